What follows belongs to an exercise in optimizing a design on an open flow for a short achievable clock period and few clock cycles per item; a production flow would make more cautious choices.
The RTL was checked by simulation tests, not by an equivalence proof against the original design.
Order is by start time. A run may have started before the one above it ended, and the first run may already hold edits.
Not every run is shown, and edits may drop behaviour that the tests do not exercise.

## flow/design.v

```verilog
`default_nettype none
package fcpu_pkg;
   localparam int DATA_W      = 32;
   localparam int GMEM_ADDR_W = 32;
   localparam int RSV_ID_W    = 4;
   typedef enum logic [1:0] {
      OP_LW  = 2'd0,
      OP_SW  = 2'd1,
      OP_LBU = 2'd2,
      OP_SB  = 2'd3
   } mem_op_t;
   typedef enum logic [1:0] {
      REG_CTRL   = 2'd0,
      REG_BASE   = 2'd1,
      REG_LIMIT  = 2'd2,
      REG_FAULTS = 2'd3
   } cfg_addr_t;
   localparam int CTRL_XLAT_EN_BIT = 0;
   typedef struct packed {
      logic [RSV_ID_W-1:0] rsv_id;
      mem_op_t             opcode;
      logic [DATA_W-1:0]   addr;
      logic [DATA_W-1:0]   data;
   } mem_req_t;
   typedef struct packed {
      logic [RSV_ID_W-1:0] rsv_id;
      logic [DATA_W-1:0]   data;
      logic                fault;
   } cdb_t;
   localparam int CDB_W = RSV_ID_W + DATA_W + 1;
   localparam int REQ_W = RSV_ID_W + 2 + DATA_W + DATA_W;
endpackage
`default_nettype wire
`timescale 1ns/100ps
`default_nettype none
module op_fifo #(
   parameter int  WIDTH     = 8,
   parameter int  DEPTH     = 4
) (
   input  logic     clk,
   input  logic     arst_n,
   input  logic     push,
   input  logic [WIDTH-1:0] push_data,
   output logic     full,
   input  logic     pop,
   output logic [WIDTH-1:0] pop_data,
   output logic     empty
);
   localparam int PTR_W = (DEPTH > 1) ? $clog2(DEPTH) : 1;
   localparam int CNT_W = $clog2(DEPTH + 1);
   logic [WIDTH-1:0] mem [DEPTH];
   logic [PTR_W-1:0] wr_ptr;
   logic [PTR_W-1:0] rd_ptr;
   logic [CNT_W-1:0] count;
   logic             do_push;
   logic             do_pop;
   assign full     = (count == CNT_W'(DEPTH));
   assign empty    = (count == '0);
   assign do_push  = push && !full;
   assign do_pop   = pop && !empty;
   assign pop_data = mem[rd_ptr];
   always_ff @(posedge clk) begin
      if (do_push) begin
         mem[wr_ptr] <= push_data;
      end
   end
   always_ff @(posedge clk or negedge arst_n) begin
      if (!arst_n) begin
         wr_ptr <= '0;
         rd_ptr <= '0;
         count  <= '0;
      end else begin
         if (do_push) begin
            wr_ptr <= (wr_ptr == PTR_W'(DEPTH - 1)) ? '0 : wr_ptr + 1'b1;
         end
         if (do_pop) begin
            rd_ptr <= (rd_ptr == PTR_W'(DEPTH - 1)) ? '0 : rd_ptr + 1'b1;
         end
         case ({do_push, do_pop})
            2'b10:   count <= count + 1'b1;
            2'b01:   count <= count - 1'b1;
            default: count <= count;
         endcase
      end
   end
endmodule
`default_nettype wire
`timescale 1ns/100ps
`default_nettype none
import fcpu_pkg::*;
module mmu_cfg_regs
(
   input  logic                   clk,
   input  logic                   arst_n,
   input  logic                   cfg_we,
   input  logic [1:0]             cfg_addr,
   input  logic [DATA_W-1:0]      cfg_wdata,
   input  logic                   fault_pulse,
   output logic [DATA_W-1:0]      cfg_rdata,
   output logic [GMEM_ADDR_W-1:0] seg_base,
   output logic [DATA_W-1:0]      seg_limit,
   output logic                   xlat_en
);
   logic [DATA_W-1:0] fault_cnt;
   always_ff @(posedge clk or negedge arst_n) begin
      if (!arst_n) begin
         xlat_en   <= 1'b0;
         seg_base  <= '0;
         seg_limit <= '0;
      end else if (cfg_we) begin
         case (cfg_addr)
            REG_CTRL:  xlat_en   <= cfg_wdata[CTRL_XLAT_EN_BIT];
            REG_BASE:  seg_base  <= GMEM_ADDR_W'(cfg_wdata);
            REG_LIMIT: seg_limit <= cfg_wdata;
            default:   ;
         endcase
      end
   end
   always_ff @(posedge clk or negedge arst_n) begin
      if (!arst_n) begin
         fault_cnt <= '0;
      end else if (cfg_we && cfg_addr == REG_FAULTS) begin
         fault_cnt <= '0;
      end else if (fault_pulse && fault_cnt != '1) begin
         fault_cnt <= fault_cnt + 1'b1;
      end
   end
   always_comb begin
      cfg_rdata = '0;
      case (cfg_addr)
         REG_CTRL:   cfg_rdata[CTRL_XLAT_EN_BIT] = xlat_en;
         REG_BASE:   cfg_rdata = DATA_W'(seg_base);
         REG_LIMIT:  cfg_rdata = seg_limit;
         REG_FAULTS: cfg_rdata = fault_cnt;
         default:    cfg_rdata = '0;
      endcase
   end
endmodule
`default_nettype wire
`timescale 1ns/100ps
`default_nettype none
import fcpu_pkg::*;
module address_translator
(
   input  logic                   clk,
   input  logic                   arst_n,
   input  logic                   in_valid,
   input  fcpu_pkg::mem_req_t               in_req,
   input  logic [GMEM_ADDR_W-1:0] seg_base,
   input  logic [DATA_W-1:0]      seg_limit,
   input  logic                   xlat_en,
   input  logic                   stall,
   output logic                   out_valid,
   output fcpu_pkg::mem_req_t               out_req,
   output logic [GMEM_ADDR_W-1:0] out_paddr,
   output logic                   out_fault
);
   logic                   advance;
   logic                   is_word;
   logic                   misaligned;
   logic                   over_limit;
   logic [GMEM_ADDR_W-1:0] paddr;
   assign advance = !out_valid || !stall;
   assign is_word    = (in_req.opcode == OP_LW) || (in_req.opcode == OP_SW);
   assign misaligned = is_word && (in_req.addr[1:0] != 2'b00);
   assign over_limit = xlat_en && (in_req.addr >= seg_limit);
   assign paddr      = xlat_en ? seg_base + GMEM_ADDR_W'(in_req.addr)
                               : GMEM_ADDR_W'(in_req.addr);
   always_ff @(posedge clk or negedge arst_n) begin
      if (!arst_n) begin
         out_valid <= 1'b0;
      end else if (advance) begin
         out_valid <= in_valid;
      end
   end
   always_ff @(posedge clk) begin
      if (advance && in_valid) begin
         out_req   <= in_req;
         out_paddr <= paddr;
         out_fault <= misaligned || over_limit;
      end
   end
endmodule
`default_nettype wire
`timescale 1ns/100ps
`default_nettype none
import fcpu_pkg::*;
module memory_management_unit
#(
   parameter int QUEUE_DEPTH = 4
) (
   input  logic                   clk,
   input  logic                   arst_n,
   input  logic [RSV_ID_W-1:0]    rsv_id,
   input  logic                   valid,
   input  logic [1:0]             opcode,
   input  logic [DATA_W-1:0]      address,
   input  logic [DATA_W-1:0]      data,
   output logic                   ready,
   output logic [RSV_ID_W-1:0]    cdb_rsv_id,
   output logic [DATA_W-1:0]      cdb_data,
   output logic                   cdb_fault,
   output logic                   cdb_valid,
   input  logic                   cdb_ready,
   input  logic [GMEM_ADDR_W-1:0] seg_base,
   input  logic [DATA_W-1:0]      seg_limit,
   input  logic                   xlat_en,
   output logic                   fault_pulse,
   output logic [GMEM_ADDR_W-1:0] araddr,
   output logic                   arvalid,
   input  logic                   arready,
   input  logic [DATA_W-1:0]      rdata,
   input  logic [1:0]             rresp,
   input  logic                   rvalid,
   output logic                   rready,
   output logic [GMEM_ADDR_W-1:0] awaddr,
   output logic                   awvalid,
   input  logic                   awready,
   output logic [DATA_W-1:0]      wdata,
   output logic [DATA_W/8-1:0]    wstrb,
   output logic                   wvalid,
   input  logic                   wready,
   input  logic [1:0]             bresp,
   input  logic                   bvalid,
   output logic                   bready
);
   typedef enum logic [2:0] {
      S_IDLE,
      S_READ,
      S_WRITE,
      S_RESP,
      S_RETIRE
   } seq_state_t;
   seq_state_t             state;
   logic                   issue_en;
   logic                   req_push;
   fcpu_pkg::mem_req_t             req_push_data;
   logic                   req_full;
   logic                   req_pop;
   fcpu_pkg::mem_req_t             req_pop_data;
   logic                   req_empty;
   logic                   xl_stall;
   logic                   xl_valid;
   fcpu_pkg::mem_req_t             xl_req;
   logic [GMEM_ADDR_W-1:0] xl_paddr;
   logic                   xl_fault;
   logic                   xl_is_load;
   fcpu_pkg::mem_req_t             op_req;
   logic [GMEM_ADDR_W-1:0] op_paddr;
   logic                   op_fault;
   logic                   op_is_load;
   logic                   aw_done;
   logic                   w_done;
   logic                   aw_ok;
   logic                   w_ok;
   logic                   resp_done;
   logic [7:0]             lane_byte;
   logic [DATA_W-1:0]      load_word;
   logic [DATA_W-1:0]      res_data;
   logic                   res_fault;
   logic                   res_push;
   fcpu_pkg::cdb_t             res_push_data;
   logic                   res_full;
   logic                   res_pop;
   fcpu_pkg::cdb_t             res_pop_data;
   logic                   res_empty;
   always_ff @(posedge clk or negedge arst_n) begin
      if (!arst_n) begin
         issue_en <= 1'b0;
      end else begin
         issue_en <= 1'b1;
      end
   end
   assign ready         = issue_en && !req_full;
   assign req_push      = valid && ready;
   assign req_push_data = {rsv_id, opcode, address, data};
   op_fifo #(
      .WIDTH     (REQ_W),
      .DEPTH     (QUEUE_DEPTH)
   ) req_fifo (
      .clk       (clk),
      .arst_n    (arst_n),
      .push      (req_push),
      .push_data (req_push_data),
      .full      (req_full),
      .pop       (req_pop),
      .pop_data  (req_pop_data),
      .empty     (req_empty)
   );
   assign xl_stall = (state != S_IDLE);
   assign req_pop  = !req_empty && (!xl_valid || !xl_stall);
   address_translator xlat (
      .clk       (clk),
      .arst_n    (arst_n),
      .in_valid  (!req_empty),
      .in_req    (req_pop_data),
      .seg_base  (seg_base),
      .seg_limit (seg_limit),
      .xlat_en   (xlat_en),
      .stall     (xl_stall),
      .out_valid (xl_valid),
      .out_req   (xl_req),
      .out_paddr (xl_paddr),
      .out_fault (xl_fault)
   );
   assign xl_is_load = (xl_req.opcode == OP_LW) || (xl_req.opcode == OP_LBU);
   assign op_is_load = (op_req.opcode == OP_LW) || (op_req.opcode == OP_LBU);
   assign aw_ok     = aw_done || (awvalid && awready);
   assign w_ok      = w_done || (wvalid && wready);
   assign resp_done = op_fault || (rvalid && rready) || (bvalid && bready);
   always_ff @(posedge clk or negedge arst_n) begin
      if (!arst_n) begin
         state   <= S_IDLE;
         aw_done <= 1'b0;
         w_done  <= 1'b0;
      end else begin
         case (state)
            S_IDLE: begin
               if (xl_valid) begin
                  if (xl_fault) begin
                     state <= S_RESP;
                  end else begin
                     state <= xl_is_load ? S_READ : S_WRITE;
                  end
               end
            end
            S_READ: begin
               if (arready) begin
                  state <= S_RESP;
               end
            end
            S_WRITE: begin
               if (aw_ok && w_ok) begin
                  state   <= S_RESP;
                  aw_done <= 1'b0;
                  w_done  <= 1'b0;
               end else begin
                  aw_done <= aw_ok;
                  w_done  <= w_ok;
               end
            end
            S_RESP: begin
               if (resp_done) begin
                  state <= S_RETIRE;
               end
            end
            S_RETIRE: begin
               if (!res_full) begin
                  state <= S_IDLE;
               end
            end
            default: state <= S_IDLE;
         endcase
      end
   end
   assign lane_byte = rdata[{op_paddr[1:0], 3'b000} +: 8];
   assign load_word = (op_req.opcode == OP_LBU) ? {{(DATA_W-8){1'b0}}, lane_byte} : rdata;
   always_ff @(posedge clk) begin
      if (state == S_IDLE && xl_valid) begin
         op_req   <= xl_req;
         op_paddr <= xl_paddr;
         op_fault <= xl_fault;
      end
      if (state == S_RESP && resp_done) begin
         if (op_fault) begin
            res_data  <= '0;
            res_fault <= 1'b1;
         end else if (op_is_load) begin
            res_data  <= (rresp != 2'b00) ? '0 : load_word;
            res_fault <= (rresp != 2'b00);
         end else begin
            res_data  <= '0;
            res_fault <= (bresp != 2'b00);
         end
      end
   end
   assign araddr  = {op_paddr[GMEM_ADDR_W-1:2], 2'b00};
   assign arvalid = (state == S_READ);
   assign rready  = (state == S_RESP) && op_is_load && !op_fault;
   assign awaddr  = {op_paddr[GMEM_ADDR_W-1:2], 2'b00};
   assign awvalid = (state == S_WRITE) && !aw_done;
   assign wvalid  = (state == S_WRITE) && !w_done;
   assign wdata   = (op_req.opcode == OP_SB) ? {(DATA_W/8){op_req.data[7:0]}} : op_req.data;
   assign wstrb   = (op_req.opcode == OP_SB) ? (DATA_W/8)'(1) << op_paddr[1:0] : '1;
   assign bready  = (state == S_RESP) && !op_is_load && !op_fault;
   assign res_push      = (state == S_RETIRE) && !res_full;
   assign res_push_data = {op_req.rsv_id, res_data, res_fault};
   assign fault_pulse   = res_push && res_fault;
   op_fifo #(
      .WIDTH     (CDB_W),
      .DEPTH     (QUEUE_DEPTH)
   ) res_fifo (
      .clk       (clk),
      .arst_n    (arst_n),
      .push      (res_push),
      .push_data (res_push_data),
      .full      (res_full),
      .pop       (res_pop),
      .pop_data  (res_pop_data),
      .empty     (res_empty)
   );
   assign cdb_valid  = !res_empty;
   assign res_pop    = cdb_valid && cdb_ready;
   assign cdb_rsv_id = res_pop_data.rsv_id;
   assign cdb_data   = res_pop_data.data;
   assign cdb_fault  = res_pop_data.fault;
endmodule
`default_nettype wire
`timescale 1ns/100ps
`default_nettype none
import fcpu_pkg::*;
module fcpu
#(
   parameter int QUEUE_DEPTH = 4
) (
   input  logic                   clk,
   input  logic                   arst_n,
   input  logic [RSV_ID_W-1:0]    rsv_id,
   input  logic                   valid,
   input  logic [1:0]             opcode,
   input  logic [DATA_W-1:0]      address,
   input  logic [DATA_W-1:0]      data,
   output logic                   ready,
   output logic [RSV_ID_W-1:0]    cdb_rsv_id,
   output logic [DATA_W-1:0]      cdb_data,
   output logic                   cdb_fault,
   output logic                   cdb_valid,
   input  logic                   cdb_ready,
   input  logic                   cfg_we,
   input  logic [1:0]             cfg_addr,
   input  logic [DATA_W-1:0]      cfg_wdata,
   output logic [DATA_W-1:0]      cfg_rdata,
   output logic [GMEM_ADDR_W-1:0] araddr,
   output logic                   arvalid,
   input  logic                   arready,
   input  logic [DATA_W-1:0]      rdata,
   input  logic [1:0]             rresp,
   input  logic                   rvalid,
   output logic                   rready,
   output logic [GMEM_ADDR_W-1:0] awaddr,
   output logic                   awvalid,
   input  logic                   awready,
   output logic [DATA_W-1:0]      wdata,
   output logic [DATA_W/8-1:0]    wstrb,
   output logic                   wvalid,
   input  logic                   wready,
   input  logic [1:0]             bresp,
   input  logic                   bvalid,
   output logic                   bready
);
   logic [GMEM_ADDR_W-1:0] seg_base;
   logic [DATA_W-1:0]      seg_limit;
   logic                   xlat_en;
   logic                   fault_pulse;
   mmu_cfg_regs cfg_inst (
      .*
   );
   memory_management_unit #(
      .QUEUE_DEPTH (QUEUE_DEPTH)
   ) mmu_inst (
      .*
   );
endmodule
`default_nettype wire
```

## flow/run.sh

```bash
#!/bin/bash
# synth_recipe.tcl (not shown) runs the flow's synth.tcl, then flattens the netlist and writes it again
# the make line also repeats each setting of config.mk as NAME=value (left out here)
make -C /OpenROAD-flow-scripts/flow DESIGN_CONFIG=/design/flow/config.mk WORK_HOME=/design/flow/orfs CLKGATE_MAP_FILE= SYNTH_SCRIPT=/design/flow/synth_recipe.tcl finish
```

## flow/config.mk

```make
export PLATFORM = sky130hd
export DESIGN_NAME = fcpu
export DESIGN_NICKNAME = fcpu
export VERILOG_FILES = /design/flow/design.v
export SDC_FILE = /design/flow/constraint.sdc
export NUM_CORES = 4
export LEC_CHECK = 0
export CAP_MARGIN = 20
export CORE_MARGIN = 2
export CORE_UTILIZATION = 40
export SLEW_MARGIN = 20
```

## flow/constraint.sdc

```tcl
create_clock -name core_clock -period 5.0 [get_ports {clk}]
set_input_delay 1.0000 -clock core_clock [delete_from_list [all_inputs] [get_ports {clk}]]
set_output_delay 1.0000 -clock core_clock [all_outputs]
set_load 0.01 [all_outputs]
```

==> results_dict.tcl, run 1 <==
set metrics [dict create \
    synth_common_cells "edfxtp_1, dfrtp_1, mux4_2" \
    maxCapViolCount 0 \
    grt_pass1_vias 17600 \
    die_area_um2 78800 \
    cts.reportedPaths.clkPinSlew_ps 60 \
    yosysSeqAreaShare 0.687 \
    synthesis.area_um2 30600 \
    cts_buffers 78 \
    postCtsHoldBufs 0 \
    antenna_found_initial 17 \
    vias 17000 \
    slew_viol_final 0 \
    critPathTopFamily "compound AO/OA/AOI/OAI gates" \
    path_buf_inv 1 \
    avgSynthCellArea_um2 16.2 \
    coreArea_um2 75900 \
    path_class "register to register" \
    setup_tns_ps 0 \
    h-tree-depth 3 \
    grt_pass1_wl_um 110000 \
    crit_fanout 10 \
    nets 2405 \
    ant_nets 0 \
    ios 326 \
    slew_headroom 0.262 \
    startpoint_type "register" \
    synth_edf_count 603 \
    critPathArrivalTime_ps 4630 \
    grt_start_max_net_pins 69 \
    layout_min_cycle_time_ps 4300 \
    tightest_slew_ps 1110 \
    slowest_delay_ps 880 \
    synthFlopType "edfxtp_1" \
    avgViaCountPerCell 5.18 \
    ys_top_cells_by_area "edfxtp_1, dfrtp_1, mux4_2, ha_1, mux2_2" \
    hpwlAfterDp_um 50200 \
    synth-seq-cells 721 \
    clock_latency_ps 630 \
    ys_warn_count 5 \
    grt_overflow 0 \
    rr_worst_depth 13 \
    cts_tree "built" \
    fin_crit_sh 0.860 \
    synth_top_cell_by_area "edfxtp_1" \
    drt-initial-drc-count 1107 \
    crit_chain "mux2_2, o21ai_0, inv_1, ha_1, a211oi_1, nor2_1, o31ai_1, o31ai_1, nand3_1, a21oi_1, o221ai_1, xor2_1, o21ai_1" \
    endpoint_kind "register" \
    max_freq_mhz 233 \
    drc 0 \
    setup_viol 0 \
    fp.dieH_um 281 \
    synthToLayoutAreaGrowth_pct 21.9 \
    slowest_stage "o31ai_1" \
    cp.required_ps 5330 \
    root_buffer "clkbuf_16" \
    drt_wl_total_um 73700 \
    hold_depth 0 \
    fin_skew_ps 26.1 \
    rows 101 \
    outcome "no timing/DRC/antenna violations" \
    cts.sinks 721 \
    die_x_um 281 \
    rsz0062_at_grt "no" \
    finalHoldViolCount 0 \
    cts_resized 0 \
    drt_pass1_iterations 5 \
    cts_setup_buffers 0 \
    initial_core_util 0.404 \
    grt_usage 0.188 \
    nFillCells 6366 \
    synth_top_area_share 0.591 \
    ff2ff_setup_slack_ps 700 \
    place.port_buffers 321 \
    crit_top_cell "o31ai_1" \
    ys_async_sr_fraction 0.164 \
    synth.distinct_cells 72 \
    drive_above_1_share 0.164 \
    globalplace.congestion 0.887 \
    clk_path_buf_depth 3 \
    hp-class "register to register" \
    synthCells 1889 \
    synth.most_common_cell "edfxtp_1" \
    cp_num_cells 13 \
    avgRoutedWirePerCell_um 22.5 \
]
==> path summary, 6_finish.rpt <==
path / start / end
max: mmu_inst.req_fifo.rd_ptr[1] / mmu_inst.xlat.out_paddr[29]
min: mmu_inst.xlat.out_paddr[7] / mmu_inst.op_paddr[7]
max reg2reg: mmu_inst.req_fifo.rd_ptr[1] / mmu_inst.xlat.out_paddr[29]
min reg2reg: mmu_inst.xlat.out_paddr[7] / mmu_inst.op_paddr[7]
max in group asynchronous: arst_n / cfg_inst.fault_cnt[25]
min in group asynchronous: arst_n / cfg_inst.seg_base[9]
==> cell type report <==
type	instances	area [um^2]	area share
inverters	61	229	0.00613
flip-flops and latches	721	21100	0.564
well taps	1030	1290	0.0345
multi-input cells	962	8570	0.229
clock buffers	100	2110	0.0564
repair buffers	352	3450	0.0924
clock inverters	44	631	0.0169
diodes	5	12.5	0.000335
==> flip-flops by register name, indices dropped and copies added, names as in the netlist, 2 cells and up <==
| register | count |
|---|---|
| mmu_inst.op_req | 38 |
| mmu_inst.xlat.out_paddr | 32 |
| mmu_inst.req_fifo.rd_ptr | 2 |
| mmu_inst.req_fifo.mem | 280 |
| mmu_inst.xlat.out_req | 38 |
| mmu_inst.res_fifo.wr_ptr | 2 |
| mmu_inst.res_data | 32 |
| cfg_inst.seg_base | 32 |
| mmu_inst.req_fifo.count | 3 |
| mmu_inst.req_fifo.wr_ptr | 2 |
| mmu_inst.res_fifo.rd_ptr | 2 |
| mmu_inst.res_fifo.mem | 148 |
| mmu_inst.state | 3 |
| cfg_inst.seg_limit | 32 |
| mmu_inst.op_paddr | 32 |
| cfg_inst.fault_cnt | 32 |
| mmu_inst.res_fifo.count | 3 |
==> cell usage in the layout (no fill, tap or decap), drive strengths merged, types with 4 or more instances in the layout <==
cell and count:
a211oi 12, a21o 59, a21oi 55, a22o 31, a31oi 6, and2 30
and3 23, and4 5, buf 33, bufinv 14, clkbuf 100, clkdlybuf4s50 319
clkinv 28, conb 5, dfrtp 118, diode 5, edfxtp 603, ha 76
inv 62, mux2 82, mux2i 10, mux4 107, nand2 92, nand2b 7
nand3 23, nand3b 4, nand4 12, nor2 100, nor2b 9, nor3 12
o211ai 4, o21a 4, o21ai 72, o31ai 4, or2 6, or3 11
xnor2 25, xor2 33
==> stage by stage <==
step / worst slack [ps] / std cells / hold WS, ps / util / instance area [um^2]
final: 702 / 3275 / 415 / 0.492 / 37400
after global routing: 312 / 3274 / 425 / 0.492 / 37300
after CTS: 809 / 3270 / 408 / 0.492 / 37300
after detailed placement: 813 / 3126 / 405 / 0.456 / 34600
after global placement: 883 / 3126 / 403 / 0.456 / 34600
after floorplan: 574 / 1892 / 400 / - / 30700
==> metal layers <==
| metal | track usage | up-vias | part of all wire |
|---|---|---|---|
| li1 | - | 7765 | - |
| met1 | 0.238 | 8594 | 0.41 |
| met2 | 0.317 | 470 | 0.50 |
| met3 | 0.0486 | 126 | 0.066 |
| met4 | 0.0601 | 22 | 0.024 |
| met5 | 0 | - | 0.0018 |
==> cells by family after synthesis <==
kind of cell	Yosys count	synth area share
compound gates	273	0.0599
mux	199	0.112
flops	721	0.687
simple gates	348	0.0557
fa+ha+maj	79	0.0330
buf+inv	209	0.0354
xor+xnor	58	0.0166
other cells	2	0.000245
Testbench counts, summed over its fixed seeds: cycles 11,100, items 2,400.
Power of run 1 is not shown: the default activity estimate is doubtful for this run.
==> run 2: changes to the inputs <==
--- a/flow/design.v
+++ b/flow/design.v
@@ -187,7 +187,8 @@
 import fcpu_pkg::*;
 module memory_management_unit
 #(
-   parameter int QUEUE_DEPTH = 4
+   parameter int QUEUE_DEPTH = 4,
+   parameter int ROB_DEPTH   = 8
 ) (
    input  logic                   clk,
    input  logic                   arst_n,
@@ -224,46 +225,24 @@
    input  logic                   bvalid,
    output logic                   bready
 );
-   typedef enum logic [2:0] {
-      S_IDLE,
-      S_READ,
-      S_WRITE,
-      S_RESP,
-      S_RETIRE
-   } seq_state_t;
-   seq_state_t             state;
+   localparam int BQ_D  = QUEUE_DEPTH;
+   localparam int BQ_CW = $clog2(BQ_D + 1);
+   localparam int ROB_W = $clog2(ROB_DEPTH);
+   localparam int ROB_CW = $clog2(ROB_DEPTH + 1);
+   localparam int BQ_W = (GMEM_ADDR_W - 2) + 4 + DATA_W + DATA_W/8 + ROB_W;
    logic                   issue_en;
-   logic                   req_push;
-   fcpu_pkg::mem_req_t             req_push_data;
-   logic                   req_full;
-   logic                   req_pop;
-   fcpu_pkg::mem_req_t             req_pop_data;
-   logic                   req_empty;
-   logic                   xl_stall;
-   logic                   xl_valid;
-   fcpu_pkg::mem_req_t             xl_req;
-   logic [GMEM_ADDR_W-1:0] xl_paddr;
-   logic                   xl_fault;
-   logic                   xl_is_load;
-   fcpu_pkg::mem_req_t             op_req;
-   logic [GMEM_ADDR_W-1:0] op_paddr;
-   logic                   op_fault;
-   logic                   op_is_load;
-   logic                   aw_done;
-   logic                   w_done;
-   logic                   aw_ok;
-   logic                   w_ok;
-   logic                   resp_done;
-   logic [7:0]             lane_byte;
-   logic [DATA_W-1:0]      load_word;
-   logic [DATA_W-1:0]      res_data;
-   logic                   res_fault;
-   logic                   res_push;
-   fcpu_pkg::cdb_t             res_push_data;
-   logic                   res_full;
-   logic                   res_pop;
-   fcpu_pkg::cdb_t             res_pop_data;
-   logic                   res_empty;
+   logic                   r0_v;
+   logic [RSV_ID_W-1:0]    r0_rsv;
+   logic [1:0]             r0_op;
+   logic [DATA_W-1:0]      r0_addr;
+   logic [DATA_W-1:0]      r0_data;
+   logic                   r0_fault;
+   logic                   space;
+   logic                   adv;
+   logic                   accept;
+   logic                   in_fault;
+   logic [ROB_CW-1:0]      rob_cnt;
+   logic [BQ_CW-1:0]       bq_cnt;
    always_ff @(posedge clk or negedge arst_n) begin
       if (!arst_n) begin
          issue_en <= 1'b0;
@@ -271,139 +250,207 @@
          issue_en <= 1'b1;
       end
    end
-   assign ready         = issue_en && !req_full;
-   assign req_push      = valid && ready;
-   assign req_push_data = {rsv_id, opcode, address, data};
-   op_fifo #(
-      .WIDTH     (REQ_W),
-      .DEPTH     (QUEUE_DEPTH)
-   ) req_fifo (
-      .clk       (clk),
-      .arst_n    (arst_n),
-      .push      (req_push),
-      .push_data (req_push_data),
-      .full      (req_full),
-      .pop       (req_pop),
-      .pop_data  (req_pop_data),
-      .empty     (req_empty)
-   );
-   assign xl_stall = (state != S_IDLE);
-   assign req_pop  = !req_empty && (!xl_valid || !xl_stall);
-   address_translator xlat (
-      .clk       (clk),
-      .arst_n    (arst_n),
-      .in_valid  (!req_empty),
-      .in_req    (req_pop_data),
-      .seg_base  (seg_base),
-      .seg_limit (seg_limit),
-      .xlat_en   (xlat_en),
-      .stall     (xl_stall),
-      .out_valid (xl_valid),
-      .out_req   (xl_req),
-      .out_paddr (xl_paddr),
-      .out_fault (xl_fault)
-   );
-   assign xl_is_load = (xl_req.opcode == OP_LW) || (xl_req.opcode == OP_LBU);
-   assign op_is_load = (op_req.opcode == OP_LW) || (op_req.opcode == OP_LBU);
-   assign aw_ok     = aw_done || (awvalid && awready);
-   assign w_ok      = w_done || (wvalid && wready);
-   assign resp_done = op_fault || (rvalid && rready) || (bvalid && bready);
+   assign space  = (rob_cnt != ROB_CW'(ROB_DEPTH)) && (bq_cnt != BQ_CW'(BQ_D));
+   assign adv    = r0_v && space;
+   assign ready  = issue_en && (!r0_v || space);
+   assign accept = valid && ready;
+   assign in_fault = (!opcode[1] && (address[1:0] != 2'b00)) ||
+                     (xlat_en && (address >= seg_limit));
+   always_ff @(posedge clk or negedge arst_n) begin
+      if (!arst_n) begin
+         r0_v <= 1'b0;
+      end else if (accept || adv) begin
+         r0_v <= accept;
+      end
+   end
+   always_ff @(posedge clk) begin
+      if (accept) begin
+         r0_rsv   <= rsv_id;
+         r0_op    <= opcode;
+         r0_addr  <= address;
+         r0_data  <= data;
+         r0_fault <= in_fault;
+      end
+   end
+   logic [GMEM_ADDR_W-1:0] paddr;
+   logic [BQ_W-1:0]        new_op;
+   logic                   bq_push;
+   assign paddr = xlat_en ? seg_base + GMEM_ADDR_W'(r0_addr) : GMEM_ADDR_W'(r0_addr);
+   logic [ROB_W-1:0]       rob_head;
+   logic [ROB_W-1:0]       rob_tail;
+   assign new_op = {paddr[GMEM_ADDR_W-1:2],
+                    !r0_op[0],
+                    r0_op == OP_LBU,
+                    paddr[1:0],
+                    (r0_op == OP_SB) ? {(DATA_W/8){r0_data[7:0]}} : r0_data,
+                    (r0_op == OP_SB) ? (DATA_W/8)'(1) << paddr[1:0] : {(DATA_W/8){1'b1}},
+                    rob_tail};
+   assign bq_push = adv && !r0_fault;
+   logic [BQ_W-1:0]        bq [BQ_D];
+   logic                   hv;
+   logic [GMEM_ADDR_W-1:2] h_paddr;
+   logic                   h_load;
+   logic                   h_lbu;
+   logic [1:0]             h_lane;
+   logic [DATA_W-1:0]      h_wdata;
+   logic [DATA_W/8-1:0]    h_wstrb;
+   logic [ROB_W-1:0]       h_idx;
+   logic                   f_wait;
+   logic                   f_load;
+   logic                   f_lbu;
+   logic [1:0]             f_lane;
+   logic [ROB_W-1:0]       f_idx;
+   logic                   aw_done;
+   logic                   w_done;
+   logic                   resp_now;
+   logic                   start_ok;
+   logic                   h_done;
+   assign hv = (bq_cnt != '0);
+   assign {h_paddr, h_load, h_lbu, h_lane, h_wdata, h_wstrb, h_idx} = bq[0];
+   assign resp_now = f_wait && (f_load ? rvalid : bvalid);
+   assign start_ok = !f_wait || resp_now;
+   assign araddr  = {h_paddr, 2'b00};
+   assign awaddr  = {h_paddr, 2'b00};
+   assign wdata   = h_wdata;
+   assign wstrb   = h_wstrb;
+   assign arvalid = hv && h_load && start_ok;
+   assign awvalid = hv && !h_load && !aw_done && start_ok;
+   assign wvalid  = hv && !h_load && !w_done && start_ok;
+   assign rready  = f_wait && f_load;
+   assign bready  = f_wait && !f_load;
+   assign h_done = hv && start_ok &&
+                   (h_load ? arready : ((aw_done || awready) && (w_done || wready)));
+   always_ff @(posedge clk or negedge arst_n) begin
+      if (!arst_n) begin
+         bq_cnt <= '0;
+      end else begin
+         case ({bq_push, h_done})
+            2'b10:   bq_cnt <= bq_cnt + 1'b1;
+            2'b01:   bq_cnt <= bq_cnt - 1'b1;
+            default: bq_cnt <= bq_cnt;
+         endcase
+      end
+   end
+   always_ff @(posedge clk) begin
+      for (int i = 0; i < BQ_D; i++) begin
+         if (h_done) begin
+            if (bq_push && BQ_CW'(i + 1) == bq_cnt) begin
+               bq[i] <= new_op;
+            end else if (i + 1 < BQ_D) begin
+               bq[i] <= bq[i + 1];
+            end
+         end else if (bq_push && BQ_CW'(i) == bq_cnt) begin
+            bq[i] <= new_op;
+         end
+      end
+   end
    always_ff @(posedge clk or negedge arst_n) begin
       if (!arst_n) begin
-         state   <= S_IDLE;
+         f_wait  <= 1'b0;
          aw_done <= 1'b0;
          w_done  <= 1'b0;
       end else begin
-         case (state)
-            S_IDLE: begin
-               if (xl_valid) begin
-                  if (xl_fault) begin
-                     state <= S_RESP;
-                  end else begin
-                     state <= xl_is_load ? S_READ : S_WRITE;
-                  end
-               end
-            end
-            S_READ: begin
-               if (arready) begin
-                  state <= S_RESP;
-               end
-            end
-            S_WRITE: begin
-               if (aw_ok && w_ok) begin
-                  state   <= S_RESP;
-                  aw_done <= 1'b0;
-                  w_done  <= 1'b0;
-               end else begin
-                  aw_done <= aw_ok;
-                  w_done  <= w_ok;
-               end
-            end
-            S_RESP: begin
-               if (resp_done) begin
-                  state <= S_RETIRE;
-               end
-            end
-            S_RETIRE: begin
-               if (!res_full) begin
-                  state <= S_IDLE;
-               end
+         if (h_done) begin
+            f_wait  <= 1'b1;
+            aw_done <= 1'b0;
+            w_done  <= 1'b0;
+         end else begin
+            if (resp_now) begin
+               f_wait <= 1'b0;
             end
-            default: state <= S_IDLE;
+            aw_done <= aw_done || (awvalid && awready);
+            w_done  <= w_done || (wvalid && wready);
+         end
+      end
+   end
+   always_ff @(posedge clk) begin
+      if (h_done) begin
+         f_load <= h_load;
+         f_lbu  <= h_lbu;
+         f_lane <= h_lane;
+         f_idx  <= h_idx;
+      end
+   end
+   logic [7:0]             lane_byte;
+   logic                   resp_fault;
+   logic [DATA_W-1:0]      resp_data;
+   assign lane_byte  = rdata[{f_lane, 3'b000} +: 8];
+   assign resp_fault = f_load ? (rresp != 2'b00) : (bresp != 2'b00);
+   assign resp_data  = (!f_load || rresp != 2'b00) ? '0 :
+                       f_lbu ? {{(DATA_W-8){1'b0}}, lane_byte} : rdata;
+   logic [RSV_ID_W-1:0]    rob_rsv   [ROB_DEPTH];
+   logic [DATA_W-1:0]      rob_data  [ROB_DEPTH];
+   logic                   rob_fault [ROB_DEPTH];
+   logic                   rob_done  [ROB_DEPTH];
+   logic                   c_v;
+   logic [RSV_ID_W-1:0]    c_rsv;
+   logic [DATA_W-1:0]      c_data;
+   logic                   c_fault;
+   logic                   c_free;
+   logic                   head_ready;
+   logic                   bypass;
+   logic                   rob_pop;
+   assign c_free     = !c_v || cdb_ready;
+   assign head_ready = (rob_cnt != '0) && rob_done[rob_head];
+   assign bypass     = resp_now && (f_idx == rob_head);
+   assign rob_pop    = c_free && (head_ready || bypass);
+   always_ff @(posedge clk or negedge arst_n) begin
+      if (!arst_n) begin
+         rob_cnt  <= '0;
+         rob_head <= '0;
+         rob_tail <= '0;
+      end else begin
+         if (adv) begin
+            rob_tail <= rob_tail + 1'b1;
+         end
+         if (rob_pop) begin
+            rob_head <= rob_head + 1'b1;
+         end
+         case ({adv, rob_pop})
+            2'b10:   rob_cnt <= rob_cnt + 1'b1;
+            2'b01:   rob_cnt <= rob_cnt - 1'b1;
+            default: rob_cnt <= rob_cnt;
          endcase
       end
    end
-   assign lane_byte = rdata[{op_paddr[1:0], 3'b000} +: 8];
-   assign load_word = (op_req.opcode == OP_LBU) ? {{(DATA_W-8){1'b0}}, lane_byte} : rdata;
    always_ff @(posedge clk) begin
-      if (state == S_IDLE && xl_valid) begin
-         op_req   <= xl_req;
-         op_paddr <= xl_paddr;
-         op_fault <= xl_fault;
-      end
-      if (state == S_RESP && resp_done) begin
-         if (op_fault) begin
-            res_data  <= '0;
-            res_fault <= 1'b1;
-         end else if (op_is_load) begin
-            res_data  <= (rresp != 2'b00) ? '0 : load_word;
-            res_fault <= (rresp != 2'b00);
+      for (int i = 0; i < ROB_DEPTH; i++) begin
+         if (adv && rob_tail == ROB_W'(i)) begin
+            rob_rsv[i]   <= r0_rsv;
+            rob_data[i]  <= '0;
+            rob_fault[i] <= r0_fault;
+            rob_done[i]  <= r0_fault;
+         end else if (resp_now && f_idx == ROB_W'(i)) begin
+            rob_data[i]  <= resp_data;
+            rob_fault[i] <= resp_fault;
+            rob_done[i]  <= 1'b1;
+         end
+      end
+   end
+   always_ff @(posedge clk or negedge arst_n) begin
+      if (!arst_n) begin
+         c_v <= 1'b0;
+      end else if (c_free) begin
+         c_v <= head_ready || bypass;
+      end
+   end
+   always_ff @(posedge clk) begin
+      if (rob_pop) begin
+         c_rsv <= rob_rsv[rob_head];
+         if (bypass) begin
+            c_data  <= resp_data;
+            c_fault <= resp_fault;
          end else begin
-            res_data  <= '0;
-            res_fault <= (bresp != 2'b00);
+            c_data  <= rob_data[rob_head];
+            c_fault <= rob_fault[rob_head];
          end
       end
    end
-   assign araddr  = {op_paddr[GMEM_ADDR_W-1:2], 2'b00};
-   assign arvalid = (state == S_READ);
-   assign rready  = (state == S_RESP) && op_is_load && !op_fault;
-   assign awaddr  = {op_paddr[GMEM_ADDR_W-1:2], 2'b00};
-   assign awvalid = (state == S_WRITE) && !aw_done;
-   assign wvalid  = (state == S_WRITE) && !w_done;
-   assign wdata   = (op_req.opcode == OP_SB) ? {(DATA_W/8){op_req.data[7:0]}} : op_req.data;
-   assign wstrb   = (op_req.opcode == OP_SB) ? (DATA_W/8)'(1) << op_paddr[1:0] : '1;
-   assign bready  = (state == S_RESP) && !op_is_load && !op_fault;
-   assign res_push      = (state == S_RETIRE) && !res_full;
-   assign res_push_data = {op_req.rsv_id, res_data, res_fault};
-   assign fault_pulse   = res_push && res_fault;
-   op_fifo #(
-      .WIDTH     (CDB_W),
-      .DEPTH     (QUEUE_DEPTH)
-   ) res_fifo (
-      .clk       (clk),
-      .arst_n    (arst_n),
-      .push      (res_push),
-      .push_data (res_push_data),
-      .full      (res_full),
-      .pop       (res_pop),
-      .pop_data  (res_pop_data),
-      .empty     (res_empty)
-   );
-   assign cdb_valid  = !res_empty;
-   assign res_pop    = cdb_valid && cdb_ready;
-   assign cdb_rsv_id = res_pop_data.rsv_id;
-   assign cdb_data   = res_pop_data.data;
-   assign cdb_fault  = res_pop_data.fault;
+   assign cdb_valid   = c_v;
+   assign cdb_rsv_id  = c_rsv;
+   assign cdb_data    = c_data;
+   assign cdb_fault   = c_fault;
+   assign fault_pulse = c_v && cdb_ready && c_fault;
 endmodule
 `default_nettype wire
 `timescale 1ns/100ps
==> results_dict.tcl, run 2 <==
set metrics [dict create \
    outcome "no timing/DRC/antenna violations" \
    grt_usage 0.230 \
    synth_edf_count 309 \
    cts_tree "built" \
    crit_top_cell "clkdlybuf4s50_1" \
    slowest_stage "clkdlybuf4s50_1" \
    max_freq_mhz 246 \
    postCtsHoldBufs 0 \
    nFillCells 8943 \
    avgViaCountPerCell 5.48 \
    avgSynthCellArea_um2 9.30 \
    grt_pass1_vias 29400 \
    antenna_found_initial 2 \
    fin_skew_ps 27.2 \
    slew_viol_final 0 \
    cts_setup_buffers 0 \
    finalHoldViolCount 0 \
    avgRoutedWirePerCell_um 20.7 \
    die_x_um 314 \
    endpoint_kind "output pin" \
    cts_resized 0 \
    synthesis.area_um2 38500 \
    die_area_um2 98700 \
    critPathTopFamily "buffers and inverters" \
    synth_top_cell_by_area "edfxtp_1" \
    cts.sinks 827 \
    layout_min_cycle_time_ps 4070 \
    coreArea_um2 95200 \
    place.port_buffers 321 \
    synth.distinct_cells 80 \
    final_common_cell "nor2_1" \
    grt_pass1_wl_um 176000 \
    drt_pass1_iterations 7 \
    cts.reportedPaths.clkPinSlew_ps 60 \
    synth.most_common_cell "nor2_1" \
    clock_latency_ps 670 \
    synth_top_area_share 0.241 \
    critPathArrivalTime_ps 3070 \
    crit_chain "clkdlybuf4s50_1, nor2b_2, buf_4, a22o_1, clkdlybuf4s50_1" \
    path_buf_inv 3 \
    path_class "input pin to output pin" \
    initial_core_util 0.405 \
    synth_common_cells "nor2_1, a21oi_1, nand2_1" \
    hpwlAfterDp_um 75500 \
    drt_wl_total_um 116000 \
    synthToLayoutAreaGrowth_pct 17.7 \
    reg_top3 "mmu_inst.bq x292, mmu_inst.rob_data x256" \
    ys_async_sr_fraction 0.140 \
    synthCells 4137 \
    startpoint_type "input pin" \
    root_buffer "clkbuf_16" \
    largest_reg_flops 292 \
    drt-initial-drc-count 2704 \
    drc 0 \
    regMostFlops "mmu_inst.bq" \
    ios 326 \
    grt_overflow 0 \
    vias 30700 \
    cp.required_ps 4000 \
    clk_path_buf_depth 3 \
    rows 113 \
    h-tree-depth 3 \
    yosysSeqAreaShare 0.526 \
    slowest_delay_ps 700 \
    setup_viol 0 \
    rsz0062_at_grt "no" \
    layout_common_cells "nor2_1, a21oi_1, nand2_1" \
    ant_nets 0 \
    crit_fanout 32 \
    cts_buffers 92 \
    fp.dieH_um 314 \
    grt_start_max_net_pins 122 \
    synth-seq-cells 827 \
    synthFlopType "dfxtp_1" \
    ys_warn_count 7 \
    globalplace.congestion 0.854 \
    hp-class "register to register" \
    setup_tns_ps 0 \
    fin_crit_sh 0.813 \
    ys_top_cells_by_area "edfxtp_1, dfxtp_1, dfrtp_1, nor2_1, a21oi_1" \
    nets 4487 \
    maxCapViolCount 0 \
    slew_headroom 0.261 \
    drive_above_1_share 0.0866 \
    tightest_slew_ps 1110 \
]
## run 2: changes by cell type after synthesis, sizes merged, moves of 154 or more
cell / previous run / this run
o21ai: 72 / 272
nand2: 92 / 464
nor2: 100 / 716
dfxtp: 0 / 402
clkbuf: 54 / 208
a21oi: 55 / 504
edfxtp: 603 / 309
## run 2: kinds of logic (layout without fill, tap and decap cells)
family	after synthesis	in the layout	synth area share
and+or+nand+nor	1410	1410	0.152
AOI/OAI and AO/OA	1120	1120	0.174
DFF	827	827	0.526
buffers and inverters	449	638	0.0550
muxes	175	175	0.0498
adders and majority gates	88	88	0.0290
xor gates and xnor gates	66	66	0.0150
other	2	7	0.000195
## run 2: stage by stage
step / worst slack (ps) / area [um^2] / std cells / hold WS, ps / util
CTS: 949 / 45300 / 5594 / 419 / 0.476
finish: 935 / 45300 / 5596 / 418 / 0.476
global placement: 989 / 42200 / 5420 / 404 / 0.444
floorplan: 179 / 38500 / 4140 / 400 / -
detailed placement: 942 / 42200 / 5420 / 405 / 0.444
global route: 812 / 45300 / 5594 / 432 / 0.476
## run 2: final timing paths
path / cells past startpoint / to / slack (ps) / start
worst min-delay path: 0 / mmu_inst.f_lane[1] / 420 / mmu_inst.bq[0][40]
worst max register to register: 13 / mmu_inst.rob_cnt[3] / 1180 / mmu_inst.rob_head[2]
worst max-delay path: 5 / cfg_rdata[13] / 930 / cfg_addr[1]
max in group asynchronous: 2 / cfg_inst.seg_base[27] / 3530 / arst_n
worst min register to register: 0 / mmu_inst.f_lane[1] / 420 / mmu_inst.bq[0][40]
min in group asynchronous: 1 / mmu_inst.bq_cnt[1] / 440 / arst_n
## run 2: final cells by class
class | instances | area (um^2) | share of cell area
Clock inverter | 41 | 509 | 0.0112
Sequential cell | 827 | 20200 | 0.447
Multi-Input combinational cell | 2864 | 16300 | 0.359
Clock buffer | 133 | 2560 | 0.0564
Timing Repair Buffer | 398 | 3910 | 0.0864
Antenna cell | 2 | 5.00 | 0.000110
Inverter | 66 | 250 | 0.00552
Tap cell | 1265 | 1580 | 0.0349
## run 2: metal layers
layer / routed length (um) / share of wire / GRT usage / vias up
li1: - / - / - / 14700
met1: 48700 / 0.42 / 0.300 / 14700
met2: 55700 / 0.48 / 0.387 / 1067
met3: 7500 / 0.065 / 0.0372 / 231
met4: 4020 / 0.035 / 0.0832 / 0
met5: 0 / 0 / 0 / -
Testbench counts for the RTL of run 2, summed over its fixed seeds: cycles 3,923, items 2,400.
Power of run 2 is not shown: the default activity estimate is doubtful for this run.
==> run 3: changes to the inputs <==
--- a/flow/config.mk
+++ b/flow/config.mk
@@ -5,7 +5,10 @@
 export SDC_FILE = /design/flow/constraint.sdc
 export NUM_CORES = 4
 export LEC_CHECK = 0
+export ABC_CLOCK_PERIOD_IN_PS = 2500
 export CAP_MARGIN = 20
 export CORE_MARGIN = 2
 export CORE_UTILIZATION = 40
+export SETUP_SLACK_MARGIN = 2.4
 export SLEW_MARGIN = 20
+export TNS_END_PERCENT = 100
==> results_dict.tcl, run 3 <==
set metrics [dict create \
    outcome "no timing/DRC/antenna violations" \
    crit_fanout 4 \
    postCtsHoldBufs 0 \
    tightest_slew_ps 1050 \
    rows 113 \
    synth.distinct_cells 80 \
    final_cell_count_no_fill 5857 \
    r2r_start "mmu_inst.rob_head[0]" \
    cts.reportedPaths.clkPinSlew_ps 60 \
    largest_reg_flops 292 \
    layout_common_cells "nor2_1, a21oi_1, nand2_1" \
    nFillCells 8294 \
    ff2ff_setup_slack_ps 1800 \
    cp.required_ps 5530 \
    synthCells 4137 \
    dp_slack_ps 996 \
    r2r-end "mmu_inst.rob_cnt[3]" \
    endpoint_kind "register" \
    root_buffer "clkbuf_16" \
    slew_viol_final 0 \
    placedCellCount 5408 \
    synth_compound_area_frac 0.174 \
    grt_pass1_vias 30500 \
    fp.dieH_um 314 \
    synth.most_common_cell "nor2_1" \
    multi_input_area_um2 18800 \
    synth.mux.area_fraction 0.0498 \
    regMostFlops "mmu_inst.bq" \
    clock_latency_ps 680 \
    path_class "register to register" \
    vias 33200 \
    die_x_um 314 \
    die_area_um2 98700 \
    fin_crit_sh 0.641 \
    synth-seq-cells 827 \
    layout_min_cycle_time_ps 3200 \
    finalHoldViolCount 0 \
    rr_worst_depth 16 \
    initial_core_util 0.405 \
    avgViaCountPerCell 5.66 \
    yosysSeqAreaShare 0.526 \
    hpwlAfterDp_um 74900 \
    ant_nets 0 \
    ys_async_sr_fraction 0.140 \
    setup_tns_ps 0 \
    drive_above_1_share 0.226 \
    grt_pass1_wl_um 186000 \
    drc 0 \
    drt_pass1_iterations 8 \
    seq_area_um2 20300 \
    synthFlopType "dfxtp_1" \
    final_common_cell "nor2_1" \
    ys_warn_count 7 \
    fin_skew_ps 42.9 \
    synth_top_cell_by_area "edfxtp_1" \
    nets 4749 \
    maxCapViolCount 0 \
    cts.sinks 827 \
    drt_wl_total_um 134000 \
    h-tree-depth 3 \
    max_freq_mhz 312 \
    hp-class "register to register" \
    synthToLayoutAreaGrowth_pct 32.2 \
    cp-endpoint "mmu_inst.rob_cnt[3]" \
    synth_common_cells "nor2_1, a21oi_1, nand2_1" \
    drt-initial-drc-count 3067 \
    grt_overflow 0 \
    setup_ws_ps 1800 \
    grt_usage 0.244 \
    synth_comb_area_leader "compound AO/OA/AOI/OAI gates" \
    cts_tree "built" \
    synth-simple-area-share 0.152 \
    place_area_um2 42400 \
    globalplace.congestion 0.826 \
    synth_edf_count 309 \
    ios 326 \
    synth_top_area_share 0.241 \
    startpoint "mmu_inst.rob_head[0]" \
    grt_start_max_net_pins 92 \
    clk_path_buf_depth 3 \
    coreArea_um2 95200 \
    slew_headroom 0.292 \
    place.port_buffers 321 \
    antenna_found_initial 2 \
    synth_fa_ha_area_frac 0.0290 \
    avgRoutedWirePerCell_um 22.9 \
    synthesis.area_um2 38500 \
    reg_top3 "mmu_inst.bq x292, mmu_inst.rob_data x256" \
    synth-xor-area-share 0.0150 \
    avgSynthCellArea_um2 9.30 \
    cts_buffers 92 \
    critPathArrivalTime_ps 3740 \
    stdcell_area_um2 50900 \
    rsz0062_at_grt "yes" \
    setup_viol 0 \
    ys_top_cells_by_area "edfxtp_1, dfxtp_1, dfrtp_1, nor2_1, a21oi_1" \
    startpoint_type "register" \
]
## run 3: changes by cell type in the layout (fill, tap and decap cells not counted), sizes merged, moves of 2 or more
| cell | before | now |
|---|---|---|
| dlygate4sd2 | 0 | 80 |
| nand2 | 464 | 481 |
| bufbuf | 0 | 2 |
| clkinv | 28 | 25 |
| clkbuf | 133 | 154 |
| clkdlybuf4s50 | 319 | 181 |
| buf | 79 | 334 |
| or2 | 2 | 4 |
| dlymetal6s2s | 0 | 17 |
| and2 | 17 | 21 |
## run 3: logic make-up (layout without fill, tap and decap cells)
family	count (synthesis)	count (layout)
AOI/OAI and AO/OA	1120	1120
xor gates and xnor gates	66	66
adders and majority gates	88	88
buffers and inverters	449	872
DFF	827	827
muxes	175	175
other	2	8
and+or+nand+nor	1410	1436
## run 3: cell type report
cell class,instances,share of cell area
flip-flops and latches,827,0.398
multi-input cells,2890,0.370
repair buffers,634,0.132
clock buffers,135,0.0545
well taps,1265,0.0311
clock inverters,37,0.00856
inverters,66,0.00541
diodes,3,0.000148
## run 3: repair_timing
action | in CTS | in global routing
pin swaps | 103 | 142
endpoints found under the setup margin | 975 | 669
setup buffers | 112 | 110
gates cloned | 15 | 37
resized for setup | 575 | 359
## run 3: per-stage QoR
stage          hold WS [ps]   util
2_1_floorplan           400      -
3_3_place_gp            404  0.445
3_5_place_dp            407  0.445
4_1_cts                 419  0.504
5_1_grt                 427  0.535
6_report                421  0.535
## run 3: per-layer routing
| layer | global-route usage | part of all wire | wire length [um] | vias up |
|---|---|---|---|---|
| li1 | - | - | - | 15300 |
| met5 | 0 | 0.000097 | 13 | - |
| met2 | 0.409 | 0.48 | 64000 | 1414 |
| met3 | 0.0336 | 0.072 | 9600 | 297 |
| met4 | 0.0966 | 0.040 | 5350 | 2 |
| met1 | 0.320 | 0.41 | 55300 | 16100 |
## run 3: worst max-delay path, stage by stage, from the launching register on
cell        delay [ps]
dfrtp_2            460
ha_4               200
ha_4               170
buf_6              110
a222oi_1           310
nand2_1            130
a221oi_2           220
a21oi_2             70
o21ai_2            220
clkinvlp_4         170
ha_4               200
ha_4               210
a21o_1             160
a21oi_2            120
xnor2_1            120
nor2_1              70
xnor2_1            130
## run 3: worst min path at each step
stage                                   end  cells past startpoint  slack, ps          startpoint
after floorplan           mmu_inst.f_idx[0]                      0        400   mmu_inst.bq[0][0]
after global placement    mmu_inst.f_idx[2]                      0        400   mmu_inst.bq[0][2]
after detailed placement     mmu_inst.f_lbu                      0        410  mmu_inst.bq[0][41]
after CTS                    mmu_inst.f_lbu                      0        420  mmu_inst.bq[0][41]
after global routing      mmu_inst.f_idx[0]                      0        430   mmu_inst.bq[0][0]
final                        mmu_inst.f_lbu                      0        420  mmu_inst.bq[0][41]
Power of run 3 is not shown: the default activity estimate is doubtful for this run.
==> run 4: changes to the inputs <==
--- a/flow/design.v
+++ b/flow/design.v
@@ -99,7 +99,8 @@
    output logic [DATA_W-1:0]      cfg_rdata,
    output logic [GMEM_ADDR_W-1:0] seg_base,
    output logic [DATA_W-1:0]      seg_limit,
-   output logic                   xlat_en
+   output logic                   xlat_en,
+   output logic [GMEM_ADDR_W-1:0] xlat_base
 );
    logic [DATA_W-1:0] fault_cnt;
    always_ff @(posedge clk or negedge arst_n) begin
@@ -107,10 +108,17 @@
          xlat_en   <= 1'b0;
          seg_base  <= '0;
          seg_limit <= '0;
+         xlat_base <= '0;
       end else if (cfg_we) begin
          case (cfg_addr)
-            REG_CTRL:  xlat_en   <= cfg_wdata[CTRL_XLAT_EN_BIT];
-            REG_BASE:  seg_base  <= GMEM_ADDR_W'(cfg_wdata);
+            REG_CTRL: begin
+               xlat_en   <= cfg_wdata[CTRL_XLAT_EN_BIT];
+               xlat_base <= cfg_wdata[CTRL_XLAT_EN_BIT] ? seg_base : '0;
+            end
+            REG_BASE: begin
+               seg_base  <= GMEM_ADDR_W'(cfg_wdata);
+               xlat_base <= xlat_en ? GMEM_ADDR_W'(cfg_wdata) : '0;
+            end
             REG_LIMIT: seg_limit <= cfg_wdata;
             default:   ;
          endcase
@@ -206,6 +214,7 @@
    input  logic [GMEM_ADDR_W-1:0] seg_base,
    input  logic [DATA_W-1:0]      seg_limit,
    input  logic                   xlat_en,
+   input  logic [GMEM_ADDR_W-1:0] xlat_base,
    output logic                   fault_pulse,
    output logic [GMEM_ADDR_W-1:0] araddr,
    output logic                   arvalid,
@@ -225,68 +234,76 @@
    input  logic                   bvalid,
    output logic                   bready
 );
-   localparam int BQ_D  = QUEUE_DEPTH;
-   localparam int BQ_CW = $clog2(BQ_D + 1);
-   localparam int ROB_W = $clog2(ROB_DEPTH);
+   localparam int BQ_D   = QUEUE_DEPTH;
+   localparam int BQ_CW  = $clog2(BQ_D + 1);
+   localparam int ROB_W  = $clog2(ROB_DEPTH);
    localparam int ROB_CW = $clog2(ROB_DEPTH + 1);
    localparam int BQ_W = (GMEM_ADDR_W - 2) + 4 + DATA_W + DATA_W/8 + ROB_W;
-   logic                   issue_en;
+   logic                   ready_q;
    logic                   r0_v;
    logic [RSV_ID_W-1:0]    r0_rsv;
-   logic [1:0]             r0_op;
+   logic                   r0_load;
+   logic                   r0_lbu;
+   logic                   r0_sb;
    logic [DATA_W-1:0]      r0_addr;
-   logic [DATA_W-1:0]      r0_data;
+   logic [DATA_W-1:0]      r0_wdata;
    logic                   r0_fault;
-   logic                   space;
-   logic                   adv;
-   logic                   accept;
-   logic                   in_fault;
    logic [ROB_CW-1:0]      rob_cnt;
+   logic [ROB_W-1:0]       rob_head;
+   logic [ROB_W-1:0]       rob_tail;
+   logic [RSV_ID_W-1:0]    rob_rsv   [ROB_DEPTH];
+   logic [DATA_W-1:0]      rob_data  [ROB_DEPTH];
+   logic                   rob_fault [ROB_DEPTH];
+   logic                   rob_done  [ROB_DEPTH];
    logic [BQ_CW-1:0]       bq_cnt;
-   always_ff @(posedge clk or negedge arst_n) begin
-      if (!arst_n) begin
-         issue_en <= 1'b0;
-      end else begin
-         issue_en <= 1'b1;
-      end
-   end
-   assign space  = (rob_cnt != ROB_CW'(ROB_DEPTH)) && (bq_cnt != BQ_CW'(BQ_D));
-   assign adv    = r0_v && space;
-   assign ready  = issue_en && (!r0_v || space);
-   assign accept = valid && ready;
+   logic [BQ_W-1:0]        bq [BQ_D];
+   logic                   fw_ld;       
+   logic                   fw_st;       
+   logic                   f_lbu;
+   logic [1:0]             f_lane;
+   logic [ROB_W-1:0]       f_idx;
+   logic                   aw_done;
+   logic                   w_done;
+   logic                   ar_i, ar_r, ar_b;
+   logic                   aw_i, aw_r, aw_b;
+   logic                   w_i,  w_r,  w_b;
+   logic                   c_v;
+   logic [RSV_ID_W-1:0]    c_rsv;
+   logic [DATA_W-1:0]      c_data;
+   logic                   c_fault;
+   logic                   accept;
+   logic                   in_fault;
+   logic                   space;
+   logic                   adv;
+   assign ready  = ready_q;
+   assign accept = valid && ready_q;
    assign in_fault = (!opcode[1] && (address[1:0] != 2'b00)) ||
                      (xlat_en && (address >= seg_limit));
-   always_ff @(posedge clk or negedge arst_n) begin
-      if (!arst_n) begin
-         r0_v <= 1'b0;
-      end else if (accept || adv) begin
-         r0_v <= accept;
-      end
-   end
+   assign space = (rob_cnt != ROB_CW'(ROB_DEPTH)) && (bq_cnt != BQ_CW'(BQ_D));
+   assign adv   = r0_v && space;
    always_ff @(posedge clk) begin
       if (accept) begin
          r0_rsv   <= rsv_id;
-         r0_op    <= opcode;
+         r0_load  <= !opcode[0];
+         r0_lbu   <= (opcode == OP_LBU);
+         r0_sb    <= (opcode == OP_SB);
          r0_addr  <= address;
-         r0_data  <= data;
+         r0_wdata <= (opcode == OP_SB) ? {(DATA_W/8){data[7:0]}} : data;
          r0_fault <= in_fault;
       end
    end
    logic [GMEM_ADDR_W-1:0] paddr;
    logic [BQ_W-1:0]        new_op;
    logic                   bq_push;
-   assign paddr = xlat_en ? seg_base + GMEM_ADDR_W'(r0_addr) : GMEM_ADDR_W'(r0_addr);
-   logic [ROB_W-1:0]       rob_head;
-   logic [ROB_W-1:0]       rob_tail;
+   assign paddr = xlat_base + GMEM_ADDR_W'(r0_addr);
    assign new_op = {paddr[GMEM_ADDR_W-1:2],
-                    !r0_op[0],
-                    r0_op == OP_LBU,
+                    r0_load,
+                    r0_lbu,
                     paddr[1:0],
-                    (r0_op == OP_SB) ? {(DATA_W/8){r0_data[7:0]}} : r0_data,
-                    (r0_op == OP_SB) ? (DATA_W/8)'(1) << paddr[1:0] : {(DATA_W/8){1'b1}},
+                    r0_wdata,
+                    r0_sb ? (DATA_W/8)'(1) << paddr[1:0] : {(DATA_W/8){1'b1}},
                     rob_tail};
    assign bq_push = adv && !r0_fault;
-   logic [BQ_W-1:0]        bq [BQ_D];
    logic                   hv;
    logic [GMEM_ADDR_W-1:2] h_paddr;
    logic                   h_load;
@@ -296,123 +313,139 @@
    logic [DATA_W/8-1:0]    h_wstrb;
    logic [ROB_W-1:0]       h_idx;
    logic                   f_wait;
-   logic                   f_load;
-   logic                   f_lbu;
-   logic [1:0]             f_lane;
-   logic [ROB_W-1:0]       f_idx;
-   logic                   aw_done;
-   logic                   w_done;
    logic                   resp_now;
    logic                   start_ok;
    logic                   h_done;
    assign hv = (bq_cnt != '0);
    assign {h_paddr, h_load, h_lbu, h_lane, h_wdata, h_wstrb, h_idx} = bq[0];
-   assign resp_now = f_wait && (f_load ? rvalid : bvalid);
+   assign f_wait   = fw_ld || fw_st;
+   assign resp_now = (fw_ld && rvalid) || (fw_st && bvalid);
    assign start_ok = !f_wait || resp_now;
    assign araddr  = {h_paddr, 2'b00};
    assign awaddr  = {h_paddr, 2'b00};
    assign wdata   = h_wdata;
    assign wstrb   = h_wstrb;
-   assign arvalid = hv && h_load && start_ok;
-   assign awvalid = hv && !h_load && !aw_done && start_ok;
-   assign wvalid  = hv && !h_load && !w_done && start_ok;
-   assign rready  = f_wait && f_load;
-   assign bready  = f_wait && !f_load;
-   assign h_done = hv && start_ok &&
-                   (h_load ? arready : ((aw_done || awready) && (w_done || wready)));
-   always_ff @(posedge clk or negedge arst_n) begin
-      if (!arst_n) begin
-         bq_cnt <= '0;
-      end else begin
-         case ({bq_push, h_done})
-            2'b10:   bq_cnt <= bq_cnt + 1'b1;
-            2'b01:   bq_cnt <= bq_cnt - 1'b1;
-            default: bq_cnt <= bq_cnt;
-         endcase
-      end
-   end
-   always_ff @(posedge clk) begin
+   assign arvalid = ar_i || (ar_r && rvalid) || (ar_b && bvalid);
+   assign awvalid = aw_i || (aw_r && rvalid) || (aw_b && bvalid);
+   assign wvalid  = w_i  || (w_r  && rvalid) || (w_b  && bvalid);
+   assign rready  = fw_ld;
+   assign bready  = fw_st;
+   assign h_done = (arvalid && arready) ||
+                   (hv && !h_load && start_ok && (aw_done || awready) && (w_done || wready));
+   logic [BQ_CW-1:0]       bq_cnt_n;
+   logic [BQ_W-1:0]        bq_n [BQ_D];
+   logic                   hv_n;
+   logic                   h_load_n;
+   logic                   f_wait_n;
+   logic                   f_load_n;
+   logic                   aw_done_n;
+   logic                   w_done_n;
+   logic                   c_free;
+   logic                   head_ready;
+   logic                   bypass;
+   logic                   rob_pop;
+   logic [ROB_CW-1:0]      rob_cnt_n;
+   logic                   r0_v_n;
+   always_comb begin
+      case ({bq_push, h_done})
+         2'b10:   bq_cnt_n = bq_cnt + 1'b1;
+         2'b01:   bq_cnt_n = bq_cnt - 1'b1;
+         default: bq_cnt_n = bq_cnt;
+      endcase
       for (int i = 0; i < BQ_D; i++) begin
          if (h_done) begin
-            if (bq_push && BQ_CW'(i + 1) == bq_cnt) begin
-               bq[i] <= new_op;
-            end else if (i + 1 < BQ_D) begin
-               bq[i] <= bq[i + 1];
-            end
-         end else if (bq_push && BQ_CW'(i) == bq_cnt) begin
-            bq[i] <= new_op;
-         end
-      end
-   end
-   always_ff @(posedge clk or negedge arst_n) begin
-      if (!arst_n) begin
-         f_wait  <= 1'b0;
-         aw_done <= 1'b0;
-         w_done  <= 1'b0;
-      end else begin
-         if (h_done) begin
-            f_wait  <= 1'b1;
-            aw_done <= 1'b0;
-            w_done  <= 1'b0;
+            bq_n[i] = (i + 1 < BQ_D && BQ_CW'(i + 1) < bq_cnt) ? bq[(i + 1) % BQ_D] : new_op;
          end else begin
-            if (resp_now) begin
-               f_wait <= 1'b0;
-            end
-            aw_done <= aw_done || (awvalid && awready);
-            w_done  <= w_done || (wvalid && wready);
+            bq_n[i] = (BQ_CW'(i) == bq_cnt) ? new_op : bq[i];
          end
       end
+      hv_n      = (bq_cnt_n != '0);
+      h_load_n  = bq_n[0][BQ_W - (GMEM_ADDR_W - 2) - 1];
+      f_wait_n  = h_done || (f_wait && !resp_now);
+      f_load_n  = h_done ? h_load : fw_ld;
+      aw_done_n = !h_done && (aw_done || (awvalid && awready));
+      w_done_n  = !h_done && (w_done || (wvalid && wready));
    end
-   always_ff @(posedge clk) begin
-      if (h_done) begin
-         f_load <= h_load;
-         f_lbu  <= h_lbu;
-         f_lane <= h_lane;
-         f_idx  <= h_idx;
-      end
-   end
-   logic [7:0]             lane_byte;
-   logic                   resp_fault;
-   logic [DATA_W-1:0]      resp_data;
-   assign lane_byte  = rdata[{f_lane, 3'b000} +: 8];
-   assign resp_fault = f_load ? (rresp != 2'b00) : (bresp != 2'b00);
-   assign resp_data  = (!f_load || rresp != 2'b00) ? '0 :
-                       f_lbu ? {{(DATA_W-8){1'b0}}, lane_byte} : rdata;
-   logic [RSV_ID_W-1:0]    rob_rsv   [ROB_DEPTH];
-   logic [DATA_W-1:0]      rob_data  [ROB_DEPTH];
-   logic                   rob_fault [ROB_DEPTH];
-   logic                   rob_done  [ROB_DEPTH];
-   logic                   c_v;
-   logic [RSV_ID_W-1:0]    c_rsv;
-   logic [DATA_W-1:0]      c_data;
-   logic                   c_fault;
-   logic                   c_free;
-   logic                   head_ready;
-   logic                   bypass;
-   logic                   rob_pop;
    assign c_free     = !c_v || cdb_ready;
    assign head_ready = (rob_cnt != '0) && rob_done[rob_head];
    assign bypass     = resp_now && (f_idx == rob_head);
    assign rob_pop    = c_free && (head_ready || bypass);
+   always_comb begin
+      case ({adv, rob_pop})
+         2'b10:   rob_cnt_n = rob_cnt + 1'b1;
+         2'b01:   rob_cnt_n = rob_cnt - 1'b1;
+         default: rob_cnt_n = rob_cnt;
+      endcase
+      r0_v_n = accept || (r0_v && !adv);
+   end
    always_ff @(posedge clk or negedge arst_n) begin
       if (!arst_n) begin
+         ready_q  <= 1'b0;
+         r0_v     <= 1'b0;
+         bq_cnt   <= '0;
          rob_cnt  <= '0;
          rob_head <= '0;
          rob_tail <= '0;
+         fw_ld    <= 1'b0;
+         fw_st    <= 1'b0;
+         aw_done  <= 1'b0;
+         w_done   <= 1'b0;
+         ar_i     <= 1'b0;
+         ar_r     <= 1'b0;
+         ar_b     <= 1'b0;
+         aw_i     <= 1'b0;
+         aw_r     <= 1'b0;
+         aw_b     <= 1'b0;
+         w_i      <= 1'b0;
+         w_r      <= 1'b0;
+         w_b      <= 1'b0;
+         c_v      <= 1'b0;
       end else begin
+         ready_q  <= !r0_v_n || ((rob_cnt_n != ROB_CW'(ROB_DEPTH)) && (bq_cnt_n != BQ_CW'(BQ_D)));
+         r0_v     <= r0_v_n;
+         bq_cnt   <= bq_cnt_n;
+         rob_cnt  <= rob_cnt_n;
          if (adv) begin
             rob_tail <= rob_tail + 1'b1;
          end
          if (rob_pop) begin
             rob_head <= rob_head + 1'b1;
          end
-         case ({adv, rob_pop})
-            2'b10:   rob_cnt <= rob_cnt + 1'b1;
-            2'b01:   rob_cnt <= rob_cnt - 1'b1;
-            default: rob_cnt <= rob_cnt;
-         endcase
+         fw_ld    <= f_wait_n && f_load_n;
+         fw_st    <= f_wait_n && !f_load_n;
+         aw_done  <= aw_done_n;
+         w_done   <= w_done_n;
+         ar_i     <= hv_n && h_load_n && !f_wait_n;
+         ar_r     <= hv_n && h_load_n && f_wait_n && f_load_n;
+         ar_b     <= hv_n && h_load_n && f_wait_n && !f_load_n;
+         aw_i     <= hv_n && !h_load_n && !f_wait_n && !aw_done_n;
+         aw_r     <= hv_n && !h_load_n && f_wait_n && f_load_n;
+         aw_b     <= hv_n && !h_load_n && f_wait_n && !f_load_n;
+         w_i      <= hv_n && !h_load_n && !f_wait_n && !w_done_n;
+         w_r      <= hv_n && !h_load_n && f_wait_n && f_load_n;
+         w_b      <= hv_n && !h_load_n && f_wait_n && !f_load_n;
+         if (c_free) begin
+            c_v <= head_ready || bypass;
+         end
+      end
+   end
+   always_ff @(posedge clk) begin
+      for (int i = 0; i < BQ_D; i++) begin
+         bq[i] <= bq_n[i];
+      end
+      if (h_done) begin
+         f_lbu  <= h_lbu;
+         f_lane <= h_lane;
+         f_idx  <= h_idx;
       end
    end
+   logic [7:0]             lane_byte;
+   logic                   resp_fault;
+   logic [DATA_W-1:0]      resp_data;
+   assign lane_byte  = rdata[{f_lane, 3'b000} +: 8];
+   assign resp_fault = fw_ld ? (rresp != 2'b00) : (bresp != 2'b00);
+   assign resp_data  = (!fw_ld || rresp != 2'b00) ? '0 :
+                       f_lbu ? {{(DATA_W-8){1'b0}}, lane_byte} : rdata;
    always_ff @(posedge clk) begin
       for (int i = 0; i < ROB_DEPTH; i++) begin
          if (adv && rob_tail == ROB_W'(i)) begin
@@ -427,13 +460,6 @@
          end
       end
    end
-   always_ff @(posedge clk or negedge arst_n) begin
-      if (!arst_n) begin
-         c_v <= 1'b0;
-      end else if (c_free) begin
-         c_v <= head_ready || bypass;
-      end
-   end
    always_ff @(posedge clk) begin
       if (rob_pop) begin
          c_rsv <= rob_rsv[rob_head];
@@ -498,6 +524,7 @@
    logic [GMEM_ADDR_W-1:0] seg_base;
    logic [DATA_W-1:0]      seg_limit;
    logic                   xlat_en;
+   logic [GMEM_ADDR_W-1:0] xlat_base;
    logic                   fault_pulse;
    mmu_cfg_regs cfg_inst (
       .*
==> flow/config.mk (replaced) <==
export PLATFORM = sky130hd
export DESIGN_NAME = fcpu
export DESIGN_NICKNAME = fcpu
export VERILOG_FILES = /design/flow/design.v
export SDC_FILE = /design/flow/constraint.sdc
export NUM_CORES = 4
export LEC_CHECK = 0
export ABC_CLOCK_PERIOD_IN_PS = 2400
export CAP_MARGIN = 20
export CORE_MARGIN = 2
export CORE_UTILIZATION = 40
export SETUP_SLACK_MARGIN = 2.6
export SLEW_MARGIN = 20
export TNS_END_PERCENT = 100
==> results_dict.tcl, run 4 <==
set metrics [dict create \
    endpoint_kind "register" \
    initial_core_util 0.401 \
    critPathArrivalTime_ps 3980 \
    finalHoldViolCount 0 \
    cts.reportedPaths.clkPinSlew_ps 60 \
    synthFlopType "edfxtp_1" \
    synth_common_cells "nand2_1, nor2_1, edfxtp_1" \
    cp.required_ps 5570 \
    avgViaCountPerCell 5.55 \
    tightest_slew_ps 912 \
    antenna_found_initial 11 \
    ys_warn_count 8 \
    h-tree-depth 3 \
    layout_common_cells "nand2_1, nor2_1, edfxtp_1" \
    grt_overflow 0 \
    synthesis.area_um2 39300 \
    root_buffer "clkbuf_16" \
    drt-initial-drc-count 2760 \
    synth.most_common_cell "nand2_1" \
    slew_headroom 0.392 \
    max_freq_mhz 294 \
    slew_viol_final 0 \
    die_x_um 318 \
    synth_top_area_share 0.347 \
    hp-class "input pin to async pin" \
    maxCapViolCount 0 \
    drive_above_1_share 0.243 \
    cts.sinks 867 \
    synth.distinct_cells 80 \
    drc 0 \
    clk_path_buf_depth 3 \
    reg_top3 "mmu_inst.bq x292, mmu_inst.rob_data x256" \
    ant_nets 0 \
    grt_pass1_wl_um 185000 \
    globalplace.congestion 0.957 \
    yosysSeqAreaShare 0.577 \
    die_area_um2 101000 \
    place.port_buffers 321 \
    avgRoutedWirePerCell_um 23.4 \
    drt_wl_total_um 129000 \
    clock_latency_ps 700 \
    postCtsHoldBufs 0 \
    grt_usage 0.239 \
    outcome "no timing/DRC/antenna violations" \
    fin_crit_sh 0.681 \
    synth_top_cell_by_area "edfxtp_1" \
    startpoint_type "register" \
    layout_min_cycle_time_ps 3400 \
    synth-seq-cells 867 \
    largest_reg_flops 292 \
    coreArea_um2 98000 \
    setup_viol 0 \
    fp.dieH_um 318 \
    path_class "register to register" \
    fin_skew_ps 36.8 \
    cts_buffers 94 \
    ys_top_cells_by_area "edfxtp_1, dfxtp_1, dfrtp_1, mux2_2, nand2_1" \
    rsz0062_at_grt "yes" \
    hold_slack_ps 338 \
    drt_pass1_iterations 5 \
    grt_start_max_net_pins 82 \
    synthCells 3762 \
    avgSynthCellArea_um2 10.5 \
    crit_fanout 4 \
    rows 115 \
    hpwlAfterDp_um 75500 \
    ios 326 \
    setup_tns_ps 0 \
    ys_async_sr_fraction 0.180 \
    synth_edf_count 454 \
    cts_tree "built" \
    synthToLayoutAreaGrowth_pct 30.2 \
    vias 30700 \
    final_common_cell "nand2_1" \
    nets 4391 \
    grt_pass1_vias 29300 \
    regMostFlops "mmu_inst.bq" \
]
[run 4: metal layers]
| metal | wire [um] | vias to the layer above | share of wire | GRT usage |
|---|---|---|---|---|
| met2 | 62300 | 1155 | 0.48 | 0.403 |
| met4 | 4400 | 16 | 0.034 | 0.0820 |
| met5 | 93 | - | 0.00072 | 0 |
| met1 | 53000 | 15100 | 0.41 | 0.312 |
| li1 | - | 14100 | - | - |
| met3 | 9250 | 249 | 0.072 | 0.0415 |
[run 4: cell type report]
cell class | count | area (um^2)
diodes | 5 | 12.5
clock buffers | 137 | 2770
clock inverters | 38 | 385
fillers | 8472 | 46800
inverters | 84 | 340
multi-input cells | 2477 | 16800
flip-flops and latches | 867 | 22700
well taps | 1287 | 1610
repair buffers | 629 | 6620
[run 4: kinds of logic (layout without fill, tap and decap cells)]
family / Yosys count / in the layout / share of synthesized area
flops: 867 / 867 / 0.577
simple gates: 1249 / 1252 / 0.134
xor+xnor: 62 / 62 / 0.0138
fa+ha+maj: 88 / 88 / 0.0284
mux: 187 / 187 / 0.0535
buf+inv: 426 / 888 / 0.0507
compound gates: 882 / 884 / 0.143
other cells: 1 / 9 / 0.0000953
[run 4: path summary, 6_finish.rpt]
path / slack [ps] / end / cells past startpoint / from
max in group asynchronous: 3670 / cfg_inst.seg_limit[0] / 2 / arst_n
max: 1600 / mmu_inst.ready_q / 19 / mmu_inst.rob_head[0]
min reg2reg: 410 / mmu_inst.f_idx[1] / 0 / mmu_inst.bq[0][1]
max reg2reg: 1600 / mmu_inst.ready_q / 19 / mmu_inst.rob_head[0]
min in group core_clock: 410 / mmu_inst.f_idx[1] / 0 / mmu_inst.bq[0][1]
min: 340 / cfg_inst.xlat_base[6] / 1 / arst_n
[run 4: worst max-delay path: stages (launching register included)]
cell and delay, ps:
dfrtp_2 420, inv_2 80, ha_4 150, and2_4 160
buf_12 120, a222oi_1 260, nand2_1 120, a221oi_2 220
a21oi_2 80, o21ai_4 160, clkinvlp_4 130, ha_4 180
ha_4 200, a21o_1 160, a21oi_2 140, xnor2_1 130
nand2b_1 80, xnor2_1 180, a22oi_1 90, or2_4 230
[run 4: repair_timing]
action                      CTS  global route
setup buffers               136            68
gates resized for setup     862           223
setup endpoints to repair  1202           694
pin swaps                    82            98
gates cloned                 19            25
[run 4: stage by stage]
step | instances | setup WS [ps] | instance area (um^2) | utilization
2_1_floorplan | 3765 | 897 | 40100 | -
6_report | 5524 | 1600 | 51200 | 0.523
4_1_cts | 5426 | 1610 | 49300 | 0.504
5_1_grt | 5520 | 1440 | 51200 | 0.522
3_3_place_gp | 5096 | 839 | 43500 | 0.444
3_5_place_dp | 5096 | 786 | 43500 | 0.444
Testbench counts for the RTL of run 4, summed over its fixed seeds: cycles 3,923, items 2,400.
Power of run 4 is not shown: the default activity estimate is doubtful for this run.
==> run 5: changes to the inputs <==
--- a/flow/config.mk
+++ b/flow/config.mk
@@ -9,6 +9,8 @@
 export CAP_MARGIN = 20
 export CORE_MARGIN = 2
 export CORE_UTILIZATION = 40
+export CTS_CLUSTER_DIAMETER = 100
+export CTS_CLUSTER_SIZE = 30
 export SETUP_SLACK_MARGIN = 2.6
 export SLEW_MARGIN = 20
 export TNS_END_PERCENT = 100
==> results_dict.tcl, run 5 <==
set metrics [dict create \
    met3_usage 0.0345 \
    seq_area_um2 22700 \
    layout_common_cells "nand2_1, nor2_1, edfxtp_1" \
    postCtsHoldBufs 0 \
    grt_usage 0.232 \
    layout_min_cycle_time_ps 3480 \
    root_buffer "clkbuf_16" \
    critPathTopFamily "compound AO/OA/AOI/OAI gates" \
    dp_slack_ps 786 \
    drive_above_1_share 0.233 \
    synthFlopType "edfxtp_1" \
    synth_edf_count 454 \
    drt-initial-drc-count 3008 \
    cp-endpoint "mmu_inst.ready_q" \
    rr_worst_depth 19 \
    hp-class "input pin to async pin" \
    antenna_found_initial 13 \
    path_buf_inv 3 \
    finalHoldViolCount 0 \
    place_area_um2 43500 \
    fp.dieH_um 318 \
    gr-usage-met1 0.309 \
    initial_core_util 0.401 \
    synthToLayoutAreaGrowth_pct 26.6 \
    cp_num_cells 19 \
    startpoint_type "register" \
    regMostFlops "mmu_inst.bq" \
    synth.most_common_cell "nand2_1" \
    top_usage_layer "met2" \
    post-route-util 0.508 \
    crit_chain "inv_2, ha_4, and2_4, buf_12, a222oi_1, nand2_1, a221oi_2, a21oi_2, o21ai_4, clkinvlp_4, ha_4, ha_4, a21o_1, a21oi_2, xnor2_1, nand2b_1, xnor2_1, a22oi_1, or2_4" \
    ys_warn_count 8 \
    clock_latency_ps 640 \
    synth_top_area_share 0.347 \
    synth.distinct_cells 80 \
    ys_async_sr_fraction 0.180 \
    rsz0062_at_grt "yes" \
    largest_reg_flops 292 \
    place.port_buffers 321 \
    globalplace.congestion 0.957 \
    tightest_slew_ps 925 \
    final_common_cell "nand2_1" \
    nFillCells 8591 \
    path_class "register to register" \
    slew_headroom 0.383 \
    crit_top_cell "ha_4" \
    ant_nets 0 \
    r2r_start "mmu_inst.rob_head[1]" \
    avgSynthCellArea_um2 10.5 \
    r2r-end "mmu_inst.ready_q" \
    setup_tns_ps 0 \
    drt_pass1_iterations 6 \
    drt_wl_total_um 127000 \
    grt_overflow 0 \
    maxCapViolCount 0 \
    synthesis.area_um2 39300 \
    hpwlAfterDp_um 75500 \
    slowest_stage "dfrtp_2" \
    cts_buffers 41 \
    outcome "no timing/DRC/antenna violations" \
    synthCells 3762 \
    ff2ff_setup_slack_ps 1520 \
    cts.reportedPaths.clkPinSlew_ps 110 \
    fin_crit_sh 0.697 \
    ios 326 \
    setup_ws_ps 1520 \
    grt_pass1_vias 28500 \
    synth-seq-cells 867 \
    stdcell_area_um2 49800 \
    cts_tree "built" \
    clk_path_buf_depth 3 \
    h-tree-depth 2 \
    crit_fanout 3 \
    startpoint "mmu_inst.rob_head[1]" \
    avgRoutedWirePerCell_um 23.4 \
    reg_top3 "mmu_inst.bq x292, mmu_inst.rob_data x256" \
    nets 4354 \
    die_area_um2 101000 \
    grt_util_met2 0.395 \
    ys_top_cells_by_area "edfxtp_1, dfxtp_1, dfrtp_1, mux2_2, nand2_1" \
    endpoint_kind "register" \
    synth_top_cell_by_area "edfxtp_1" \
    setup_viol 0 \
    slowest_delay_ps 440 \
    critPathArrivalTime_ps 3990 \
    vias 30300 \
    rows 115 \
    drc 0 \
    coreArea_um2 98000 \
    avgViaCountPerCell 5.57 \
    max_freq_mhz 287 \
    slew_viol_final 0 \
    grt_pass1_wl_um 181000 \
    multi_input_area_um2 16900 \
    fin_skew_ps 54.0 \
    cts.sinks 867 \
    cp.required_ps 5510 \
    synth_common_cells "nand2_1, nor2_1, edfxtp_1" \
    die_x_um 318 \
    grt_start_max_net_pins 82 \
    yosysSeqAreaShare 0.577 \
]
run 5: cell count changes in the layout (fill, tap and decap cells not counted), moves of 12 or more:
cell / change
buf_2: -34
clkbuf_8: -12
clkbuf_16: -58
buf_4: +20
dlygate4sd2_1: +26
o21ai_1: +16
o21ai_0: -21
run 5: area by class of cell:
| type | instances | area share |
|---|---|---|
| Inverter | 84 | 0.00694 |
| Sequential cell | 867 | 0.456 |
| Clock buffer | 57 | 0.0229 |
| Antenna cell | 3 | 0.000151 |
| Timing Repair Buffer | 645 | 0.137 |
| Tap cell | 1287 | 0.0323 |
| Multi-Input combinational cell | 2477 | 0.339 |
| Clock inverter | 19 | 0.00560 |
run 5: routing by layer:
layer,vias to the layer above,wire length [um]
li1,14000,-
met1,15000,53000
met2,1148,61200
met3,187,8960
met4,18,3910
met5,-,105
run 5: timing repair:
item / in CTS / in global routing
pin swaps: 81 / 125
endpoints found under the setup margin: 1243 / 620
gates cloned: 16 / 25
gates resized for setup: 779 / 271
setup buffers: 143 / 80
run 5: cell families (layout without fill, tap and decap cells):
logic type                 after synthesis  after routing  share of synthesized area
AOI/OAI and AO/OA                      882            885                      0.143
xor gates and xnor gates                62             62                     0.0138
and+or+nand+nor                       1249           1251                      0.134
muxes                                  187            187                     0.0535
buffers and inverters                  426            805                     0.0507
DFF                                    867            867                      0.577
other                                    1              7                  0.0000953
adders and majority gates               88             88                     0.0284
run 5: worst min-delay path by stage:
stage                                  from                     to  slack, ps  cells after the start
final                                arst_n  cfg_inst.xlat_base[6]        400                      1
after global routing                 arst_n  cfg_inst.xlat_base[4]        430                      1
after CTS                            arst_n  cfg_inst.xlat_base[6]        420                      1
after detailed placement  mmu_inst.bq[0][1]      mmu_inst.f_idx[1]        400                      0
after global placement    mmu_inst.bq[0][2]      mmu_inst.f_idx[2]        400                      0
after floorplan           mmu_inst.bq[0][0]      mmu_inst.f_idx[0]        400                      0
run 5: worst register-to-register path: cells and delay by family (launching register included):
family                     cells  cell delay, ps
AOI/OAI and AO/OA              7            1140
and+or+nand+nor                4             600
adders and majority gates      3             560
DFF                            1             440
buffers and inverters          3             340
xor gates and xnor gates       2             320
run 5: through the flow:
stage | instances | hold slack, ps
5_1_grt | 5436 | 427
3_5_place_dp | 5096 | 405
4_1_cts | 5331 | 424
6_report | 5439 | 398
2_1_floorplan | 3765 | 400
3_3_place_gp | 5096 | 402
Power of run 5 is not shown: the default activity estimate is doubtful for this run.
==> run 6: changes to the inputs <==
--- a/flow/design.v
+++ b/flow/design.v
@@ -245,8 +245,15 @@
    logic                   r0_load;
    logic                   r0_lbu;
    logic                   r0_sb;
-   logic [DATA_W-1:0]      r0_addr;
+   logic [15:0]            r0_sum_lo;   
+   logic                   r0_cy_lo;    
+   logic [15:0]            r0_sum_hi0;  
+   logic [15:0]            r0_sum_hi1;  
    logic [DATA_W-1:0]      r0_wdata;
+   logic                   r0_mis;      
+   logic                   r0_hi_gt;    
+   logic                   r0_hi_eq;    
+   logic                   r0_lo_ge;    
    logic                   r0_fault;
    logic [ROB_CW-1:0]      rob_cnt;
    logic [ROB_W-1:0]       rob_head;
@@ -254,7 +261,11 @@
    logic [RSV_ID_W-1:0]    rob_rsv   [ROB_DEPTH];
    logic [DATA_W-1:0]      rob_data  [ROB_DEPTH];
    logic                   rob_fault [ROB_DEPTH];
-   logic                   rob_done  [ROB_DEPTH];
+   logic [ROB_DEPTH-1:0]   rob_done;    
+   logic [ROB_DEPTH-1:0]   head_oh;     
+   logic                   rob_full;
+   logic                   bq_full;
+   logic                   f_head;      
    logic [BQ_CW-1:0]       bq_cnt;
    logic [BQ_W-1:0]        bq [BQ_D];
    logic                   fw_ld;       
@@ -272,14 +283,13 @@
    logic [DATA_W-1:0]      c_data;
    logic                   c_fault;
    logic                   accept;
-   logic                   in_fault;
+   logic [16:0]            in_sum_lo;
    logic                   space;
    logic                   adv;
    assign ready  = ready_q;
    assign accept = valid && ready_q;
-   assign in_fault = (!opcode[1] && (address[1:0] != 2'b00)) ||
-                     (xlat_en && (address >= seg_limit));
-   assign space = (rob_cnt != ROB_CW'(ROB_DEPTH)) && (bq_cnt != BQ_CW'(BQ_D));
+   assign in_sum_lo = {1'b0, xlat_base[15:0]} + {1'b0, address[15:0]};
+   assign space = !rob_full && !bq_full;
    assign adv   = r0_v && space;
    always_ff @(posedge clk) begin
       if (accept) begin
@@ -287,15 +297,22 @@
          r0_load  <= !opcode[0];
          r0_lbu   <= (opcode == OP_LBU);
          r0_sb    <= (opcode == OP_SB);
-         r0_addr  <= address;
-         r0_wdata <= (opcode == OP_SB) ? {(DATA_W/8){data[7:0]}} : data;
-         r0_fault <= in_fault;
+         r0_sum_lo  <= in_sum_lo[15:0];
+         r0_cy_lo   <= in_sum_lo[16];
+         r0_sum_hi0 <= xlat_base[31:16] + address[31:16];
+         r0_sum_hi1 <= xlat_base[31:16] + address[31:16] + 16'd1;
+         r0_wdata   <= (opcode == OP_SB) ? {(DATA_W/8){data[7:0]}} : data;
+         r0_mis     <= !opcode[1] && (address[1:0] != 2'b00);
+         r0_hi_gt   <= xlat_en && (address[31:16] > seg_limit[31:16]);
+         r0_hi_eq   <= xlat_en && (address[31:16] == seg_limit[31:16]);
+         r0_lo_ge   <= (address[15:0] >= seg_limit[15:0]);
       end
    end
    logic [GMEM_ADDR_W-1:0] paddr;
    logic [BQ_W-1:0]        new_op;
    logic                   bq_push;
-   assign paddr = xlat_base + GMEM_ADDR_W'(r0_addr);
+   assign paddr    = {r0_cy_lo ? r0_sum_hi1 : r0_sum_hi0, r0_sum_lo};
+   assign r0_fault = r0_mis || r0_hi_gt || (r0_hi_eq && r0_lo_ge);
    assign new_op = {paddr[GMEM_ADDR_W-1:2],
                     r0_load,
                     r0_lbu,
@@ -367,16 +384,25 @@
       w_done_n  = !h_done && (w_done || (wvalid && wready));
    end
    assign c_free     = !c_v || cdb_ready;
-   assign head_ready = (rob_cnt != '0) && rob_done[rob_head];
-   assign bypass     = resp_now && (f_idx == rob_head);
+   assign head_ready = |(rob_done & head_oh);
+   assign bypass     = resp_now && f_head;
    assign rob_pop    = c_free && (head_ready || bypass);
+   logic                   rob_full_n;
+   logic                   bq_full_n;
+   logic [ROB_W-1:0]       head_p1;
+   logic                   f_head_n;
    always_comb begin
-      case ({adv, rob_pop})
-         2'b10:   rob_cnt_n = rob_cnt + 1'b1;
-         2'b01:   rob_cnt_n = rob_cnt - 1'b1;
-         default: rob_cnt_n = rob_cnt;
-      endcase
-      r0_v_n = accept || (r0_v && !adv);
+      rob_cnt_n  = rob_pop ? (adv ? rob_cnt : rob_cnt - 1'b1)
+                           : (adv ? rob_cnt + 1'b1 : rob_cnt);
+      rob_full_n = !rob_pop && (rob_full || (adv && rob_cnt == ROB_CW'(ROB_DEPTH - 1)));
+      bq_full_n  = !h_done && (bq_full || (bq_push && bq_cnt == BQ_CW'(BQ_D - 1)));
+      r0_v_n     = accept || (r0_v && !adv);
+      head_p1    = rob_head + 1'b1;
+      if (h_done) begin
+         f_head_n = rob_pop ? (h_idx == head_p1) : (h_idx == rob_head);
+      end else begin
+         f_head_n = rob_pop ? (f_idx == head_p1) : (f_idx == rob_head);
+      end
    end
    always_ff @(posedge clk or negedge arst_n) begin
       if (!arst_n) begin
@@ -385,6 +411,11 @@
          bq_cnt   <= '0;
          rob_cnt  <= '0;
          rob_head <= '0;
+         head_oh  <= ROB_DEPTH'(1);
+         rob_full <= 1'b0;
+         bq_full  <= 1'b0;
+         f_head   <= 1'b0;
+         rob_done <= '0;
          rob_tail <= '0;
          fw_ld    <= 1'b0;
          fw_st    <= 1'b0;
@@ -401,7 +432,10 @@
          w_b      <= 1'b0;
          c_v      <= 1'b0;
       end else begin
-         ready_q  <= !r0_v_n || ((rob_cnt_n != ROB_CW'(ROB_DEPTH)) && (bq_cnt_n != BQ_CW'(BQ_D)));
+         ready_q  <= !r0_v_n || (!rob_full_n && !bq_full_n);
+         rob_full <= rob_full_n;
+         bq_full  <= bq_full_n;
+         f_head   <= f_head_n;
          r0_v     <= r0_v_n;
          bq_cnt   <= bq_cnt_n;
          rob_cnt  <= rob_cnt_n;
@@ -409,7 +443,17 @@
             rob_tail <= rob_tail + 1'b1;
          end
          if (rob_pop) begin
-            rob_head <= rob_head + 1'b1;
+            rob_head <= head_p1;
+            head_oh  <= {head_oh[ROB_DEPTH-2:0], head_oh[ROB_DEPTH-1]};
+         end
+         for (int i = 0; i < ROB_DEPTH; i++) begin
+            if (adv && rob_tail == ROB_W'(i)) begin
+               rob_done[i] <= r0_fault;
+            end else if (rob_pop && head_oh[i]) begin
+               rob_done[i] <= 1'b0;
+            end else if (resp_now && f_idx == ROB_W'(i)) begin
+               rob_done[i] <= 1'b1;
+            end
          end
          fw_ld    <= f_wait_n && f_load_n;
          fw_st    <= f_wait_n && !f_load_n;
@@ -452,23 +496,34 @@
             rob_rsv[i]   <= r0_rsv;
             rob_data[i]  <= '0;
             rob_fault[i] <= r0_fault;
-            rob_done[i]  <= r0_fault;
          end else if (resp_now && f_idx == ROB_W'(i)) begin
             rob_data[i]  <= resp_data;
             rob_fault[i] <= resp_fault;
-            rob_done[i]  <= 1'b1;
          end
       end
    end
+   logic [RSV_ID_W-1:0]    hd_rsv;
+   logic [DATA_W-1:0]      hd_data;
+   logic                   hd_fault;
+   always_comb begin
+      hd_rsv   = '0;
+      hd_data  = '0;
+      hd_fault = 1'b0;
+      for (int i = 0; i < ROB_DEPTH; i++) begin
+         hd_rsv   = hd_rsv   | (rob_rsv[i]  & {RSV_ID_W{head_oh[i]}});
+         hd_data  = hd_data  | (rob_data[i] & {DATA_W{head_oh[i]}});
+         hd_fault = hd_fault | (rob_fault[i] & head_oh[i]);
+      end
+   end
    always_ff @(posedge clk) begin
       if (rob_pop) begin
-         c_rsv <= rob_rsv[rob_head];
+         c_rsv <= hd_rsv;
          if (bypass) begin
             c_data  <= resp_data;
             c_fault <= resp_fault;
          end else begin
-            c_data  <= rob_data[rob_head];
-            c_fault <= rob_fault[rob_head];
+            c_data  <= hd_data;
+            c_fault <= hd_fault;
          end
       end
    end
--- a/flow/config.mk
+++ b/flow/config.mk
@@ -8,9 +8,7 @@
 export ABC_CLOCK_PERIOD_IN_PS = 2400
 export CAP_MARGIN = 20
 export CORE_MARGIN = 2
-export CORE_UTILIZATION = 40
-export CTS_CLUSTER_DIAMETER = 100
-export CTS_CLUSTER_SIZE = 30
+export CORE_UTILIZATION = 60
 export SETUP_SLACK_MARGIN = 2.6
 export SLEW_MARGIN = 20
 export TNS_END_PERCENT = 100
==> results_dict.tcl, run 6 <==
set metrics [dict create \
    drc 0 \
    synthFlopType "edfxtp_1" \
    post-route-util 0.763 \
    rsz0062_at_grt "yes" \
    fin_skew_ps 16.1 \
    critPathArrivalTime_ps 3310 \
    maxCapViolCount 0 \
    avgSynthCellArea_um2 10.5 \
    layout_min_cycle_time_ps 2920 \
    yosysSeqAreaShare 0.588 \
    hold_slack_ps 408 \
    drive_above_1_share 0.213 \
    initial_core_util 0.607 \
    drt_wl_total_um 122000 \
    multi_input_area_um2 16500 \
    synthesis.area_um2 40000 \
    ys_async_sr_fraction 0.195 \
    slew_viol_final 0 \
    globalplace.congestion 0.926 \
    ios 326 \
    nets 4406 \
    tightest_slew_ps 990 \
    grt_pass1_vias 29900 \
    place.port_buffers 321 \
    fp.dieH_um 262 \
    antenna_found_initial 1 \
    endpoint_kind "register" \
    synthToLayoutAreaGrowth_pct 25.7 \
    grt_usage 0.329 \
    drt_pass1_iterations 7 \
    die_x_um 262 \
    path_class "input pin to register" \
    setup_tns_ps 0 \
    avgViaCountPerCell 6.21 \
    synth_common_cells "nor2_1, nand2_1, edfxtp_1" \
    ys_warn_count 7 \
    avgRoutedWirePerCell_um 23.9 \
    fin_crit_sh 0.584 \
    coreArea_um2 65900 \
    synth.most_common_cell "nor2_1" \
    synth_top_cell_by_area "edfxtp_1" \
    grt_pass1_wl_um 174000 \
    layout_common_cells "nor2_1, edfxtp_1, nand2_1" \
    synth_edf_count 466 \
    cts_tree "built" \
    max_freq_mhz 342 \
    clock_latency_ps 640 \
    grt_start_max_net_pins 91 \
    startpoint_type "input pin" \
    synth_top_area_share 0.350 \
    outcome "no timing/DRC/antenna violations" \
    finalHoldViolCount 0 \
    ys_top_cells_by_area "edfxtp_1, dfxtp_1, dfrtp_1, nor2_1, nand2_1" \
    slew_headroom 0.336 \
    postCtsHoldBufs 0 \
    cts.reportedPaths.clkPinSlew_ps 60 \
    ant_nets 0 \
    cp.required_ps 5380 \
    synth-seq-cells 898 \
    final_common_cell "nor2_1" \
    grt_overflow 0 \
    drt-initial-drc-count 3473 \
    die_area_um2 68700 \
    rows 94 \
    cts_buffers 91 \
    regMostFlops "mmu_inst.bq" \
    clk_path_buf_depth 3 \
    h-tree-depth 3 \
    cts.sinks 898 \
    synth.distinct_cells 76 \
    nFillCells 4282 \
    hpwlAfterDp_um 68900 \
    crit_fanout 3 \
    root_buffer "clkbuf_16" \
    synthCells 3824 \
    hp-class "input pin to async pin" \
    seq_area_um2 23500 \
    vias 31700 \
    largest_reg_flops 292 \
    reg_top3 "mmu_inst.bq x292, mmu_inst.rob_data x256" \
    setup_viol 0 \
]
==> run 6: metrics by stage <==
step	setup WS, ps	std cells	instance area, um^2
finish	2080	5113	50300
global route	2030	5111	50300
CTS	2090	5004	48400
detailed placement	789	4743	43900
global placement	795	4742	43900
floorplan	1530	3827	41000
==> run 6: layout make-up <==
type | count | area share
flip-flops and latches | 898 | 0.468
multi-input cells | 2507 | 0.328
repair buffers | 557 | 0.112
clock buffers | 130 | 0.0527
well taps | 864 | 0.0215
inverters | 116 | 0.0100
clock inverters | 38 | 0.00694
repair inverters | 1 | 0.000124
diodes | 2 | 0.0000996
==> run 6: timing repair <==
item | CTS | global route
gates cloned | 14 | 30
pin swaps | 68 | 68
endpoints found under the setup margin | 1219 | 830
setup buffers | 79 | 77
gates resized for setup | 609 | 238
==> run 6: kinds of logic after synthesis <==
| logic type | share of synthesized area |
|---|---|
| DFF | 0.588 |
| adders and majority gates | 0.0268 |
| muxes | 0.0438 |
| AOI/OAI and AO/OA | 0.142 |
| buffers and inverters | 0.0516 |
| xor gates and xnor gates | 0.0164 |
| and+or+nand+nor | 0.131 |
| other | 0.0000938 |
==> run 6: final timing paths <==
kind / start / endpoint / slack [ps] / cells past startpoint
worst min register to register: mmu_inst.bq[0][40] / mmu_inst.f_lane[1] / 430 / 0
worst min-delay path: arst_n / cfg_inst.seg_limit[2] / 410 / 1
max in group asynchronous: arst_n / cfg_inst.seg_limit[10] / 3480 / 2
worst max register to register: cfg_inst.xlat_base[16] / mmu_inst.r0_sum_hi1[14] / 2110 / 11
min in group core_clock: mmu_inst.bq[0][40] / mmu_inst.f_lane[1] / 430 / 0
worst max-delay path: address[16] / mmu_inst.r0_sum_hi1[14] / 2080 / 12
==> run 6: worst max-delay path, stage by stage <==
cell,delay (ps)
buf_6,90
ha_4,140
inv_2,30
fa_2,330
nand2b_4,170
a2111o_1,450
a21oi_2,120
nand3b_4,150
nand2_4,60
or4b_4,500
nand2b_4,160
xnor2_1,110
==> run 6: per-layer routing <==
layer	wire, um	vias up	part of all wire	GRT usage
met4	4460	0	0.036	0.101
met3	12600	374	0.10	0.0534
met1	47400	15400	0.39	0.452
met2	57800	1786	0.47	0.539
met5	0	-	0	0
li1	-	14100	-	-
Testbench counts for the RTL of run 6, summed over its fixed seeds: cycles 3,923, items 2,400.
Power of run 6 is not shown: the default activity estimate is doubtful for this run.
==> run 7: changes to the inputs <==
==> flow/flow/run.sh (new file) <==
#!/bin/bash
set -euo pipefail
here=$(pwd)
export PRE_IO_PLACEMENT_TCL="$here/flow/io_groups.tcl"
bash standard.sh > "$here/standard_flow.log" 2>&1
==> flow/flow/io_groups.tcl (new file) <==
# cfg_addr selects cfg_rdata combinationally
set_io_pin_constraint -group -order -pin_names {cfg_rdata[0] cfg_rdata[1] cfg_rdata[2] cfg_rdata[3] cfg_rdata[4] cfg_rdata[5] cfg_rdata[6] cfg_rdata[7] cfg_rdata[8] cfg_rdata[9] cfg_rdata[10] cfg_rdata[11] cfg_rdata[12] cfg_rdata[13] cfg_rdata[14] cfg_rdata[15] cfg_addr[0] cfg_addr[1] cfg_rdata[16] cfg_rdata[17] cfg_rdata[18] cfg_rdata[19] cfg_rdata[20] cfg_rdata[21] cfg_rdata[22] cfg_rdata[23] cfg_rdata[24] cfg_rdata[25] cfg_rdata[26] cfg_rdata[27] cfg_rdata[28] cfg_rdata[29] cfg_rdata[30] cfg_rdata[31]}
# the response valids start the next transaction in the same cycle
set_io_pin_constraint -group -order -pin_names {arready arvalid rvalid bvalid awvalid wvalid awready wready rready bready}
# each address bit drives both address ports from one register
set_io_pin_constraint -group -order -pin_names {araddr[2] awaddr[2] araddr[3] awaddr[3] araddr[4] awaddr[4] araddr[5] awaddr[5] araddr[6] awaddr[6] araddr[7] awaddr[7] araddr[8] awaddr[8] araddr[9] awaddr[9] araddr[10] awaddr[10] araddr[11] awaddr[11] araddr[12] awaddr[12] araddr[13] awaddr[13] araddr[14] awaddr[14] araddr[15] awaddr[15] araddr[16] awaddr[16] araddr[17] awaddr[17] araddr[18] awaddr[18] araddr[19] awaddr[19] araddr[20] awaddr[20] araddr[21] awaddr[21] araddr[22] awaddr[22] araddr[23] awaddr[23] araddr[24] awaddr[24] araddr[25] awaddr[25] araddr[26] awaddr[26] araddr[27] awaddr[27] araddr[28] awaddr[28] araddr[29] awaddr[29] araddr[30] awaddr[30] araddr[31] awaddr[31]}
==> flow/standard.sh (new file) <==
#!/bin/bash
# synth_recipe.tcl (not shown) runs the flow's synth.tcl, then flattens the netlist and writes it again
# the make line also repeats each setting of config.mk as NAME=value (left out here)
make -C /OpenROAD-flow-scripts/flow DESIGN_CONFIG=/design/flow/config.mk WORK_HOME=/design/flow/orfs CLKGATE_MAP_FILE= SYNTH_SCRIPT=/design/flow/synth_recipe.tcl "${@:-finish}"
removed: flow/run.sh
==> results_dict.tcl, run 7 <==
set metrics [dict create \
    slowest_delay_ps 500 \
    vias 31800 \
    ys_top_cells_by_area "edfxtp_1, dfxtp_1, dfrtp_1, nor2_1, nand2_1" \
    grt_usage 0.338 \
    ant_nets 0 \
    die_area_um2 68700 \
    synth-seq-cells 898 \
    nFillCells 4181 \
    ys_warn_count 7 \
    cts.sinks 898 \
    hp-class "input pin to async pin" \
    fin_crit_sh 0.593 \
    avgViaCountPerCell 6.24 \
    setup_tns_ps 0 \
    max_freq_mhz 337 \
    grt_pass1_vias 30500 \
    fp.dieH_um 262 \
    final_common_cell "nor2_1" \
    globalplace.congestion 0.963 \
    startpoint_type "input pin" \
    ys_async_sr_fraction 0.195 \
    synth.most_common_cell "nor2_1" \
    synthToLayoutAreaGrowth_pct 26.1 \
    regMostFlops "mmu_inst.bq" \
    initial_core_util 0.607 \
    setup_ws_ps 2040 \
    root_buffer "clkbuf_16" \
    synth_common_cells "nor2_1, nand2_1, edfxtp_1" \
    yosysSeqAreaShare 0.588 \
    avgRoutedWirePerCell_um 23.9 \
    slowest_stage "or4b_4" \
    cts.reportedPaths.clkPinSlew_ps 60 \
    path_buf_inv 1 \
    drt-initial-drc-count 3564 \
    maxCapViolCount 0 \
    cts_buffers 91 \
    largest_reg_flops 292 \
    drc 0 \
    slew_headroom 0.349 \
    synthFlopType "edfxtp_1" \
    rsz0062_at_grt "yes" \
    layout_min_cycle_time_ps 2960 \
    grt_start_max_net_pins 82 \
    clk_path_buf_depth 3 \
    grt_pass1_wl_um 178000 \
    synthCells 3824 \
    endpoint_kind "register" \
    slew_viol_final 0 \
    cts_tree "built" \
    multi_input_area_um2 16400 \
    drt_wl_total_um 122000 \
    finalHoldViolCount 0 \
    synth_edf_count 466 \
    seq_area_um2 23500 \
    critPathArrivalTime_ps 3360 \
    path_class "input pin to register" \
    cp.required_ps 5400 \
    reg_top3 "mmu_inst.bq x292, mmu_inst.rob_data x256" \
    antenna_found_initial 0 \
    outcome "no timing/DRC/antenna violations" \
    avgSynthCellArea_um2 10.5 \
    crit_chain "buf_4, ha_1, a21oi_1, o22ai_2, o41ai_4, xnor2_4, nand2_4, or4b_4, nand2b_4, xnor2_1" \
    clock_latency_ps 650 \
    hpwlAfterDp_um 69400 \
    dp_slack_ps 783 \
    tightest_slew_ps 971 \
    die_x_um 262 \
    synth_top_area_share 0.350 \
    hold_slack_ps 428 \
    synthesis.area_um2 40000 \
    drt_pass1_iterations 6 \
    fin_skew_ps 28.7 \
    synth_top_cell_by_area "edfxtp_1" \
    ff2ff_setup_slack_ps 2100 \
    crit_fanout 3 \
    rows 94 \
    layout_common_cells "nor2_1, edfxtp_1, nand2_1" \
    h-tree-depth 3 \
    nets 4389 \
    postCtsHoldBufs 0 \
    setup_viol 0 \
    drive_above_1_share 0.215 \
    ios 326 \
    grt_overflow 0 \
    antenna_cells 0 \
    critPathTopFamily "compound AO/OA/AOI/OAI gates" \
    coreArea_um2 65900 \
    synth.distinct_cells 76 \
    place.port_buffers 321 \
]
-- run 7: cell counts after synthesis --
Identical to the previous run, type by type.
-- run 7: worst paths after layout --
check / start / to / depth (start not counted)
max in group asynchronous: arst_n / mmu_inst.bq_cnt[2] / 2
setup / recovery: address[17] / mmu_inst.r0_sum_hi1[14] / 10
setup reg to reg: cfg_inst.xlat_base[16] / mmu_inst.r0_sum_hi1[14] / 11
hold reg to reg: mmu_inst.rob_data[4][7] / mmu_inst.rob_data[4][7] / 2
min in group core_clock: mmu_inst.rob_data[4][7] / mmu_inst.rob_data[4][7] / 2
hold / removal: arst_n / cfg_inst.seg_base[1] / 1
-- run 7: worst reg2reg max path, cell delays in order (launching register included) --
cell and delay (ps):
dfrtp_1 410, ha_4 170, buf_4 130, buf_6 110, a21oi_1 280, o22ai_2 170
o41ai_4 360, xnor2_4 180, nand2_4 70, or4b_4 500, nand2b_4 160, xnor2_1 110
-- run 7: logic make-up after synthesis --
kind of cell               Yosys count  synth area share
AOI/OAI and AO/OA                  908             0.142
xor gates and xnor gates            72            0.0164
adders and majority gates           84            0.0268
buffers and inverters              442            0.0516
DFF                                898             0.588
muxes                              158            0.0438
other                                1         0.0000938
and+or+nand+nor                   1261             0.131
-- run 7: cell type report --
class | instances | share of cell area
clock buffer | 117 | 0.0504
inverter | 116 | 0.0101
clock inverter | 52 | 0.0124
timing repair inverter | 1 | 0.000174
multi-input combinational | 2493 | 0.325
sequential | 898 | 0.467
tap | 864 | 0.0214
timing repair buffer | 554 | 0.113
-- run 7: timing repair --
| action | in CTS | in global routing |
|---|---|---|
| setup buffers | 87 | 62 |
| endpoints found under the setup margin | 1142 | 775 |
| endpoints found under the hold margin | 0 | 0 |
| pin swaps | 78 | 113 |
| cloned | 19 | 16 |
| resized for setup | 663 | 208 |
-- run 7: routing by layer --
metal  up-vias  GRT usage  share of wire  routed length, um
met2      1869      0.551           0.48              58000
li1      14100          -              -                  -
met1     15500      0.457           0.39              47500
met5         -          0              0                  0
met4         0      0.132          0.040               4860
met3       326     0.0547          0.095              11600
-- run 7: stage by stage --
stage,util,cells,cell area (um^2)
after floorplan,-,3827,41000
after global placement,0.667,4742,43900
after detailed placement,0.667,4742,43900
after CTS,0.743,5017,48900
after global routing,0.765,5095,50400
final,0.765,5095,50400
Power of run 7 is not shown: the default activity estimate is doubtful for this run.
==> run 8: changes to the inputs <==
--- a/flow/design.v
+++ b/flow/design.v
@@ -100,7 +100,8 @@
    output logic [GMEM_ADDR_W-1:0] seg_base,
    output logic [DATA_W-1:0]      seg_limit,
    output logic                   xlat_en,
-   output logic [GMEM_ADDR_W-1:0] xlat_base
+   output logic [GMEM_ADDR_W-1:0] xlat_base,
+   output logic [15:0]            xlat_base_hi1
 );
    logic [DATA_W-1:0] fault_cnt;
    always_ff @(posedge clk or negedge arst_n) begin
@@ -109,15 +110,18 @@
          seg_base  <= '0;
          seg_limit <= '0;
          xlat_base <= '0;
+         xlat_base_hi1 <= 16'd1;
       end else if (cfg_we) begin
          case (cfg_addr)
             REG_CTRL: begin
                xlat_en   <= cfg_wdata[CTRL_XLAT_EN_BIT];
                xlat_base <= cfg_wdata[CTRL_XLAT_EN_BIT] ? seg_base : '0;
+               xlat_base_hi1 <= (cfg_wdata[CTRL_XLAT_EN_BIT] ? seg_base[31:16] : 16'd0) + 16'd1;
             end
             REG_BASE: begin
                seg_base  <= GMEM_ADDR_W'(cfg_wdata);
                xlat_base <= xlat_en ? GMEM_ADDR_W'(cfg_wdata) : '0;
+               xlat_base_hi1 <= (xlat_en ? cfg_wdata[31:16] : 16'd0) + 16'd1;
             end
             REG_LIMIT: seg_limit <= cfg_wdata;
             default:   ;
@@ -196,7 +200,8 @@
 module memory_management_unit
 #(
    parameter int QUEUE_DEPTH = 4,
-   parameter int ROB_DEPTH   = 8
+   parameter int ROB_DEPTH   = 8,
+   parameter int RES_DEPTH   = 3
 ) (
    input  logic                   clk,
    input  logic                   arst_n,
@@ -215,6 +220,7 @@
    input  logic [DATA_W-1:0]      seg_limit,
    input  logic                   xlat_en,
    input  logic [GMEM_ADDR_W-1:0] xlat_base,
+   input  logic [15:0]            xlat_base_hi1,
    output logic                   fault_pulse,
    output logic [GMEM_ADDR_W-1:0] araddr,
    output logic                   arvalid,
@@ -259,7 +265,7 @@
    logic [ROB_W-1:0]       rob_head;
    logic [ROB_W-1:0]       rob_tail;
    logic [RSV_ID_W-1:0]    rob_rsv   [ROB_DEPTH];
-   logic [DATA_W-1:0]      rob_data  [ROB_DEPTH];
+   logic [ROB_DEPTH-1:0]   rob_bus;     
    logic                   rob_fault [ROB_DEPTH];
    logic [ROB_DEPTH-1:0]   rob_done;    
    logic [ROB_DEPTH-1:0]   head_oh;     
@@ -270,6 +276,8 @@
    logic [BQ_W-1:0]        bq [BQ_D];
    logic                   fw_ld;       
    logic                   fw_st;       
+   logic                   rr;          
+   logic                   br;          
    logic                   f_lbu;
    logic [1:0]             f_lane;
    logic [ROB_W-1:0]       f_idx;
@@ -300,7 +308,7 @@
          r0_sum_lo  <= in_sum_lo[15:0];
          r0_cy_lo   <= in_sum_lo[16];
          r0_sum_hi0 <= xlat_base[31:16] + address[31:16];
-         r0_sum_hi1 <= xlat_base[31:16] + address[31:16] + 16'd1;
+         r0_sum_hi1 <= xlat_base_hi1 + address[31:16];
          r0_wdata   <= (opcode == OP_SB) ? {(DATA_W/8){data[7:0]}} : data;
          r0_mis     <= !opcode[1] && (address[1:0] != 2'b00);
          r0_hi_gt   <= xlat_en && (address[31:16] > seg_limit[31:16]);
@@ -336,7 +344,7 @@
    assign hv = (bq_cnt != '0);
    assign {h_paddr, h_load, h_lbu, h_lane, h_wdata, h_wstrb, h_idx} = bq[0];
    assign f_wait   = fw_ld || fw_st;
-   assign resp_now = (fw_ld && rvalid) || (fw_st && bvalid);
+   assign resp_now = (rr && rvalid) || (br && bvalid);
    assign start_ok = !f_wait || resp_now;
    assign araddr  = {h_paddr, 2'b00};
    assign awaddr  = {h_paddr, 2'b00};
@@ -345,8 +353,8 @@
    assign arvalid = ar_i || (ar_r && rvalid) || (ar_b && bvalid);
    assign awvalid = aw_i || (aw_r && rvalid) || (aw_b && bvalid);
    assign wvalid  = w_i  || (w_r  && rvalid) || (w_b  && bvalid);
-   assign rready  = fw_ld;
-   assign bready  = fw_st;
+   assign rready  = rr;
+   assign bready  = br;
    assign h_done = (arvalid && arready) ||
                    (hv && !h_load && start_ok && (aw_done || awready) && (w_done || wready));
    logic [BQ_CW-1:0]       bq_cnt_n;
@@ -387,6 +395,20 @@
    assign head_ready = |(rob_done & head_oh);
    assign bypass     = resp_now && f_head;
    assign rob_pop    = c_free && (head_ready || bypass);
+   localparam int RF_W  = $clog2(RES_DEPTH);
+   localparam int RF_CW = $clog2(RES_DEPTH + 1);
+   logic [DATA_W-1:0]      rf_mem [RES_DEPTH];
+   logic [RF_W-1:0]        rf_wp;
+   logic [RF_W-1:0]        rf_rp;
+   logic [RF_CW-1:0]       rf_cnt;
+   logic                   rf_full;
+   logic                   rf_push;
+   logic                   rf_pop;
+   logic                   rf_full_n;
+   logic                   hd_bus;
+   assign hd_bus  = |(rob_bus & head_oh);
+   assign rf_push = resp_now && !(bypass && c_free);
+   assign rf_pop  = rob_pop && !bypass && hd_bus;
    logic                   rob_full_n;
    logic                   bq_full_n;
    logic [ROB_W-1:0]       head_p1;
@@ -397,6 +419,7 @@
       rob_full_n = !rob_pop && (rob_full || (adv && rob_cnt == ROB_CW'(ROB_DEPTH - 1)));
       bq_full_n  = !h_done && (bq_full || (bq_push && bq_cnt == BQ_CW'(BQ_D - 1)));
       r0_v_n     = accept || (r0_v && !adv);
+      rf_full_n  = !rf_pop && (rf_full || (rf_push && rf_cnt == RF_CW'(RES_DEPTH - 1)));
       head_p1    = rob_head + 1'b1;
       if (h_done) begin
          f_head_n = rob_pop ? (h_idx == head_p1) : (h_idx == rob_head);
@@ -419,6 +442,12 @@
          rob_tail <= '0;
          fw_ld    <= 1'b0;
          fw_st    <= 1'b0;
+         rr       <= 1'b0;
+         br       <= 1'b0;
+         rf_wp    <= '0;
+         rf_rp    <= '0;
+         rf_cnt   <= '0;
+         rf_full  <= 1'b0;
          aw_done  <= 1'b0;
          w_done   <= 1'b0;
          ar_i     <= 1'b0;
@@ -457,17 +486,31 @@
          end
          fw_ld    <= f_wait_n && f_load_n;
          fw_st    <= f_wait_n && !f_load_n;
+         rr       <= f_wait_n && f_load_n && !rf_full_n;
+         br       <= f_wait_n && !f_load_n && !rf_full_n;
+         rf_full  <= rf_full_n;
+         if (rf_push) begin
+            rf_wp <= (rf_wp == RF_W'(RES_DEPTH - 1)) ? '0 : rf_wp + 1'b1;
+         end
+         if (rf_pop) begin
+            rf_rp <= (rf_rp == RF_W'(RES_DEPTH - 1)) ? '0 : rf_rp + 1'b1;
+         end
+         case ({rf_push, rf_pop})
+            2'b10:   rf_cnt <= rf_cnt + 1'b1;
+            2'b01:   rf_cnt <= rf_cnt - 1'b1;
+            default: rf_cnt <= rf_cnt;
+         endcase
          aw_done  <= aw_done_n;
          w_done   <= w_done_n;
          ar_i     <= hv_n && h_load_n && !f_wait_n;
-         ar_r     <= hv_n && h_load_n && f_wait_n && f_load_n;
-         ar_b     <= hv_n && h_load_n && f_wait_n && !f_load_n;
+         ar_r     <= hv_n && h_load_n && f_wait_n && f_load_n && !rf_full_n;
+         ar_b     <= hv_n && h_load_n && f_wait_n && !f_load_n && !rf_full_n;
          aw_i     <= hv_n && !h_load_n && !f_wait_n && !aw_done_n;
-         aw_r     <= hv_n && !h_load_n && f_wait_n && f_load_n;
-         aw_b     <= hv_n && !h_load_n && f_wait_n && !f_load_n;
+         aw_r     <= hv_n && !h_load_n && f_wait_n && f_load_n && !rf_full_n;
+         aw_b     <= hv_n && !h_load_n && f_wait_n && !f_load_n && !rf_full_n;
          w_i      <= hv_n && !h_load_n && !f_wait_n && !w_done_n;
-         w_r      <= hv_n && !h_load_n && f_wait_n && f_load_n;
-         w_b      <= hv_n && !h_load_n && f_wait_n && !f_load_n;
+         w_r      <= hv_n && !h_load_n && f_wait_n && f_load_n && !rf_full_n;
+         w_b      <= hv_n && !h_load_n && f_wait_n && !f_load_n && !rf_full_n;
          if (c_free) begin
             c_v <= head_ready || bypass;
          end
@@ -477,6 +520,9 @@
       for (int i = 0; i < BQ_D; i++) begin
          bq[i] <= bq_n[i];
       end
+      if (rf_push) begin
+         rf_mem[rf_wp] <= resp_data;
+      end
       if (h_done) begin
          f_lbu  <= h_lbu;
          f_lane <= h_lane;
@@ -494,24 +540,20 @@
       for (int i = 0; i < ROB_DEPTH; i++) begin
          if (adv && rob_tail == ROB_W'(i)) begin
             rob_rsv[i]   <= r0_rsv;
-            rob_data[i]  <= '0;
+            rob_bus[i]   <= !r0_fault;
             rob_fault[i] <= r0_fault;
          end else if (resp_now && f_idx == ROB_W'(i)) begin
-            rob_data[i]  <= resp_data;
             rob_fault[i] <= resp_fault;
          end
       end
    end
    logic [RSV_ID_W-1:0]    hd_rsv;
-   logic [DATA_W-1:0]      hd_data;
    logic                   hd_fault;
    always_comb begin
       hd_rsv   = '0;
-      hd_data  = '0;
       hd_fault = 1'b0;
       for (int i = 0; i < ROB_DEPTH; i++) begin
          hd_rsv   = hd_rsv   | (rob_rsv[i]  & {RSV_ID_W{head_oh[i]}});
-         hd_data  = hd_data  | (rob_data[i] & {DATA_W{head_oh[i]}});
          hd_fault = hd_fault | (rob_fault[i] & head_oh[i]);
       end
    end
@@ -522,7 +564,7 @@
             c_data  <= resp_data;
             c_fault <= resp_fault;
          end else begin
-            c_data  <= hd_data;
+            c_data  <= hd_bus ? rf_mem[rf_rp] : '0;
             c_fault <= hd_fault;
          end
       end
@@ -580,6 +622,7 @@
    logic [DATA_W-1:0]      seg_limit;
    logic                   xlat_en;
    logic [GMEM_ADDR_W-1:0] xlat_base;
+   logic [15:0]            xlat_base_hi1;
    logic                   fault_pulse;
    mmu_cfg_regs cfg_inst (
       .*
--- a/flow/config.mk
+++ b/flow/config.mk
@@ -8,7 +8,7 @@
 export ABC_CLOCK_PERIOD_IN_PS = 2400
 export CAP_MARGIN = 20
 export CORE_MARGIN = 2
-export CORE_UTILIZATION = 60
+export CORE_UTILIZATION = 65
 export SETUP_SLACK_MARGIN = 2.6
 export SLEW_MARGIN = 20
 export TNS_END_PERCENT = 100
==> results_dict.tcl, run 8 <==
set metrics [dict create \
    synth_top_area_share 0.483 \
    slew_headroom 0.392 \
    ys_async_sr_fraction 0.259 \
    h-tree-depth 3 \
    path_class "input pin to output pin" \
    rows 85 \
    grt_start_max_net_pins 104 \
    antenna_found_initial 2 \
    avgRoutedWirePerCell_um 25.5 \
    startpoint_type "input pin" \
    rsz0062_at_grt "yes" \
    synth_common_cells "edfxtp_1, nand2_1, dfrtp_1, nor2_1, mux2_2" \
    cts.sinks 771 \
    coreArea_um2 53800 \
    seq_area_um2 22200 \
    largest_reg_flops 292 \
    cts_tree "built" \
    setup_tns_ps 0 \
    grt_overflow 0 \
    place.port_buffers 321 \
    nFillCells 2847 \
    synth_top_cell_by_area "edfxtp_1" \
    grt_usage 0.324 \
    layout_min_cycle_time_ps 2920 \
    globalplace.congestion 0.953 \
    tightest_slew_ps 887 \
    outcome "no timing/DRC/antenna violations" \
    critPathArrivalTime_ps 1920 \
    endpoint_kind "output pin" \
    initial_core_util 0.658 \
    yosysSeqAreaShare 0.625 \
    synthFlopType "edfxtp_1" \
    drt_pass1_iterations 6 \
    root_buffer "clkbuf_16" \
    maxCapViolCount 0 \
    grt_pass1_wl_um 139000 \
    drive_above_1_share 0.230 \
    cts.reportedPaths.clkPinSlew_ps 60 \
    crit_fanout 9 \
    vias 24500 \
    avgViaCountPerCell 6.35 \
    clock_latency_ps 610 \
    die_area_um2 56400 \
    drt_wl_total_um 98200 \
    cp.required_ps 4000 \
    synth.distinct_cells 75 \
    max_freq_mhz 342 \
    die_x_um 237 \
    final_common_cell "edfxtp_1" \
    ant_nets 0 \
    drc 0 \
    regMostFlops "mmu_inst.bq" \
    synthesis.area_um2 35400 \
    hp-class "input pin to async pin" \
    fin_skew_ps 12.4 \
    fp.dieH_um 237 \
    reg_top3 "mmu_inst.bq x292, mmu_inst.rf_mem x96" \
    ys_top_cells_by_area "edfxtp_1, dfrtp_1, mux2_2, ha_1, nand2_1" \
    slew_viol_final 0 \
    synth_edf_count 570 \
    setup_viol 0 \
    nets 3343 \
    grt_pass1_vias 24100 \
    fin_crit_sh 0.584 \
    cts_buffers 78 \
    drt-initial-drc-count 2397 \
    synthCells 2766 \
    synthToLayoutAreaGrowth_pct 24.8 \
    clk_path_buf_depth 3 \
    synth-seq-cells 771 \
    avgSynthCellArea_um2 12.8 \
    synth.most_common_cell "edfxtp_1" \
    multi_input_area_um2 13300 \
    finalHoldViolCount 0 \
    hpwlAfterDp_um 59200 \
    ys_warn_count 6 \
    layout_common_cells "edfxtp_1, nand2_1, nor2_1" \
    ios 326 \
]
[run 8: cell types whose count changed after synthesis, moves of 23 or more]
cell / change
nor2_1: -349
nand2_1: -295
dfxtp_1: -256
a21oi_1: -237
a22oi_1: -146
edfxtp_1: +104
clkbuf_1: -77
mux2_2: +51
mux2i_1: +32
nand4_1: -31
xnor2_1: +25
dfrtp_1: +24
and3_1: +23
[run 8: final timing paths]
check                                    from                     end  slack [ps]  cells after the start
min                                    arst_n  cfg_inst.seg_limit[30]         440                      1
min in group core_clock     mmu_inst.bq[0][0]       mmu_inst.f_idx[0]         480                      0
min reg2reg                 mmu_inst.bq[0][0]       mmu_inst.f_idx[0]         480                      0
max                               cfg_addr[0]           cfg_rdata[30]        2080                      5
max in group asynchronous              arst_n   cfg_inst.fault_cnt[6]        3520                      2
max reg2reg                mmu_inst.bq_cnt[0]           mmu_inst.ar_i        2250                     15
[run 8: per-layer routing]
metal  track usage  share of wire  up-vias
li1              -              -    10800
met2         0.547           0.50     1317
met1         0.403           0.37    12100
met5             0        0.00011        -
met4         0.178          0.054        2
met3        0.0531          0.079      279
[run 8: critical path, stage by stage]
cell     delay [ps]
buf_16          130
buf_12          140
o21ai_2         290
a22o_1          210
buf_2           140
[run 8: logic make-up (layout without fill, tap and decap cells)]
| kind of cell | Yosys count | count (layout) | synth area share |
|---|---|---|---|
| and+or+nand+nor | 623 | 635 | 0.0822 |
| AOI/OAI and AO/OA | 595 | 595 | 0.112 |
| other | 1 | 5 | 0.000106 |
| muxes | 241 | 241 | 0.0747 |
| adders and majority gates | 101 | 101 | 0.0365 |
| DFF | 771 | 771 | 0.625 |
| buffers and inverters | 343 | 718 | 0.0475 |
| xor gates and xnor gates | 91 | 91 | 0.0225 |
[run 8: per-stage QoR]
| step | std cells | hold slack [ps] | worst slack (ps) | util | area, um^2 |
|---|---|---|---|---|---|
| after floorplan | 2769 | 400 | 1780 | - | 35700 |
| after global routing | 3853 | 488 | 2080 | 0.821 | 44200 |
| after detailed placement | 3584 | 472 | 612 | 0.720 | 38700 |
| after CTS | 3795 | 473 | 2090 | 0.795 | 42800 |
| after global placement | 3584 | 449 | 708 | 0.720 | 38700 |
| final | 3853 | 439 | 2080 | 0.821 | 44200 |
[run 8: repair_timing]
action                                   CTS  global route
gates resized for setup                  614           232
hold buffers                               0             0
setup buffers                             54            42
pin swaps                                 71            65
endpoints found under the setup margin  1066           450
cloned                                    13            15
[run 8: final cells by class]
cell class,instances,share of cell area
Inverter,104,0.00914
Sequential cell,771,0.501
Timing Repair inverter,2,0.000283
Tap cell,696,0.0197
Clock buffer,93,0.0471
Multi-Input combinational cell,1667,0.301
Clock inverter,51,0.0136
Antenna cell,1,0.0000566
Timing Repair Buffer,468,0.107
Testbench counts for the RTL of run 8, summed over its fixed seeds: cycles 3,923, items 2,400.
Power of run 8 is not shown: the default activity estimate is doubtful for this run.
==> run 9: changes to the inputs <==
==> flow/config.mk (replaced) <==
export PLATFORM = sky130hd
export DESIGN_NAME = fcpu
export DESIGN_NICKNAME = fcpu
export VERILOG_FILES = /design/flow/design.v
export SDC_FILE = /design/flow/constraint.sdc
export NUM_CORES = 4
export LEC_CHECK = 0
export ABC_CLOCK_PERIOD_IN_PS = 1500
export CAP_MARGIN = 20
export CORE_MARGIN = 2
export CORE_UTILIZATION = 65
export SETUP_SLACK_MARGIN = 2.8
export SLEW_MARGIN = 20
export TNS_END_PERCENT = 100
==> results_dict.tcl, run 9 <==
set metrics [dict create \
    outcome "finished with violations" \
    ys_async_sr_fraction 0.259 \
    final_cell_count_no_fill 4009 \
    rsz0062_at_grt "yes" \
    synth_common_cells "edfxtp_1, nand2_1, dfrtp_1, nor2_1, mux2_2" \
    slew_viol_final 12 \
    largest_reg_flops 292 \
    slowest_stage "dfrtp_1" \
    synthFlopType "edfxtp_1" \
    drive_above_1_share 0.346 \
    slew_headroom -0.106 \
    tightest_slew_ps 1610 \
    rr_worst_depth 11 \
    grt_util_met2 0.640 \
    setup_tns_ps 0 \
    die_area_um2 56400 \
    synth-seq-cells 771 \
    h-tree-depth 3 \
    grt_start_max_net_pins 100 \
    antenna_found_initial 3 \
    layout_min_cycle_time_ps 3640 \
    ys_top_cells_by_area "edfxtp_1, dfrtp_1, mux2_2, ha_1, nand2_1" \
    grt_pass1_wl_um 161000 \
    avgViaCountPerCell 7.11 \
    grt_overflow 0 \
    regMostFlops "mmu_inst.bq" \
    cts_tree "built" \
    slowest_delay_ps 590 \
    layout_common_cells "edfxtp_1, nand2_1, dfrtp_1" \
    ys_warn_count 6 \
    gr-usage-met1 0.469 \
    hp-class "input pin to async pin" \
    max_freq_mhz 275 \
    yosysSeqAreaShare 0.625 \
    ios 326 \
    ant_nets 0 \
    synth_top_cell_by_area "edfxtp_1" \
    root_buffer "clkbuf_16" \
    avgRoutedWirePerCell_um 34.2 \
    endpoint_kind "register" \
    setup_viol 0 \
    drt_pass1_iterations 8 \
    synthesis.area_um2 35400 \
    synth.most_common_cell "edfxtp_1" \
    synthToLayoutAreaGrowth_pct 33.8 \
    hpwlAfterDp_um 60200 \
    top_usage_layer "met2" \
    coreArea_um2 53800 \
    clk_path_buf_depth 3 \
    nets 3496 \
    cts.sinks 771 \
    placedCellCount 3587 \
    synth.distinct_cells 75 \
    final_common_cell "edfxtp_1" \
    r2r_start "mmu_inst.bq_full" \
    so_faults "capacitance limit, slew limit" \
    fin_skew_ps 43.4 \
    fp.dieH_um 237 \
    cp.required_ps 5540 \
    maxCapViolCount 2 \
    critPathArrivalTime_ps 4180 \
    die_x_um 237 \
    drc 0 \
    vias 28500 \
    cts.reportedPaths.clkPinSlew_ps 80 \
    startpoint_type "register" \
    globalplace.congestion 0.944 \
    avgSynthCellArea_um2 12.8 \
    reg_top3 "mmu_inst.bq x292, mmu_inst.rf_mem x96" \
    ff2ff_setup_slack_ps 1360 \
    post-route-util 0.881 \
    drt_wl_total_um 137000 \
    met3_usage 0.0606 \
    synth_top_area_share 0.483 \
    clock_latency_ps 660 \
    drt-initial-drc-count 4022 \
    crit_chain "nor2_1, and2_1, nand2_2, inv_1, ha_4, nor2b_2, o21ai_2, o221ai_2, nor3_4, or2_4, nor3_2" \
    rows 85 \
    cts_buffers 78 \
    r2r-end "mmu_inst.w_b" \
    grt_usage 0.383 \
    crit_fanout 11 \
    path_class "register to register" \
    grt_pass1_vias 26300 \
    initial_core_util 0.658 \
    synthCells 2766 \
    place.port_buffers 321 \
    finalHoldViolCount 0 \
    fin_crit_sh 0.728 \
    synth_edf_count 570 \
]
[run 9: metal layers]
metal / vias to the layer above / share of wire
met5: - / 0.000095
li1: 11100 / -
met2: 2801 / 0.46
met4: 2 / 0.11
met1: 13700 / 0.31
met3: 926 / 0.13
[run 9: cells by family after synthesis]
group	share of synthesized area
DFF	0.625
and+or+nand+nor	0.0822
AOI/OAI and AO/OA	0.112
buffers and inverters	0.0475
muxes	0.0747
adders and majority gates	0.0365
xor gates and xnor gates	0.0225
other	0.000106
[run 9: layout make-up]
class | instances | area, um^2
Antenna cell | 2 | 5.00
Clock buffer | 113 | 2240
Clock inverter | 33 | 315
Fill cell | 2059 | 6400
Inverter | 104 | 418
Multi-Input combinational cell | 1672 | 14500
Sequential cell | 771 | 22200
Tap cell | 696 | 871
Timing Repair Buffer | 617 | 6850
Timing Repair inverter | 1 | 16.3
[run 9: worst max-delay path by stage]
stage	startpoint	end	slack (ps)	cells after the start
after floorplan	rvalid	mmu_inst.ar_i	1780	13
after global placement	rvalid	mmu_inst.bq[0][26]	870	10
after detailed placement	rvalid	mmu_inst.bq[0][30]	780	10
after CTS	cfg_addr[0]	cfg_rdata[3]	2140	6
after global routing	mmu_inst.bq_full	mmu_inst.w_b	1450	11
final	mmu_inst.bq_full	mmu_inst.w_b	1360	11
[run 9: critical path, delay by kind of cell (launching register included)]
family,cells,cell delay [ps]
AND/OR/NAND/NOR,7,1930
flip-flops,1,590
buffers and inverters,1,440
adder cells (fa/ha/maj),1,310
AO/OA/AOI/OAI,2,220
[run 9: timing repair]
item / in CTS / in global routing
setup buffers: 135 / 54
pin swaps: 160 / 151
gates cloned: 48 / 37
gates resized for setup: 1301 / 353
endpoints found under the setup margin: 1112 / 940
hold endpoints to repair: 0 / 0
hold buffers: 0 / 0
[run 9: stage by stage]
stage,worst slack [ps],cell area (um^2),hold WS [ps]
2_1_floorplan,1780,35700,400
3_3_place_gp,874,38800,448
3_5_place_dp,776,38800,457
4_1_cts,2140,44800,474
5_1_grt,1450,47400,495
6_report,1360,47400,482
Power of run 9 is not shown: the default activity estimate is doubtful for this run.
==> run 10: changes to the inputs <==
--- a/flow/design.v
+++ b/flow/design.v
@@ -272,8 +272,17 @@
    logic                   rob_full;
    logic                   bq_full;
    logic                   f_head;      
-   logic [BQ_CW-1:0]       bq_cnt;
-   logic [BQ_W-1:0]        bq [BQ_D];
+   localparam int QF_D  = BQ_D - 1;
+   localparam int QF_W  = (QF_D > 1) ? $clog2(QF_D) : 1;
+   localparam int QF_CW = $clog2(QF_D + 1);
+   logic [BQ_CW-1:0]       bq_cnt;      
+   logic                   hv;          
+   logic [BQ_W-1:0]        h_q;
+   logic [BQ_W-1:0]        qf [QF_D];
+   logic [QF_W-1:0]        qf_wp;
+   logic [QF_W-1:0]        qf_rp;
+   logic [QF_CW-1:0]       qf_cnt;
+   logic                   qf_ne;       
    logic                   fw_ld;       
    logic                   fw_st;       
    logic                   rr;          
@@ -329,7 +338,6 @@
                     r0_sb ? (DATA_W/8)'(1) << paddr[1:0] : {(DATA_W/8){1'b1}},
                     rob_tail};
    assign bq_push = adv && !r0_fault;
-   logic                   hv;
    logic [GMEM_ADDR_W-1:2] h_paddr;
    logic                   h_load;
    logic                   h_lbu;
@@ -341,8 +349,7 @@
    logic                   resp_now;
    logic                   start_ok;
    logic                   h_done;
-   assign hv = (bq_cnt != '0);
-   assign {h_paddr, h_load, h_lbu, h_lane, h_wdata, h_wstrb, h_idx} = bq[0];
+   assign {h_paddr, h_load, h_lbu, h_lane, h_wdata, h_wstrb, h_idx} = h_q;
    assign f_wait   = fw_ld || fw_st;
    assign resp_now = (rr && rvalid) || (br && bvalid);
    assign start_ok = !f_wait || resp_now;
@@ -358,7 +365,12 @@
    assign h_done = (arvalid && arready) ||
                    (hv && !h_load && start_ok && (aw_done || awready) && (w_done || wready));
    logic [BQ_CW-1:0]       bq_cnt_n;
-   logic [BQ_W-1:0]        bq_n [BQ_D];
+   logic                   h_take;
+   logic [BQ_W-1:0]        qf_head;
+   logic [BQ_W-1:0]        h_n;
+   logic                   qf_pop;
+   logic                   qf_keep;
+   logic [QF_CW-1:0]       qf_cnt_n;
    logic                   hv_n;
    logic                   h_load_n;
    logic                   f_wait_n;
@@ -377,15 +389,18 @@
          2'b01:   bq_cnt_n = bq_cnt - 1'b1;
          default: bq_cnt_n = bq_cnt;
       endcase
-      for (int i = 0; i < BQ_D; i++) begin
-         if (h_done) begin
-            bq_n[i] = (i + 1 < BQ_D && BQ_CW'(i + 1) < bq_cnt) ? bq[(i + 1) % BQ_D] : new_op;
-         end else begin
-            bq_n[i] = (BQ_CW'(i) == bq_cnt) ? new_op : bq[i];
-         end
-      end
-      hv_n      = (bq_cnt_n != '0);
-      h_load_n  = bq_n[0][BQ_W - (GMEM_ADDR_W - 2) - 1];
+      h_take    = !hv || h_done;
+      qf_head   = qf[qf_rp];
+      h_n       = h_take ? (qf_ne ? qf_head : new_op) : h_q;
+      hv_n      = h_take ? (qf_ne || bq_push) : 1'b1;
+      qf_pop    = h_take && qf_ne;
+      qf_keep   = bq_push && !(h_take && !qf_ne);
+      case ({qf_keep, qf_pop})
+         2'b10:   qf_cnt_n = qf_cnt + 1'b1;
+         2'b01:   qf_cnt_n = qf_cnt - 1'b1;
+         default: qf_cnt_n = qf_cnt;
+      endcase
+      h_load_n  = h_n[BQ_W - (GMEM_ADDR_W - 2) - 1];
       f_wait_n  = h_done || (f_wait && !resp_now);
       f_load_n  = h_done ? h_load : fw_ld;
       aw_done_n = !h_done && (aw_done || (awvalid && awready));
@@ -432,6 +447,11 @@
          ready_q  <= 1'b0;
          r0_v     <= 1'b0;
          bq_cnt   <= '0;
+         hv       <= 1'b0;
+         qf_wp    <= '0;
+         qf_rp    <= '0;
+         qf_cnt   <= '0;
+         qf_ne    <= 1'b0;
          rob_cnt  <= '0;
          rob_head <= '0;
          head_oh  <= ROB_DEPTH'(1);
@@ -467,6 +487,15 @@
          f_head   <= f_head_n;
          r0_v     <= r0_v_n;
          bq_cnt   <= bq_cnt_n;
+         hv       <= hv_n;
+         qf_cnt   <= qf_cnt_n;
+         qf_ne    <= (qf_cnt_n != '0);
+         if (qf_keep) begin
+            qf_wp <= (qf_wp == QF_W'(QF_D - 1)) ? '0 : qf_wp + 1'b1;
+         end
+         if (qf_pop) begin
+            qf_rp <= (qf_rp == QF_W'(QF_D - 1)) ? '0 : qf_rp + 1'b1;
+         end
          rob_cnt  <= rob_cnt_n;
          if (adv) begin
             rob_tail <= rob_tail + 1'b1;
@@ -517,8 +546,9 @@
       end
    end
    always_ff @(posedge clk) begin
-      for (int i = 0; i < BQ_D; i++) begin
-         bq[i] <= bq_n[i];
+      h_q <= h_n;
+      if (bq_push) begin
+         qf[qf_wp] <= new_op;
       end
       if (rf_push) begin
          rf_mem[rf_wp] <= resp_data;
==> flow/config.mk (replaced) <==
export PLATFORM = sky130hd
export DESIGN_NAME = fcpu
export DESIGN_NICKNAME = fcpu
export VERILOG_FILES = /design/flow/design.v
export SDC_FILE = /design/flow/constraint.sdc
export NUM_CORES = 4
export LEC_CHECK = 0
export ABC_CLOCK_PERIOD_IN_PS = 2400
export CAP_MARGIN = 20
export CORE_MARGIN = 2
export CORE_UTILIZATION = 65
export SETUP_SLACK_MARGIN = 2.6
export SLEW_MARGIN = 20
export TNS_END_PERCENT = 100
==> results_dict.tcl, run 10 <==
set metrics [dict create \
    final_common_cell "edfxtp_1" \
    ant_nets 0 \
    drt_pass1_iterations 6 \
    grt_start_max_net_pins 91 \
    fp.dieH_um 237 \
    fin_crit_sh 0.581 \
    nets 3339 \
    avgRoutedWirePerCell_um 23.9 \
    placedCellCount 3631 \
    coreArea_um2 53600 \
    initial_core_util 0.656 \
    slew_headroom 0.282 \
    cts_buffers 79 \
    synth_comb_area_leader "compound AO/OA/AOI/OAI gates" \
    final_cell_count_no_fill 3853 \
    crit_fanout 9 \
    ys_warn_count 4 \
    avgSynthCellArea_um2 12.8 \
    h-tree-depth 3 \
    regMostFlops "mmu_inst.qf" \
    setup_tns_ps 0 \
    synthesis.area_um2 35200 \
    hp-class "input pin to async pin" \
    reg_top3 "mmu_inst.qf x219, mmu_inst.rf_mem x96, mmu_inst.h_q x73" \
    synth_compound_area_frac 0.100 \
    grt_usage 0.325 \
    synth-xor-area-share 0.0227 \
    grt_pass1_wl_um 140000 \
    critPathArrivalTime_ps 1910 \
    hpwlAfterDp_um 60600 \
    die_area_um2 56000 \
    rows 85 \
    maxCapViolCount 0 \
    outcome "no timing/DRC/antenna violations" \
    endpoint_kind "output pin" \
    hold_slack_ps 426 \
    cts.reportedPaths.clkPinSlew_ps 60 \
    synth_edf_count 570 \
    synth-simple-area-share 0.0939 \
    startpoint_type "input pin" \
    grt_overflow 0 \
    synth_top_cell_by_area "edfxtp_1" \
    drc 0 \
    synth_top_area_share 0.487 \
    synthCells 2746 \
    path_class "input pin to output pin" \
    rsz0062_at_grt "yes" \
    clk_path_buf_depth 3 \
    clock_latency_ps 610 \
    yosysSeqAreaShare 0.636 \
    synth-seq-cells 779 \
    cp.required_ps 4000 \
    die_x_um 237 \
    ys_top_cells_by_area "edfxtp_1, dfrtp_1, mux2_2, mux2i_1, ha_1" \
    layout_common_cells "edfxtp_1, nand2_1, nor2_1" \
    slew_viol_final 0 \
    place.port_buffers 321 \
    synthFlopType "edfxtp_1" \
    synth.most_common_cell "edfxtp_1" \
    antenna_found_initial 4 \
    layout_min_cycle_time_ps 2910 \
    fin_skew_ps 13.8 \
    max_freq_mhz 344 \
    drt-initial-drc-count 1979 \
    tightest_slew_ps 1080 \
    drive_above_1_share 0.198 \
    setup_viol 0 \
    synth.distinct_cells 86 \
    vias 24000 \
    ios 326 \
    synth_common_cells "edfxtp_1, nand2_1, dfrtp_1" \
    globalplace.congestion 0.945 \
    cts_tree "built" \
    largest_reg_flops 219 \
    cts.sinks 779 \
    synth.mux.area_fraction 0.0807 \
    root_buffer "clkbuf_16" \
    ys_async_sr_fraction 0.267 \
    synth_fa_ha_area_frac 0.0356 \
    grt_pass1_vias 24200 \
    avgViaCountPerCell 6.22 \
    finalHoldViolCount 0 \
    drt_wl_total_um 92000 \
    synthToLayoutAreaGrowth_pct 23.0 \
]
## run 10: changes by cell type in the layout (fill, tap and decap cells not counted), sizes merged, moves of 20 or more
cell         change
o21ai           +31
clkbuf          -32
mux2            -44
dlygate4sd2    +125
mux2i           +65
nand2           +60
inv             -20
a22o            -52
buf            -316
## run 10: cells by family after synthesis
group	count (synthesis)
simple gates	711
fa+ha+maj	97
other cells	1
buf+inv	250
mux	262
flops	779
xor+xnor	91
compound gates	555
## run 10: worst paths after layout
path / startpoint / to / slack [ps] / depth (start not counted)
hold / removal: arst_n / cfg_inst.fault_cnt[1] / 430 / 1
setup / recovery: cfg_addr[0] / cfg_rdata[26] / 2090 / 6
hold reg to reg: mmu_inst.h_q[40] / mmu_inst.f_lane[1] / 430 / 0
setup reg to reg: mmu_inst.rr / mmu_inst.rob_cnt[1] / 2590 / 8
max in group asynchronous: arst_n / mmu_inst.qf_ne / 3460 / 2
min in group core_clock: mmu_inst.h_q[40] / mmu_inst.f_lane[1] / 430 / 0
## run 10: area by class of cell
cell class | count | area, um^2
sequential | 779 | 22400
multi-input combinational | 1720 | 13000
fill | 3039 | 10400
timing repair buffer | 430 | 4090
clock buffer | 98 | 2130
tap | 696 | 871
clock inverter | 46 | 497
inverter | 82 | 319
antenna | 2 | 5.00
## run 10: worst max-delay path, cell delays in order
cell and delay, ps:
buf_16 110, nor2b_4 130, buf_6 130, buf_12 130, a22o_1 240, buf_2 160
## run 10: per-stage QoR
| step | utilization | worst slack [ps] | instance area, um^2 |
|---|---|---|---|
| floorplan | - | 588 | 36000 |
| global placement | 0.736 | 966 | 39400 |
| detailed placement | 0.736 | 930 | 39400 |
| CTS | 0.795 | 2110 | 42600 |
| global route | 0.807 | 2090 | 43200 |
| finish | 0.807 | 2090 | 43200 |
## run 10: what timing repair did
action / 4_1_cts / 5_1_grt
setup buffers: 39 / 29
setup endpoints to repair: 823 / 173
gates resized for setup: 454 / 102
pin swaps: 28 / 49
gates cloned: 6 / 2
hold buffers: 0 / 0
## run 10: routing by layer
layer  vias up  part of all wire  track usage
met5         -           0.00029            0
met4         4             0.033        0.104
met3       201             0.067       0.0541
met2      1009              0.51        0.558
met1     12000              0.39        0.428
li1      10800                 -            -
Testbench counts for the RTL of run 10, summed over its fixed seeds: cycles 3,923, items 2,400.
Power of run 10 is not shown: the default activity estimate is doubtful for this run.
==> run 11: changes to the inputs <==
==> flow/flow/run.sh (replaced) <==
#!/bin/bash
# The standard layout (standard.sh), with two changes to how it is made:
#  - the I/O pins that share a combinational path (or a driver) are kept together on the edge;
#  - after the standard synthesis, the cfg_rdata read mux is rebuilt as two levels of 2:1
#    muxes (flow/cfg_mux.tcl), since the synthesized one puts a decoder and its fanout
#    buffers between cfg_addr and cfg_rdata. Registers are not touched.
# Each tool's output goes to a log file of its own in this folder.
set -euo pipefail
here=$(pwd)
export PRE_IO_PLACEMENT_TCL="$here/flow/io_groups.tcl"
bash standard.sh synth > "$here/synth.log" 2>&1
RESULTS_DIR="$here/orfs/results/$FLOW_PLATFORM/fcpu/base" \
  openroad -exit -no_init "$here/flow/cfg_mux.tcl" > "$here/cfg_mux.log" 2>&1
bash standard.sh > "$here/standard_flow.log" 2>&1
==> flow/flow/cfg_mux.tcl (new file) <==
# Rebuild the cfg_rdata read mux as two levels of inverting 2:1 muxes, so that each address bit
# passes through one gate before the output's own:
#   hi = !(a1 ? FAULTS : BASE)          mux2i, select cfg_addr[1]
#   lo = !(a1 ? LIMIT  : CTRL)          mux2i (bit 0) or nand2 (CTRL is 0 above bit 0)
#   cfg_rdata = !(a0 ? hi : lo)         mux2i, select cfg_addr[0]
# The logic synthesis made for cfg_rdata is left without loads and removed.
read_db $::env(RESULTS_DIR)/1_synth.odb
set db [ord::get_db]
set block [ord::get_db_block]
# Register nets keep Yosys's escaped names (cfg_inst.seg_base\[3\]); ports do not
proc net_of {name} {
  set n [$::block findNet $name]
  if {$n eq "NULL" || $n eq ""} {
    set n [$::block findNet [string map {[ \\[ ] \\]} $name]]
  }
  if {$n eq "NULL" || $n eq ""} { error "no net $name" }
  return $n
}
proc master {name} {
  set m [$::db findMaster $name]
  if {$m eq "NULL" || $m eq ""} { error "no master $name" }
  return $m
}
proc add_inst {mname iname conns} {
  set inst [odb::dbInst_create $::block [master $mname] $iname]
  foreach {pin net} $conns {
    [$inst findITerm $pin] connect $net
  }
  return $inst
}
set a0 [net_of {cfg_addr[0]}]
set a1 [net_of {cfg_addr[1]}]
for {set i 0} {$i < 32} {incr i} {
  set out [net_of "cfg_rdata\[$i\]"]
  foreach it [$out getITerms] {
    if {[$it isOutputSignal]} { $it disconnect }
  }
  set B [net_of "cfg_inst.seg_base\[$i\]"]
  set L [net_of "cfg_inst.seg_limit\[$i\]"]
  set F [net_of "cfg_inst.fault_cnt\[$i\]"]
  set hi [odb::dbNet_create $block "cfg_rd_hi_$i"]
  set lo [odb::dbNet_create $block "cfg_rd_lo_$i"]
  add_inst sky130_fd_sc_hd__mux2i_1 "cfg_rd_mhi_$i" [list A0 $B A1 $F S $a1 Y $hi]
  if {$i == 0} {
    set X [net_of "cfg_inst.xlat_en"]
    add_inst sky130_fd_sc_hd__mux2i_1 "cfg_rd_mlo_$i" [list A0 $X A1 $L S $a1 Y $lo]
  } else {
    add_inst sky130_fd_sc_hd__nand2_1 "cfg_rd_mlo_$i" [list A $a1 B $L Y $lo]
  }
  add_inst sky130_fd_sc_hd__mux2i_1 "cfg_rd_mout_$i" [list A0 $lo A1 $hi S $a0 Y $out]
}
# Remove combinational cells whose outputs reach nothing, until none is left
proc is_seq {m} {
  set n [$m getName]
  return [regexp {__(df|edf|sdf|dl|sdl|einv|conb)} $n]
}
set removed 0
while 1 {
  set dead {}
  foreach inst [$block getInsts] {
    set m [$inst getMaster]
    if {[is_seq $m]} { continue }
    set outs 0
    set used 0
    foreach it [$inst getITerms] {
      if {![$it isOutputSignal]} { continue }
      incr outs
      set n [$it getNet]
      if {$n eq "NULL" || $n eq ""} { continue }
      if {[llength [$n getBTerms]] > 0} { incr used; continue }
      foreach o [$n getITerms] {
        if {![$o isOutputSignal]} { incr used; break }
      }
    }
    if {$outs > 0 && $used == 0} { lappend dead $inst }
  }
  if {[llength $dead] == 0} { break }
  foreach inst $dead {
    set nets {}
    foreach it [$inst getITerms] {
      set n [$it getNet]
      if {$n ne "NULL" && $n ne "" && [$it isOutputSignal]} { lappend nets $n }
    }
    odb::dbInst_destroy $inst
    foreach n $nets {
      if {[llength [$n getITerms]] == 0 && [llength [$n getBTerms]] == 0} { odb::dbNet_destroy $n }
    }
    incr removed
  }
}
puts "cfg_mux: removed $removed cells"
write_db $::env(RESULTS_DIR)/1_synth.odb
==> results_dict.tcl, run 11 <==
set metrics [dict create \
    outcome "no timing/DRC/antenna violations" \
    grt_pass1_vias 23900 \
    critPathTopFamily "buffers and inverters" \
    r2r_start "mmu_inst.r0_mis" \
    startpoint_type "input pin" \
    grt_start_max_net_pins 104 \
    cts_tree "built" \
    globalplace.congestion 0.910 \
    initial_core_util 0.656 \
    drc 0 \
    nets 3377 \
    grt_usage 0.324 \
    cts.reportedPaths.clkPinSlew_ps 50 \
    synthCells 2737 \
    place.port_buffers 321 \
    final_common_cell "edfxtp_1" \
    avgRoutedWirePerCell_um 23.9 \
    endpoint_kind "output pin" \
    cts_buffers 78 \
    fin_skew_ps 15.0 \
    layout_min_cycle_time_ps 2820 \
    postCtsHoldBufs 0 \
    cp.required_ps 4000 \
    clk_path_buf_depth 3 \
    slowest_delay_ps 260 \
    tightest_slew_ps 869 \
    fp.dieH_um 237 \
    path_buf_inv 3 \
    rsz0062_at_grt "yes" \
    die_area_um2 56200 \
    grt_pass1_wl_um 139000 \
    dp_slack_ps 964 \
    setup_tns_ps 0 \
    ant_nets 0 \
    antenna_found_initial 2 \
    grt_overflow 0 \
    reg_top3 "mmu_inst.qf x219, mmu_inst.rf_mem x96, mmu_inst.h_q x73" \
    synthToLayoutAreaGrowth_pct 23.9 \
    setup_viol 0 \
    slowest_stage "mux2i_1" \
    fin_crit_sh 0.564 \
    cts.sinks 779 \
    avgSynthCellArea_um2 12.9 \
    slew_viol_final 0 \
    rows 85 \
    drt_pass1_iterations 5 \
    ff2ff_setup_slack_ps 2590 \
    crit_top_cell "mux2i_1" \
    die_x_um 237 \
    drt_wl_total_um 93100 \
    critPathArrivalTime_ps 1820 \
    setup_ws_ps 2180 \
    finalHoldViolCount 0 \
    max_freq_mhz 354 \
    r2r-end "mmu_inst.bq_cnt[2]" \
    crit_fanout 5 \
    vias 24000 \
    path_class "input pin to output pin" \
    coreArea_um2 53800 \
    ys_warn_count 4 \
    maxCapViolCount 0 \
    crit_chain "buf_16, buf_6, mux2i_1, mux2i_1, buf_2" \
    root_buffer "clkbuf_16" \
    rr_worst_depth 8 \
    hold_slack_ps 417 \
    synthesis.area_um2 35300 \
    regMostFlops "mmu_inst.qf" \
    layout_common_cells "edfxtp_1, nand2_1, dfrtp_1" \
    slew_headroom 0.421 \
    hp-class "input pin to async pin" \
    clock_latency_ps 620 \
    avgViaCountPerCell 6.18 \
    largest_reg_flops 219 \
    drt-initial-drc-count 2124 \
    ios 326 \
    h-tree-depth 3 \
    hpwlAfterDp_um 60100 \
    drive_above_1_share 0.213 \
]
-- run 11: metrics by stage --
step | std cells | area (um^2) | util
2_1_floorplan | 2740 | 36000 | -
3_3_place_gp | 3638 | 39700 | 0.737
3_5_place_dp | 3638 | 39700 | 0.737
4_1_cts | 3855 | 43000 | 0.799
5_1_grt | 3890 | 43800 | 0.813
6_report | 3892 | 43800 | 0.813
-- run 11: timing repair --
action	4_1_cts	5_1_grt
endpoints found under the hold margin	0	0
gates resized for setup	556	108
setup endpoints to repair	742	191
pin swaps	40	46
setup buffers	63	33
cloned	10	2
-- run 11: final cells by class --
type	count	area, um^2
antenna	2	5.00
clock buffer	104	2110
clock inverter	40	333
fill	3025	10100
inverter	82	318
multi-input combinational	1726	13300
sequential	779	22400
tap	696	871
timing repair buffer	463	4410
-- run 11: worst max path at each step --
stage / end / cells past startpoint / slack (ps) / startpoint
after floorplan: mmu_inst.qf_ne / 10 / 590 / rvalid
after global placement: cfg_rdata[25] / 5 / 1050 / cfg_addr[1]
after detailed placement: cfg_inst.xlat_base_hi1[14] / 9 / 960 / cfg_addr[1]
after CTS: cfg_rdata[18] / 5 / 2260 / cfg_addr[1]
after global routing: cfg_rdata[18] / 5 / 2210 / cfg_addr[1]
final: cfg_rdata[5] / 5 / 2180 / cfg_addr[1]
-- run 11: layer usage --
layer / wire, um / up-vias / part of all wire / track usage
met5: 0 / - / 0 / 0
met4: 3520 / 0 / 0.038 / 0.122
met3: 5730 / 185 / 0.062 / 0.0462
met2: 48000 / 992 / 0.52 / 0.565
met1: 35900 / 12000 / 0.39 / 0.416
li1: - / 10800 / - / -
Power of run 11 is not shown: the default activity estimate is doubtful for this run.
==> run 12: changes to the inputs <==
--- a/flow/design.v
+++ b/flow/design.v
@@ -100,8 +100,7 @@
    output logic [GMEM_ADDR_W-1:0] seg_base,
    output logic [DATA_W-1:0]      seg_limit,
    output logic                   xlat_en,
-   output logic [GMEM_ADDR_W-1:0] xlat_base,
-   output logic [15:0]            xlat_base_hi1
+   output logic [GMEM_ADDR_W-1:0] xlat_base
 );
    logic [DATA_W-1:0] fault_cnt;
    always_ff @(posedge clk or negedge arst_n) begin
@@ -110,18 +109,15 @@
          seg_base  <= '0;
          seg_limit <= '0;
          xlat_base <= '0;
-         xlat_base_hi1 <= 16'd1;
       end else if (cfg_we) begin
          case (cfg_addr)
             REG_CTRL: begin
                xlat_en   <= cfg_wdata[CTRL_XLAT_EN_BIT];
                xlat_base <= cfg_wdata[CTRL_XLAT_EN_BIT] ? seg_base : '0;
-               xlat_base_hi1 <= (cfg_wdata[CTRL_XLAT_EN_BIT] ? seg_base[31:16] : 16'd0) + 16'd1;
             end
             REG_BASE: begin
                seg_base  <= GMEM_ADDR_W'(cfg_wdata);
                xlat_base <= xlat_en ? GMEM_ADDR_W'(cfg_wdata) : '0;
-               xlat_base_hi1 <= (xlat_en ? cfg_wdata[31:16] : 16'd0) + 16'd1;
             end
             REG_LIMIT: seg_limit <= cfg_wdata;
             default:   ;
@@ -220,7 +216,6 @@
    input  logic [DATA_W-1:0]      seg_limit,
    input  logic                   xlat_en,
    input  logic [GMEM_ADDR_W-1:0] xlat_base,
-   input  logic [15:0]            xlat_base_hi1,
    output logic                   fault_pulse,
    output logic [GMEM_ADDR_W-1:0] araddr,
    output logic                   arvalid,
@@ -301,11 +296,13 @@
    logic                   c_fault;
    logic                   accept;
    logic [16:0]            in_sum_lo;
+   logic [16:0]            in_sum_hi1;
    logic                   space;
    logic                   adv;
    assign ready  = ready_q;
    assign accept = valid && ready_q;
-   assign in_sum_lo = {1'b0, xlat_base[15:0]} + {1'b0, address[15:0]};
+   assign in_sum_lo  = {1'b0, xlat_base[15:0]} + {1'b0, address[15:0]};
+   assign in_sum_hi1 = {xlat_base[31:16], 1'b1} + {address[31:16], 1'b1};
    assign space = !rob_full && !bq_full;
    assign adv   = r0_v && space;
    always_ff @(posedge clk) begin
@@ -317,7 +314,7 @@
          r0_sum_lo  <= in_sum_lo[15:0];
          r0_cy_lo   <= in_sum_lo[16];
          r0_sum_hi0 <= xlat_base[31:16] + address[31:16];
-         r0_sum_hi1 <= xlat_base_hi1 + address[31:16];
+         r0_sum_hi1 <= in_sum_hi1[16:1];
          r0_wdata   <= (opcode == OP_SB) ? {(DATA_W/8){data[7:0]}} : data;
          r0_mis     <= !opcode[1] && (address[1:0] != 2'b00);
          r0_hi_gt   <= xlat_en && (address[31:16] > seg_limit[31:16]);
@@ -652,7 +649,6 @@
    logic [DATA_W-1:0]      seg_limit;
    logic                   xlat_en;
    logic [GMEM_ADDR_W-1:0] xlat_base;
-   logic [15:0]            xlat_base_hi1;
    logic                   fault_pulse;
    mmu_cfg_regs cfg_inst (
       .*
==> results_dict.tcl, run 12 <==
set metrics [dict create \
    drc 0 \
    synthToLayoutAreaGrowth_pct 22.7 \
    min-delay-start "mmu_inst.h_q[41]" \
    startpoint_type "input pin" \
    clk_path_buf_depth 3 \
    nets 3115 \
    grt_start_max_net_pins 110 \
    fp.dieH_um 232 \
    slowest_stage "mux2i_1" \
    final_common_cell "edfxtp_1" \
    avgViaCountPerCell 6.09 \
    rsz0062_at_grt "yes" \
    largest_reg_flops 219 \
    outcome "no timing/DRC/antenna violations" \
    tightest_slew_ps 1140 \
    layout_min_cycle_time_ps 2860 \
    antenna_found_initial 2 \
    vias 22100 \
    drt_wl_total_um 84400 \
    path_class "input pin to output pin" \
    nFillCells 2919 \
    synthCells 2544 \
    rows 83 \
    slew_viol_final 0 \
    crit_chain "buf_16, buf_8, buf_16, mux2i_2, mux2i_1, buf_2" \
    hp-class "register to register" \
    critPathArrivalTime_ps 1860 \
    max_freq_mhz 350 \
    grt_pass1_wl_um 128000 \
    h-tree-depth 3 \
    die_area_um2 53700 \
    ios 326 \
    ant_nets 0 \
    drive_above_1_share 0.202 \
    hold_depth 0 \
    finalHoldViolCount 0 \
    crit_fanout 7 \
    cts.sinks 763 \
    cts.reportedPaths.clkPinSlew_ps 60 \
    avgSynthCellArea_um2 13.2 \
    synthesis.area_um2 33700 \
    setup_tns_ps 0 \
    grt_overflow 0 \
    coreArea_um2 51300 \
    clock_latency_ps 630 \
    path_buf_inv 4 \
    grt_pass1_vias 22200 \
    rr_worst_depth 9 \
    hold_end "mmu_inst.f_lbu" \
    fin_skew_ps 28.9 \
    maxCapViolCount 0 \
    place.port_buffers 321 \
    slew_headroom 0.243 \
    hpwlAfterDp_um 52700 \
    critPathTopFamily "buffers and inverters" \
    globalplace.congestion 0.918 \
    avgRoutedWirePerCell_um 23.3 \
    cp.required_ps 4000 \
    cts_tree "built" \
    layout_common_cells "edfxtp_1, nand2_1, dfrtp_1" \
    reg_top3 "mmu_inst.qf x219, mmu_inst.rf_mem x96, mmu_inst.h_q x73" \
    endpoint_kind "output pin" \
    setup_viol 0 \
    crit_top_cell "buf_16" \
    fin_crit_sh 0.572 \
    cts_buffers 76 \
    regMostFlops "mmu_inst.qf" \
    r2r-end "mmu_inst.qf_ne" \
    slowest_delay_ps 160 \
    drt-initial-drc-count 1826 \
    drt_pass1_iterations 7 \
    ff2ff_setup_slack_ps 2600 \
    grt_usage 0.312 \
    r2r_start "mmu_inst.br" \
    ys_warn_count 4 \
    initial_core_util 0.657 \
    root_buffer "clkbuf_16" \
    die_x_um 232 \
]
-- run 12: stage by stage --
step           std cells  worst slack, ps  hold WS (ps)  utilization  cell area, um^2
2_1_floorplan       2547             1750           400            -            34400
3_3_place_gp        3415             1250           427        0.738            37800
3_5_place_dp        3415             1140           433        0.738            37800
4_1_cts             3599             2180           443        0.795            40800
5_1_grt             3626             2100           443        0.806            41300
6_report            3628             2140           442        0.806            41300
-- run 12: area by class of cell --
| cell class | instances | area (um^2) | share of cell area |
|---|---|---|---|
| multi-input combinational | 1548 | 11800 | 0.285 |
| clock inverter | 53 | 473 | 0.0114 |
| sequential | 763 | 22000 | 0.531 |
| clock buffer | 88 | 2010 | 0.0487 |
| inverter | 82 | 320 | 0.00775 |
| antenna | 2 | 5.00 | 0.000121 |
| timing repair buffer | 412 | 3930 | 0.0951 |
| tap | 680 | 851 | 0.0206 |
-- run 12: repair_timing --
action	4_1_cts	5_1_grt
hold buffers	0	0
gates resized for setup	447	79
setup buffers	33	24
pin swaps	27	23
cloned	10	2
setup endpoints to repair	578	167
-- run 12: worst max-delay path by stage --
stage                 from             endpoint  slack (ps)  cells after the start
3_5_place_dp        bvalid  mmu_inst.rob_cnt[3]        1140                     10
5_1_grt        cfg_addr[1]        cfg_rdata[15]        2100                      6
2_1_floorplan       rvalid       mmu_inst.qf_ne        1750                      8
4_1_cts        cfg_addr[1]        cfg_rdata[10]        2180                      6
6_report       cfg_addr[1]        cfg_rdata[15]        2140                      6
3_3_place_gp   cfg_addr[1]         cfg_rdata[0]        1250                      5
-- run 12: routing by layer --
layer | share of wire | wire length (um) | track usage | up-vias
li1 | - | - | - | 10000
met1 | 0.41 | 34900 | 0.429 | 11000
met2 | 0.49 | 41700 | 0.518 | 916
met3 | 0.062 | 5260 | 0.0426 | 152
met4 | 0.029 | 2460 | 0.107 | 2
met5 | 0.00015 | 13 | 0 | -
-- run 12: worst register-to-register path, delay by kind of cell, from the launching register on --
kind / cells / cell delay (ps)
AO/OA/AOI/OAI: 4 / 1150
flip-flops: 1 / 420
AND/OR/NAND/NOR: 2 / 280
XOR/XNOR: 2 / 260
adder cells (fa/ha/maj): 1 / 160
Testbench counts for the RTL of run 12, summed over its fixed seeds: cycles 3,923, items 2,400.
Power of run 12 is not shown: the default activity estimate is doubtful for this run.
==> run 13: changes to the inputs <==
--- a/flow/flow/run.sh
+++ b/flow/flow/run.sh
@@ -3,7 +3,8 @@
 #  - the I/O pins that share a combinational path (or a driver) are kept together on the edge;
 #  - after the standard synthesis, the cfg_rdata read mux is rebuilt as two levels of 2:1
 #    muxes (flow/cfg_mux.tcl), since the synthesized one puts a decoder and its fanout
-#    buffers between cfg_addr and cfg_rdata. Registers are not touched.
+#    buffers between cfg_addr and cfg_rdata, and the bus valids (arvalid, awvalid, wvalid) as
+#    NAND gates on the response valids. Registers are not touched.
 # Each tool's output goes to a log file of its own in this folder.
 set -euo pipefail
 here=$(pwd)
--- a/flow/flow/cfg_mux.tcl
+++ b/flow/flow/cfg_mux.tcl
@@ -1,4 +1,5 @@
-# Rebuild the cfg_rdata read mux as two levels of inverting 2:1 muxes, so that each address bit
+# Two hand-built cones on the paths from input to output ports.
+# 1. Rebuild the cfg_rdata read mux as two levels of inverting 2:1 muxes, so that each address bit
 # passes through one gate before the output's own:
 #   hi = !(a1 ? FAULTS : BASE)          mux2i, select cfg_addr[1]
 #   lo = !(a1 ? LIMIT  : CTRL)          mux2i (bit 0) or nand2 (CTRL is 0 above bit 0)
@@ -47,7 +48,33 @@
   } else {
     add_inst sky130_fd_sc_hd__nand2_1 "cfg_rd_mlo_$i" [list A $a1 B $L Y $lo]
   }
-  add_inst sky130_fd_sc_hd__mux2i_1 "cfg_rd_mout_$i" [list A0 $lo A1 $hi S $a0 Y $out]
+  add_inst sky130_fd_sc_hd__mux2i_2 "cfg_rd_mout_$i" [list A0 $lo A1 $hi S $a0 Y $out]
+}
+# The bus valids, valid = idle | (r & rvalid) | (b & bvalid) from three registers each,
+# as one NAND level on the response valids:  !(!idle & !(r & rvalid) & !(b & bvalid))
+set rv [net_of rvalid]
+set bv [net_of bvalid]
+# aw_r/w_r and aw_b/w_b hold the same function, and synthesis keeps one net of each pair
+proc net_of_any {names} {
+  foreach n $names {
+    if {![catch {net_of $n} net]} { return $net }
+  }
+  error "no net of $names"
+}
+foreach {port fi fr fb} {
+  arvalid mmu_inst.ar_i {mmu_inst.ar_r} {mmu_inst.ar_b}
+  awvalid mmu_inst.aw_i {mmu_inst.aw_r mmu_inst.w_r} {mmu_inst.aw_b mmu_inst.w_b}
+  wvalid  mmu_inst.w_i  {mmu_inst.w_r mmu_inst.aw_r} {mmu_inst.w_b mmu_inst.aw_b}
+} {
+  set out [net_of $port]
+  foreach it [$out getITerms] {
+    if {[$it isOutputSignal]} { $it disconnect }
+  }
+  set vr [odb::dbNet_create $block "${port}_nr"]
+  set vb [odb::dbNet_create $block "${port}_nb"]
+  add_inst sky130_fd_sc_hd__nand2_1 "${port}_gr" [list A [net_of_any $fr] B $rv Y $vr]
+  add_inst sky130_fd_sc_hd__nand2_1 "${port}_gb" [list A [net_of_any $fb] B $bv Y $vb]
+  add_inst sky130_fd_sc_hd__nand3b_2 "${port}_go" [list A_N [net_of $fi] B $vr C $vb Y $out]
 }
 # Remove combinational cells whose outputs reach nothing, until none is left
 proc is_seq {m} {
==> results_dict.tcl, run 13 <==
set metrics [dict create \
    clock_latency_ps 610 \
    coreArea_um2 51400 \
    layout_common_cells "edfxtp_1, nand2_1, dfrtp_1" \
    outcome "no timing/DRC/antenna violations" \
    globalplace.congestion 0.945 \
    synthCells 2550 \
    avgRoutedWirePerCell_um 23.4 \
    ff2ff_setup_slack_ps 2580 \
    hp-class "input pin to async pin" \
    hpwlAfterDp_um 54000 \
    grt_overflow 0 \
    cp.required_ps 4000 \
    drc 0 \
    seq_area_um2 22000 \
    ys_warn_count 4 \
    avgViaCountPerCell 6.14 \
    rsz0062_at_grt "yes" \
    grt_pass1_vias 22200 \
    drt-initial-drc-count 2082 \
    rows 83 \
    r2r_start "mmu_inst.br" \
    regMostFlops "mmu_inst.qf" \
    clk_path_buf_depth 3 \
    largest_reg_flops 219 \
    reg_top3 "mmu_inst.qf x219, mmu_inst.rf_mem x96, mmu_inst.h_q x73" \
    multi_input_area_um2 12000 \
    drt_pass1_iterations 7 \
    endpoint_kind "output pin" \
    avgSynthCellArea_um2 13.3 \
    critPathArrivalTime_ps 1910 \
    fp.dieH_um 232 \
    ios 326 \
    slowest_delay_ps 210 \
    die_x_um 232 \
    cts.sinks 763 \
    nFillCells 2943 \
    slew_viol_final 0 \
    startpoint_type "input pin" \
    synthesis.area_um2 33900 \
    cts_buffers 74 \
    root_buffer "clkbuf_16" \
    r2r-end "mmu_inst.qf_ne" \
    layout_min_cycle_time_ps 2910 \
    cts_tree "built" \
    cts.reportedPaths.clkPinSlew_ps 60 \
    drive_above_1_share 0.209 \
    crit_fanout 5 \
    path_class "input pin to output pin" \
    setup_viol 0 \
    die_area_um2 53900 \
    grt_usage 0.311 \
    final_common_cell "edfxtp_1" \
    ant_nets 0 \
    antenna_found_initial 3 \
    nets 3116 \
    fin_skew_ps 23.7 \
    max_freq_mhz 344 \
    place.port_buffers 321 \
    fin_crit_sh 0.581 \
    path_buf_inv 4 \
    crit_chain "buf_16, buf_12, buf_16, mux2i_1, mux2i_2, buf_2" \
    synthToLayoutAreaGrowth_pct 22.2 \
    crit_top_cell "buf_16" \
    drt_wl_total_um 84600 \
    finalHoldViolCount 0 \
    maxCapViolCount 0 \
    tightest_slew_ps 1100 \
    rr_worst_depth 10 \
    vias 22200 \
    slowest_stage "mux2i_2" \
    initial_core_util 0.659 \
    h-tree-depth 3 \
    grt_start_max_net_pins 81 \
    slew_headroom 0.265 \
    critPathTopFamily "buffers and inverters" \
    grt_pass1_wl_um 128000 \
    setup_tns_ps 0 \
]
-- run 13: routing by layer --
layer | part of all wire | track usage
met1 | 0.40 | 0.425
met3 | 0.065 | 0.0425
met5 | 0.00032 | 0
met2 | 0.50 | 0.519
met4 | 0.029 | 0.107
-- run 13: worst max path at each step --
stage	startpoint	end	slack (ps)	cells past startpoint
floorplan	mmu_inst.r0_hi_eq	mmu_inst.qf[2][0]	1750	5
global placement	bvalid	mmu_inst.f_head	1070	9
detailed placement	bvalid	mmu_inst.f_head	950	9
CTS	cfg_addr[1]	cfg_rdata[2]	2140	6
global route	cfg_addr[1]	cfg_rdata[5]	2040	6
finish	cfg_addr[1]	cfg_rdata[5]	2090	6
-- run 13: area by class of cell --
class	count	area share
sequential	763	0.531
multi-input combinational	1553	0.290
timing repair buffer	410	0.0963
clock buffer	97	0.0476
tap	680	0.0206
inverter	82	0.00774
clock inverter	35	0.00669
antenna	1	0.0000605
-- run 13: repair_timing --
item	CTS	global route
cloned	10	2
pin swaps	22	36
setup buffers	27	27
hold buffers	0	0
endpoints found under the setup margin	548	208
endpoints found under the hold margin	0	0
resized for setup	459	65
-- run 13: through the flow --
| stage | cell area (um^2) | setup slack, ps | hold WS (ps) | util | std cells |
|---|---|---|---|---|---|
| detailed placement | 38000 | 949 | 440 | 0.740 | 3422 |
| global route | 41400 | 2040 | 458 | 0.805 | 3620 |
| finish | 41400 | 2090 | 392 | 0.805 | 3621 |
| CTS | 40900 | 2140 | 422 | 0.796 | 3591 |
| floorplan | 34500 | 1750 | 400 | - | 2553 |
| global placement | 38000 | 1070 | 434 | 0.740 | 3422 |
-- run 13: worst register-to-register path, cell delays in order, from the launching register on --
cell and delay, ps:
dfrtp_1 390, buf_6 130, a22oi_2 230, o21ai_4 110
a221o_4 470, a21o_4 240, ha_4 160, xnor2_2 120
nor2_1 130, xor2_1 100, or2_4 230
Power of run 13 is not shown: the default activity estimate is doubtful for this run.
==> run 14: changes to the inputs <==
--- a/flow/design.v
+++ b/flow/design.v
@@ -195,7 +195,7 @@
 import fcpu_pkg::*;
 module memory_management_unit
 #(
-   parameter int QUEUE_DEPTH = 4,
+   parameter int QUEUE_DEPTH = 5,
    parameter int ROB_DEPTH   = 8,
    parameter int RES_DEPTH   = 3
 ) (
@@ -264,8 +264,6 @@
    logic                   rob_fault [ROB_DEPTH];
    logic [ROB_DEPTH-1:0]   rob_done;    
    logic [ROB_DEPTH-1:0]   head_oh;     
-   logic                   rob_full;
-   logic                   bq_full;
    logic                   f_head;      
    localparam int QF_D  = BQ_D - 1;
    localparam int QF_W  = (QF_D > 1) ? $clog2(QF_D) : 1;
@@ -297,16 +295,14 @@
    logic                   accept;
    logic [16:0]            in_sum_lo;
    logic [16:0]            in_sum_hi1;
-   logic                   space;
    logic                   adv;
    assign ready  = ready_q;
    assign accept = valid && ready_q;
    assign in_sum_lo  = {1'b0, xlat_base[15:0]} + {1'b0, address[15:0]};
    assign in_sum_hi1 = {xlat_base[31:16], 1'b1} + {address[31:16], 1'b1};
-   assign space = !rob_full && !bq_full;
-   assign adv   = r0_v && space;
+   assign adv   = r0_v;
    always_ff @(posedge clk) begin
-      if (accept) begin
+      begin
          r0_rsv   <= rsv_id;
          r0_load  <= !opcode[0];
          r0_lbu   <= (opcode == OP_LBU);
@@ -421,16 +417,12 @@
    assign hd_bus  = |(rob_bus & head_oh);
    assign rf_push = resp_now && !(bypass && c_free);
    assign rf_pop  = rob_pop && !bypass && hd_bus;
-   logic                   rob_full_n;
-   logic                   bq_full_n;
    logic [ROB_W-1:0]       head_p1;
    logic                   f_head_n;
    always_comb begin
       rob_cnt_n  = rob_pop ? (adv ? rob_cnt : rob_cnt - 1'b1)
                            : (adv ? rob_cnt + 1'b1 : rob_cnt);
-      rob_full_n = !rob_pop && (rob_full || (adv && rob_cnt == ROB_CW'(ROB_DEPTH - 1)));
-      bq_full_n  = !h_done && (bq_full || (bq_push && bq_cnt == BQ_CW'(BQ_D - 1)));
-      r0_v_n     = accept || (r0_v && !adv);
+      r0_v_n     = accept;
       rf_full_n  = !rf_pop && (rf_full || (rf_push && rf_cnt == RF_CW'(RES_DEPTH - 1)));
       head_p1    = rob_head + 1'b1;
       if (h_done) begin
@@ -452,8 +444,6 @@
          rob_cnt  <= '0;
          rob_head <= '0;
          head_oh  <= ROB_DEPTH'(1);
-         rob_full <= 1'b0;
-         bq_full  <= 1'b0;
          f_head   <= 1'b0;
          rob_done <= '0;
          rob_tail <= '0;
@@ -478,9 +468,8 @@
          w_b      <= 1'b0;
          c_v      <= 1'b0;
       end else begin
-         ready_q  <= !r0_v_n || (!rob_full_n && !bq_full_n);
-         rob_full <= rob_full_n;
-         bq_full  <= bq_full_n;
+         ready_q  <= accept ? (rob_cnt_n <= ROB_CW'(ROB_DEPTH - 2) && bq_cnt_n <= BQ_CW'(BQ_D - 2))
+                            : (rob_cnt_n <= ROB_CW'(ROB_DEPTH - 1) && bq_cnt_n <= BQ_CW'(BQ_D - 1));
          f_head   <= f_head_n;
          r0_v     <= r0_v_n;
          bq_cnt   <= bq_cnt_n;
@@ -608,7 +597,7 @@
 import fcpu_pkg::*;
 module fcpu
 #(
-   parameter int QUEUE_DEPTH = 4
+   parameter int QUEUE_DEPTH = 5
 ) (
    input  logic                   clk,
    input  logic                   arst_n,
--- a/flow/flow/cfg_mux.tcl
+++ b/flow/flow/cfg_mux.tcl
@@ -1,9 +1,7 @@
 # Two hand-built cones on the paths from input to output ports.
-# 1. Rebuild the cfg_rdata read mux as two levels of inverting 2:1 muxes, so that each address bit
-# passes through one gate before the output's own:
-#   hi = !(a1 ? FAULTS : BASE)          mux2i, select cfg_addr[1]
-#   lo = !(a1 ? LIMIT  : CTRL)          mux2i (bit 0) or nand2 (CTRL is 0 above bit 0)
-#   cfg_rdata = !(a0 ? hi : lo)         mux2i, select cfg_addr[0]
+# 1. Rebuild the cfg_rdata read mux as two levels of inverting 2:1 muxes (mux2i), so that each
+# address bit passes through one or two gates before the output's own. The low half of the
+# first level is a nand2 above bit 0, where CTRL reads 0.
 # The logic synthesis made for cfg_rdata is left without loads and removed.
 read_db $::env(RESULTS_DIR)/1_synth.odb
 set db [ord::get_db]
@@ -41,14 +39,30 @@
   set F [net_of "cfg_inst.fault_cnt\[$i\]"]
   set hi [odb::dbNet_create $block "cfg_rd_hi_$i"]
   set lo [odb::dbNet_create $block "cfg_rd_lo_$i"]
-  add_inst sky130_fd_sc_hd__mux2i_1 "cfg_rd_mhi_$i" [list A0 $B A1 $F S $a1 Y $hi]
+  # Even bits select with cfg_addr[0] first, odd bits with cfg_addr[1] first, so that the
+  # two address bits carry about the same load
+  if {$i % 2 == 0} {
+    # hi = !(a0 ? FAULTS : LIMIT), lo = !(a0 ? BASE : CTRL), out = !(a1 ? hi : lo)
+    set s1 $a0
+    set s2 $a1
+    set hA0 $L
+    set hA1 $F
+    set lA1 $B
+  } else {
+    # hi = !(a1 ? FAULTS : BASE), lo = !(a1 ? LIMIT : CTRL), out = !(a0 ? hi : lo)
+    set s1 $a1
+    set s2 $a0
+    set hA0 $B
+    set hA1 $F
+    set lA1 $L
+  }
+  add_inst sky130_fd_sc_hd__mux2i_1 "cfg_rd_mhi_$i" [list A0 $hA0 A1 $hA1 S $s1 Y $hi]
   if {$i == 0} {
-    set X [net_of "cfg_inst.xlat_en"]
-    add_inst sky130_fd_sc_hd__mux2i_1 "cfg_rd_mlo_$i" [list A0 $X A1 $L S $a1 Y $lo]
+    add_inst sky130_fd_sc_hd__mux2i_1 "cfg_rd_mlo_$i" [list A0 [net_of "cfg_inst.xlat_en"] A1 $lA1 S $s1 Y $lo]
   } else {
-    add_inst sky130_fd_sc_hd__nand2_1 "cfg_rd_mlo_$i" [list A $a1 B $L Y $lo]
+    add_inst sky130_fd_sc_hd__nand2_1 "cfg_rd_mlo_$i" [list A $s1 B $lA1 Y $lo]
   }
-  add_inst sky130_fd_sc_hd__mux2i_2 "cfg_rd_mout_$i" [list A0 $lo A1 $hi S $a0 Y $out]
+  add_inst sky130_fd_sc_hd__mux2i_1 "cfg_rd_mout_$i" [list A0 $lo A1 $hi S $s2 Y $out]
 }
 # The bus valids, valid = idle | (r & rvalid) | (b & bvalid) from three registers each,
 # as one NAND level on the response valids:  !(!idle & !(r & rvalid) & !(b & bvalid))
==> results_dict.tcl, run 14 <==
set metrics [dict create \
    top_usage_layer "met2" \
    final_cell_count_no_fill 3599 \
    ant_nets 0 \
    globalplace.congestion 0.900 \
    crit_fanout 7 \
    root_buffer "clkbuf_16" \
    slew_headroom 0.264 \
    initial_core_util 0.658 \
    vias 22300 \
    finalHoldViolCount 0 \
    critPathArrivalTime_ps 1830 \
    rows 85 \
    antenna_found_initial 3 \
    slew_viol_final 0 \
    drt-initial-drc-count 1998 \
    maxCapViolCount 0 \
    cts_buffers 83 \
    drc 0 \
    fin_crit_sh 0.567 \
    avgRoutedWirePerCell_um 24.6 \
    layout_min_cycle_time_ps 2830 \
    largest_reg_flops 292 \
    regMostFlops "mmu_inst.qf" \
    grt_util_met2 0.515 \
    fp.dieH_um 238 \
    avgViaCountPerCell 6.20 \
    drt_wl_total_um 88500 \
    cts.sinks 835 \
    nFillCells 2914 \
    synthToLayoutAreaGrowth_pct 22.6 \
    synthCells 2468 \
    max_freq_mhz 353 \
    coreArea_um2 53900 \
    postCtsHoldBufs 0 \
    setup_viol 0 \
    cts_tree "built" \
    grt_pass1_wl_um 133000 \
    rsz0062_at_grt "yes" \
    post-route-util 0.807 \
    avgSynthCellArea_um2 14.4 \
    path_class "input pin to output pin" \
    cts.reportedPaths.clkPinSlew_ps 60 \
    reg_top3 "mmu_inst.qf x292, mmu_inst.rf_mem x96, mmu_inst.h_q x73" \
    grt_usage 0.311 \
    met3_usage 0.0410 \
    tightest_slew_ps 1100 \
    cp.required_ps 4000 \
    gr-usage-met1 0.425 \
    endpoint_kind "output pin" \
    final_common_cell "edfxtp_1" \
    die_area_um2 56500 \
    grt_pass1_vias 22700 \
    ys_warn_count 4 \
    ios 326 \
    layout_common_cells "edfxtp_1, dfrtp_1, nand2_1" \
    clock_latency_ps 630 \
    clk_path_buf_depth 3 \
    fin_skew_ps 27.4 \
    die_x_um 238 \
    hpwlAfterDp_um 54500 \
    drt_pass1_iterations 5 \
    grt_overflow 0 \
    grt_start_max_net_pins 111 \
    placedCellCount 3366 \
    nets 3069 \
    hp-class "register to register" \
    startpoint_type "input pin" \
    setup_tns_ps 0 \
    drive_above_1_share 0.240 \
    synthesis.area_um2 35500 \
    h-tree-depth 3 \
    outcome "no timing/DRC/antenna violations" \
    place.port_buffers 321 \
]
-- run 14: final timing paths --
path / slack [ps] / end / depth (start not counted) / startpoint
min in group asynchronous: 500 / cfg_inst.seg_base[11] / 1 / arst_n
min: 440 / mmu_inst.f_lane[1] / 0 / mmu_inst.h_q[40]
max: 2170 / cfg_rdata[0] / 5 / cfg_addr[0]
min reg2reg: 440 / mmu_inst.f_lane[1] / 0 / mmu_inst.h_q[40]
max reg2reg: 2290 / mmu_inst.qf_ne / 9 / mmu_inst.rr
max in group asynchronous: 3410 / cfg_inst.fault_cnt[22] / 2 / arst_n
-- run 14: final cells by class --
class	instances	area [um^2]	area share
clock inverters	38	507	0.0116
clock buffers	116	2350	0.0539
flip-flops and latches	835	23200	0.533
diodes	2	5.00	0.000115
well taps	696	871	0.0200
multi-input cells	1399	12100	0.278
inverters	92	358	0.00822
repair buffers	421	4110	0.0945
-- run 14: per-layer routing --
metal	share of wire	wire length, um
met3	0.069	6090
met4	0.038	3330
met5	0	0
met1	0.40	35200
met2	0.50	43800
-- run 14: critical path, cell delays in order --
cell	delay [ps]
buf_16	120
buf_12	140
mux2i_1	130
mux2i_1	250
buf_2	190
-- run 14: repair_timing --
item                                    4_1_cts  5_1_grt
cloned                                       14        4
setup buffers                                36       23
endpoints found under the setup margin      806      281
pin swaps                                    34       27
resized for setup                           504       75
-- run 14: per-stage QoR --
step	hold slack (ps)	area [um^2]	worst slack, ps
after floorplan	400	35900	1420
final	439	43500	2170
after global routing	457	43500	2160
after global placement	446	39400	904
after detailed placement	435	39400	819
after CTS	445	43100	2250
Testbench counts for the RTL of run 14, summed over its fixed seeds: cycles 3,925, items 2,400.
Power of run 14 is not shown: the default activity estimate is doubtful for this run.
==> run 15: changes to the inputs <==
--- a/flow/design.v
+++ b/flow/design.v
@@ -364,6 +364,7 @@
    logic                   qf_pop;
    logic                   qf_keep;
    logic [QF_CW-1:0]       qf_cnt_n;
+   logic                   qf_ne_n;
    logic                   hv_n;
    logic                   h_load_n;
    logic                   f_wait_n;
@@ -388,11 +389,9 @@
       hv_n      = h_take ? (qf_ne || bq_push) : 1'b1;
       qf_pop    = h_take && qf_ne;
       qf_keep   = bq_push && !(h_take && !qf_ne);
-      case ({qf_keep, qf_pop})
-         2'b10:   qf_cnt_n = qf_cnt + 1'b1;
-         2'b01:   qf_cnt_n = qf_cnt - 1'b1;
-         default: qf_cnt_n = qf_cnt;
-      endcase
+      qf_cnt_n  = h_take ? ((qf_ne && !bq_push) ? qf_cnt - 1'b1 : qf_cnt)
+                         : (bq_push ? qf_cnt + 1'b1 : qf_cnt);
+      qf_ne_n   = h_take ? (qf_ne && (qf_cnt > QF_CW'(1) || bq_push)) : (qf_ne || bq_push);
       h_load_n  = h_n[BQ_W - (GMEM_ADDR_W - 2) - 1];
       f_wait_n  = h_done || (f_wait && !resp_now);
       f_load_n  = h_done ? h_load : fw_ld;
@@ -418,11 +417,23 @@
    assign rf_push = resp_now && !(bypass && c_free);
    assign rf_pop  = rob_pop && !bypass && hd_bus;
    logic [ROB_W-1:0]       head_p1;
+   logic [ROB_CW-1:0]      rob_c0;
+   logic [BQ_CW-1:0]       bq_c0;
+   logic                   rob_le2_n;
+   logic                   rob_le1_n;
+   logic                   bq_le2_n;
+   logic                   bq_le1_n;
    logic                   f_head_n;
    always_comb begin
       rob_cnt_n  = rob_pop ? (adv ? rob_cnt : rob_cnt - 1'b1)
                            : (adv ? rob_cnt + 1'b1 : rob_cnt);
       r0_v_n     = accept;
+      rob_c0     = rob_cnt + ROB_CW'(adv);
+      bq_c0      = bq_cnt + BQ_CW'(bq_push);
+      rob_le2_n  = rob_pop ? (rob_c0 <= ROB_CW'(ROB_DEPTH - 1)) : (rob_c0 <= ROB_CW'(ROB_DEPTH - 2));
+      rob_le1_n  = rob_pop ? 1'b1                               : (rob_c0 <= ROB_CW'(ROB_DEPTH - 1));
+      bq_le2_n   = h_done  ? (bq_c0 <= BQ_CW'(BQ_D - 1))        : (bq_c0 <= BQ_CW'(BQ_D - 2));
+      bq_le1_n   = h_done  ? 1'b1                               : (bq_c0 <= BQ_CW'(BQ_D - 1));
       rf_full_n  = !rf_pop && (rf_full || (rf_push && rf_cnt == RF_CW'(RES_DEPTH - 1)));
       head_p1    = rob_head + 1'b1;
       if (h_done) begin
@@ -468,14 +479,13 @@
          w_b      <= 1'b0;
          c_v      <= 1'b0;
       end else begin
-         ready_q  <= accept ? (rob_cnt_n <= ROB_CW'(ROB_DEPTH - 2) && bq_cnt_n <= BQ_CW'(BQ_D - 2))
-                            : (rob_cnt_n <= ROB_CW'(ROB_DEPTH - 1) && bq_cnt_n <= BQ_CW'(BQ_D - 1));
+         ready_q  <= accept ? (rob_le2_n && bq_le2_n) : (rob_le1_n && bq_le1_n);
          f_head   <= f_head_n;
          r0_v     <= r0_v_n;
          bq_cnt   <= bq_cnt_n;
          hv       <= hv_n;
          qf_cnt   <= qf_cnt_n;
-         qf_ne    <= (qf_cnt_n != '0);
+         qf_ne    <= qf_ne_n;
          if (qf_keep) begin
             qf_wp <= (qf_wp == QF_W'(QF_D - 1)) ? '0 : qf_wp + 1'b1;
          end
==> results_dict.tcl, run 15 <==
set metrics [dict create \
    drc 0 \
    r2r_start "mmu_inst.head_oh[1]" \
    dp_slack_ps 937 \
    final_common_cell "edfxtp_1" \
    antenna_found_initial 2 \
    drive_above_1_share 0.248 \
    globalplace.congestion 0.863 \
    min-delay-start "mmu_inst.h_q[41]" \
    ios 326 \
    grt_pass1_vias 23000 \
    hp-class "register to register" \
    h-tree-depth 3 \
    startpoint_type "input pin" \
    avgSynthCellArea_um2 14.3 \
    coreArea_um2 53900 \
    slew_viol_final 0 \
    final_cell_count_no_fill 3618 \
    drt-initial-drc-count 2135 \
    synthToLayoutAreaGrowth_pct 23.3 \
    cts_buffers 82 \
    place_area_um2 39600 \
    avgViaCountPerCell 6.24 \
    synthesis.area_um2 35600 \
    reg_top3 "mmu_inst.qf x292, mmu_inst.rf_mem x96, mmu_inst.h_q x73" \
    largest_reg_flops 292 \
    ant_nets 0 \
    initial_core_util 0.659 \
    layout_min_cycle_time_ps 2830 \
    die_area_um2 56600 \
    grt_overflow 0 \
    placedCellCount 3381 \
    die_x_um 238 \
    postCtsHoldBufs 0 \
    rows 85 \
    setup_viol 0 \
    grt_usage 0.325 \
    avgRoutedWirePerCell_um 25.6 \
    rsz0062_at_grt "yes" \
    nets 3096 \
    max_freq_mhz 354 \
    grt_start_max_net_pins 109 \
    regMostFlops "mmu_inst.qf" \
    endpoint_kind "output pin" \
    clk_path_buf_depth 3 \
    slew_headroom 0.352 \
    setup_ws_ps 2170 \
    drt_pass1_iterations 5 \
    finalHoldViolCount 0 \
    cts_tree "built" \
    crit_fanout 7 \
    outcome "no timing/DRC/antenna violations" \
    hold_depth 0 \
    synthCells 2479 \
    drt_wl_total_um 92500 \
    r2r-end "mmu_inst.rob_cnt[3]" \
    clock_latency_ps 630 \
    ys_warn_count 4 \
    cts.sinks 835 \
    ff2ff_setup_slack_ps 2620 \
    rr_worst_depth 12 \
    fin_skew_ps 17.5 \
    vias 22600 \
    tightest_slew_ps 971 \
    layout_common_cells "edfxtp_1, nand2_1, dfrtp_1" \
    critPathArrivalTime_ps 1830 \
    grt_pass1_wl_um 138000 \
    hold_end "mmu_inst.f_lbu" \
    setup_tns_ps 0 \
    maxCapViolCount 0 \
    root_buffer "clkbuf_16" \
    nFillCells 2858 \
    place.port_buffers 321 \
    cp.required_ps 4000 \
    fin_crit_sh 0.566 \
    cts.reportedPaths.clkPinSlew_ps 60 \
    fp.dieH_um 238 \
    stdcell_area_um2 43800 \
    hpwlAfterDp_um 57600 \
    path_class "input pin to output pin" \
]
run 15: area by class of cell:
class	instances	area (um^2)	area share
tap	696	871	0.0199
antenna	1	2.50	0.0000571
clock inverter	39	579	0.0132
clock buffer	113	2370	0.0541
multi-input combinational	1417	12300	0.280
sequential	835	23200	0.529
timing repair buffer	436	4200	0.0958
inverter	81	342	0.00779
run 15: timing repair:
| item | in CTS | in global routing |
|---|---|---|
| pin swaps | 21 | 24 |
| setup buffers | 45 | 25 |
| gates resized for setup | 537 | 76 |
| gates cloned | 12 | 2 |
| setup endpoints to repair | 865 | 248 |
run 15: routing by layer:
layer,routed length [um],GRT usage,share of wire
met1,34800,0.420,0.38
met2,47800,0.560,0.52
met3,6360,0.0515,0.069
met4,3510,0.121,0.038
met5,0,0,0
run 15: metrics by stage:
step | util | hold slack (ps)
6_report | 0.813 | 431
5_1_grt | 0.813 | 441
2_1_floorplan | - | 400
3_3_place_gp | 0.734 | 409
4_1_cts | 0.806 | 420
3_5_place_dp | 0.734 | 407
run 15: worst max-delay path, cell delays in order:
cell,delay (ps)
buf_16,130
buf_16,140
mux2i_1,130
mux2i_2,240
buf_2,180
run 15: worst max-delay path by stage:
| stage | startpoint | end | slack [ps] |
|---|---|---|---|
| finish | cfg_addr[0] | cfg_rdata[16] | 2170 |
| global placement | rvalid | mmu_inst.rf_cnt[1] | 1010 |
| global route | cfg_addr[0] | cfg_rdata[16] | 2170 |
| detailed placement | bvalid | mmu_inst.rf_cnt[1] | 940 |
| CTS | cfg_addr[0] | cfg_rdata[16] | 2180 |
| floorplan | rvalid | mmu_inst.rob_cnt[3] | 2040 |
Testbench counts for the RTL of run 15, summed over its fixed seeds: cycles 3,925, items 2,400.
Power of run 15 is not shown: the default activity estimate is doubtful for this run.
==> run 16: changes to the inputs <==
--- a/flow/flow/cfg_mux.tcl
+++ b/flow/flow/cfg_mux.tcl
@@ -27,8 +27,13 @@
   }
   return $inst
 }
-set a0 [net_of {cfg_addr[0]}]
-set a1 [net_of {cfg_addr[1]}]
+set a0p [net_of {cfg_addr[0]}]
+set a1p [net_of {cfg_addr[1]}]
+# One strong buffer per address bit drives all of that bit's selects
+set a0 [odb::dbNet_create $block "cfg_rd_a0"]
+set a1 [odb::dbNet_create $block "cfg_rd_a1"]
+add_inst sky130_fd_sc_hd__buf_16 "cfg_rd_ba0" [list A $a0p X $a0]
+add_inst sky130_fd_sc_hd__buf_16 "cfg_rd_ba1" [list A $a1p X $a1]
 for {set i 0} {$i < 32} {incr i} {
   set out [net_of "cfg_rdata\[$i\]"]
   foreach it [$out getITerms] {
==> results_dict.tcl, run 16 <==
set metrics [dict create \
    grt_overflow 0 \
    fp.dieH_um 238 \
    drive_above_1_share 0.243 \
    ff2ff_setup_slack_ps 2640 \
    vias 22400 \
    final_common_cell "edfxtp_1" \
    die_x_um 238 \
    cts.reportedPaths.clkPinSlew_ps 50 \
    setup_viol 0 \
    hp-class "input pin to async pin" \
    endpoint_kind "output pin" \
    synthesis.area_um2 35600 \
    maxCapViolCount 0 \
    rsz0062_at_grt "yes" \
    finalHoldViolCount 0 \
    layout_common_cells "edfxtp_1, dfrtp_1, nand2_1" \
    ios 326 \
    largest_reg_flops 292 \
    fin_crit_sh 0.550 \
    clock_latency_ps 630 \
    synthToLayoutAreaGrowth_pct 22.4 \
    clk_path_buf_depth 3 \
    startpoint_type "input pin" \
    drc 0 \
    rows 85 \
    h-tree-depth 3 \
    path_class "input pin to output pin" \
    grt_usage 0.318 \
    avgRoutedWirePerCell_um 25.0 \
    r2r-end "mmu_inst.qf[3][31]" \
    tightest_slew_ps 812 \
    r2r_start "mmu_inst.r0_lo_ge" \
    root_buffer "clkbuf_16" \
    drt-initial-drc-count 1965 \
    stdcell_area_um2 43600 \
    cts.sinks 835 \
    regMostFlops "mmu_inst.qf" \
    layout_min_cycle_time_ps 2750 \
    fin_skew_ps 25.5 \
    globalplace.congestion 0.872 \
    antenna_found_initial 1 \
    max_freq_mhz 364 \
    crit_fanout 8 \
    drt_wl_total_um 90500 \
    setup_tns_ps 0 \
    die_area_um2 56700 \
    cts_tree "built" \
    place_area_um2 39600 \
    outcome "no timing/DRC/antenna violations" \
    cts_buffers 81 \
    avgSynthCellArea_um2 14.4 \
    slew_viol_final 0 \
    initial_core_util 0.659 \
    reg_top3 "mmu_inst.qf x292, mmu_inst.rf_mem x96, mmu_inst.h_q x73" \
    avgViaCountPerCell 6.20 \
    cp.required_ps 4000 \
    drt_pass1_iterations 6 \
    grt_start_max_net_pins 78 \
    startpoint "cfg_addr[0]" \
    ant_nets 0 \
    slew_headroom 0.457 \
    grt_pass1_vias 22500 \
    ys_warn_count 4 \
    coreArea_um2 54000 \
    grt_pass1_wl_um 136000 \
    nets 3093 \
    critPathArrivalTime_ps 1750 \
    synthCells 2481 \
    hpwlAfterDp_um 57900 \
    rr_worst_depth 5 \
    place.port_buffers 321 \
]
==> run 16: worst max-delay path by stage <==
stage / to / slack [ps]
2_1_floorplan: mmu_inst.rob_cnt[3] / 2040
3_3_place_gp: mmu_inst.rf_cnt[1] / 1290
3_5_place_dp: mmu_inst.rf_cnt[1] / 1190
4_1_cts: cfg_rdata[18] / 2260
5_1_grt: cfg_rdata[0] / 2220
6_report: cfg_rdata[0] / 2250
==> run 16: critical path, cell delays in order <==
cell,delay (ps)
buf_16,130
buf_12,140
mux2i_1,120
mux2i_1,180
buf_2,170
==> run 16: stage by stage <==
stage | setup slack [ps] | util | hold WS, ps | cells
2_1_floorplan | 2040 | - | 400 | 2484
3_3_place_gp | 1290 | 0.733 | 408 | 3385
3_5_place_dp | 1190 | 0.733 | 405 | 3385
4_1_cts | 2260 | 0.797 | 404 | 3578
5_1_grt | 2220 | 0.807 | 430 | 3613
6_report | 2250 | 0.807 | 402 | 3615
==> run 16: what timing repair did <==
| action | CTS | global route |
|---|---|---|
| pin swaps | 14 | 24 |
| gates resized for setup | 530 | 69 |
| setup buffers | 31 | 33 |
| gates cloned | 12 | 2 |
| hold buffers | 0 | 0 |
| setup endpoints to repair | 815 | 135 |
==> run 16: cell type report <==
type	instances	area (um^2)
clock inverter	36	458
tap	696	871
sequential	835	23200
multi-input combinational	1418	12200
clock buffer	114	2380
inverter	81	338
antenna	2	5.00
fill	3029	10400
timing repair buffer	433	4100
==> run 16: metal layers <==
| metal | GRT usage | vias up | wire (um) |
|---|---|---|---|
| li1 | - | 10000 | - |
| met1 | 0.422 | 11300 | 35200 |
| met2 | 0.539 | 979 | 46000 |
| met3 | 0.0466 | 174 | 5770 |
| met4 | 0.117 | 0 | 3440 |
| met5 | 0 | - | 0 |
Power of run 16 is not shown: the default activity estimate is doubtful for this run.
==> run 17: changes to the inputs <==
--- a/flow/flow/cfg_mux.tcl
+++ b/flow/flow/cfg_mux.tcl
@@ -67,7 +67,7 @@
   } else {
     add_inst sky130_fd_sc_hd__nand2_1 "cfg_rd_mlo_$i" [list A $s1 B $lA1 Y $lo]
   }
-  add_inst sky130_fd_sc_hd__mux2i_1 "cfg_rd_mout_$i" [list A0 $lo A1 $hi S $s2 Y $out]
+  add_inst sky130_fd_sc_hd__mux2i_2 "cfg_rd_mout_$i" [list A0 $lo A1 $hi S $s2 Y $out]
 }
 # The bus valids, valid = idle | (r & rvalid) | (b & bvalid) from three registers each,
 # as one NAND level on the response valids:  !(!idle & !(r & rvalid) & !(b & bvalid))
==> results_dict.tcl, run 17 <==
set metrics [dict create \
    coreArea_um2 54100 \
    globalplace.congestion 0.876 \
    clock_latency_ps 630 \
    drc 0 \
    grt_usage 0.323 \
    nFillCells 2888 \
    grt_start_max_net_pins 106 \
    grt_overflow 0 \
    layout_common_cells "edfxtp_1, nand2_1, dfrtp_1" \
    rows 85 \
    hold_depth 0 \
    slew_viol_final 0 \
    max_freq_mhz 351 \
    path_buf_inv 3 \
    nets 3085 \
    startpoint_type "input pin" \
    crit_top_cell "buf_16" \
    outcome "no timing/DRC/antenna violations" \
    avgSynthCellArea_um2 14.4 \
    tightest_slew_ps 997 \
    slew_headroom 0.334 \
    setup_tns_ps 0 \
    final_common_cell "edfxtp_1" \
    drt-initial-drc-count 1987 \
    cts_tree "built" \
    slowest_delay_ps 250 \
    rsz0062_at_grt "yes" \
    ys_warn_count 4 \
    drt_pass1_iterations 6 \
    postCtsHoldBufs 0 \
    endpoint_kind "output pin" \
    reg_top3 "mmu_inst.qf x292, mmu_inst.rf_mem x96, mmu_inst.h_q x73" \
    hp-class "register to register" \
    setup_viol 0 \
    startpoint "cfg_addr[0]" \
    synthCells 2481 \
    h-tree-depth 3 \
    critPathArrivalTime_ps 1850 \
    cp.required_ps 4000 \
    cts_buffers 82 \
    ant_nets 0 \
    avgViaCountPerCell 6.23 \
    die_x_um 238 \
    crit_fanout 8 \
    cp_num_cells 5 \
    antenna_found_initial 3 \
    grt_pass1_vias 22900 \
    drive_above_1_share 0.250 \
    path_class "input pin to output pin" \
    place.port_buffers 321 \
    synthesis.area_um2 35700 \
    r2r_start "cfg_inst.xlat_base[0]" \
    fp.dieH_um 238 \
    slowest_stage "mux2i_2" \
    layout_min_cycle_time_ps 2850 \
    rr_worst_depth 9 \
    min-delay-start "mmu_inst.h_q[41]" \
    synthToLayoutAreaGrowth_pct 21.9 \
    clk_path_buf_depth 3 \
    drt_wl_total_um 91000 \
    largest_reg_flops 292 \
    finalHoldViolCount 0 \
    cts.reportedPaths.clkPinSlew_ps 60 \
    fin_skew_ps 19.5 \
    regMostFlops "mmu_inst.qf" \
    die_area_um2 56900 \
    initial_core_util 0.660 \
    grt_pass1_wl_um 138000 \
    critPathTopFamily "buffers and inverters" \
    crit_chain "buf_16, buf_16, mux2i_1, mux2i_2, buf_2" \
    vias 22500 \
    hpwlAfterDp_um 58200 \
    root_buffer "clkbuf_16" \
    fin_crit_sh 0.569 \
    ios 326 \
    maxCapViolCount 0 \
    avgRoutedWirePerCell_um 25.2 \
    cts.sinks 835 \
]
run 17: final timing paths:
check | to | slack [ps]
setup / recovery | cfg_rdata[0] | 2150
hold / removal | mmu_inst.f_lbu | 420
setup reg to reg | mmu_inst.r0_cy_lo | 2540
hold reg to reg | mmu_inst.f_lbu | 420
max in group asynchronous | mmu_inst.head_oh[1] | 3450
min in group asynchronous | cfg_inst.seg_base[8] | 460
run 17: layout make-up:
type,instances,area (um^2),area share
flip-flops and latches,835,23200,0.533
multi-input cells,1417,12400,0.284
repair buffers,424,4070,0.0933
clock buffers,125,2390,0.0550
well taps,696,871,0.0200
inverters,81,342,0.00784
clock inverters,26,275,0.00632
repair inverters,1,8.76,0.000201
diodes,3,7.51,0.000172
run 17: through the flow:
stage,setup WS (ps),hold slack [ps],utilization,area [um^2],std cells
2_1_floorplan,2040,400,-,36100,2484
3_3_place_gp,1020,411,0.734,39700,3382
3_5_place_dp,955,408,0.734,39700,3382
4_1_cts,2200,419,0.798,43200,3584
5_1_grt,2140,430,0.805,43600,3605
6_report,2150,420,0.805,43600,3608
run 17: timing repair:
action / in CTS / in global routing
cloned: 12 / 0
setup buffers: 39 / 21
endpoints found under the setup margin: 873 / 119
pin swaps: 35 / 24
gates resized for setup: 535 / 65
endpoints found under the hold margin: 0 / 0
run 17: per-layer routing:
metal,vias to the layer above,part of all wire,GRT usage
li1,9959,-,-
met1,11400,0.38,0.411
met5,-,0.00014,0
met2,930,0.51,0.556
met4,2,0.041,0.129
met3,172,0.064,0.0550
Power of run 17 is not shown: the default activity estimate is doubtful for this run.
==> run 18: changes to the inputs <==
--- a/flow/flow/run.sh
+++ b/flow/flow/run.sh
@@ -1,8 +1,8 @@
 #!/bin/bash
 # The standard layout (standard.sh), with two changes to how it is made:
 #  - the I/O pins that share a combinational path (or a driver) are kept together on the edge;
-#  - after the standard synthesis, the cfg_rdata read mux is rebuilt as two levels of 2:1
-#    muxes (flow/cfg_mux.tcl), since the synthesized one puts a decoder and its fanout
+#  - after the standard synthesis, the cfg_rdata read mux is rebuilt as two NAND levels
+#    (flow/cfg_mux.tcl), since the synthesized one puts a decoder and its fanout
 #    buffers between cfg_addr and cfg_rdata, and the bus valids (arvalid, awvalid, wvalid) as
 #    NAND gates on the response valids. Registers are not touched.
 # Each tool's output goes to a log file of its own in this folder.
--- a/flow/flow/cfg_mux.tcl
+++ b/flow/flow/cfg_mux.tcl
@@ -1,7 +1,7 @@
 # Two hand-built cones on the paths from input to output ports.
-# 1. Rebuild the cfg_rdata read mux as two levels of inverting 2:1 muxes (mux2i), so that each
-# address bit passes through one or two gates before the output's own. The low half of the
-# first level is a nand2 above bit 0, where CTRL reads 0.
+# 1. Rebuild the cfg_rdata read mux as two NAND levels (bits 1-31) or two levels of inverting
+# 2:1 muxes (bit 0, which also reads CTRL), so that each address bit passes through two gates
+# before the output's own.
 # The logic synthesis made for cfg_rdata is left without loads and removed.
 read_db $::env(RESULTS_DIR)/1_synth.odb
 set db [ord::get_db]
@@ -42,6 +42,18 @@
   set B [net_of "cfg_inst.seg_base\[$i\]"]
   set L [net_of "cfg_inst.seg_limit\[$i\]"]
   set F [net_of "cfg_inst.fault_cnt\[$i\]"]
+  if {$i > 0} {
+    # cfg_rdata = !(t1 & t2 & t3): t3 = !(a1 & a0 & FAULTS), t2 = !(a1 & !a0 & LIMIT),
+    # t1 = !(!a1 & a0 & BASE); CTRL reads 0 above bit 0
+    set t1 [odb::dbNet_create $block "cfg_rd_t1_$i"]
+    set t2 [odb::dbNet_create $block "cfg_rd_t2_$i"]
+    set t3 [odb::dbNet_create $block "cfg_rd_t3_$i"]
+    add_inst sky130_fd_sc_hd__nand3_1  "cfg_rd_g3_$i" [list A $a1 B $a0 C $F Y $t3]
+    add_inst sky130_fd_sc_hd__nand3b_1 "cfg_rd_g2_$i" [list A_N $a0 B $a1 C $L Y $t2]
+    add_inst sky130_fd_sc_hd__nand3b_1 "cfg_rd_g1_$i" [list A_N $a1 B $a0 C $B Y $t1]
+    add_inst sky130_fd_sc_hd__nand3_1  "cfg_rd_go_$i" [list A $t1 B $t2 C $t3 Y $out]
+    continue
+  }
   set hi [odb::dbNet_create $block "cfg_rd_hi_$i"]
   set lo [odb::dbNet_create $block "cfg_rd_lo_$i"]
   # Even bits select with cfg_addr[0] first, odd bits with cfg_addr[1] first, so that the
@@ -67,7 +79,7 @@
   } else {
     add_inst sky130_fd_sc_hd__nand2_1 "cfg_rd_mlo_$i" [list A $s1 B $lA1 Y $lo]
   }
-  add_inst sky130_fd_sc_hd__mux2i_2 "cfg_rd_mout_$i" [list A0 $lo A1 $hi S $s2 Y $out]
+  add_inst sky130_fd_sc_hd__mux2i_1 "cfg_rd_mout_$i" [list A0 $lo A1 $hi S $s2 Y $out]
 }
 # The bus valids, valid = idle | (r & rvalid) | (b & bvalid) from three registers each,
 # as one NAND level on the response valids:  !(!idle & !(r & rvalid) & !(b & bvalid))
==> results_dict.tcl, run 18 <==
set metrics [dict create \
    outcome "no timing/DRC/antenna violations" \
    avgSynthCellArea_um2 14.2 \
    hold_slack_ps 411 \
    synthCells 2512 \
    placedCellCount 3413 \
    die_area_um2 56700 \
    crit_fanout 7 \
    vias 23100 \
    max_freq_mhz 373 \
    drive_above_1_share 0.242 \
    grt_usage 0.331 \
    reg_top3 "mmu_inst.qf x292, mmu_inst.rf_mem x96, mmu_inst.h_q x73" \
    slew_viol_final 0 \
    slew_headroom 0.359 \
    startpoint_type "input pin" \
    drc 0 \
    maxCapViolCount 0 \
    fp.dieH_um 238 \
    cts.sinks 835 \
    cts_tree "built" \
    hpwlAfterDp_um 58400 \
    hp-class "input pin to async pin" \
    fin_crit_sh 0.537 \
    clock_latency_ps 620 \
    place_area_um2 39800 \
    clk_path_buf_depth 3 \
    grt_overflow 0 \
    critPathArrivalTime_ps 1680 \
    fin_skew_ps 18.6 \
    largest_reg_flops 292 \
    tightest_slew_ps 959 \
    die_x_um 238 \
    globalplace.congestion 0.890 \
    cts_buffers 83 \
    setup_viol 0 \
    seq_area_um2 23200 \
    regMostFlops "mmu_inst.qf" \
    path_buf_inv 3 \
    layout_common_cells "edfxtp_1, dfrtp_1, mux2_2" \
    initial_core_util 0.660 \
    final_cell_count_no_fill 3636 \
    slowest_stage "nand3b_1" \
    layout_min_cycle_time_ps 2680 \
    postCtsHoldBufs 0 \
    slowest_delay_ps 170 \
    finalHoldViolCount 0 \
    multi_input_area_um2 12500 \
    setup_tns_ps 0 \
    rows 85 \
    synthToLayoutAreaGrowth_pct 24.2 \
    h-tree-depth 3 \
    place.port_buffers 321 \
    avgViaCountPerCell 6.36 \
    grt_start_max_net_pins 85 \
    drt_wl_total_um 94800 \
    ys_warn_count 4 \
    drt_pass1_iterations 5 \
    nets 3111 \
    ant_nets 0 \
    nFillCells 2842 \
    crit_chain "buf_16, buf_16, nand3b_1, nand3_2, buf_6" \
    cp.required_ps 4000 \
    endpoint_kind "output pin" \
    cts.reportedPaths.clkPinSlew_ps 60 \
    rsz0062_at_grt "yes" \
    grt_pass1_vias 23400 \
    synthesis.area_um2 35600 \
    avgRoutedWirePerCell_um 26.1 \
    coreArea_um2 54000 \
    final_common_cell "edfxtp_1" \
    critPathTopFamily "buffers and inverters" \
    stdcell_area_um2 44300 \
    grt_pass1_wl_um 141000 \
    crit_top_cell "buf_16" \
    drt-initial-drc-count 1995 \
    root_buffer "clkbuf_16" \
    antenna_found_initial 6 \
    ios 326 \
    path_class "input pin to output pin" \
]
## run 18: path summary, 6_finish.rpt
| check | startpoint | cells past startpoint | slack, ps | endpoint |
|---|---|---|---|---|
| hold / removal | arst_n | 1 | 410 | cfg_inst.seg_limit[31] |
| max in group asynchronous | arst_n | 2 | 3480 | mmu_inst.rf_rp[1] |
| setup reg to reg | mmu_inst.rr | 15 | 2560 | mmu_inst.rob_cnt[3] |
| hold reg to reg | mmu_inst.h_q[1] | 0 | 470 | mmu_inst.f_idx[1] |
| setup / recovery | cfg_addr[0] | 5 | 2320 | cfg_rdata[27] |
| min in group core_clock | mmu_inst.h_q[1] | 0 | 470 | mmu_inst.f_idx[1] |
## run 18: routing by layer
layer  global-route usage  up-vias  part of all wire  wire length [um]
li1                     -    10100                 -                 -
met4                0.115       10             0.032              3070
met2                0.582     1086              0.52             49500
met1                0.422    11700              0.37             35400
met3               0.0541      203             0.072              6790
met5                    0        -           0.00073                69
## run 18: metrics by stage
step | util | setup WS (ps)
2_1_floorplan | - | 2040
3_3_place_gp | 0.737 | 1140
3_5_place_dp | 0.737 | 1040
4_1_cts | 0.811 | 2330
5_1_grt | 0.820 | 2310
6_report | 0.820 | 2320
## run 18: timing repair
| action | CTS | global route |
|---|---|---|
| setup endpoints to repair | 766 | 185 |
| endpoints found under the hold margin | 0 | 0 |
| resized for setup | 529 | 64 |
| setup buffers | 29 | 10 |
| pin swaps | 54 | 43 |
| cloned | 24 | 3 |
## run 18: final cells by class
| class | instances | share of cell area |
|---|---|---|
| flip-flops and latches | 835 | 0.524 |
| multi-input cells | 1450 | 0.283 |
| repair buffers | 417 | 0.103 |
| clock buffers | 114 | 0.0539 |
| well taps | 696 | 0.0197 |
| clock inverters | 42 | 0.00896 |
| inverters | 81 | 0.00751 |
| diodes | 1 | 0.0000565 |
Power of run 18 is not shown: the default activity estimate is doubtful for this run.
==> run 19: changes to the inputs <==
--- a/flow/flow/cfg_mux.tcl
+++ b/flow/flow/cfg_mux.tcl
@@ -34,6 +34,11 @@
 set a1 [odb::dbNet_create $block "cfg_rd_a1"]
 add_inst sky130_fd_sc_hd__buf_16 "cfg_rd_ba0" [list A $a0p X $a0]
 add_inst sky130_fd_sc_hd__buf_16 "cfg_rd_ba1" [list A $a1p X $a1]
+# and one inverter per address bit its complemented selects
+set na0 [odb::dbNet_create $block "cfg_rd_na0"]
+set na1 [odb::dbNet_create $block "cfg_rd_na1"]
+add_inst sky130_fd_sc_hd__inv_8 "cfg_rd_ia0" [list A $a0p Y $na0]
+add_inst sky130_fd_sc_hd__inv_8 "cfg_rd_ia1" [list A $a1p Y $na1]
 for {set i 0} {$i < 32} {incr i} {
   set out [net_of "cfg_rdata\[$i\]"]
   foreach it [$out getITerms] {
@@ -48,10 +53,10 @@
     set t1 [odb::dbNet_create $block "cfg_rd_t1_$i"]
     set t2 [odb::dbNet_create $block "cfg_rd_t2_$i"]
     set t3 [odb::dbNet_create $block "cfg_rd_t3_$i"]
-    add_inst sky130_fd_sc_hd__nand3_1  "cfg_rd_g3_$i" [list A $a1 B $a0 C $F Y $t3]
-    add_inst sky130_fd_sc_hd__nand3b_1 "cfg_rd_g2_$i" [list A_N $a0 B $a1 C $L Y $t2]
-    add_inst sky130_fd_sc_hd__nand3b_1 "cfg_rd_g1_$i" [list A_N $a1 B $a0 C $B Y $t1]
-    add_inst sky130_fd_sc_hd__nand3_1  "cfg_rd_go_$i" [list A $t1 B $t2 C $t3 Y $out]
+    add_inst sky130_fd_sc_hd__nand3_1 "cfg_rd_g3_$i" [list A $a1 B $a0 C $F Y $t3]
+    add_inst sky130_fd_sc_hd__nand3_1 "cfg_rd_g2_$i" [list A $na0 B $a1 C $L Y $t2]
+    add_inst sky130_fd_sc_hd__nand3_1 "cfg_rd_g1_$i" [list A $na1 B $a0 C $B Y $t1]
+    add_inst sky130_fd_sc_hd__nand3_2 "cfg_rd_go_$i" [list A $t1 B $t2 C $t3 Y $out]
     continue
   }
   set hi [odb::dbNet_create $block "cfg_rd_hi_$i"]
==> results_dict.tcl, run 19 <==
set metrics [dict create \
    die_x_um 238 \
    avgViaCountPerCell 6.46 \
    synthCells 2514 \
    post-route-util 0.829 \
    cts.reportedPaths.clkPinSlew_ps 60 \
    drt_wl_total_um 101000 \
    layout_common_cells "edfxtp_1, dfrtp_1, mux2_2" \
    placedCellCount 3415 \
    hpwlAfterDp_um 59900 \
    outcome "no timing/DRC/antenna violations" \
    clk_path_buf_depth 3 \
    final_cell_count_no_fill 3676 \
    rsz0062_at_grt "yes" \
    cts_tree "built" \
    fin_skew_ps 29.3 \
    top_usage_layer "met2" \
    synthToLayoutAreaGrowth_pct 25.5 \
    rr_worst_depth 13 \
    gr-usage-met1 0.431 \
    nets 3144 \
    initial_core_util 0.660 \
    place.port_buffers 321 \
    hp-class "input pin to async pin" \
    ant_nets 0 \
    grt_start_max_net_pins 97 \
    maxCapViolCount 0 \
    met3_usage 0.0666 \
    layout_min_cycle_time_ps 2700 \
    r2r_start "mmu_inst.rr" \
    grt_pass1_wl_um 150000 \
    place_area_um2 40100 \
    vias 23700 \
    largest_reg_flops 292 \
    final_common_cell "edfxtp_1" \
    drive_above_1_share 0.276 \
    stdcell_area_um2 44800 \
    cp.required_ps 4000 \
    clock_latency_ps 640 \
    drt_pass1_iterations 5 \
    avgSynthCellArea_um2 14.2 \
    drc 0 \
    setup_tns_ps 0 \
    grt_pass1_vias 24300 \
    ios 326 \
    fin_crit_sh 0.539 \
    r2r-end "mmu_inst.rob_cnt[3]" \
    slew_headroom 0.290 \
    globalplace.congestion 0.908 \
    max_freq_mhz 371 \
    rows 85 \
    coreArea_um2 54000 \
    synthesis.area_um2 35700 \
    root_buffer "clkbuf_16" \
    grt_usage 0.355 \
    h-tree-depth 3 \
    finalHoldViolCount 0 \
    avgRoutedWirePerCell_um 27.4 \
    die_area_um2 56800 \
    cts.sinks 835 \
    antenna_found_initial 13 \
    tightest_slew_ps 1060 \
    fp.dieH_um 238 \
    crit_fanout 8 \
    cts_buffers 83 \
    reg_top3 "mmu_inst.qf x292, mmu_inst.rf_mem x96, mmu_inst.h_q x73" \
    ff2ff_setup_slack_ps 2580 \
    slew_viol_final 0 \
    setup_viol 0 \
    critPathArrivalTime_ps 1700 \
    startpoint_type "input pin" \
    regMostFlops "mmu_inst.qf" \
    endpoint_kind "output pin" \
    drt-initial-drc-count 2274 \
    path_class "input pin to output pin" \
    grt_overflow 0 \
    ys_warn_count 4 \
    grt_util_met2 0.623 \
]
-- run 19: area by class of cell --
type | count | area (um^2)
flip-flops and latches | 835 | 23200
multi-input cells | 1456 | 12900
fillers | 2683 | 9260
repair buffers | 438 | 4510
clock buffers | 112 | 2320
well taps | 696 | 871
clock inverters | 44 | 443
inverters | 83 | 382
repair inverters | 4 | 65.1
diodes | 8 | 20.0
-- run 19: timing repair --
action                                  CTS  global route
gates resized for setup                 531            76
hold buffers                              0             0
endpoints found under the setup margin  804           126
setup buffers                            39            33
pin swaps                                50            50
cloned                                   25             0
-- run 19: per-stage QoR --
stage / hold slack, ps / setup WS [ps]
6_report: 429 / 2300
5_1_grt: 465 / 2290
4_1_cts: 426 / 2310
3_5_place_dp: 419 / 1040
3_3_place_gp: 410 / 1110
2_1_floorplan: 400 / 2040
-- run 19: layer usage --
| layer | vias to the layer above | routed length (um) |
|---|---|---|
| li1 | 10200 | - |
| met1 | 12000 | 36200 |
| met2 | 1238 | 51700 |
| met3 | 290 | 7750 |
| met4 | 14 | 5160 |
| met5 | - | 92 |
-- run 19: worst max path at each step --
stage / start / to / slack [ps] / cells past startpoint
CTS: cfg_addr[1] / cfg_rdata[25] / 2310 / 6
finish: cfg_addr[1] / cfg_rdata[7] / 2300 / 6
global placement: rvalid / mmu_inst.rob_cnt[3] / 1110 / 13
detailed placement: rvalid / mmu_inst.rob_cnt[3] / 1040 / 13
floorplan: rvalid / mmu_inst.rob_cnt[3] / 2040 / 12
global route: cfg_addr[1] / cfg_rdata[25] / 2290 / 6
-- run 19: critical path, stage by stage --
cell	delay, ps
buf_16	150
buf_12	140
buf_16	130
nand3_4	70
nand3_4	80
buf_6	120
Power of run 19 is not shown: the default activity estimate is doubtful for this run.

==> what the ideal ports hide <==
No port has a modelled driver above. Below, the same layouts with a new extraction and two added sets of constraints. Step 1 assumes that a clkbuf_16 drives the clock port and a buf_2 every other input. Step 2 adds t to the input delays and takes it off the output delays; t is the mean of the earliest and latest rising clock arrival at the registers after step 1. Input paths then give back, and output paths get back, about the clock's delay inside the block. Three values: no drivers, after step 1, after step 2; two values: the first two.
run | shift t [ns] | setup slack, ns | cell pins on the clock port's net
run 1 | 0.677 | 0.702 / 0.702 / 0.702 | 1
run 2 | 0.730 | 0.935 / 0.913 / 0.913 | 1
run 3 | 0.728 | 1.797 / 1.769 / 1.563 | 1
run 4 | 0.742 | 1.597 / 1.597 / 1.277 | 1
run 5 | 0.682 | 1.517 / 1.517 / 1.361 | 1
run 6 | 0.696 | 2.078 / 1.934 / 1.411 | 1
run 7 | 0.701 | 2.035 / 2.016 / 1.377 | 1
run 8 | 0.669 | 2.080 / 1.914 / 1.558 | 1
run 9 | 0.709 | 1.361 / 1.361 / 1.289 | 1
run 10 | 0.669 | 2.093 / 1.982 / 1.811 | 1
run 11 | 0.677 | 2.178 / 1.987 / 1.554 | 1
run 12 | 0.677 | 2.140 / 2.032 / 1.900 | 1
run 13 | 0.656 | 2.095 / 2.013 / 1.917 | 1
run 14 | 0.682 | 2.167 / 1.949 / 1.554 | 1
run 15 | 0.679 | 2.171 / 1.950 / 1.844 | 1
run 16 | 0.682 | 2.252 / 1.983 / 1.916 | 1
run 17 | 0.685 | 2.155 / 2.018 / 1.832 | 1
run 18 | 0.677 | 2.317 / 1.851 / 1.850 | 1
run 19 | 0.692 | 2.305 / 2.056 / 1.923 | 1
The setup slack of run 6, which loses most, moves by -0.144 ns with the drivers and by -0.667 ns with both steps.
